Source: an optimization exercise on an open RTL-to-GDS flow (aim: a short achievable clock period and few clock cycles per item). Production flows keep margins and buffers that such runs may drop.
Where RTL was checked, it was by simulation tests only, not by an equivalence proof against the original.
Runs are listed by start time; runs that overlapped did not see each other's results, and the first one shown may already differ from the original design.
Some runs may be left out. An edit can pass the tests and still lose a function that they never use.
Function not checked in runs 2 and 3: the RTL went through the layout flow alone.
No activity file was given, so power comes from the tool's default toggle rates.

## design/flow/run.sh

```bash
#!/bin/bash
# synth_recipe.tcl (not shown) runs the flow's synth.tcl, then flattens the netlist and writes it again
# the make line also repeats each setting of config.mk as NAME=value (left out here)
make -C /OpenROAD-flow-scripts/flow DESIGN_CONFIG=/design/flow/config.mk WORK_HOME=/design/flow/orfs CLKGATE_MAP_FILE= SYNTH_SCRIPT=/design/flow/synth_recipe.tcl finish
```

## design/flow/config.mk

```make
export PLATFORM = sky130hd
export DESIGN_NAME = dns_name_decompressor
export DESIGN_NICKNAME = dns_name_decompressor
export VERILOG_FILES = /design/flow/design.v
export SDC_FILE = /design/flow/constraint.sdc
export NUM_CORES = 4
export LEC_CHECK = 0
export CAP_MARGIN = 20
export CORE_MARGIN = 2
export CORE_UTILIZATION = 18
export GPL_ROUTABILITY_DRIVEN = 1
export PLACE_DENSITY = 0.35
export SLEW_MARGIN = 20
```

## design/flow/constraint.sdc

```tcl
create_clock -name core_clock -period 8.0 [get_ports {i_clk}]
set_input_delay 1.6000 -clock core_clock [delete_from_list [all_inputs] [get_ports {i_clk}]]
set_output_delay 1.6000 -clock core_clock [all_outputs]
set_load 0.01 [all_outputs]
```

## design/flow/design.v

```verilog
`timescale 1ns / 1ps
package dnd_pkg;
    localparam int STORE_DEPTH = 512;
    localparam int NAME_MAX    = 255;
    localparam int ADDR_W     = $clog2(STORE_DEPTH);
    localparam int POS_W      = 15;                       
    localparam int LEN_W      = $clog2(NAME_MAX + 1);
    localparam int CHARS_PER  = 8;
    localparam int WIDX_W     = LEN_W - 3;
    localparam int NAME_WORDS = 2 ** WIDX_W;
    localparam int LIMIT_W    = 6;
    localparam logic [LIMIT_W-1:0] LIMIT_RESET = LIMIT_W'(16);
    localparam logic [7:0]         CHAR_DOT    = 8'h2E;
    localparam logic OP_LOAD   = 1'b0;
    localparam logic OP_DECODE = 1'b1;
    localparam logic [1:0] ST_OK    = 2'd0;
    localparam logic [1:0] ST_PTR   = 2'd1;
    localparam logic [1:0] ST_LONG  = 2'd2;
    localparam logic [1:0] ST_RANGE = 2'd3;
    typedef struct packed {
        logic       op;
        logic [8:0] address;
        logic [7:0] byte_value;
    } t_in;
    typedef struct packed {
        logic [63:0] name_chars;
        logic [3:0]  char_count;
        logic        last;
        logic [8:0]  consumed;
        logic [1:0]  status;
    } t_out;
    typedef struct packed {
        logic       append;
        logic [7:0] ch;
        logic       finish;
        logic [1:0] status;
        logic [8:0] consumed;
    } t_walk_evt;
    localparam logic [1:0] W_IDLE = 2'd0;
    localparam logic [1:0] W_WALK = 2'd1;
    localparam logic [1:0] W_PTR  = 2'd2;
    localparam logic [1:0] E_COLLECT = 2'd0;
    localparam logic [1:0] E_READ    = 2'd1;
    localparam logic [1:0] E_SHOW    = 2'd2;
endpackage
`timescale 1ns / 1ps
import dnd_pkg::*;
module dnd_walk (
    input  logic                         i_clk,
    input  logic                         i_rst_n,
    input  logic                         i_load,
    input  logic                         i_start,
    input  logic [8:0]                   i_addr,
    input  logic [7:0]                   i_byte,
    input  logic [dnd_pkg::LIMIT_W-1:0]  i_limit,
    input  logic [dnd_pkg::LEN_W-1:0]    i_len,
    output logic                         o_idle,
    output dnd_pkg::t_walk_evt           o_evt
);
    logic [7:0] mem [STORE_DEPTH];
    logic [7:0] r_rdata;
    logic [1:0] r_state, n_state;
    logic [POS_W-1:0]   r_pos, n_pos;
    logic [POS_W-1:0]   r_start, n_start;
    logic [7:0]         r_rem, n_rem;
    logic [LIMIT_W-1:0] r_ptrs, n_ptrs;
    logic               r_jumped, n_jumped;
    logic [8:0]         r_cons, n_cons;
    logic [5:0]         r_hi, n_hi;
    logic [POS_W-1:0] addr_ext;
    logic             pos_out;
    logic             len_full;
    logic             is_ptr;
    logic [POS_W-1:0] here_cons;
    assign addr_ext  = POS_W'(i_addr);
    assign pos_out   = r_pos >= POS_W'(STORE_DEPTH);
    assign len_full  = i_len >= LEN_W'(NAME_MAX);
    assign is_ptr    = r_rdata[7:6] == 2'b11;
    assign here_cons = r_pos - r_start;
    always_ff @(posedge i_clk) begin
        if (i_load && addr_ext < POS_W'(STORE_DEPTH)) begin
            mem[addr_ext[ADDR_W-1:0]] <= i_byte;
        end
        r_rdata <= mem[n_pos[ADDR_W-1:0]];
    end
    always_comb begin
        n_state = r_state;
        unique case (r_state)
            W_IDLE: begin
                if (i_start) begin
                    n_state = W_WALK;
                end
            end
            W_WALK: begin
                if (pos_out) begin
                    n_state = W_IDLE;
                end else if (r_rem != 8'd0) begin
                    if (len_full) begin
                        n_state = W_IDLE;
                    end
                end else if (r_rdata == 8'd0) begin
                    n_state = W_IDLE;
                end else if (is_ptr) begin
                    if (r_pos == POS_W'(STORE_DEPTH - 1) || r_ptrs >= i_limit) begin
                        n_state = W_IDLE;
                    end else begin
                        n_state = W_PTR;
                    end
                end else if (i_len != '0 && len_full) begin
                    n_state = W_IDLE;
                end
            end
            W_PTR: begin
                n_state = W_WALK;
            end
            default: n_state = W_IDLE;
        endcase
    end
    always_comb begin
        n_pos    = r_pos;
        n_start  = r_start;
        n_rem    = r_rem;
        n_ptrs   = r_ptrs;
        n_jumped = r_jumped;
        n_cons   = r_cons;
        n_hi     = r_hi;
        o_evt    = '0;
        unique case (r_state)
            W_IDLE: begin
                if (i_start) begin
                    n_pos    = addr_ext;
                    n_start  = addr_ext;
                    n_rem    = 8'd0;
                    n_ptrs   = '0;
                    n_jumped = 1'b0;
                    n_cons   = 9'd0;
                end
            end
            W_WALK: begin
                if (pos_out) begin
                    o_evt.finish = 1'b1;
                    o_evt.status = ST_RANGE;
                end else if (r_rem != 8'd0) begin
                    if (len_full) begin
                        o_evt.finish = 1'b1;
                        o_evt.status = ST_LONG;
                    end else begin
                        o_evt.append = 1'b1;
                        o_evt.ch     = r_rdata;
                        n_pos        = r_pos + 1'b1;
                        n_rem        = r_rem - 8'd1;
                    end
                end else if (r_rdata == 8'd0) begin
                    o_evt.finish   = 1'b1;
                    o_evt.status   = ST_OK;
                    o_evt.consumed = r_jumped ? r_cons : here_cons[8:0] + 9'd1;
                end else if (is_ptr) begin
                    if (r_pos == POS_W'(STORE_DEPTH - 1)) begin
                        o_evt.finish = 1'b1;
                        o_evt.status = ST_RANGE;
                    end else if (r_ptrs >= i_limit) begin
                        o_evt.finish = 1'b1;
                        o_evt.status = ST_PTR;
                    end else begin
                        if (!r_jumped) begin
                            n_cons   = here_cons[8:0] + 9'd2;
                            n_jumped = 1'b1;
                        end
                        n_ptrs = r_ptrs + 1'b1;
                        n_hi   = r_rdata[5:0];
                        n_pos  = r_pos + 1'b1;
                    end
                end else if (i_len != '0 && len_full) begin
                    o_evt.finish = 1'b1;
                    o_evt.status = ST_LONG;
                end else begin
                    o_evt.append = i_len != '0;
                    o_evt.ch     = CHAR_DOT;
                    n_rem        = r_rdata;
                    n_pos        = r_pos + 1'b1;
                end
            end
            W_PTR: begin
                n_pos = POS_W'({r_hi, r_rdata});
            end
            default: begin
            end
        endcase
    end
    always_ff @(posedge i_clk) begin
        if (!i_rst_n) begin
            r_state <= W_IDLE;
        end else begin
            r_state <= n_state;
        end
        r_pos    <= n_pos;
        r_start  <= n_start;
        r_rem    <= n_rem;
        r_ptrs   <= n_ptrs;
        r_jumped <= n_jumped;
        r_cons   <= n_cons;
        r_hi     <= n_hi;
    end
    assign o_idle = r_state == W_IDLE;
endmodule
`timescale 1ns / 1ps
import dnd_pkg::*;
module dnd_emit (
    input  logic                       i_clk,
    input  logic                       i_rst_n,
    input  dnd_pkg::t_walk_evt         i_evt,
    input  logic                       i_out_ready,
    output logic [dnd_pkg::LEN_W-1:0]  o_len,
    output logic                       o_idle,
    output logic                       o_out_valid,
    output dnd_pkg::t_out              o_out
);
    logic [63:0] mem [NAME_WORDS];
    logic [63:0] r_rd;
    logic [1:0] r_state, n_state;
    logic [LEN_W-1:0]  r_len, n_len;
    logic [63:0]       r_word, n_word;
    logic [WIDX_W-1:0] r_widx, n_widx;
    logic [1:0]        r_status, n_status;
    logic [8:0]        r_cons, n_cons;
    logic              r_single, n_single;
    logic [2:0]        lane;
    logic              wr_en;
    logic [WIDX_W-1:0] wr_addr;
    logic [63:0]       wr_data;
    logic [LEN_W-1:0]  len_m1;
    logic              last_word;
    logic              fail_or_empty;
    assign lane          = r_len[2:0];
    assign len_m1        = r_len - 1'b1;
    assign last_word     = r_single || r_widx == len_m1[LEN_W-1:3];
    assign fail_or_empty = i_evt.status != ST_OK || r_len == '0;
    always_ff @(posedge i_clk) begin
        if (wr_en) begin
            mem[wr_addr] <= wr_data;
        end
        if (r_state == E_READ) begin
            r_rd <= mem[r_widx];
        end
    end
    always_comb begin
        n_state = r_state;
        unique case (r_state)
            E_COLLECT: begin
                if (i_evt.finish) begin
                    n_state = fail_or_empty ? E_SHOW : E_READ;
                end
            end
            E_READ: n_state = E_SHOW;
            E_SHOW: begin
                if (i_out_ready) begin
                    n_state = last_word ? E_COLLECT : E_READ;
                end
            end
            default: n_state = E_COLLECT;
        endcase
    end
    always_comb begin
        n_len    = r_len;
        n_word   = r_word;
        n_widx   = r_widx;
        n_status = r_status;
        n_cons   = r_cons;
        n_single = r_single;
        wr_en    = 1'b0;
        wr_addr  = r_len[LEN_W-1:3];
        wr_data  = r_word;
        unique case (r_state)
            E_COLLECT: begin
                if (i_evt.append) begin
                    n_word = (lane == 3'd0 ? 64'd0 : r_word)
                             | (64'(i_evt.ch) << {lane, 3'b000});
                    n_len  = r_len + 1'b1;
                    if (lane == 3'd7) begin
                        wr_en   = 1'b1;
                        wr_data = n_word;
                    end
                end else if (i_evt.finish) begin
                    n_status = i_evt.status;
                    n_cons   = i_evt.status == ST_OK ? i_evt.consumed : 9'd0;
                    n_single = fail_or_empty;
                    n_widx   = '0;
                    wr_en    = !fail_or_empty && lane != 3'd0;
                end
            end
            E_READ: begin
            end
            E_SHOW: begin
                if (i_out_ready) begin
                    if (last_word) begin
                        n_len = '0;
                    end else begin
                        n_widx = r_widx + 1'b1;
                    end
                end
            end
            default: begin
            end
        endcase
    end
    always_comb begin
        o_out            = '0;
        o_out_valid      = r_state == E_SHOW;
        o_out.last       = last_word;
        if (!r_single) begin
            o_out.name_chars = r_rd;
            o_out.char_count = (last_word && lane != 3'd0) ? {1'b0, lane} : 4'(CHARS_PER);
        end
        if (last_word) begin
            o_out.consumed = r_cons;
            o_out.status   = r_status;
        end
    end
    always_ff @(posedge i_clk) begin
        if (!i_rst_n) begin
            r_state <= E_COLLECT;
            r_len   <= '0;
        end else begin
            r_state <= n_state;
            r_len   <= n_len;
        end
        r_word   <= n_word;
        r_widx   <= n_widx;
        r_status <= n_status;
        r_cons   <= n_cons;
        r_single <= n_single;
    end
    assign o_len  = r_len;
    assign o_idle = r_state == E_COLLECT;
endmodule
`timescale 1ns / 1ps
import dnd_pkg::*;
module dns_name_decompressor (
    input  logic                        i_clk,
    input  logic                        i_rst_n,
    input  logic                        i_in_valid,
    output logic                        o_in_ready,
    input  logic                        i_in_op,
    input  logic [8:0]                  i_in_address,
    input  logic [7:0]                  i_in_byte,
    output logic                        o_out_valid,
    input  logic                        i_out_ready,
    output logic [63:0]                 o_name_chars,
    output logic [3:0]                  o_char_count,
    output logic                        o_last,
    output logic [8:0]                  o_consumed,
    output logic [1:0]                  o_status,
    input  logic                        i_cfg_we,
    input  logic [5:0]                  i_cfg_data
);
    dnd_pkg::t_in       i_in;
    dnd_pkg::t_out      o_out;
    logic [LIMIT_W-1:0] r_limit;
    logic               in_fire;
    logic               walk_idle;
    logic               emit_idle;
    logic [LEN_W-1:0]   name_len;
    dnd_pkg::t_walk_evt evt;
    assign i_in.op         = i_in_op;
    assign i_in.address    = i_in_address;
    assign i_in.byte_value = i_in_byte;
    assign o_name_chars    = o_out.name_chars;
    assign o_char_count    = o_out.char_count;
    assign o_last          = o_out.last;
    assign o_consumed      = o_out.consumed;
    assign o_status        = o_out.status;
    assign o_in_ready = walk_idle && emit_idle;
    assign in_fire    = i_in_valid && o_in_ready;
    always_ff @(posedge i_clk) begin
        if (!i_rst_n) begin
            r_limit <= LIMIT_RESET;
        end else if (i_cfg_we) begin
            r_limit <= i_cfg_data;
        end
    end
    dnd_walk u_walk (
        .i_clk   (i_clk),
        .i_rst_n (i_rst_n),
        .i_load  (in_fire && i_in.op == OP_LOAD),
        .i_start (in_fire && i_in.op == OP_DECODE),
        .i_addr  (i_in.address),
        .i_byte  (i_in.byte_value),
        .i_limit (r_limit),
        .i_len   (name_len),
        .o_idle  (walk_idle),
        .o_evt   (evt)
    );
    dnd_emit u_emit (
        .i_clk       (i_clk),
        .i_rst_n     (i_rst_n),
        .i_evt       (evt),
        .i_out_ready (i_out_ready),
        .o_len       (name_len),
        .o_idle      (emit_idle),
        .o_out_valid (o_out_valid),
        .o_out       (o_out)
    );
endmodule
```

==> results of run 1 <==
[per-layer routing]
metal,track usage [%],vias to the layer above
met4,2.420,8
met5,0,-
met2,21.87,4953
li1,-,63440
met3,2.136,993
met1,20.11,81560
[layout make-up]
cell class | count | area (sq um)
Antenna cell | 21 | 52.55
Clock buffer | 950 | 19560
Clock inverter | 378 | 3314
Fill cell | 147500 | 1096000
Inverter | 38 | 186.4
Multi-Input combinational cell | 8460 | 57580
Sequential cell | 6369 | 190900
Tap cell | 18570 | 23240
Timing Repair Buffer | 953 | 9867
[kinds of logic after synthesis]
group / Yosys count
AOI/OAI and AO/OA: 1882
xor gates and xnor gates: 45
adders and majority gates: 25
buffers and inverters: 1145
DFF: 6369
muxes: 1046
other: 1
and+or+nand+nor: 5461
[power by group]
group          internal [uW]  switching, uW
logic                   2590           7010
clock network          18700          14200
registers              36600            189
total                  57800          21400
[placed cells by master (no fill, tap or decap), drive strengths merged, types with 44 or more instances in the layout]
cell / instances
buf: 851
bufinv: 44
a311oi: 281
clkdlybuf4s50: 102
nor3: 75
nand4: 53
edfxtp: 6334
a211oi: 356
a32oi: 103
a31oi: 355
clkbuf: 950
a21oi: 224
mux2i: 266
a22o: 45
o21ai: 139
mux4: 644
inv: 62
clkinv: 303
and3: 463
o22ai: 73
nor2: 715
nand2: 3050
nor2b: 97
mux2: 136
nand3: 900
[stage by stage]
step	setup WS (ns)	total power, uW	cell area, sq um	utilization [%]	hold slack, ns
6_report	0.2336	79270	304700	21.75	0.5147
5_1_grt	0.1971	81650	304600	21.75	0.5339
4_1_cts	0.3870	80120	304600	21.74	0.5169
3_5_place_dp	-0.3035	47090	281700	20.11	0.5083
3_3_place_gp	-1.439	47130	281600	20.10	0.5010
2_1_floorplan	-0.4965	41540	252700	-	0.4614
[final timing paths]
| check | start | cells past startpoint | end |
|---|---|---|---|
| min reg2reg | r_limit[4]$_SDFFE_PN1P_ | 2 | r_limit[4]$_SDFFE_PN1P_ |
| max reg2reg | u_emit.r_len[5]$_SDFFE_PN0P_ | 18 | u_walk.r_rdata[3]$_DFF_P_ |
| max | u_emit.r_len[5]$_SDFFE_PN0P_ | 18 | u_walk.r_rdata[3]$_DFF_P_ |
| min | r_limit[4]$_SDFFE_PN1P_ | 2 | r_limit[4]$_SDFFE_PN1P_ |
[sequential cells by signal (all words and copies together) (netlist names)]
| register | cells |
|---|---|
| r_limit | 6 |
| u_emit.mem | 2048 |
| u_emit.r_cons | 9 |
| u_emit.r_len | 8 |
| u_emit.r_rd | 64 |
| u_emit.r_single | 1 |
| u_emit.r_state | 2 |
| u_emit.r_status | 2 |
| u_emit.r_widx | 5 |
| u_emit.r_word | 64 |
| u_walk.mem | 4096 |
| u_walk.r_cons | 9 |
| u_walk.r_hi | 6 |
| u_walk.r_jumped | 1 |
| u_walk.r_pos | 15 |
| u_walk.r_ptrs | 6 |
| u_walk.r_rdata | 8 |
| u_walk.r_rem | 8 |
| u_walk.r_start | 9 |
| u_walk.r_state | 2 |
[worst reg2reg max path, delay by kind of cell (launching register included)]
family | cells | cell delay [ns]
buffers and inverters | 7 | 2.03
AOI/OAI and AO/OA | 6 | 2.37
DFF | 1 | 0.70
and+or+nand+nor | 5 | 2.56
==> summary.md, run 1 <==
Compared with the post-synthesis result, the final layout area differs by 20.60%. The post-route netlist has 16.19% of its cells at a drive strength greater than 1. For the number of sinks driven by the clock tree, the log shows 6369. The initial utilization of the core area, before any placement, comes to 18.03%.

Along the worst path, the maximum fanout reaches 39. Wire segments on met3 add up to 59340 microns in the final route. The mux share of post-synthesis cell area is 7.401%, and the number of buffers added by the clock tree synthesis step is 738. IR analysis of the VDD net gives a maximum drop of 220.6 uV. The tools report the clock root buffer master as clkbuf_16. The area share of fa/ha/maj cells after synthesis is 0.1268%, and the I/O pin count is 111. The data required time at the worst endpoint is 8.99 ns, and the final-stage net count is 16610.

Cell type with the highest aggregate area in the netlist: edfxtp_1. The run gives 75.56% as the register area share after synthesis. Timing would allow up to 128.8 MHz. The core region is 1401000 sq um. The HPWL after detailed placement is 616600 microns. The startpoint kind of the worst setup timing path was a flop. The detailed-route wire length on metal 1 came out at 475000 microns.

In this run the tightest slew margin relative to its limit is 15.15%. The run gives 16780 as the initial DRC count. The tools report the maximum number of pins on one net before global-route repair as 152. Ranked by total cell area, the synthesized netlist is headed by edfxtp_1 75%, mux4_2 5.7%, nand2_1 4.5%. The vias per cell came out at 4.223. The tools report the floorplan row count as 435.

Of all flip-flops after synthesis, the portion carrying an async set or reset was 0%. Across the run, the number of max-cap violations was 0. For the arrival time at the worst endpoint, the log shows 8.76 ns.

After synthesis the cells add up to 252600 sq um. The first global-routing pass estimated 1369000 microns of wire. The total count of hold-check failures in the final report was 0; the post-cts sizing count was 0. The number of search-and-repair iterations in the first detailed-routing pass came out at 6.

For the number of pins with negative max-slew slack in the final report, the log shows 0. Adding up every negative setup slack in the final design gives 0 ns. The later pin in the worst-skew pair is clocked with a latency of 1.17 ns. The xor and xnor fraction of the mapped netlist area was 0.1560%; the die extent in y was 1189 microns. On the final layout, the worst clock skew is 0.1311 ns. Of the total synthesized cell area, the portion taken by AND, OR, NAND and NOR gates is 9.363%.

For the leakage dissipation, the log shows 0.09438 uW. Grouping stages by cell kind, the critical path spends the most delay in simple AND/OR/NAND/NOR gates. CTS built an H-tree with a depth of 6. The total global-route track usage was 13.81%; the via count of the first global-routing pass was 147500. Instance count after placement with tap cells included: 34390.

Setup violations remaining at the end of the flow were counted as 0. The compound-cell area share of the yosys netlist works out to 5.377%. The final period demand of the worst path works out to 7.766 ns. The mean cell area of the mapped netlist works out to 15.82 sq um.

Top cell type's share of synthesized area: 75.28%. By instance count, the leading cell after synthesis is edfxtp_1. In this run the register-to-register setup slack is 0.23 ns. Flip-flop and latch count after synthesis: 6369. The logs give 15970 for the instance count of the mapped netlist and 117 for the initial antenna violation count. The final route contains 151000 vias. TritonCTS built the clock tree. The power per cell area works out to 260.2 nW/um^2. The run finished with no timing, DRC or antenna violations. The run gives 5 as the maximum buffer depth of the clock tree.

The number of I/O port buffers is 110, and the post-route fraction of the period consumed by the critical path is 97.08%. Measured along the x axis, the die boundary spans 1189 microns. By area, the combinational part of the netlist is dominated by simple AND/OR/NAND/NOR gates. After detailed routing, the total wire length is 1015000 microns. Setup repair after global routing left no endpoint under its margin. The count of cells in the finished layout, fillers not included, comes to 35740. For the pin with the worst max-slew slack, the measured transition is 1.253 ns. The tightest min-delay check is of the reg -> reg type. The top layer used by detailed routing was met5. The final routed wire length divided by cell count works out to 28.40 microns. The number of warnings printed during yosys synthesis is 3. The CTS clock-pin slew for the worst setup and hold paths is 0.06 ns. The leading register cell type out of synthesis is edfxtp_1.

The buffers plus inverters on the worst setup path is 7. After global routing the overflow that remains totals 0. The worst setup path is captured at a flop. The number of unique standard cell types used by synthesis came out at 94. Buffers added to address setup during post-CTS repair amount to 0. The final antenna-violating net count is 0. The weighted congestion reported at the end of routability-driven placement is 0.7951. The logs give 1413000 sq um for the overall die area and 0 for the number of remaining DRC errors. Sorting the synthesized cells by how often they occur yields 6334 x edfxtp_1, 3049 x nand2_1, 900 x nand3_1. The tools report the total length of routed met2 wires as 462600 microns. Kind of critical path: reg -> reg.

The number of enable flip-flop cells after synthesis works out to 6334. Traced cell by cell, the critical path runs through nand3_1 > nor3_1 > buf_4 > a21oi_2 > a21oi_2 > o211ai_1 > buf_12 > inv_8 > buf_12 > buf_12 > nand3_1 > a31oi_1 > o22ai_1 > buf_4 > a22o_1 > nor4_1 > buf_4 > nand4b_1. The number of buffers added to fix hold violations after cts is 0.

Delay of the slowest cell on the worst path: 0.89 ns. The slowest stage of the critical path belongs to the cell nor4_1. Counting every net in the synthesized netlist gives 16030.
Testbench counts, summed over its fixed seeds: cycles 34,430, names 790.
==> run 2: changes to the inputs <==
==> design/flow/design.v (replaced) <==
`timescale 1ns / 1ps
package dnd_pkg;
    localparam int STORE_DEPTH = 512;
    localparam int NAME_MAX    = 255;
    localparam int LIMIT_W     = 6;
    localparam logic [LIMIT_W-1:0] LIMIT_RESET = LIMIT_W'(16);
    localparam logic [7:0]         CHAR_DOT    = 8'h2E;
    localparam logic [1:0] ST_OK    = 2'd0;
    localparam logic [1:0] ST_PTR   = 2'd1;
    localparam logic [1:0] ST_LONG  = 2'd2;
    localparam logic [1:0] ST_RANGE = 2'd3;
    localparam int QD_W = 3;
    localparam int MD_W = 3;
    localparam logic [1:0] B_IDLE = 2'd0;
    localparam logic [1:0] B_WALK = 2'd1;
    localparam logic [1:0] B_PLO  = 2'd2;
endpackage
`timescale 1ns / 1ps
import dnd_pkg::*;
module dnd_walk (
    input  logic                 i_clk,
    input  logic                 i_rst_n,
    input  logic                 i_in_valid,
    output logic                 o_in_ready,
    input  logic                 i_in_op,
    input  logic [8:0]           i_in_address,
    input  logic [7:0]           i_in_byte,
    input  logic [LIMIT_W-1:0]   i_limit,
    input  logic [1:0][5:0]      i_head,
    input  logic [1:0]           i_meta_room,
    output logic [1:0]           o_wa_en,
    output logic [1:0][7:0]      o_wa_idx,
    output logic [1:0][7:0]      o_wa_ch,
    output logic [1:0]           o_wb_en,
    output logic [1:0][7:0]      o_wb_idx,
    output logic [1:0][7:0]      o_wb_ch,
    output logic [1:0]           o_m_push,
    output logic [1:0]           o_m_single,
    output logic [1:0][5:0]      o_m_nw,
    output logic [1:0][2:0]      o_m_lastlane,
    output logic [1:0][8:0]      o_m_cons,
    output logic [1:0][1:0]      o_m_status
);
    localparam int QD = 2 ** QD_W;
    logic       r_ready;
    logic       r_iv;
    logic       r_iop;
    logic [8:0] r_ia;
    logic [7:0] r_ib;
    logic       r_pend;      
    logic       r_dirty;     
    logic       r_tog;       
    logic [8:0]      q_mem [2][QD];
    logic [QD_W:0]   r_qcnt [2];
    logic [QD_W-1:0] r_qwp [2];
    logic [QD_W-1:0] r_qrp [2];
    logic [QD_W:0]   qcnt_next [2];
    logic in_fire;
    logic i_load, i_dec, i_stuck, i_push;
    logic [1:0] q_pop;
    logic [1:0] active_next;
    logic q_full, q_full_next;
    logic pend_next, dirty_next, iv_next, iop_next, stuck_next;
    assign o_in_ready = r_ready;
    assign in_fire    = i_in_valid && r_ready;
    assign q_full  = r_qcnt[0][QD_W] || r_qcnt[1][QD_W];
    assign i_load  = r_iv && !r_iop;
    assign i_stuck = r_iop && ((r_pend && r_dirty) || q_full);
    assign i_dec   = r_iv && r_iop;
    assign i_push  = i_dec && !i_stuck;
    for (genvar w = 0; w < 2; w++) begin : g_q
        assign qcnt_next[w] = r_qcnt[w] + (QD_W+1)'(i_push && r_tog == 1'(w)) - (QD_W+1)'(q_pop[w]);
        always_ff @(posedge i_clk) begin
            if (!i_rst_n) begin
                r_qcnt[w] <= '0;
                r_qwp[w]  <= '0;
                r_qrp[w]  <= '0;
            end else begin
                r_qcnt[w] <= qcnt_next[w];
                if (i_push && r_tog == 1'(w)) r_qwp[w] <= r_qwp[w] + 1'b1;
                if (q_pop[w]) r_qrp[w] <= r_qrp[w] + 1'b1;
            end
            if (i_push && r_tog == 1'(w)) q_mem[w][r_qwp[w]] <= r_ia;
        end
    end
    assign q_full_next = qcnt_next[0][QD_W] || qcnt_next[1][QD_W];
    assign dirty_next  = i_load || (r_pend && r_dirty);
    assign pend_next   = qcnt_next[0] != '0 || qcnt_next[1] != '0 || active_next != 2'b00;
    assign iv_next     = in_fire || (r_iv && i_stuck);
    assign iop_next    = in_fire ? i_in_op : r_iop;
    assign stuck_next  = (pend_next && dirty_next) || q_full_next;
    always_ff @(posedge i_clk) begin
        if (!i_rst_n) begin
            r_ready <= 1'b1;
            r_iv    <= 1'b0;
            r_pend  <= 1'b0;
            r_dirty <= 1'b1;
            r_tog   <= 1'b0;
        end else begin
            r_ready <= !(iv_next && iop_next && stuck_next);
            r_iv    <= iv_next;
            r_pend  <= pend_next;
            r_dirty <= dirty_next;
            if (i_push) r_tog <= !r_tog;
        end
        if (in_fire) begin
            r_iop <= i_in_op;
            r_ia  <= i_in_address;
            r_ib  <= i_in_byte;
        end
    end
    logic [STORE_DEPTH*8-1:0] m_st;
    logic [STORE_DEPTH*8-1:0] s_st;
    for (genvar k = 0; k < STORE_DEPTH; k++) begin : g_store
        always_ff @(posedge i_clk) begin
            if (i_load && r_ia == 9'(k)) m_st[k*8 +: 8] <= r_ib;
            if (!r_pend) s_st[k*8 +: 8] <= m_st[k*8 +: 8];
        end
    end
    for (genvar w = 0; w < 2; w++) begin : g_w
        dnd_walker u_walker (
            .i_clk         (i_clk),
            .i_rst_n       (i_rst_n),
            .i_store       (s_st),
            .i_limit       (i_limit),
            .i_q_valid     (r_qcnt[w] != '0),
            .i_q_addr      (q_mem[w][r_qrp[w]]),
            .o_q_pop       (q_pop[w]),
            .o_active_next (active_next[w]),
            .i_head        (i_head[w]),
            .i_meta_room   (i_meta_room[w]),
            .o_wa_en       (o_wa_en[w]),
            .o_wa_idx      (o_wa_idx[w]),
            .o_wa_ch       (o_wa_ch[w]),
            .o_wb_en       (o_wb_en[w]),
            .o_wb_idx      (o_wb_idx[w]),
            .o_wb_ch       (o_wb_ch[w]),
            .o_m_push      (o_m_push[w]),
            .o_m_single    (o_m_single[w]),
            .o_m_nw        (o_m_nw[w]),
            .o_m_lastlane  (o_m_lastlane[w]),
            .o_m_cons      (o_m_cons[w]),
            .o_m_status    (o_m_status[w])
        );
    end
endmodule
module dnd_walker (
    input  logic                       i_clk,
    input  logic                       i_rst_n,
    input  logic [STORE_DEPTH*8-1:0]   i_store,
    input  logic [LIMIT_W-1:0]         i_limit,
    input  logic                       i_q_valid,
    input  logic [8:0]                 i_q_addr,
    output logic                       o_q_pop,
    output logic                       o_active_next,
    input  logic [5:0]                 i_head,
    input  logic                       i_meta_room,
    output logic                       o_wa_en,
    output logic [7:0]                 o_wa_idx,
    output logic [7:0]                 o_wa_ch,
    output logic                       o_wb_en,
    output logic [7:0]                 o_wb_idx,
    output logic [7:0]                 o_wb_ch,
    output logic                       o_m_push,
    output logic                       o_m_single,
    output logic [5:0]                 o_m_nw,
    output logic [2:0]                 o_m_lastlane,
    output logic [8:0]                 o_m_cons,
    output logic [1:0]                 o_m_status
);
    logic [8:0] r_ra, r_ra1;
    logic       r_ra_oor, r_ra1_oor;
    logic       r_ra_v;
    logic [7:0] r_rd0, r_rd1;
    logic [8:0] r_rd_pos, r_rd_pos1;
    logic       r_rd_oor0, r_rd_oor1;
    logic       r_rd_v;
    logic [1:0]         r_st, n_st;
    logic [7:0]         r_rem, n_rem;
    logic [7:0]         r_len, n_len;
    logic [LIMIT_W-1:0] r_ptrs, n_ptrs;
    logic               r_jumped, n_jumped;
    logic [8:0]         r_cons, n_cons;
    logic [8:0]         r_start, n_start;
    logic [5:0]         r_hi, n_hi;
    logic [5:0]         r_wbase;
    logic       adv;
    logic       start_new;
    logic       redirect;
    logic [8:0] red_addr;
    logic       red_oor;
    logic       fin;
    logic [1:0] fin_st;
    logic [8:0] fin_cons;
    logic       app0, app1;
    logic [7:0] ch0, ch1;
    logic [7:0] len0;
    logic [7:0] len_fin;
    logic [5:0] cw;
    logic [5:0] used;
    logic       empty_res;
    logic [8:0] pos_d;
    logic [8:0] red_addr1;
    logic [7:0] cbase;
    assign cw   = r_wbase + {1'b0, r_len[7:3]};
    assign used = cw - i_head;
    assign adv  = i_meta_room && !(r_len[2:0] == 3'd0 && used[5])
                              && !(r_len[2:0] == 3'd7 && r_len != 8'd255 && used >= 6'd31);
    assign pos_d = r_rd_pos - r_start;
    always_comb begin
        n_st     = r_st;
        n_rem    = r_rem;
        n_ptrs   = r_ptrs;
        n_jumped = r_jumped;
        n_cons   = r_cons;
        n_start  = r_start;
        n_hi     = r_hi;
        start_new = 1'b0;
        redirect  = 1'b0;
        red_addr  = {r_hi[0], r_rd0};
        red_oor   = r_hi[5:1] != 5'd0;
        fin       = 1'b0;
        fin_st    = ST_OK;
        fin_cons  = 9'd0;
        app0      = 1'b0;
        app1      = 1'b0;
        ch0       = r_rd0;
        ch1       = r_rd1;
        len0      = r_len;
        unique case (r_st)
            B_IDLE: begin
                start_new = i_q_valid;
            end
            B_PLO: begin
                if (r_rd_v) begin
                    redirect = 1'b1;
                    n_st     = B_WALK;
                end
            end
            B_WALK: begin
                if (r_rd_v) begin
                    if (r_rd_oor0) begin
                        fin    = 1'b1;
                        fin_st = ST_RANGE;
                    end else if (n_rem != 8'd0) begin
                        if (r_len == 8'd255) begin
                            fin    = 1'b1;
                            fin_st = ST_LONG;
                        end else begin
                            app0  = 1'b1;
                            n_rem = n_rem - 8'd1;
                        end
                    end else if (r_rd0 == 8'd0) begin
                        fin      = 1'b1;
                        fin_st   = ST_OK;
                        fin_cons = r_jumped ? r_cons : pos_d + 9'd1;
                    end else if (r_rd0[7:6] == 2'b11) begin
                        if (r_rd_pos == 9'd511) begin
                            fin    = 1'b1;
                            fin_st = ST_RANGE;
                        end else if (r_ptrs >= i_limit) begin
                            fin    = 1'b1;
                            fin_st = ST_PTR;
                        end else begin
                            n_ptrs = r_ptrs + 1'b1;
                            if (!r_jumped) begin
                                n_cons   = pos_d + 9'd2;
                                n_jumped = 1'b1;
                            end
                            redirect = 1'b1;
                            red_addr = {r_rd0[0], r_rd1};
                            red_oor  = r_rd0[5:1] != 5'd0;
                        end
                    end else if (r_len == 8'd255) begin
                        fin    = 1'b1;
                        fin_st = ST_LONG;
                    end else begin
                        app0  = r_len != 8'd0;
                        ch0   = CHAR_DOT;
                        n_rem = r_rd0;
                    end
                    len0 = r_len + 8'(app0);
                    if (!fin && !redirect) begin
                        if (r_rd_oor1) begin
                            fin    = 1'b1;
                            fin_st = ST_RANGE;
                        end else if (n_rem != 8'd0) begin
                            if (len0 == 8'd255) begin
                                fin    = 1'b1;
                                fin_st = ST_LONG;
                            end else begin
                                app1  = 1'b1;
                                n_rem = n_rem - 8'd1;
                            end
                        end else if (r_rd1 == 8'd0) begin
                            fin      = 1'b1;
                            fin_st   = ST_OK;
                            fin_cons = r_jumped ? r_cons : pos_d + 9'd2;
                        end else if (r_rd1[7:6] == 2'b11) begin
                            if (r_rd_pos1 == 9'd511) begin
                                fin    = 1'b1;
                                fin_st = ST_RANGE;
                            end else if (r_ptrs >= i_limit) begin
                                fin    = 1'b1;
                                fin_st = ST_PTR;
                            end else begin
                                n_ptrs = r_ptrs + 1'b1;
                                if (!r_jumped) begin
                                    n_cons   = pos_d + 9'd3;
                                    n_jumped = 1'b1;
                                end
                                n_hi = r_rd1[5:0];
                                n_st = B_PLO;
                            end
                        end else if (len0 == 8'd255) begin
                            fin    = 1'b1;
                            fin_st = ST_LONG;
                        end else begin
                            app1  = len0 != 8'd0;
                            ch1   = CHAR_DOT;
                            n_rem = r_rd1;
                        end
                    end
                end
            end
            default: n_st = B_IDLE;
        endcase
        len_fin = r_len + 8'(app0) + 8'(app1);
        n_len   = len_fin;
        if (fin) begin
            n_st      = B_IDLE;
            start_new = i_q_valid;
        end
        if (start_new) begin
            n_st     = B_WALK;
            n_rem    = 8'd0;
            n_len    = 8'd0;
            n_ptrs   = '0;
            n_jumped = 1'b0;
            n_cons   = 9'd0;
            n_start  = i_q_addr;
            redirect = 1'b1;
            red_addr = i_q_addr;
            red_oor  = 1'b0;
        end
    end
    assign o_q_pop       = adv && start_new;
    assign o_active_next = adv ? n_st != B_IDLE : r_st != B_IDLE;
    assign empty_res     = fin_st != ST_OK || len_fin == 8'd0;
    assign red_addr1     = red_addr + 9'd1;
    assign cbase         = {r_wbase[4:0], 3'b000} + r_len;
    always_ff @(posedge i_clk) begin
        if (!i_rst_n) begin
            r_st     <= B_IDLE;
            r_ra_v   <= 1'b0;
            r_rd_v   <= 1'b0;
            r_wbase  <= '0;
            o_wa_en  <= 1'b0;
            o_wb_en  <= 1'b0;
            o_m_push <= 1'b0;
        end else begin
            o_wa_en  <= adv && (app0 || app1);
            o_wb_en  <= adv && app0 && app1;
            o_m_push <= adv && fin;
            if (adv) begin
                r_st <= n_st;
                if (redirect) begin
                    r_ra_v <= 1'b1;
                    r_rd_v <= 1'b0;
                end else if (fin) begin
                    r_ra_v <= 1'b0;
                    r_rd_v <= 1'b0;
                end else begin
                    r_rd_v <= r_ra_v;
                end
                if (fin && !empty_res) begin
                    r_wbase <= r_wbase + 6'(len_fin[7:3]) + 6'(len_fin[2:0] != 3'd0);
                end
            end
        end
        if (adv) begin
            r_rem    <= n_rem;
            r_len    <= n_len;
            r_ptrs   <= n_ptrs;
            r_jumped <= n_jumped;
            r_cons   <= n_cons;
            r_start  <= n_start;
            r_hi     <= n_hi;
            if (redirect) begin
                r_ra      <= red_addr;
                r_ra_oor  <= red_oor;
                r_ra1     <= red_addr1;
                r_ra1_oor <= red_oor || red_addr == 9'd511;
            end else begin
                r_ra      <= r_ra + 9'd2;
                r_ra_oor  <= r_ra_oor || r_ra >= 9'd510;
                r_ra1     <= r_ra1 + 9'd2;
                r_ra1_oor <= r_ra1_oor || r_ra1 >= 9'd510;
            end
            r_rd0     <= i_store[r_ra*8 +: 8];
            r_rd1     <= i_store[r_ra1*8 +: 8];
            r_rd_pos  <= r_ra;
            r_rd_pos1 <= r_ra1;
            r_rd_oor0 <= r_ra_oor;
            r_rd_oor1 <= r_ra1_oor;
            o_wa_idx <= cbase;
            o_wa_ch  <= app0 ? ch0 : ch1;
            o_wb_idx <= cbase + 8'd1;
            o_wb_ch  <= ch1;
            o_m_single   <= empty_res;
            o_m_nw       <= 6'(len_fin[7:3]) + 6'(len_fin[2:0] != 3'd0);
            o_m_lastlane <= len_fin[2:0];
            o_m_cons     <= fin_cons;
            o_m_status   <= fin_st;
        end
    end
endmodule
`timescale 1ns / 1ps
import dnd_pkg::*;
module dnd_nbuf (
    input  logic        i_clk,
    input  logic        i_rst_n,
    input  logic        i_wa_en,
    input  logic [7:0]  i_wa_idx,
    input  logic [7:0]  i_wa_ch,
    input  logic        i_wb_en,
    input  logic [7:0]  i_wb_idx,
    input  logic [7:0]  i_wb_ch,
    input  logic        i_m_push,
    input  logic        i_m_single,
    input  logic [5:0]  i_m_nw,
    input  logic [2:0]  i_m_lastlane,
    input  logic [8:0]  i_m_cons,
    input  logic [1:0]  i_m_status,
    output logic [5:0]  o_head,
    output logic        o_meta_room,
    output logic        o_have,
    output logic        o_single,
    output logic        o_is_last,
    output logic [2:0]  o_lastlane,
    output logic [8:0]  o_cons,
    output logic [1:0]  o_status,
    output logic [63:0] o_word,
    input  logic        i_take
);
    localparam int MD = 2 ** MD_W;
    logic [2047:0] nb;
    for (genvar c = 0; c < 256; c++) begin : g_char
        always_ff @(posedge i_clk) begin
            if (i_wa_en && i_wa_idx == 8'(c)) begin
                nb[c*8 +: 8] <= i_wa_ch;
            end else if (i_wb_en && i_wb_idx == 8'(c)) begin
                nb[c*8 +: 8] <= i_wb_ch;
            end
        end
    end
    logic            mf_single [MD];
    logic [4:0]      mf_nwm1   [MD];
    logic [2:0]      mf_ll     [MD];
    logic [8:0]      mf_cons   [MD];
    logic [1:0]      mf_st     [MD];
    logic [MD_W:0]   r_mcnt;
    logic [MD_W-1:0] r_mwp, r_mrp;
    logic [5:0]      r_head;
    logic [4:0]      r_widx;
    logic            pop;
    assign o_have      = r_mcnt != '0;
    assign o_single    = mf_single[r_mrp];
    assign o_is_last   = mf_single[r_mrp] || r_widx == mf_nwm1[r_mrp];
    assign o_lastlane  = mf_ll[r_mrp];
    assign o_cons      = mf_cons[r_mrp];
    assign o_status    = mf_st[r_mrp];
    assign o_word      = nb[r_head[4:0]*64 +: 64];
    assign pop         = i_take && o_is_last;
    assign o_head      = r_head;
    assign o_meta_room = (r_mcnt + (MD_W+1)'(i_m_push)) <= (MD_W+1)'(MD - 2);
    always_ff @(posedge i_clk) begin
        if (i_m_push) begin
            mf_single[r_mwp] <= i_m_single;
            mf_nwm1[r_mwp]   <= 5'(i_m_nw - 6'd1);
            mf_ll[r_mwp]     <= i_m_lastlane;
            mf_cons[r_mwp]   <= i_m_cons;
            mf_st[r_mwp]     <= i_m_status;
        end
    end
    always_ff @(posedge i_clk) begin
        if (!i_rst_n) begin
            r_mcnt <= '0;
            r_mwp  <= '0;
            r_mrp  <= '0;
            r_head <= '0;
            r_widx <= '0;
        end else begin
            r_mcnt <= r_mcnt + (MD_W+1)'(i_m_push) - (MD_W+1)'(pop);
            if (i_m_push) r_mwp <= r_mwp + 1'b1;
            if (pop)      r_mrp <= r_mrp + 1'b1;
            if (i_take) begin
                if (!o_single) r_head <= r_head + 1'b1;
                r_widx <= o_is_last ? 5'd0 : r_widx + 1'b1;
            end
        end
    end
endmodule
module dnd_emit (
    input  logic             i_clk,
    input  logic             i_rst_n,
    input  logic [1:0]       i_wa_en,
    input  logic [1:0][7:0]  i_wa_idx,
    input  logic [1:0][7:0]  i_wa_ch,
    input  logic [1:0]       i_wb_en,
    input  logic [1:0][7:0]  i_wb_idx,
    input  logic [1:0][7:0]  i_wb_ch,
    input  logic [1:0]       i_m_push,
    input  logic [1:0]       i_m_single,
    input  logic [1:0][5:0]  i_m_nw,
    input  logic [1:0][2:0]  i_m_lastlane,
    input  logic [1:0][8:0]  i_m_cons,
    input  logic [1:0][1:0]  i_m_status,
    output logic [1:0][5:0]  o_head,
    output logic [1:0]       o_meta_room,
    input  logic             i_out_ready,
    output logic             o_out_valid,
    output logic [63:0]      o_name_chars,
    output logic [3:0]       o_char_count,
    output logic             o_last,
    output logic [8:0]       o_consumed,
    output logic [1:0]       o_status
);
    logic [1:0]       have, single, is_last;
    logic [1:0][2:0]  lastlane;
    logic [1:0][8:0]  cons;
    logic [1:0][1:0]  status;
    logic [1:0][63:0] word;
    logic [1:0]       btake;
    logic        r_cur;       
    logic        take;
    logic        c_have, c_single, c_last;
    logic [2:0]  c_ll;
    logic [63:0] lane_mask;
    for (genvar w = 0; w < 2; w++) begin : g_b
        dnd_nbuf u_nbuf (
            .i_clk        (i_clk),
            .i_rst_n      (i_rst_n),
            .i_wa_en      (i_wa_en[w]),
            .i_wa_idx     (i_wa_idx[w]),
            .i_wa_ch      (i_wa_ch[w]),
            .i_wb_en      (i_wb_en[w]),
            .i_wb_idx     (i_wb_idx[w]),
            .i_wb_ch      (i_wb_ch[w]),
            .i_m_push     (i_m_push[w]),
            .i_m_single   (i_m_single[w]),
            .i_m_nw       (i_m_nw[w]),
            .i_m_lastlane (i_m_lastlane[w]),
            .i_m_cons     (i_m_cons[w]),
            .i_m_status   (i_m_status[w]),
            .o_head       (o_head[w]),
            .o_meta_room  (o_meta_room[w]),
            .o_have       (have[w]),
            .o_single     (single[w]),
            .o_is_last    (is_last[w]),
            .o_lastlane   (lastlane[w]),
            .o_cons       (cons[w]),
            .o_status     (status[w]),
            .o_word       (word[w]),
            .i_take       (btake[w])
        );
        assign btake[w] = take && c_have && r_cur == 1'(w);
    end
    assign take     = !o_out_valid || i_out_ready;
    assign c_have   = have[r_cur];
    assign c_single = single[r_cur];
    assign c_last   = is_last[r_cur];
    assign c_ll     = lastlane[r_cur];
    always_comb begin
        for (int l = 0; l < 8; l++) begin
            lane_mask[l*8 +: 8] = (!c_last || c_ll == 3'd0 || 3'(l) < c_ll) ? 8'hFF : 8'h00;
        end
    end
    always_ff @(posedge i_clk) begin
        if (!i_rst_n) begin
            r_cur       <= 1'b0;
            o_out_valid <= 1'b0;
        end else if (take) begin
            o_out_valid <= c_have;
            if (c_have && c_last) r_cur <= !r_cur;
        end
        if (take && c_have) begin
            o_name_chars <= c_single ? 64'd0 : word[r_cur] & lane_mask;
            o_char_count <= c_single ? 4'd0 : (c_last && c_ll != 3'd0) ? {1'b0, c_ll} : 4'd8;
            o_last       <= c_last;
            o_consumed   <= c_last ? cons[r_cur] : 9'd0;
            o_status     <= c_last ? status[r_cur] : ST_OK;
        end
    end
endmodule
`timescale 1ns / 1ps
import dnd_pkg::*;
module dns_name_decompressor (
    input  logic                        i_clk,
    input  logic                        i_rst_n,
    input  logic                        i_in_valid,
    output logic                        o_in_ready,
    input  logic                        i_in_op,
    input  logic [8:0]                  i_in_address,
    input  logic [7:0]                  i_in_byte,
    output logic                        o_out_valid,
    input  logic                        i_out_ready,
    output logic [63:0]                 o_name_chars,
    output logic [3:0]                  o_char_count,
    output logic                        o_last,
    output logic [8:0]                  o_consumed,
    output logic [1:0]                  o_status,
    input  logic                        i_cfg_we,
    input  logic [5:0]                  i_cfg_data
);
    logic [LIMIT_W-1:0] r_limit;
    logic [1:0]      wa_en, wb_en;
    logic [1:0][7:0] wa_idx, wb_idx;
    logic [1:0][7:0] wa_ch, wb_ch;
    logic [1:0]      m_push;
    logic [1:0]      m_single;
    logic [1:0][5:0] m_nw;
    logic [1:0][2:0] m_lastlane;
    logic [1:0][8:0] m_cons;
    logic [1:0][1:0] m_status;
    logic [1:0][5:0] head;
    logic [1:0]      meta_room;
    always_ff @(posedge i_clk) begin
        if (!i_rst_n) begin
            r_limit <= LIMIT_RESET;
        end else if (i_cfg_we) begin
            r_limit <= i_cfg_data;
        end
    end
    dnd_walk u_walk (
        .i_clk        (i_clk),
        .i_rst_n      (i_rst_n),
        .i_in_valid   (i_in_valid),
        .o_in_ready   (o_in_ready),
        .i_in_op      (i_in_op),
        .i_in_address (i_in_address),
        .i_in_byte    (i_in_byte),
        .i_limit      (r_limit),
        .i_head       (head),
        .i_meta_room  (meta_room),
        .o_wa_en      (wa_en),
        .o_wa_idx     (wa_idx),
        .o_wa_ch      (wa_ch),
        .o_wb_en      (wb_en),
        .o_wb_idx     (wb_idx),
        .o_wb_ch      (wb_ch),
        .o_m_push     (m_push),
        .o_m_single   (m_single),
        .o_m_nw       (m_nw),
        .o_m_lastlane (m_lastlane),
        .o_m_cons     (m_cons),
        .o_m_status   (m_status)
    );
    dnd_emit u_emit (
        .i_clk        (i_clk),
        .i_rst_n      (i_rst_n),
        .i_wa_en      (wa_en),
        .i_wa_idx     (wa_idx),
        .i_wa_ch      (wa_ch),
        .i_wb_en      (wb_en),
        .i_wb_idx     (wb_idx),
        .i_wb_ch      (wb_ch),
        .i_m_push     (m_push),
        .i_m_single   (m_single),
        .i_m_nw       (m_nw),
        .i_m_lastlane (m_lastlane),
        .i_m_cons     (m_cons),
        .i_m_status   (m_status),
        .o_head       (head),
        .o_meta_room  (meta_room),
        .i_out_ready  (i_out_ready),
        .o_out_valid  (o_out_valid),
        .o_name_chars (o_name_chars),
        .o_char_count (o_char_count),
        .o_last       (o_last),
        .o_consumed   (o_consumed),
        .o_status     (o_status)
    );
endmodule
--- a/design/flow/config.mk
+++ b/design/flow/config.mk
@@ -7,7 +7,8 @@
 export LEC_CHECK = 0
 export CAP_MARGIN = 20
 export CORE_MARGIN = 2
-export CORE_UTILIZATION = 18
+export CORE_UTILIZATION = 40
 export GPL_ROUTABILITY_DRIVEN = 1
-export PLACE_DENSITY = 0.35
+export PLACE_DENSITY = 0.55
+export SETUP_SLACK_MARGIN = 4.0
 export SLEW_MARGIN = 20
==> summary.md, run 2 <==
For the worst ir drop on vdd, the log shows 535.6 uV (+140%). Leaving out fill and tap cells, the most frequent cell in the layout is edfxtp_1. The maximum fanout count along the critical path is 4 (-90%).

The maximum buffer depth of the clock tree is 6 (+1). TritonCTS built the clock tree. The run gives 27.59% (+14 points) as the total global-route track usage. The post-route setup TNS came out at 0 ns (unchanged). The logs give 0.2851 ns (-0.2296 ns) for the worst hold margin and 51440 (+50%) for the instance count after placement with tap cells included. The run gives 7.04 ns (-1.72 ns) as the arrival time at the worst endpoint. Ranked by total cell area, the synthesized netlist is headed by edfxtp_1 62%, mux4_2 24%, mux2_2 7.5%. The largest registers in the layout are u_emit.g_b.u_nbuf.nb: 4096 flops, u_walk.m_st: 4096 flops, u_walk.s_st: 4096 flops.

For the overall die area, the log shows 1595000 sq um (+13%). Leakage dissipation: 0.2291 uW (+140%). The power per cell area came out at 393.9 nW/um^2 (+51%).

The standard cell core area is 1582000 sq um (+13%), and the number of I/O port buffers is 110 (unchanged). The logs give 1052000 microns (+130%) for the total length of routed met2 wires and 0 (unchanged) for the total setup violations reported at the end of the flow. The maximum number of pins on one net before global-route repair was 192 (+26%).

The total met3 wirelength after detailed routing came out at 217900 microns (+270%). The weighted congestion reported at the end of routability-driven placement was 0.8748 (+10%); the net count after synthesis was 31980 (+100%). The first-pass GRT wire length came out at 3060000 microns (+120%). Leading register cell type out of synthesis: edfxtp_1. The top layer used by detailed routing is met5. The number of standard cells in the final layout excluding fillers was 55060 (+54%); the flip-flop and latch count after synthesis was 13270 (+110%). Yosys instantiated no cell more often than edfxtp_1. The final antenna-violating net count is 0 (unchanged). The floorplan row count came out at 462 (+6.2%). The worst setup skew after layout is 0.1339 ns (+0.002813 ns). The sum of overflow across all layers after global routing was 0 (unchanged); the die extent in y was 1263 microns (+6.2%).

The tools report the mapped cell area as 634100 sq um (+150%). Leaving out fill and tap cells, the most frequent cells in the layout are 13160 x edfxtp_1, 6696 x mux4_2, 4212 x mux2_2. For the starting utilization of the core area, the log shows 40.09% (+22 points). In this run the clock root is driven by a clkbuf_16.

The number of max-cap violations was 0 (unchanged); the synthesis-to-layout area growth was 15.63%. For the total wire length, the log shows 2270000 microns (+120%). The kind of path behind the tightest hold check was reg -> reg. Final instance area: 733200 sq um (+140%).

The post-route fraction of the period consumed by the critical path came out at 73.19% (-24 points). The routed via count is 358000 (+140%). The worst relative slew slack is 10.95% (-4.2 points). The tools report the number of remaining DRC errors as 0 (unchanged). Number of enable flip-flop cells after synthesis: 13160 (+110%). The post-placement cell area was 665800 sq um (+140%). The number of unique standard cell types used by synthesis was 91 (-3.2%); the number of buffers added to fix hold violations after cts was 0 (unchanged). The via count of the first global-routing pass is 350600 (+140%), and the I/O pin count is 111 (unchanged). The commonest cells after synthesis are 13160 x edfxtp_1, 6696 x mux4_2, 4231 x mux2_2. The flow ran to the end and the layout has no timing, DRC or antenna violations. The number of search-and-repair iterations in the first detailed-routing pass is 6 (unchanged), and the count of cells along the worst hold path is 0 (-2).

The logs give 32870 (+98%) for the final-stage net count and 50010 (+200%) for the initial DRC count. The tools report the number of sinks driven by the clock tree as 13270 (+110%). The tools report the register area share after synthesis as 62.67% (-13 points). The length in cells of the worst reg-to-reg path was 25 (+7). The run gives 0 (unchanged) as the number of pins with negative max-slew slack in the final report. The number of buffers added by the clock tree synthesis step is 1507 (+100%). The tools report the number of H-tree levels as 7 (+1). The worst setup path is launched from a flop.

The top achievable clock speed was 170.8 MHz (+33%). The run gives 31790 (+99%) as the instance count of the mapped netlist. STA classifies the critical path endpoint as a flop. The run gives 2.145 ns (+1.911 ns) as the worst setup slack after layout.

The number of warnings printed during yosys synthesis was 13 (+10); the share of layout cells above drive strength 1 was 47.98% (+32 points). The post-synthesis async set-or-reset flop share was 0% (unchanged); the detailed-placement wirelength estimate was 1378000 microns (+120%). The transition time of the tightest slew-check pin works out to 1.333 ns (+0.07954 ns).

Data required time at the worst endpoint: 9.19 ns (+0.20 ns). Setup repair after global routing could not meet its margin everywhere. The critical path is of the reg -> reg type.

The overall die width is 1263 microns (+6.2%). The synthesized design spends more area on one cell type than any other, namely edfxtp_1. The initial antenna violation count is 231 (+97%). The mean cell area of the mapped netlist works out to 19.94 sq um (+26%). Clock latency at the later pin of the worst-skew pair: 1.37 ns (+0.20 ns). The CTS clock-pin slew for the worst setup and hold paths works out to 0.06 ns (about the same). The top cell type's share of synthesized area was 62.32% (-13 points).

The detailed-route wire length on metal 1 was 859500 microns (+81%). The total count of hold-check failures in the final report is 0 (unchanged). The worst setup timing slack at the placement stage was 1.003 ns (+1.306 ns). The vias per cell was 6.502 (+54%); the setup slack of the worst register-to-register path was 2.14 ns (+1.91 ns). The final period demand of the worst path works out to 5.855 ns (-1.911 ns).

The final routed wire length divided by cell count is 41.22 microns (+45%).
[run 2: logic make-up after synthesis]
logic type                 Yosys count  share of synthesized area (%)
DFF                              13270                          62.67
muxes                            11200                          31.74
buffers and inverters             3082                          1.847
and+or+nand+nor                   2488                          1.749
AOI/OAI and AO/OA                 1386                          1.377
xor gates and xnor gates           205                         0.2853
adders and majority gates          157                         0.3359
[run 2: report_power, final]
group | switching [uW] | leakage, uW | internal [uW]
logic | 78100 | 0.0830 | 56100
clock network | 28600 | 0.0230 | 39500
registers | 2930 | 0.123 | 83600
[run 2: worst max-delay path: stages (launching register included)]
cell and delay, ns:
edfxtp_1 0.50, inv_1 0.32, nand4_1 0.21, nor3_4 0.31, nor4_4 0.07, a21oi_4 0.15
nor2_4 0.06, ha_4 0.18, ha_4 0.28, nand4_1 0.16, or4_4 0.62, buf_6 0.15
nand2_4 0.07, a311oi_4 0.13, o21ai_4 0.16, and2_4 0.16, buf_8 0.11, ha_4 0.20
inv_4 0.05, ha_4 0.13, inv_2 0.05, fa_2 0.54, or4b_4 0.48, nor4_4 0.21
nand4b_1 0.16, o31ai_1 0.25
[run 2: layer usage]
layer / track usage (%) / vias up
met5: 0.03840 / -
met4: 13.95 / 106
met3: 6.041 / 4413
met2: 43.10 / 20910
met1: 36.65 / 194800
li1: - / 137700
[run 2: stage by stage]
stage | total power (uW) | util, %
after floorplan | 157900 | -
after global placement | 205200 | 42.06
after detailed placement | 206200 | 42.10
after CTS | 284700 | 46.01
after global routing | 294600 | 46.35
final | 288800 | 46.36
[run 2: what timing repair did]
action | CTS | global route
setup buffers | 362 | 245
cloned | 178 | 50
pin swaps | 154 | 128
gates resized for setup | 1449 | 407
setup endpoints to repair | 2676 | 918
[run 2: final cells by class]
type / instances / area [sq um]
Fill cell: 132000 / 848400
Sequential cell: 13270 / 397400
Multi-Input combinational cell: 15450 / 231100
Clock buffer: 1797 / 39210
Timing Repair Buffer: 2282 / 29940
Tap cell: 21110 / 26420
Clock inverter: 850 / 8019
Inverter: 181 / 732.0
Antenna cell: 117 / 292.8
Timing Repair inverter: 1 / 7.507
[run 2: path summary, 6_finish.rpt]
check	end	startpoint
max	u_walk.r_ready$_SDFF_PN1_	u_walk.g_w[1].u_walker.r_len[6]$_SDFFCE_PP0P_
min	u_walk.s_st[3886]$_DFFE_PN_	u_walk.m_st[3886]$_DFFE_PP_
max reg2reg	u_walk.r_ready$_SDFF_PN1_	u_walk.g_w[1].u_walker.r_len[6]$_SDFFCE_PP0P_
min reg2reg	u_walk.s_st[3886]$_DFFE_PN_	u_walk.m_st[3886]$_DFFE_PP_
==> run 3: changes to the inputs <==
==> design/flow/design.v (replaced) <==
`timescale 1ns / 1ps
package dnd_pkg;
    localparam int STORE_DEPTH = 512;
    localparam int NAME_MAX    = 255;
    localparam int LIMIT_W     = 6;
    localparam logic [LIMIT_W-1:0] LIMIT_RESET = LIMIT_W'(16);
    localparam logic [7:0]         CHAR_DOT    = 8'h2E;
    localparam logic [1:0] ST_OK    = 2'd0;
    localparam logic [1:0] ST_PTR   = 2'd1;
    localparam logic [1:0] ST_LONG  = 2'd2;
    localparam logic [1:0] ST_RANGE = 2'd3;
    localparam int QD_W = 3;
    localparam int MD_W = 3;
    localparam logic [1:0] B_IDLE = 2'd0;
    localparam logic [1:0] B_WALK = 2'd1;
    localparam logic [1:0] B_PLO  = 2'd2;
endpackage
`timescale 1ns / 1ps
import dnd_pkg::*;
module dnd_walk (
    input  logic                 i_clk,
    input  logic                 i_rst_n,
    input  logic                 i_in_valid,
    output logic                 o_in_ready,
    input  logic                 i_in_op,
    input  logic [8:0]           i_in_address,
    input  logic [7:0]           i_in_byte,
    input  logic [LIMIT_W-1:0]   i_limit,
    input  logic [1:0][5:0]      i_head,
    input  logic [1:0]           i_meta_room,
    output logic [1:0]           o_wa_en,
    output logic [1:0][7:0]      o_wa_idx,
    output logic [1:0][7:0]      o_wa_ch,
    output logic [1:0]           o_wb_en,
    output logic [1:0][7:0]      o_wb_idx,
    output logic [1:0][7:0]      o_wb_ch,
    output logic [1:0]           o_m_push,
    output logic [1:0][7:0]      o_m_len,
    output logic [1:0][8:0]      o_m_cons,
    output logic [1:0][1:0]      o_m_status
);
    localparam int QD = 2 ** QD_W;
    logic       r_ready;
    logic       r_iv;
    logic       r_iop;
    logic [8:0] r_ia;
    logic [7:0] r_ib;
    logic [7:0] r_ia_hi, r_ia_mid, r_ia_lo;    
    logic       r_pend;      
    logic       r_dirty;     
    logic       r_tog;       
    logic [8:0]      q_mem [2][QD];
    logic [QD_W:0]   r_qcnt [2];
    logic [QD_W-1:0] r_qwp [2];
    logic [QD_W-1:0] r_qrp [2];
    logic [QD_W:0]   qcnt_next [2];
    logic in_fire;
    logic i_load, i_dec, i_stuck, i_push;
    logic [1:0] q_pop;
    logic [1:0] active;
    logic q_full, q_full_next;
    logic pend_next, dirty_next, iv_next, iop_next, stuck_next;
    assign o_in_ready = r_ready;
    assign in_fire    = i_in_valid && r_ready;
    assign q_full  = r_qcnt[0][QD_W] || r_qcnt[1][QD_W];
    assign i_load  = r_iv && !r_iop;
    assign i_stuck = r_iop && ((r_pend && r_dirty) || q_full);
    assign i_dec   = r_iv && r_iop;
    assign i_push  = i_dec && !i_stuck;
    for (genvar w = 0; w < 2; w++) begin : g_q
        assign qcnt_next[w] = r_qcnt[w] + (QD_W+1)'(i_push && r_tog == 1'(w)) - (QD_W+1)'(q_pop[w]);
        always_ff @(posedge i_clk) begin
            if (!i_rst_n) begin
                r_qcnt[w] <= '0;
                r_qwp[w]  <= '0;
                r_qrp[w]  <= '0;
            end else begin
                r_qcnt[w] <= qcnt_next[w];
                if (i_push && r_tog == 1'(w)) r_qwp[w] <= r_qwp[w] + 1'b1;
                if (q_pop[w]) r_qrp[w] <= r_qrp[w] + 1'b1;
            end
            if (i_push && r_tog == 1'(w)) q_mem[w][r_qwp[w]] <= r_ia;
        end
    end
    assign q_full_next = r_qcnt[0] >= (QD_W+1)'(QD - 1) || r_qcnt[1] >= (QD_W+1)'(QD - 1);
    assign dirty_next  = i_load || (r_pend && r_dirty);
    assign pend_next   = i_push || r_qcnt[0] != '0 || r_qcnt[1] != '0 || active != 2'b00;
    assign iv_next     = in_fire || (r_iv && i_stuck);
    assign iop_next    = in_fire ? i_in_op : r_iop;
    assign stuck_next  = (pend_next && dirty_next) || q_full_next;
    always_ff @(posedge i_clk) begin
        if (!i_rst_n) begin
            r_ready <= 1'b1;
            r_iv    <= 1'b0;
            r_pend  <= 1'b0;
            r_dirty <= 1'b1;
            r_tog   <= 1'b0;
        end else begin
            r_ready <= !(iv_next && iop_next && stuck_next);
            r_iv    <= iv_next;
            r_pend  <= pend_next;
            r_dirty <= dirty_next;
            if (i_push) r_tog <= !r_tog;
        end
        if (in_fire) begin
            r_iop    <= i_in_op;
            r_ia     <= i_in_address;
            r_ib     <= i_in_byte;
            r_ia_hi  <= 8'd1 << i_in_address[8:6];
            r_ia_mid <= 8'd1 << i_in_address[5:3];
            r_ia_lo  <= 8'd1 << i_in_address[2:0];
        end
    end
    logic [STORE_DEPTH*8-1:0] m_st;
    logic [STORE_DEPTH*8-1:0] s_st;
    for (genvar k = 0; k < STORE_DEPTH; k++) begin : g_store
        always_ff @(posedge i_clk) begin
            if (i_load && r_ia_hi[k/64] && r_ia_mid[(k/8)%8] && r_ia_lo[k%8]) m_st[k*8 +: 8] <= r_ib;
            if (!r_pend) s_st[k*8 +: 8] <= m_st[k*8 +: 8];
        end
    end
    for (genvar w = 0; w < 2; w++) begin : g_w
        dnd_walker u_walker (
            .i_clk         (i_clk),
            .i_rst_n       (i_rst_n),
            .i_store       (s_st),
            .i_limit       (i_limit),
            .i_q_valid     (r_qcnt[w] != '0),
            .i_q_addr      (q_mem[w][r_qrp[w]]),
            .o_q_pop       (q_pop[w]),
            .o_active      (active[w]),
            .i_head        (i_head[w]),
            .i_meta_room   (i_meta_room[w]),
            .o_wa_en       (o_wa_en[w]),
            .o_wa_idx      (o_wa_idx[w]),
            .o_wa_ch       (o_wa_ch[w]),
            .o_wb_en       (o_wb_en[w]),
            .o_wb_idx      (o_wb_idx[w]),
            .o_wb_ch       (o_wb_ch[w]),
            .o_m_push      (o_m_push[w]),
            .o_m_len       (o_m_len[w]),
            .o_m_cons      (o_m_cons[w]),
            .o_m_status    (o_m_status[w])
        );
    end
endmodule
module dnd_walker (
    input  logic                       i_clk,
    input  logic                       i_rst_n,
    input  logic [STORE_DEPTH*8-1:0]   i_store,
    input  logic [LIMIT_W-1:0]         i_limit,
    input  logic                       i_q_valid,
    input  logic [8:0]                 i_q_addr,
    output logic                       o_q_pop,
    output logic                       o_active,
    input  logic [5:0]                 i_head,
    input  logic                       i_meta_room,
    output logic                       o_wa_en,
    output logic [7:0]                 o_wa_idx,
    output logic [7:0]                 o_wa_ch,
    output logic                       o_wb_en,
    output logic [7:0]                 o_wb_idx,
    output logic [7:0]                 o_wb_ch,
    output logic                       o_m_push,
    output logic [7:0]                 o_m_len,
    output logic [8:0]                 o_m_cons,
    output logic [1:0]                 o_m_status
);
    logic [STORE_DEPTH-1:0] r_oh;      
    logic [8:0]             r_ra;      
    logic                   r_oor;     
    logic                   r_ra_v;
    logic [7:0] r_rd0, r_rd1;
    logic       r_rd_v;
    logic       r_rd_oor0, r_rd_oor1;
    logic       r_rd_end0, r_rd_end1;   
    logic [8:0] r_d1;                   
    logic [1:0]         r_st;
    logic [7:0]         r_rem;
    logic [7:0]         r_len;
    logic [LIMIT_W-1:0] r_ptrs;
    logic               r_ptr_ok;   
    logic               r_jumped;
    logic [8:0]         r_cons;
    logic [8:0]         r_start;
    logic [5:0]         r_hi;
    logic [8:0]         r_cptr;    
    logic [5:0]         r_wbase;   
    logic [5:0]         r_wend;    
    logic [7:0] rd0, rd1;
    always_comb begin
        rd0 = 8'd0;
        rd1 = 8'd0;
        for (int i = 0; i < STORE_DEPTH; i++) begin
            rd0 = rd0 | ({8{r_oh[i]}} & i_store[i*8 +: 8]);
            rd1 = rd1 | ({8{r_oh[i]}} & i_store[((i + 1) % STORE_DEPTH)*8 +: 8]);
        end
    end
    logic rem_nz, rem_ge2, len255, len254, len0, ptr_ok;
    logic z0, p0, z1, p1;
    logic walk;
    logic s0_oor, s0_char, s0_zero, s0_ptr, s0_lab;
    logic s0_ptr_go;
    logic s1_on, s1_rem_nz, s1_len255, s1_len0;
    logic s1_oor, s1_char, s1_zero, s1_ptr, s1_lab;
    logic s1_ptr_go;
    logic app0, app1;
    logic fin, fin_ok;
    logic [1:0] fin_st;
    logic plo_go;
    logic start_new;
    logic redirect;
    logic adv;
    logic [8:0] d2, d3;
    assign rem_nz  = r_rem != 8'd0;
    assign rem_ge2 = r_rem[7:1] != 7'd0;
    assign len255  = r_len == 8'd255;
    assign len254  = r_len == 8'd254;
    assign len0    = r_len == 8'd0;
    assign ptr_ok  = r_ptr_ok;
    assign z0      = r_rd0 == 8'd0;
    assign p0      = r_rd0[7:6] == 2'b11;
    assign z1      = r_rd1 == 8'd0;
    assign p1      = r_rd1[7:6] == 2'b11;
    assign d2      = r_d1 + 9'd1;
    assign d3      = r_d1 + 9'd2;
    assign walk    = r_st == B_WALK && r_rd_v;
    assign s0_oor    = walk && r_rd_oor0;
    assign s0_char   = walk && !r_rd_oor0 && rem_nz;
    assign s0_zero   = walk && !r_rd_oor0 && !rem_nz && z0;
    assign s0_ptr    = walk && !r_rd_oor0 && !rem_nz && p0;
    assign s0_lab    = walk && !r_rd_oor0 && !rem_nz && !z0 && !p0;
    assign s0_ptr_go = s0_ptr && !r_rd_end0 && ptr_ok;
    assign app0      = (s0_char && !len255) || (s0_lab && !len255 && !len0);
    assign s1_on     = (s0_char || s0_lab) && !len255;
    assign s1_rem_nz = s0_lab || rem_ge2;
    assign s1_len255 = len254 && app0;
    assign s1_len0   = len0 && !app0;
    assign s1_oor    = s1_on && r_rd_oor1;
    assign s1_char   = s1_on && !r_rd_oor1 && s1_rem_nz;
    assign s1_zero   = s1_on && !r_rd_oor1 && !s1_rem_nz && z1;
    assign s1_ptr    = s1_on && !r_rd_oor1 && !s1_rem_nz && p1;
    assign s1_lab    = s1_on && !r_rd_oor1 && !s1_rem_nz && !z1 && !p1;
    assign s1_ptr_go = s1_ptr && !r_rd_end1 && ptr_ok;
    assign app1      = (s1_char && !s1_len255) || (s1_lab && !s1_len255 && !s1_len0);
    assign plo_go    = r_st == B_PLO && r_rd_v;
    always_comb begin
        fin    = 1'b1;
        fin_st = ST_OK;
        if (s0_oor || (s0_ptr && r_rd_end0) || s1_oor || (s1_ptr && r_rd_end1)) begin
            fin_st = ST_RANGE;
        end else if ((s0_ptr && !ptr_ok) || (s1_ptr && !ptr_ok)) begin
            fin_st = ST_PTR;
        end else if (((s0_char || s0_lab) && len255) || ((s1_char || s1_lab) && s1_len255)) begin
            fin_st = ST_LONG;
        end else if (s0_zero || s1_zero) begin
            fin_st = ST_OK;
        end else begin
            fin = 1'b0;
        end
    end
    assign fin_ok    = s0_zero || s1_zero;
    assign start_new = i_q_valid && r_st == B_IDLE;
    assign redirect  = start_new || s0_ptr_go || plo_go;
    logic [8:0] tgt_a, tgt_b;
    logic       oor_a, oor_b;
    logic [STORE_DEPTH-1:0] oh_next;
    assign tgt_a = {r_rd0[0], r_rd1};
    assign oor_a = r_rd0[5:1] != 5'd0;
    assign tgt_b = {r_hi[0], r_rd0};
    assign oor_b = r_hi[5:1] != 5'd0;
    always_comb begin
        for (int i = 0; i < STORE_DEPTH; i++) begin
            oh_next[i] = (start_new && i_q_addr == 9'(i))
                       || (s0_ptr_go && tgt_a == 9'(i))
                       || (plo_go && tgt_b == 9'(i))
                       || (!redirect && r_oh[(i + STORE_DEPTH - 2) % STORE_DEPTH]);
        end
    end
    logic       commit;
    logic       inc;
    logic [5:0] wend_next;
    logic [5:0] wbase_new;
    logic [5:0] used;
    logic [7:0] len_fin;
    logic [8:0] cons_fin;
    assign commit    = fin_ok && (!len0 || app0);
    assign inc       = (r_cptr[2:0] == 3'd0 && (app0 || app1)) || (r_cptr[2:0] == 3'd7 && app0 && app1);
    assign wend_next = inc ? r_wend + 6'd1 : r_wend;
    assign wbase_new = commit ? wend_next : r_wbase;
    assign len_fin   = (app0 && app1) ? r_len + 8'd2 : (app0 || app1) ? r_len + 8'd1 : r_len;
    assign cons_fin  = !fin_ok ? 9'd0 : r_jumped ? r_cons : s0_zero ? r_d1 : d2;
    logic       r_room;
    logic [7:0] len_ahead;
    logic [5:0] wmax;
    assign len_ahead = r_len > 8'd251 ? 8'd254 : r_len + 8'd3;
    assign wmax      = r_wbase + {1'b0, len_ahead[7:3]};
    assign used      = wmax - i_head;
    assign adv       = r_room && i_meta_room;
    assign o_q_pop  = adv && start_new;
    assign o_active = r_st != B_IDLE;
    always_ff @(posedge i_clk) begin
        if (!i_rst_n) begin
            r_st     <= B_IDLE;
            r_ra_v   <= 1'b0;
            r_rd_v   <= 1'b0;
            r_wbase  <= '0;
            o_wa_en  <= 1'b0;
            o_wb_en  <= 1'b0;
            o_m_push <= 1'b0;
            r_room   <= 1'b0;
        end else begin
            r_room   <= !used[5];
            o_wa_en  <= adv && (app0 || app1);
            o_wb_en  <= adv && app0 && app1;
            o_m_push <= adv && fin;
            if (adv) begin
                if (start_new) begin
                    r_st <= B_WALK;
                end else if (fin) begin
                    r_st <= B_IDLE;
                end else if (s1_ptr_go) begin
                    r_st <= B_PLO;
                end else if (plo_go) begin
                    r_st <= B_WALK;
                end
                if (redirect) begin
                    r_ra_v <= 1'b1;
                    r_rd_v <= 1'b0;
                end else if (fin) begin
                    r_ra_v <= 1'b0;
                    r_rd_v <= 1'b0;
                end else begin
                    r_rd_v <= r_ra_v;
                end
                r_wbase <= wbase_new;
            end
        end
        if (adv) begin
            r_oh <= oh_next;
            if (start_new) begin
                r_ra  <= i_q_addr;
                r_oor <= 1'b0;
            end else if (s0_ptr_go) begin
                r_ra  <= tgt_a;
                r_oor <= oor_a;
            end else if (plo_go) begin
                r_ra  <= tgt_b;
                r_oor <= oor_b;
            end else begin
                r_ra  <= r_ra + 9'd2;
                r_oor <= r_oor || r_oh[STORE_DEPTH-1] || r_oh[STORE_DEPTH-2];
            end
            r_rd0     <= rd0;
            r_rd1     <= rd1;
            r_rd_oor0 <= r_oor;
            r_rd_oor1 <= r_oor || r_oh[STORE_DEPTH-1];
            r_rd_end0 <= r_oh[STORE_DEPTH-1];
            r_rd_end1 <= r_oh[STORE_DEPTH-2];
            r_d1      <= r_ra - r_start + 9'd1;
            if (start_new) begin
                r_rem    <= 8'd0;
                r_len    <= 8'd0;
                r_ptrs   <= '0;
                r_ptr_ok <= i_limit != '0;
                r_jumped <= 1'b0;
                r_cons   <= 9'd0;
                r_start  <= i_q_addr;
                r_cptr   <= {wbase_new, 3'b000};
                r_wend   <= wbase_new;
            end else begin
                if (s1_char) begin
                    r_rem <= s0_lab ? r_rd0 - 8'd1 : r_rem - 8'd2;
                end else if (s1_lab) begin
                    r_rem <= r_rd1;
                end else if (s0_char) begin
                    r_rem <= r_rem - 8'd1;
                end else if (s0_lab) begin
                    r_rem <= r_rd0;
                end
                r_len  <= fin ? 8'd0 : len_fin;
                if (fin) begin
                    r_cptr <= {wbase_new, 3'b000};
                    r_wend <= wbase_new;
                end else begin
                    r_cptr <= (app0 && app1) ? r_cptr + 9'd2 : (app0 || app1) ? r_cptr + 9'd1 : r_cptr;
                    r_wend <= wend_next;
                end
                if (s0_ptr_go || s1_ptr_go) begin
                    r_ptrs   <= r_ptrs + 1'b1;
                    r_ptr_ok <= r_ptrs + 1'b1 < i_limit;
                    r_jumped <= 1'b1;
                end
                if (!r_jumped && s0_ptr_go) r_cons <= d2;
                if (!r_jumped && s1_ptr_go) r_cons <= d3;
                if (s1_ptr_go) r_hi <= r_rd1[5:0];
            end
            o_wa_idx   <= r_cptr[7:0];
            o_wa_ch    <= app0 ? (s0_lab ? CHAR_DOT : r_rd0) : (s1_lab ? CHAR_DOT : r_rd1);
            o_wb_idx   <= r_cptr[7:0] + 8'd1;
            o_wb_ch    <= s1_lab ? CHAR_DOT : r_rd1;
            o_m_len    <= len_fin;
            o_m_cons   <= cons_fin;
            o_m_status <= fin_st;
        end
        if (!i_rst_n) begin
            r_cptr <= 9'd0;
            r_wend <= 6'd0;
        end
    end
endmodule
`timescale 1ns / 1ps
import dnd_pkg::*;
module dnd_nbuf (
    input  logic        i_clk,
    input  logic        i_rst_n,
    input  logic        i_wa_en,
    input  logic [7:0]  i_wa_idx,
    input  logic [7:0]  i_wa_ch,
    input  logic        i_wb_en,
    input  logic [7:0]  i_wb_idx,
    input  logic [7:0]  i_wb_ch,
    input  logic        i_m_push,
    input  logic [7:0]  i_m_len,
    input  logic [8:0]  i_m_cons,
    input  logic [1:0]  i_m_status,
    output logic [5:0]  o_head,
    output logic        o_meta_room,
    output logic        o_have,
    output logic        o_single,
    output logic        o_is_last,
    output logic [2:0]  o_lastlane,
    output logic [8:0]  o_cons,
    output logic [1:0]  o_status,
    output logic [63:0] o_word,
    input  logic        i_take
);
    localparam int MD = 2 ** MD_W;
    logic [2047:0] nb;
    for (genvar c = 0; c < 256; c++) begin : g_char
        always_ff @(posedge i_clk) begin
            if (i_wa_en && i_wa_idx == 8'(c)) begin
                nb[c*8 +: 8] <= i_wa_ch;
            end else if (i_wb_en && i_wb_idx == 8'(c)) begin
                nb[c*8 +: 8] <= i_wb_ch;
            end
        end
    end
    logic            mf_single [MD];
    logic [4:0]      mf_nwm1   [MD];
    logic [2:0]      mf_ll     [MD];
    logic [8:0]      mf_cons   [MD];
    logic [1:0]      mf_st     [MD];
    logic [MD_W:0]   r_mcnt;
    logic [MD_W-1:0] r_mwp, r_mrp;
    logic [5:0]      r_head;
    logic [4:0]      r_widx;
    logic            pop;
    assign o_have      = r_mcnt != '0;
    assign o_single    = mf_single[r_mrp];
    assign o_is_last   = mf_single[r_mrp] || r_widx == mf_nwm1[r_mrp];
    assign o_lastlane  = mf_ll[r_mrp];
    assign o_cons      = mf_cons[r_mrp];
    assign o_status    = mf_st[r_mrp];
    assign o_word      = nb[r_head[4:0]*64 +: 64];
    assign pop         = i_take && o_is_last;
    assign o_head      = r_head;
    always_ff @(posedge i_clk) begin
        o_meta_room <= r_mcnt <= (MD_W+1)'(MD - 2);
    end
    always_ff @(posedge i_clk) begin
        if (i_m_push) begin
            mf_single[r_mwp] <= i_m_status != ST_OK || i_m_len == 8'd0;
            mf_nwm1[r_mwp]   <= 5'((i_m_len - 8'd1) >> 3);
            mf_ll[r_mwp]     <= i_m_len[2:0];
            mf_cons[r_mwp]   <= i_m_cons;
            mf_st[r_mwp]     <= i_m_status;
        end
    end
    always_ff @(posedge i_clk) begin
        if (!i_rst_n) begin
            r_mcnt <= '0;
            r_mwp  <= '0;
            r_mrp  <= '0;
            r_head <= '0;
            r_widx <= '0;
        end else begin
            r_mcnt <= r_mcnt + (MD_W+1)'(i_m_push) - (MD_W+1)'(pop);
            if (i_m_push) r_mwp <= r_mwp + 1'b1;
            if (pop)      r_mrp <= r_mrp + 1'b1;
            if (i_take) begin
                if (!o_single) r_head <= r_head + 1'b1;
                r_widx <= o_is_last ? 5'd0 : r_widx + 1'b1;
            end
        end
    end
endmodule
module dnd_emit (
    input  logic             i_clk,
    input  logic             i_rst_n,
    input  logic [1:0]       i_wa_en,
    input  logic [1:0][7:0]  i_wa_idx,
    input  logic [1:0][7:0]  i_wa_ch,
    input  logic [1:0]       i_wb_en,
    input  logic [1:0][7:0]  i_wb_idx,
    input  logic [1:0][7:0]  i_wb_ch,
    input  logic [1:0]       i_m_push,
    input  logic [1:0][7:0]  i_m_len,
    input  logic [1:0][8:0]  i_m_cons,
    input  logic [1:0][1:0]  i_m_status,
    output logic [1:0][5:0]  o_head,
    output logic [1:0]       o_meta_room,
    input  logic             i_out_ready,
    output logic             o_out_valid,
    output logic [63:0]      o_name_chars,
    output logic [3:0]       o_char_count,
    output logic             o_last,
    output logic [8:0]       o_consumed,
    output logic [1:0]       o_status
);
    logic [1:0]       have, single, is_last;
    logic [1:0][2:0]  lastlane;
    logic [1:0][8:0]  cons;
    logic [1:0][1:0]  status;
    logic [1:0][63:0] word;
    logic [1:0]       btake;
    logic        r_cur;       
    logic        take;        
    logic        stake;       
    logic        c_have, c_single, c_last;
    logic [2:0]  c_ll;
    logic [63:0] lane_mask;
    logic        r_sv;
    logic [63:0] r_schars;
    logic [3:0]  r_scount;
    logic        r_slast;
    logic [8:0]  r_scons;
    logic [1:0]  r_sstatus;
    for (genvar w = 0; w < 2; w++) begin : g_b
        dnd_nbuf u_nbuf (
            .i_clk        (i_clk),
            .i_rst_n      (i_rst_n),
            .i_wa_en      (i_wa_en[w]),
            .i_wa_idx     (i_wa_idx[w]),
            .i_wa_ch      (i_wa_ch[w]),
            .i_wb_en      (i_wb_en[w]),
            .i_wb_idx     (i_wb_idx[w]),
            .i_wb_ch      (i_wb_ch[w]),
            .i_m_push     (i_m_push[w]),
            .i_m_len      (i_m_len[w]),
            .i_m_cons     (i_m_cons[w]),
            .i_m_status   (i_m_status[w]),
            .o_head       (o_head[w]),
            .o_meta_room  (o_meta_room[w]),
            .o_have       (have[w]),
            .o_single     (single[w]),
            .o_is_last    (is_last[w]),
            .o_lastlane   (lastlane[w]),
            .o_cons       (cons[w]),
            .o_status     (status[w]),
            .o_word       (word[w]),
            .i_take       (btake[w])
        );
        assign btake[w] = stake && c_have && r_cur == 1'(w);
    end
    assign take     = !o_out_valid || i_out_ready;
    assign stake    = !r_sv || take;
    assign c_have   = have[r_cur];
    assign c_single = single[r_cur];
    assign c_last   = is_last[r_cur];
    assign c_ll     = lastlane[r_cur];
    always_comb begin
        for (int l = 0; l < 8; l++) begin
            lane_mask[l*8 +: 8] = (!c_last || c_ll == 3'd0 || 3'(l) < c_ll) ? 8'hFF : 8'h00;
        end
    end
    always_ff @(posedge i_clk) begin
        if (!i_rst_n) begin
            r_cur       <= 1'b0;
            r_sv        <= 1'b0;
            o_out_valid <= 1'b0;
        end else begin
            if (stake) begin
                r_sv <= c_have;
                if (c_have && c_last) r_cur <= !r_cur;
            end
            if (take) begin
                o_out_valid <= r_sv;
            end
        end
        if (stake && c_have) begin
            r_schars  <= c_single ? 64'd0 : word[r_cur] & lane_mask;
            r_scount  <= c_single ? 4'd0 : (c_last && c_ll != 3'd0) ? {1'b0, c_ll} : 4'd8;
            r_slast   <= c_last;
            r_scons   <= c_last ? cons[r_cur] : 9'd0;
            r_sstatus <= c_last ? status[r_cur] : ST_OK;
        end
        if (take && r_sv) begin
            o_name_chars <= r_schars;
            o_char_count <= r_scount;
            o_last       <= r_slast;
            o_consumed   <= r_scons;
            o_status     <= r_sstatus;
        end
    end
endmodule
`timescale 1ns / 1ps
import dnd_pkg::*;
module dns_name_decompressor (
    input  logic                        i_clk,
    input  logic                        i_rst_n,
    input  logic                        i_in_valid,
    output logic                        o_in_ready,
    input  logic                        i_in_op,
    input  logic [8:0]                  i_in_address,
    input  logic [7:0]                  i_in_byte,
    output logic                        o_out_valid,
    input  logic                        i_out_ready,
    output logic [63:0]                 o_name_chars,
    output logic [3:0]                  o_char_count,
    output logic                        o_last,
    output logic [8:0]                  o_consumed,
    output logic [1:0]                  o_status,
    input  logic                        i_cfg_we,
    input  logic [5:0]                  i_cfg_data
);
    logic [LIMIT_W-1:0] r_limit;
    logic [1:0]      wa_en, wb_en;
    logic [1:0][7:0] wa_idx, wb_idx;
    logic [1:0][7:0] wa_ch, wb_ch;
    logic [1:0]      m_push;
    logic [1:0][7:0] m_len;
    logic [1:0][8:0] m_cons;
    logic [1:0][1:0] m_status;
    logic [1:0][5:0] head;
    logic [1:0]      meta_room;
    always_ff @(posedge i_clk) begin
        if (!i_rst_n) begin
            r_limit <= LIMIT_RESET;
        end else if (i_cfg_we) begin
            r_limit <= i_cfg_data;
        end
    end
    dnd_walk u_walk (
        .i_clk        (i_clk),
        .i_rst_n      (i_rst_n),
        .i_in_valid   (i_in_valid),
        .o_in_ready   (o_in_ready),
        .i_in_op      (i_in_op),
        .i_in_address (i_in_address),
        .i_in_byte    (i_in_byte),
        .i_limit      (r_limit),
        .i_head       (head),
        .i_meta_room  (meta_room),
        .o_wa_en      (wa_en),
        .o_wa_idx     (wa_idx),
        .o_wa_ch      (wa_ch),
        .o_wb_en      (wb_en),
        .o_wb_idx     (wb_idx),
        .o_wb_ch      (wb_ch),
        .o_m_push     (m_push),
        .o_m_len      (m_len),
        .o_m_cons     (m_cons),
        .o_m_status   (m_status)
    );
    dnd_emit u_emit (
        .i_clk        (i_clk),
        .i_rst_n      (i_rst_n),
        .i_wa_en      (wa_en),
        .i_wa_idx     (wa_idx),
        .i_wa_ch      (wa_ch),
        .i_wb_en      (wb_en),
        .i_wb_idx     (wb_idx),
        .i_wb_ch      (wb_ch),
        .i_m_push     (m_push),
        .i_m_len      (m_len),
        .i_m_cons     (m_cons),
        .i_m_status   (m_status),
        .o_head       (head),
        .o_meta_room  (meta_room),
        .i_out_ready  (i_out_ready),
        .o_out_valid  (o_out_valid),
        .o_name_chars (o_name_chars),
        .o_char_count (o_char_count),
        .o_last       (o_last),
        .o_consumed   (o_consumed),
        .o_status     (o_status)
    );
endmodule
--- a/design/flow/config.mk
+++ b/design/flow/config.mk
@@ -7,8 +7,10 @@
 export LEC_CHECK = 0
 export CAP_MARGIN = 20
 export CORE_MARGIN = 2
-export CORE_UTILIZATION = 40
+export CORE_UTILIZATION = 50
+export CTS_CLUSTER_DIAMETER = 100
+export CTS_CLUSTER_SIZE = 30
 export GPL_ROUTABILITY_DRIVEN = 1
-export PLACE_DENSITY = 0.55
-export SETUP_SLACK_MARGIN = 4.0
+export PLACE_DENSITY = 0.62
+export SETUP_SLACK_MARGIN = 4.5
 export SLEW_MARGIN = 20
==> summary.md, run 3 <==
The run stopped with a tool error. Stage where the flow stopped: global routing. The tool reported: "[ERROR GRT-0116] Global routing finished with congestion. Check the congestion regions in the DRC Viewer". The die extent in y is 1142 microns (-9.6%). The mapped cell area came out at 647600 sq um (+2.1%). The run gives 13 (unchanged) as the number of warnings printed during yosys synthesis. The weighted congestion reported at the end of routability-driven placement was 2.292 (+160%); the maximum number of pins on one net before global-route repair was 197. The area share of fa/ha/maj cells after synthesis was 0.2944% (-0.041 points). In this run the clock root is driven by a clkbuf_16. The run gives 6 (-1) as the number of H-tree levels. Summed over all instances, the cell type with the most area after synthesis is edfxtp_1. The number of buffers added by the clock tree synthesis step came out at 608 (-60%).

The top cell type's share of synthesized area came out at 66.09% (+3.8 points). The area fraction in and, or, nand and nor cells after synthesis works out to 3.895% (+2.1 points). Instance count of the mapped netlist: 40940 (+29%). The register area share after synthesis is 66.54% (+3.9 points). The number of I/O port buffers works out to 110 (unchanged). The number of sinks driven by the clock tree was 14400 (+8.5%); the flip-flop and latch count after synthesis was 14400 (+8.5%).

The tools report the number of unique standard cell types used by synthesis as 99 (+8.8%). After synthesis, the largest family of logic cells by area is compound AO/OA/AOI/OAI gates. The tools report the floorplan row count as 418 (-9.5%).

For the first-pass GRT wire length, the log shows 10500000 microns. Most frequent cell after synthesis: edfxtp_1. The detailed-placement wirelength estimate was 5418000 microns (+290%); the mux share of post-synthesis cell area was 12.21% (-20 points). The mean cell area of the mapped netlist is 15.82 sq um (-21%), and the overall die width is 1142 microns (-9.6%). The compound-cell area share of the yosys netlist is 14.11% (+13 points), and the post-placement cell area is 699300 sq um (+5.0%). The run gives 330300 as the sum of overflow across all layers after global routing. The commonest cells after synthesis are 14250 x edfxtp_1, 4114 x mux2_2, 4089 x clkbuf_1. The logs give 111 (unchanged) for the I/O pin count and 131.0% for the total global-route track usage.

The number of enable flip-flop cells after synthesis was 14250 (+8.3%). In the synthesized netlist the dominant register cell turns out to be edfxtp_1. Net count after synthesis: 41120 (+29%). The run gives 644200 as the via count of the first global-routing pass.

The worst setup timing slack at the placement stage was 2.076 ns (+1.073 ns). Xor and xnor fraction of the mapped netlist area: 0.2624% (-0.023 points). The maximum buffer depth of the clock tree is 5 (-1).

Post-synthesis async set-or-reset flop share: 0% (unchanged). In the post-synthesis netlist, the biggest area contributors are edfxtp_1 66%, mux2_2 7.2%, mux4_2 4.9%. The starting utilization of the core area is 50.07% (+10 points).
-- run 3: cell count changes after synthesis, sizes merged, moves of 510 or more --
| cell | previous run | this run |
|---|---|---|
| a22o | 2 | 2867 |
| edfxtp | 13159 | 14253 |
| clkbuf | 2162 | 4090 |
| o21ai | 361 | 949 |
| nand4 | 44 | 1139 |
| nor2 | 1138 | 595 |
| a22oi | 59 | 2982 |
| a221oi | 13 | 2865 |
| o221ai | 3 | 513 |
| mux4 | 6696 | 1396 |
-- run 3: what timing repair did --
item	in CTS
pin swaps	223
gates resized for setup	2279
setup buffers	473
endpoints found under the setup margin	2960
endpoints found under the hold margin	0
hold buffers	0
cloned	21
-- run 3: worst min-delay path by stage --
stage	end	slack, ns	from
2_1_floorplan	u_emit.o_char_count[0]$_DFFE_PP_	0.40	u_emit.r_scount[0]$_SDFFCE_PP0P_
3_3_place_gp	u_walk.s_st[955]$_DFFE_PN_	0.40	u_walk.m_st[955]$_DFFE_PP_
3_5_place_dp	u_emit.o_name_chars[26]$_DFFE_PP_	0.40	u_emit.r_schars[26]$_SDFFCE_PP0P_
4_1_cts	u_walk.s_st[1015]$_DFFE_PN_	0.34	u_walk.m_st[1015]$_DFFE_PP_
-- run 3: metal layers --
layer,overflow,GRT usage (%)
met4,27450,114.5
met5,3086,96.76
met3,37490,110.8
met2,179700,165.0
met1,82610,124.3
-- run 3: cell families after synthesis --
family,count (synthesis)
DFF,14400
AOI/OAI and AO/OA,11330
muxes,5640
and+or+nand+nor,4664
buffers and inverters,4577
xor gates and xnor gates,194
adders and majority gates,144
-- run 3: stage by stage --
stage | utilization, % | hold WS (ns) | std cells
floorplan | - | 0.4003 | 40940
detailed placement | 54.07 | 0.4045 | 58850
global placement | 53.88 | 0.4000 | 58730
CTS | 56.62 | 0.3369 | 60190
-- run 3: power groups by stage --
| stage | sequential, uW | combinational, uW | clock (uW) |
|---|---|---|---|
| after global placement | 121000 | 139000 | 0 |
| after floorplan | 96200 | 26500 | 0 |
| after CTS | 117000 | 146000 | 39200 |
| after detailed placement | 120000 | 139000 | 0 |
==> run 4: changes to the inputs <==
--- a/design/flow/design.v
+++ b/design/flow/design.v
@@ -29,10 +29,12 @@
     input  logic [1:0][5:0]      i_head,
     input  logic [1:0]           i_meta_room,
     output logic [1:0]           o_wa_en,
-    output logic [1:0][7:0]      o_wa_idx,
+    output logic [1:0][31:0]     o_wa_word,
+    output logic [1:0][7:0]      o_wa_lane,
     output logic [1:0][7:0]      o_wa_ch,
     output logic [1:0]           o_wb_en,
-    output logic [1:0][7:0]      o_wb_idx,
+    output logic [1:0][31:0]     o_wb_word,
+    output logic [1:0][7:0]      o_wb_lane,
     output logic [1:0][7:0]      o_wb_ch,
     output logic [1:0]           o_m_push,
     output logic [1:0][7:0]      o_m_len,
@@ -132,10 +134,12 @@
             .i_head        (i_head[w]),
             .i_meta_room   (i_meta_room[w]),
             .o_wa_en       (o_wa_en[w]),
-            .o_wa_idx      (o_wa_idx[w]),
+            .o_wa_word     (o_wa_word[w]),
+            .o_wa_lane     (o_wa_lane[w]),
             .o_wa_ch       (o_wa_ch[w]),
             .o_wb_en       (o_wb_en[w]),
-            .o_wb_idx      (o_wb_idx[w]),
+            .o_wb_word     (o_wb_word[w]),
+            .o_wb_lane     (o_wb_lane[w]),
             .o_wb_ch       (o_wb_ch[w]),
             .o_m_push      (o_m_push[w]),
             .o_m_len       (o_m_len[w]),
@@ -156,20 +160,29 @@
     input  logic [5:0]                 i_head,
     input  logic                       i_meta_room,
     output logic                       o_wa_en,
-    output logic [7:0]                 o_wa_idx,
+    output logic [31:0]                o_wa_word,    
+    output logic [7:0]                 o_wa_lane,    
     output logic [7:0]                 o_wa_ch,
     output logic                       o_wb_en,
-    output logic [7:0]                 o_wb_idx,
+    output logic [31:0]                o_wb_word,
+    output logic [7:0]                 o_wb_lane,
     output logic [7:0]                 o_wb_ch,
     output logic                       o_m_push,
     output logic [7:0]                 o_m_len,
     output logic [8:0]                 o_m_cons,
     output logic [1:0]                 o_m_status
 );
-    logic [STORE_DEPTH-1:0] r_oh;      
     logic [8:0]             r_ra;      
+    logic [8:0]             r_ra1;     
     logic                   r_oor;     
     logic                   r_ra_v;
+    logic [63:0] r_bk0, r_bk1;
+    logic [2:0]  r_bk_hi0, r_bk_hi1;
+    logic        r_bk_v;
+    logic        r_bk_oor0, r_bk_oor1;
+    logic        r_bk_end0, r_bk_end1;
+    logic [8:0]  r_bk_d1;
+    logic [63:0] bk0, bk1;
     logic [7:0] r_rd0, r_rd1;
     logic       r_rd_v;
     logic       r_rd_oor0, r_rd_oor1;
@@ -177,6 +190,7 @@
     logic [8:0] r_d1;                   
     logic [1:0]         r_st;
     logic [7:0]         r_rem;
+    logic               r_rem_nz;   
     logic [7:0]         r_len;
     logic [LIMIT_W-1:0] r_ptrs;
     logic               r_ptr_ok;   
@@ -188,14 +202,14 @@
     logic [5:0]         r_wbase;   
     logic [5:0]         r_wend;    
     logic [7:0] rd0, rd1;
-    always_comb begin
-        rd0 = 8'd0;
-        rd1 = 8'd0;
-        for (int i = 0; i < STORE_DEPTH; i++) begin
-            rd0 = rd0 | ({8{r_oh[i]}} & i_store[i*8 +: 8]);
-            rd1 = rd1 | ({8{r_oh[i]}} & i_store[((i + 1) % STORE_DEPTH)*8 +: 8]);
-        end
+    logic [7:0] cptr1;
+    assign cptr1 = r_cptr[7:0] + 8'd1;
+    for (genvar b = 0; b < 8; b++) begin : g_bk
+        assign bk0[b*8 +: 8] = i_store[(b*64 + r_ra[5:0])*8 +: 8];
+        assign bk1[b*8 +: 8] = i_store[(b*64 + r_ra1[5:0])*8 +: 8];
     end
+    assign rd0 = r_bk0[r_bk_hi0*8 +: 8];
+    assign rd1 = r_bk1[r_bk_hi1*8 +: 8];
     logic rem_nz, rem_ge2, len255, len254, len0, ptr_ok;
     logic z0, p0, z1, p1;
     logic walk;
@@ -212,7 +226,7 @@
     logic redirect;
     logic adv;
     logic [8:0] d2, d3;
-    assign rem_nz  = r_rem != 8'd0;
+    assign rem_nz  = r_rem_nz;
     assign rem_ge2 = r_rem[7:1] != 7'd0;
     assign len255  = r_len == 8'd255;
     assign len254  = r_len == 8'd254;
@@ -264,17 +278,29 @@
     assign redirect  = start_new || s0_ptr_go || plo_go;
     logic [8:0] tgt_a, tgt_b;
     logic       oor_a, oor_b;
-    logic [STORE_DEPTH-1:0] oh_next;
+    logic [8:0] ra_next, ra1_next;
     assign tgt_a = {r_rd0[0], r_rd1};
     assign oor_a = r_rd0[5:1] != 5'd0;
     assign tgt_b = {r_hi[0], r_rd0};
     assign oor_b = r_hi[5:1] != 5'd0;
     always_comb begin
-        for (int i = 0; i < STORE_DEPTH; i++) begin
-            oh_next[i] = (start_new && i_q_addr == 9'(i))
-                       || (s0_ptr_go && tgt_a == 9'(i))
-                       || (plo_go && tgt_b == 9'(i))
-                       || (!redirect && r_oh[(i + STORE_DEPTH - 2) % STORE_DEPTH]);
+        if (start_new) begin
+            ra_next = i_q_addr;
+        end else if (s0_ptr_go) begin
+            ra_next = tgt_a;
+        end else if (plo_go) begin
+            ra_next = tgt_b;
+        end else begin
+            ra_next = r_ra + 9'd2;
+        end
+        if (start_new) begin
+            ra1_next = i_q_addr + 9'd1;
+        end else if (s0_ptr_go) begin
+            ra1_next = tgt_a + 9'd1;
+        end else if (plo_go) begin
+            ra1_next = tgt_b + 9'd1;
+        end else begin
+            ra1_next = r_ra1 + 9'd2;
         end
     end
     logic       commit;
@@ -303,6 +329,7 @@
         if (!i_rst_n) begin
             r_st     <= B_IDLE;
             r_ra_v   <= 1'b0;
+            r_bk_v   <= 1'b0;
             r_rd_v   <= 1'b0;
             r_wbase  <= '0;
             o_wa_en  <= 1'b0;
@@ -326,40 +353,50 @@
                 end
                 if (redirect) begin
                     r_ra_v <= 1'b1;
+                    r_bk_v <= 1'b0;
                     r_rd_v <= 1'b0;
                 end else if (fin) begin
                     r_ra_v <= 1'b0;
+                    r_bk_v <= 1'b0;
                     r_rd_v <= 1'b0;
                 end else begin
-                    r_rd_v <= r_ra_v;
+                    r_bk_v <= r_ra_v;
+                    r_rd_v <= r_bk_v;
                 end
                 r_wbase <= wbase_new;
             end
         end
         if (adv) begin
-            r_oh <= oh_next;
+            r_ra     <= ra_next;
+            r_ra1    <= ra1_next;
             if (start_new) begin
-                r_ra  <= i_q_addr;
                 r_oor <= 1'b0;
             end else if (s0_ptr_go) begin
-                r_ra  <= tgt_a;
                 r_oor <= oor_a;
             end else if (plo_go) begin
-                r_ra  <= tgt_b;
                 r_oor <= oor_b;
             end else begin
-                r_ra  <= r_ra + 9'd2;
-                r_oor <= r_oor || r_oh[STORE_DEPTH-1] || r_oh[STORE_DEPTH-2];
+                r_oor <= r_oor || r_ra >= 9'd510;
             end
+            r_bk0     <= bk0;
+            r_bk1     <= bk1;
+            r_bk_hi0  <= r_ra[8:6];
+            r_bk_hi1  <= r_ra1[8:6];
+            r_bk_oor0 <= r_oor;
+            r_bk_oor1 <= r_oor || r_ra == 9'd511;
+            r_bk_end0 <= r_ra == 9'd511;
+            r_bk_end1 <= r_ra == 9'd510;
+            r_bk_d1   <= r_ra - r_start + 9'd1;
             r_rd0     <= rd0;
             r_rd1     <= rd1;
-            r_rd_oor0 <= r_oor;
-            r_rd_oor1 <= r_oor || r_oh[STORE_DEPTH-1];
-            r_rd_end0 <= r_oh[STORE_DEPTH-1];
-            r_rd_end1 <= r_oh[STORE_DEPTH-2];
-            r_d1      <= r_ra - r_start + 9'd1;
+            r_rd_oor0 <= r_bk_oor0;
+            r_rd_oor1 <= r_bk_oor1;
+            r_rd_end0 <= r_bk_end0;
+            r_rd_end1 <= r_bk_end1;
+            r_d1      <= r_bk_d1;
             if (start_new) begin
                 r_rem    <= 8'd0;
+                r_rem_nz <= 1'b0;
                 r_len    <= 8'd0;
                 r_ptrs   <= '0;
                 r_ptr_ok <= i_limit != '0;
@@ -370,13 +407,17 @@
                 r_wend   <= wbase_new;
             end else begin
                 if (s1_char) begin
-                    r_rem <= s0_lab ? r_rd0 - 8'd1 : r_rem - 8'd2;
+                    r_rem    <= s0_lab ? r_rd0 - 8'd1 : r_rem - 8'd2;
+                    r_rem_nz <= s0_lab ? r_rd0 != 8'd1 : r_rem != 8'd2;
                 end else if (s1_lab) begin
-                    r_rem <= r_rd1;
+                    r_rem    <= r_rd1;
+                    r_rem_nz <= 1'b1;
                 end else if (s0_char) begin
-                    r_rem <= r_rem - 8'd1;
+                    r_rem    <= r_rem - 8'd1;
+                    r_rem_nz <= r_rem != 8'd1;
                 end else if (s0_lab) begin
-                    r_rem <= r_rd0;
+                    r_rem    <= r_rd0;
+                    r_rem_nz <= 1'b1;
                 end
                 r_len  <= fin ? 8'd0 : len_fin;
                 if (fin) begin
@@ -395,9 +436,11 @@
                 if (!r_jumped && s1_ptr_go) r_cons <= d3;
                 if (s1_ptr_go) r_hi <= r_rd1[5:0];
             end
-            o_wa_idx   <= r_cptr[7:0];
+            o_wa_word  <= 32'd1 << r_cptr[7:3];
+            o_wa_lane  <= 8'd1 << r_cptr[2:0];
+            o_wb_word  <= 32'd1 << cptr1[7:3];
+            o_wb_lane  <= 8'd1 << cptr1[2:0];
             o_wa_ch    <= app0 ? (s0_lab ? CHAR_DOT : r_rd0) : (s1_lab ? CHAR_DOT : r_rd1);
-            o_wb_idx   <= r_cptr[7:0] + 8'd1;
             o_wb_ch    <= s1_lab ? CHAR_DOT : r_rd1;
             o_m_len    <= len_fin;
             o_m_cons   <= cons_fin;
@@ -415,10 +458,12 @@
     input  logic        i_clk,
     input  logic        i_rst_n,
     input  logic        i_wa_en,
-    input  logic [7:0]  i_wa_idx,
+    input  logic [31:0] i_wa_word,
+    input  logic [7:0]  i_wa_lane,
     input  logic [7:0]  i_wa_ch,
     input  logic        i_wb_en,
-    input  logic [7:0]  i_wb_idx,
+    input  logic [31:0] i_wb_word,
+    input  logic [7:0]  i_wb_lane,
     input  logic [7:0]  i_wb_ch,
     input  logic        i_m_push,
     input  logic [7:0]  i_m_len,
@@ -439,9 +484,9 @@
     logic [2047:0] nb;
     for (genvar c = 0; c < 256; c++) begin : g_char
         always_ff @(posedge i_clk) begin
-            if (i_wa_en && i_wa_idx == 8'(c)) begin
+            if (i_wa_en && i_wa_word[c/8] && i_wa_lane[c%8]) begin
                 nb[c*8 +: 8] <= i_wa_ch;
-            end else if (i_wb_en && i_wb_idx == 8'(c)) begin
+            end else if (i_wb_en && i_wb_word[c/8] && i_wb_lane[c%8]) begin
                 nb[c*8 +: 8] <= i_wb_ch;
             end
         end
@@ -453,18 +498,24 @@
     logic [1:0]      mf_st     [MD];
     logic [MD_W:0]   r_mcnt;
     logic [MD_W-1:0] r_mwp, r_mrp;
+    logic            r_fv;         
+    logic            r_fsingle;
+    logic [4:0]      r_fleft;      
+    logic            r_flast;      
+    logic [2:0]      r_fll;
+    logic [8:0]      r_fcons;
+    logic [1:0]      r_fst;
     logic [5:0]      r_head;
-    logic [4:0]      r_widx;
-    logic            pop;
-    assign o_have      = r_mcnt != '0;
-    assign o_single    = mf_single[r_mrp];
-    assign o_is_last   = mf_single[r_mrp] || r_widx == mf_nwm1[r_mrp];
-    assign o_lastlane  = mf_ll[r_mrp];
-    assign o_cons      = mf_cons[r_mrp];
-    assign o_status    = mf_st[r_mrp];
+    logic            fload;        
+    assign o_have      = r_fv;
+    assign o_single    = r_fsingle;
+    assign o_is_last   = r_flast;
+    assign o_lastlane  = r_fll;
+    assign o_cons      = r_fcons;
+    assign o_status    = r_fst;
     assign o_word      = nb[r_head[4:0]*64 +: 64];
-    assign pop         = i_take && o_is_last;
     assign o_head      = r_head;
+    assign fload       = r_mcnt != '0 && (!r_fv || (i_take && r_flast));
     always_ff @(posedge i_clk) begin
         o_meta_room <= r_mcnt <= (MD_W+1)'(MD - 2);
     end
@@ -476,6 +527,17 @@
             mf_cons[r_mwp]   <= i_m_cons;
             mf_st[r_mwp]     <= i_m_status;
         end
+        if (fload) begin
+            r_fsingle <= mf_single[r_mrp];
+            r_fleft   <= mf_single[r_mrp] ? 5'd0 : mf_nwm1[r_mrp];
+            r_flast   <= mf_single[r_mrp] || mf_nwm1[r_mrp] == 5'd0;
+            r_fll     <= mf_ll[r_mrp];
+            r_fcons   <= mf_cons[r_mrp];
+            r_fst     <= mf_st[r_mrp];
+        end else if (i_take) begin
+            r_fleft <= r_fleft - 5'd1;
+            r_flast <= r_fleft == 5'd1;
+        end
     end
     always_ff @(posedge i_clk) begin
         if (!i_rst_n) begin
@@ -483,15 +545,17 @@
             r_mwp  <= '0;
             r_mrp  <= '0;
             r_head <= '0;
-            r_widx <= '0;
+            r_fv   <= 1'b0;
         end else begin
-            r_mcnt <= r_mcnt + (MD_W+1)'(i_m_push) - (MD_W+1)'(pop);
+            r_mcnt <= r_mcnt + (MD_W+1)'(i_m_push) - (MD_W+1)'(fload);
             if (i_m_push) r_mwp <= r_mwp + 1'b1;
-            if (pop)      r_mrp <= r_mrp + 1'b1;
-            if (i_take) begin
-                if (!o_single) r_head <= r_head + 1'b1;
-                r_widx <= o_is_last ? 5'd0 : r_widx + 1'b1;
+            if (fload)    r_mrp <= r_mrp + 1'b1;
+            if (fload) begin
+                r_fv <= 1'b1;
+            end else if (i_take && r_flast) begin
+                r_fv <= 1'b0;
             end
+            if (i_take && !r_fsingle) r_head <= r_head + 1'b1;
         end
     end
 endmodule
@@ -499,10 +563,12 @@
     input  logic             i_clk,
     input  logic             i_rst_n,
     input  logic [1:0]       i_wa_en,
-    input  logic [1:0][7:0]  i_wa_idx,
+    input  logic [1:0][31:0] i_wa_word,
+    input  logic [1:0][7:0]  i_wa_lane,
     input  logic [1:0][7:0]  i_wa_ch,
     input  logic [1:0]       i_wb_en,
-    input  logic [1:0][7:0]  i_wb_idx,
+    input  logic [1:0][31:0] i_wb_word,
+    input  logic [1:0][7:0]  i_wb_lane,
     input  logic [1:0][7:0]  i_wb_ch,
     input  logic [1:0]       i_m_push,
     input  logic [1:0][7:0]  i_m_len,
@@ -531,7 +597,9 @@
     logic [2:0]  c_ll;
     logic [63:0] lane_mask;
     logic        r_sv;
-    logic [63:0] r_schars;
+    logic [63:0] r_schars;     
+    logic        r_ssingle;
+    logic [2:0]  r_sll;
     logic [3:0]  r_scount;
     logic        r_slast;
     logic [8:0]  r_scons;
@@ -541,10 +609,12 @@
             .i_clk        (i_clk),
             .i_rst_n      (i_rst_n),
             .i_wa_en      (i_wa_en[w]),
-            .i_wa_idx     (i_wa_idx[w]),
+            .i_wa_word    (i_wa_word[w]),
+            .i_wa_lane    (i_wa_lane[w]),
             .i_wa_ch      (i_wa_ch[w]),
             .i_wb_en      (i_wb_en[w]),
-            .i_wb_idx     (i_wb_idx[w]),
+            .i_wb_word    (i_wb_word[w]),
+            .i_wb_lane    (i_wb_lane[w]),
             .i_wb_ch      (i_wb_ch[w]),
             .i_m_push     (i_m_push[w]),
             .i_m_len      (i_m_len[w]),
@@ -571,7 +641,8 @@
     assign c_ll     = lastlane[r_cur];
     always_comb begin
         for (int l = 0; l < 8; l++) begin
-            lane_mask[l*8 +: 8] = (!c_last || c_ll == 3'd0 || 3'(l) < c_ll) ? 8'hFF : 8'h00;
+            lane_mask[l*8 +: 8] = r_ssingle ? 8'h00
+                                : (!r_slast || r_sll == 3'd0 || 3'(l) < r_sll) ? 8'hFF : 8'h00;
         end
     end
     always_ff @(posedge i_clk) begin
@@ -589,14 +660,16 @@
             end
         end
         if (stake && c_have) begin
-            r_schars  <= c_single ? 64'd0 : word[r_cur] & lane_mask;
+            r_schars  <= word[r_cur];
+            r_ssingle <= c_single;
+            r_sll     <= c_ll;
             r_scount  <= c_single ? 4'd0 : (c_last && c_ll != 3'd0) ? {1'b0, c_ll} : 4'd8;
             r_slast   <= c_last;
             r_scons   <= c_last ? cons[r_cur] : 9'd0;
             r_sstatus <= c_last ? status[r_cur] : ST_OK;
         end
         if (take && r_sv) begin
-            o_name_chars <= r_schars;
+            o_name_chars <= r_schars & lane_mask;
             o_char_count <= r_scount;
             o_last       <= r_slast;
             o_consumed   <= r_scons;
@@ -626,7 +699,8 @@
 );
     logic [LIMIT_W-1:0] r_limit;
     logic [1:0]      wa_en, wb_en;
-    logic [1:0][7:0] wa_idx, wb_idx;
+    logic [1:0][31:0] wa_word, wb_word;
+    logic [1:0][7:0]  wa_lane, wb_lane;
     logic [1:0][7:0] wa_ch, wb_ch;
     logic [1:0]      m_push;
     logic [1:0][7:0] m_len;
@@ -653,10 +727,12 @@
         .i_head       (head),
         .i_meta_room  (meta_room),
         .o_wa_en      (wa_en),
-        .o_wa_idx     (wa_idx),
+        .o_wa_word    (wa_word),
+        .o_wa_lane    (wa_lane),
         .o_wa_ch      (wa_ch),
         .o_wb_en      (wb_en),
-        .o_wb_idx     (wb_idx),
+        .o_wb_word    (wb_word),
+        .o_wb_lane    (wb_lane),
         .o_wb_ch      (wb_ch),
         .o_m_push     (m_push),
         .o_m_len      (m_len),
@@ -667,10 +743,12 @@
         .i_clk        (i_clk),
         .i_rst_n      (i_rst_n),
         .i_wa_en      (wa_en),
-        .i_wa_idx     (wa_idx),
+        .i_wa_word    (wa_word),
+        .i_wa_lane    (wa_lane),
         .i_wa_ch      (wa_ch),
         .i_wb_en      (wb_en),
-        .i_wb_idx     (wb_idx),
+        .i_wb_word    (wb_word),
+        .i_wb_lane    (wb_lane),
         .i_wb_ch      (wb_ch),
         .i_m_push     (m_push),
         .i_m_len      (m_len),
==> design/flow/config.mk (replaced) <==
export PLATFORM = sky130hd
export DESIGN_NAME = dns_name_decompressor
export DESIGN_NICKNAME = dns_name_decompressor
export VERILOG_FILES = /design/flow/design.v
export SDC_FILE = /design/flow/constraint.sdc
export NUM_CORES = 4
export LEC_CHECK = 0
export CAP_MARGIN = 30
export CORE_MARGIN = 2
export CORE_UTILIZATION = 40
export CTS_CLUSTER_DIAMETER = 100
export CTS_CLUSTER_SIZE = 24
export GPL_ROUTABILITY_DRIVEN = 1
export PLACE_DENSITY = 0.55
export SETUP_SLACK_MARGIN = 4.5
export SLEW_MARGIN = 45
==> summary.md, run 4 <==
In this run the tightest slew margin relative to its limit is 32.28%. Mean cell area of the mapped netlist: 19.87 sq um (+26%). The run gives 63.40% (-3.1 points) as the register area share after synthesis. The number of enable flip-flop cells after synthesis came out at 13720 (-3.8%).

TritonCTS built the clock tree. The most frequent cell after synthesis was edfxtp_1. The first-pass GRT wire length was 3093000 microns; the total global-route track usage was 27.35%. edfxtp_1 takes more of the synthesized area than any other cell. The post-synthesis async set-or-reset flop share works out to 0% (unchanged). For this run, the slowest stage of the critical path takes 0.68 ns. Ranked by total cell area, the synthesized netlist is headed by edfxtp_1 63%, mux4_2 23%, mux2_2 7.2%. Leaving out fill and tap cells, the most frequent cell in the layout is edfxtp_1. The worst setup timing slack at the placement stage was 2.098 ns (+0.02220 ns); the final period demand of the worst path was 3.756 ns. The setup check on the worst reg-to-reg path leaves a slack of 4.36 ns. The top cell type's share of synthesized area was 62.97% (-3.1 points).

The CTS clock-pin slew for the worst setup and hold paths works out to 0.10 ns. Area fraction in and, or, nand and nor cells after synthesis: 2.527% (-1.4 points). After detailed routing, the number of vias per cell comes to 6.537. The run gives 0 as the sum of overflow across all layers after global routing.

The number of pins with negative max-slew slack in the final report is 0, and the buffers plus inverters on the worst setup path is 1. The total count of hold-check failures in the final report was 0; the initial DRC count was 52910. The critical path capture point type is an output port. After synthesis, the most frequently instantiated cells are 13720 x edfxtp_1, 6775 x mux4_2, 4208 x mux2_2. The die covers 1645000 sq um. For the worst setup path, the data arrival time is 2.16 ns. The initial antenna violation count is 334.

The number of buffers added to fix hold violations after cts came out at 0 (unchanged). The post-route setup TNS was 0 ns. The maximum fanout count along the critical path was 1; the clock latency at the later pin of the worst-skew pair was 1.30 ns.

Across all hold checks on the routed design, the worst slack comes to 0.3317 ns. STA classifies the critical path startpoint as a flop. The mux share of post-synthesis cell area is 30.85% (+19 points). Counting instances, the worst hold path has a depth of 0. The overall die width came out at 1283 microns (+12%). The top achievable clock speed was 266.3 MHz. The number of sinks driven by the clock tree was 13860 (-3.8%); the power per cell area was 327.9 nW/um^2. Across the VDD grid, the largest voltage drop is 377.8 uV.

For the pin with the worst max-slew slack, the measured transition is 1.016 ns. The instance count of the mapped netlist is 32920 (-20%). In the final layout, the share of cells above drive strength 1 is 43.27%. The number of search-and-repair iterations in the first detailed-routing pass was 9; the area share of fa/ha/maj cells after synthesis was 0.3221% (+0.028 points).

The worst setup skew after layout is 0.1056 ns, and the post-route fraction of the period consumed by the critical path is 46.94%. The number of H-tree levels is 6 (unchanged), and the worst setup slack after layout is 4.244 ns. The kind of critical path is reg -> out.

Reg-to-reg critical path startpoint: u_walk.g_w[1].u_walker.r_ra[0]$_DFFE_PP_. Number of unique standard cell types used by synthesis: 98 (-1.0%). Among all stages on the critical path, the largest delay is contributed by edfxtp_1. For the worst flop-to-flop path, the logic depth is 11. The run gives 40.11% (-10 points) as the starting utilization of the core area.

For the net count after synthesis, the log shows 33110 (-19%). The routed design has 2316000 microns of wire. In the synthesized netlist the dominant register cell turns out to be edfxtp_1.

In this run the critical register-to-register path is captured at u_walk.g_w[1].u_walker.r_bk0[49]$_DFFE_PP_. The clock root buffer master was clkbuf_16. The flip-flop and latch count after synthesis was 13860 (-3.8%); the final instance area was 717400 sq um. The standard cell core area is 1631000 sq um.

In this design, the largest share of critical-path delay is due to flip-flops. The routed via count is 357200, and the via count of the first global-routing pass is 344400. The maximum buffer depth of the clock tree was 5 (unchanged); the utilization after layout was 43.99%. The detailed-placement wirelength estimate is 1445000 microns (-73%).

The xor and xnor fraction of the mapped netlist area was 0.3348% (+0.072 points); the post-placement cell area was 684100 sq um (-2.2%). Weighted congestion reported at the end of routability-driven placement: 0.8823 (-61%). The flow ran to the end and the layout has no timing, DRC or antenna violations. The data required time at the worst endpoint is 6.40 ns, and the final-stage net count is 32320. The maximum number of pins on one net before global-route repair came out at 162.

The compound-cell area share of the yosys netlist is 0.7185% (-13 points), and the total setup violations reported at the end of the flow is 0. The number of I/O port buffers was 110 (unchanged); the die extent in y was 1283 microns (+12%). Number of max-cap violations: 0.

The number of warnings printed during yosys synthesis was 13 (unchanged). Worst min-delay path endpoint: u_walk.s_st[3374]$_DFFE_PN_. After detailed routing, the average wire length per cell comes to 42.38 microns. The I/O pin count is 111 (unchanged).

Setup repair after global routing could not meet its margin everywhere. The logs give 683 (+12%) for the number of buffers added by the clock tree synthesis step and 0 for the final antenna-violating net count. In the layout the commonest cells are 13720 x edfxtp_1, 6775 x mux4_2, 4204 x mux2_2. The largest registers in the layout are u_emit.g_b.u_nbuf.nb: 4096 flops, u_walk.m_st: 4096 flops, u_walk.s_st: 4096 flops. The tools report the floorplan row count as 469 (+12%). The signal on the critical path passes through buf_2.

The synthesis-to-layout area growth works out to 9.675%. The dominant combinational cell family by area after synthesis is multiplexers. In this run the most critical hold path is launched from u_walk.m_st[3374]$_DFFE_PP_.

The kind of path behind the tightest hold check is reg -> reg. The logs give 654100 sq um (+1.0%) for the mapped cell area and 0.2255 uW for the leakage dissipation. After detailed routing, the number of remaining DRC violations is 0.
run 4: cell count changes after synthesis, moves of 494 or more:
cell	change
mux4_2	+5379
a22oi_1	-2979
a22o_1	-2864
a221oi_1	-2863
clkbuf_1	-1682
nand4_1	-1113
nand2_1	+1072
edfxtp_1	-536
a222oi_1	-509
nand3_1	-506
o21ai_0	-494
run 4: layout make-up:
| class | count | area, sq um |
|---|---|---|
| multi-input cells | 15860 | 229300 |
| flip-flops and latches | 13860 | 414700 |
| well taps | 21670 | 27110 |
| clock buffers | 801 | 18000 |
| clock inverters | 130 | 1699 |
| diodes | 597 | 1494 |
| inverters | 162 | 646.9 |
| repair buffers | 1571 | 24410 |
| fillers | 138800 | 913400 |
run 4: power breakdown:
| part | leakage, uW | switching (uW) | internal, uW |
|---|---|---|---|
| combinational | 0.0869 | 53300 | 40100 |
| sequential | 0.129 | 8230 | 92600 |
| clock | 0.00958 | 24200 | 16800 |
run 4: logic make-up (layout without fill, tap and decap cells):
family | after synthesis | after routing
flops | 13860 | 13860
xor+xnor | 250 | 250
buf+inv | 3207 | 2664
other cells | 0 | 597
simple gates | 3549 | 3549
fa+ha+maj | 160 | 160
compound gates | 739 | 740
mux | 11160 | 11160
run 4: routing by layer:
metal	global-route usage, %	wire length (microns)	vias up	part of all wire [%]
met5	0.03146	535	-	0.023
met4	14.01	134300	68	5.8
met3	5.557	217100	3412	9.4
met2	43.02	1091000	20550	47
met1	36.30	872700	196300	38
li1	-	-	136900	-
run 4: per-stage QoR:
stage / total power (uW) / instances
2_1_floorplan: 134600 / 32920
3_3_place_gp: 187800 / 52480
3_5_place_dp: 189600 / 52600
4_1_cts: 233200 / 53840
5_1_grt: 240300 / 54460
6_report: 235200 / 54640
run 4: worst max-delay path by stage:
stage | slack (ns) | to | start | cells after the start
final | 4.24 | o_name_chars[4] | u_emit.o_name_chars[4]$_DFFE_PP_ | 1
after global routing | 4.15 | o_name_chars[4] | u_emit.o_name_chars[4]$_DFFE_PP_ | 1
after CTS | 4.11 | o_name_chars[4] | u_emit.o_name_chars[4]$_DFFE_PP_ | 1
after detailed placement | 2.10 | u_emit.g_b[1].u_nbuf.r_mcnt[2]$_SDFF_PN0_ | i_out_ready | 13
after global placement | 1.84 | u_emit.g_b[1].u_nbuf.r_mcnt[2]$_SDFF_PN0_ | i_out_ready | 13
after floorplan | -54.47 | u_walk.s_st[0]$_DFFE_PN_ | u_walk.r_pend$_SDFF_PN0_ | 1
run 4: what timing repair did:
| item | in CTS | in global routing |
|---|---|---|
| setup endpoints to repair | 572 | 274 |
| cloned | 152 | 51 |
| resized for setup | 835 | 141 |
| setup buffers | 151 | 113 |
| pin swaps | 10 | 9 |
Testbench counts for the RTL of run 4, summed over its fixed seeds: cycles 16,043, names 790.
==> run 5: changes to the inputs <==
--- a/design/flow/config.mk
+++ b/design/flow/config.mk
@@ -9,8 +9,9 @@
 export CORE_MARGIN = 2
 export CORE_UTILIZATION = 40
 export CTS_CLUSTER_DIAMETER = 100
-export CTS_CLUSTER_SIZE = 24
+export CTS_CLUSTER_SIZE = 20
 export GPL_ROUTABILITY_DRIVEN = 1
+export GPL_TIMING_DRIVEN = 1
 export PLACE_DENSITY = 0.55
 export SETUP_SLACK_MARGIN = 4.5
 export SLEW_MARGIN = 45
==> summary.md, run 5 <==
The number of unique standard cell types used by synthesis is 98 (unchanged). The maximum fanout count along the critical path was 1 (unchanged); the weighted congestion reported at the end of routability-driven placement was 0.8823 (unchanged). The cell type with the highest aggregate area in the netlist was edfxtp_1. The source of the worst hold timing path is u_walk.m_st[140]$_DFFE_PP_. The worst setup path is launched from a flop. The post-synthesis async set-or-reset flop share was 0% (unchanged); the top cell type's share of synthesized area was 62.97% (unchanged). The logs give 111 (unchanged) for the I/O pin count and 13 (unchanged) for the number of warnings printed during yosys synthesis. The maximum buffer depth of the clock tree is 5 (unchanged).

The CTS clock-pin slew for the worst setup and hold paths was 0.09 ns (about the same). The maximum number of pins on one net before global-route repair came out at 162 (unchanged). The instance count of the mapped netlist came out at 32920 (unchanged).

Top achievable clock speed: 261.3 MHz (-1.9%). The clock latency at the later pin of the worst-skew pair is 1.31 ns (about the same), and the net count after synthesis is 33110 (unchanged). The flip-flop and latch count after synthesis works out to 13860 (unchanged). The library cell used most frequently in the layout, excluding fill and tap cells, is edfxtp_1. The run gives 1 (+1) as the final antenna-violating net count. Walking the worst path, the cells encountered are buf_2. The run gives 414700 sq um (unchanged) as the area used by sequential logic in the layout. The vias per cell was 6.540 (about the same); the initial antenna violation count was 327 (-2.1%). The run gives 6.40 ns (about the same) as the data required time at the worst endpoint. For this run, the leading register cell type out of synthesis is edfxtp_1. The logs give 63.40% (unchanged) for the register area share after synthesis and 0 (unchanged) for the number of max-cap violations. In this design, the largest share of critical-path delay is due to flip-flops. The tools report the worst min-delay path endpoint as u_walk.s_st[140]$_DFFE_PN_.

The floorplan row count is 469 (unchanged). The number of I/O port buffers is 110 (unchanged), and the fraction of met3 tracks used by global routing is 5.275% (-0.28 points). The overall die width was 1283 microns (unchanged).

The fraction of met1 tracks used by global routing was 36.54% (+0.24 points). The initial DRC count is 53480 (+1.1%), and the leakage dissipation is 0.2259 uW (+0.18%). The first-pass GRT wire length is 3098000 microns (+0.16%), and the count of cells along the worst hold path is 0 (unchanged).

The power per cell area is 330.0 nW/um^2 (+0.66%). Area of the multi-input gates: 229200 sq um (about the same). In the layout the commonest cells are 13720 x edfxtp_1, 6775 x mux4_2, 4207 x mux2_2. The worst relative slew slack came out at 19.11% (-13 points).

The logs give 0 (unchanged) for the number of remaining DRC errors and 0 (unchanged) for the total count of hold-check failures in the final report. The detailed-placement wirelength estimate was 1445000 microns (unchanged); the die extent in y was 1283 microns (unchanged). For the overall die area, the log shows 1645000 sq um (unchanged).

The number of enable flip-flop cells after synthesis came out at 13720 (unchanged). Fill cell instance count of the final layout: 138600 (-0.085%). The via count of the first global-routing pass was 345000 (+0.16%).

The sum of overflow across all layers after global routing is 0 (unchanged), and the number of sinks driven by the clock tree is 13860 (unchanged). The mean cell area of the mapped netlist works out to 19.87 sq um (unchanged). The layout checks failed on antenna rules. The worst setup path is captured at an output port. Most used routing layer: met2.

The met2 usage is 43.18% (+0.16 points), and the worst setup skew after layout is 0.1157 ns (+0.01014 ns). The run gives 0 (unchanged) as the number of pins with negative max-slew slack in the final report. The number of H-tree levels was 6 (unchanged); the share of layout cells above drive strength 1 was 43.23% (about the same).

The endpoint identified for the worst register-to-register timing path is u_walk.g_w[1].u_walker.r_bk0[28]$_DFFE_PP_. The run finished, with violations left. The final routed wire length divided by cell count was 42.36 microns (about the same). The slowest stage of the critical path is the edfxtp_1 cell. The largest registers in the layout are u_emit.g_b.u_nbuf.nb: 4096 flops, u_walk.m_st: 4096 flops, u_walk.s_st: 4096 flops.

The run gives 654100 sq um (unchanged) as the mapped cell area. In this run the worst hold path is classified as reg -> reg. The total setup violations reported at the end of the flow is 0 (unchanged). Total global-route track usage: 27.39% (+0.041 points). The logs give 0 ns (unchanged) for the post-route setup TNS and 4.39 ns (+0.03 ns) for the setup slack of the worst register-to-register path. The number of buffers added to fix hold violations after cts was 0 (unchanged); the transition time of the tightest slew-check pin was 1.213 ns (+0.1974 ns). In this run the critical register-to-register path is launched from u_walk.g_w[1].u_walker.r_ra[0]$_DFFE_PP_. The number of buffers added by the clock tree synthesis step was 788 (+15%).

The routed via count came out at 357400 (+0.045%). By count the netlist is led by 13720 x edfxtp_1, 6775 x mux4_2, 4208 x mux2_2. Clock tree synthesis selected as its root buffer the cell clkbuf_16. The delay of the slowest cell on the worst path came out at 0.68 ns (about the same). TritonCTS built the clock tree.

The run gives 1631000 sq um (unchanged) as the standard cell core area. Final-stage net count: 32350 (+0.071%). The utilization after layout is 44.04% (+0.053 points). The synthesis-to-layout area growth came out at 9.806%.

The number of search-and-repair iterations in the first detailed-routing pass is 8 (-1), and the worst ir drop on vdd is 377.4 uV (-0.10%). The kind of critical path was reg -> out. The post-route fraction of the period consumed by the critical path was 47.84% (+0.90 points).

The arrival time at the worst endpoint came out at 2.23 ns (+0.07 ns). Ranked by total cell area, the synthesized netlist is headed by edfxtp_1 63%, mux4_2 23%, mux2_2 7.2%. The starting utilization of the core area came out at 40.11% (unchanged). Among all cell types in the netlist, the one instantiated most often is edfxtp_1. Setup repair after global routing could not meet its margin everywhere. The final period demand of the worst path was 3.827 ns (+0.07183 ns). The buffers plus inverters on the worst setup path came out at 1 (unchanged).

The total wire length is 2314000 microns (about the same), and the length in cells of the worst reg-to-reg path is 8 (-3).
==> run 5: what timing repair did <==
item | in CTS | in global routing
cloned | 155 | 35
gates resized for setup | 805 | 122
pin swaps | 11 | 8
setup buffers | 142 | 56
setup endpoints to repair | 576 | 280
==> run 5: area by class of cell <==
type	instances	area share (%)
sequential	13860	57.75
multi-input combinational	15860	31.92
tap	21670	3.774
timing repair buffer	1488	3.243
clock buffer	899	2.836
antenna	610	0.2125
clock inverter	97	0.1827
inverter	162	0.09007
==> run 5: per-stage QoR <==
step                      cell area, sq um  total power (uW)  hold slack [ns]  setup slack [ns]  std cells
after detailed placement            684100            189600           0.4045             2.098      52600
after CTS                           713800            235400           0.3625             4.040      53900
final                               718200            237000           0.3658             4.173      54640
after global routing                717800            242200           0.3809             4.093      54460
after global placement              680500            187800           0.4001             1.845      52480
after floorplan                     654100            134600           0.4003            -54.47      32920
==> run 5: layer usage <==
layer  share of wire (%)  vias up
met1                  38   196000
li1                    -   136900
met2                  47    20930
met3                 9.3     3467
met4                 5.9       56
met5               0.019        -
==> run 5: report_power, final <==
| part | internal (uW) | switching (uW) |
|---|---|---|
| Clock | 18400 | 24600 |
| Sequential | 92600 | 8250 |
| Combinational | 40000 | 53300 |
| Total | 151000 | 86100 |
==> run 5: how the worst max path moves through the flow <==
stage	startpoint	end	cells past startpoint
after global placement	i_out_ready	u_emit.g_b[1].u_nbuf.r_mcnt[2]$_SDFF_PN0_	13
final	u_emit.o_name_chars[4]$_DFFE_PP_	o_name_chars[4]	1
after CTS	u_emit.o_name_chars[4]$_DFFE_PP_	o_name_chars[4]	1
after detailed placement	i_out_ready	u_emit.g_b[1].u_nbuf.r_mcnt[2]$_SDFF_PN0_	13
after floorplan	u_walk.r_pend$_SDFF_PN0_	u_walk.s_st[0]$_DFFE_PN_	1
after global routing	u_emit.o_name_chars[4]$_DFFE_PP_	o_name_chars[4]	1
==> run 5: kinds of logic (layout without fill, tap and decap cells) <==
family	Yosys count	count (layout)	share of synthesized area, %
AOI/OAI and AO/OA	739	741	0.7185
xor gates and xnor gates	250	250	0.3348
adders and majority gates	160	160	0.3221
buffers and inverters	3207	2646	1.856
DFF	13860	13860	63.40
muxes	11160	11160	30.85
other	0	610	0
and+or+nand+nor	3549	3549	2.527
==> run 6: changes to the inputs <==
--- a/design/flow/design.v
+++ b/design/flow/design.v
@@ -108,7 +108,7 @@
             r_iop    <= i_in_op;
             r_ia     <= i_in_address;
             r_ib     <= i_in_byte;
-            r_ia_hi  <= 8'd1 << i_in_address[8:6];
+            r_ia_hi  <= i_in_op ? 8'd0 : 8'd1 << i_in_address[8:6];
             r_ia_mid <= 8'd1 << i_in_address[5:3];
             r_ia_lo  <= 8'd1 << i_in_address[2:0];
         end
@@ -117,7 +117,7 @@
     logic [STORE_DEPTH*8-1:0] s_st;
     for (genvar k = 0; k < STORE_DEPTH; k++) begin : g_store
         always_ff @(posedge i_clk) begin
-            if (i_load && r_ia_hi[k/64] && r_ia_mid[(k/8)%8] && r_ia_lo[k%8]) m_st[k*8 +: 8] <= r_ib;
+            if (r_iv && r_ia_hi[k/64] && r_ia_mid[(k/8)%8] && r_ia_lo[k%8]) m_st[k*8 +: 8] <= r_ib;
             if (!r_pend) s_st[k*8 +: 8] <= m_st[k*8 +: 8];
         end
     end
@@ -176,13 +176,13 @@
     logic [8:0]             r_ra1;     
     logic                   r_oor;     
     logic                   r_ra_v;
-    logic [63:0] r_bk0, r_bk1;
-    logic [2:0]  r_bk_hi0, r_bk_hi1;
+    logic [127:0] r_bk0, r_bk1;
+    logic [3:0]   r_bk_hi0, r_bk_hi1;
     logic        r_bk_v;
     logic        r_bk_oor0, r_bk_oor1;
     logic        r_bk_end0, r_bk_end1;
     logic [8:0]  r_bk_d1;
-    logic [63:0] bk0, bk1;
+    logic [127:0] bk0, bk1;
     logic [7:0] r_rd0, r_rd1;
     logic       r_rd_v;
     logic       r_rd_oor0, r_rd_oor1;
@@ -204,9 +204,9 @@
     logic [7:0] rd0, rd1;
     logic [7:0] cptr1;
     assign cptr1 = r_cptr[7:0] + 8'd1;
-    for (genvar b = 0; b < 8; b++) begin : g_bk
-        assign bk0[b*8 +: 8] = i_store[(b*64 + r_ra[5:0])*8 +: 8];
-        assign bk1[b*8 +: 8] = i_store[(b*64 + r_ra1[5:0])*8 +: 8];
+    for (genvar b = 0; b < 16; b++) begin : g_bk
+        assign bk0[b*8 +: 8] = i_store[(b*32 + r_ra[4:0])*8 +: 8];
+        assign bk1[b*8 +: 8] = i_store[(b*32 + r_ra1[4:0])*8 +: 8];
     end
     assign rd0 = r_bk0[r_bk_hi0*8 +: 8];
     assign rd1 = r_bk1[r_bk_hi1*8 +: 8];
@@ -274,7 +274,7 @@
         end
     end
     assign fin_ok    = s0_zero || s1_zero;
-    assign start_new = i_q_valid && r_st == B_IDLE;
+    assign start_new = i_q_valid && (r_st == B_IDLE || fin);
     assign redirect  = start_new || s0_ptr_go || plo_go;
     logic [8:0] tgt_a, tgt_b;
     logic       oor_a, oor_b;
@@ -380,8 +380,8 @@
             end
             r_bk0     <= bk0;
             r_bk1     <= bk1;
-            r_bk_hi0  <= r_ra[8:6];
-            r_bk_hi1  <= r_ra1[8:6];
+            r_bk_hi0  <= r_ra[8:5];
+            r_bk_hi1  <= r_ra1[8:5];
             r_bk_oor0 <= r_oor;
             r_bk_oor1 <= r_oor || r_ra == 9'd511;
             r_bk_end0 <= r_ra == 9'd511;
==> summary.md, run 6 <==
In the layout the commonest cells are 13980 x edfxtp_1, 6608 x mux4_2, 4397 x mux2_2. In the synthesized netlist the dominant register cell turns out to be edfxtp_1. Power per cell area: 326.4 nW/um^2 (-1.1%). The number of max-cap violations was 0 (unchanged). The critical path goes through buf_6. The transition time of the tightest slew-check pin was 0.9715 ns (-0.2418 ns); the synthesis-to-layout area growth was 9.189%.

For the worst setup skew after layout, the log shows 0.1394 ns (+0.02370 ns). The vias per cell is 6.458 (-1.3%), and the register area share after synthesis is 63.66% (+0.26 points). The final-stage net count is 33330 (+3.1%). Final routed wire length divided by cell count: 40.55 microns (-4.3%). The post-synthesis async set-or-reset flop share works out to 0% (unchanged). The number of enable flip-flop cells after synthesis is 13980 (+1.9%), and the count of cells along the worst hold path is 0 (unchanged). By instance count, the leading cell after synthesis is edfxtp_1. The run gives 6.40 ns (about the same) as the data required time at the worst endpoint.

The tools report the clock root buffer master as clkbuf_16. The flow ran to the end, but the layout failed its checks. STA classifies the critical path startpoint as a flop. Maximum fanout count along the critical path: 1 (unchanged). The mean cell area of the mapped netlist was 19.53 sq um (-1.7%); the total global-route track usage was 26.29% (-1.1 points).

In this run the worst setup path begins at u_emit.o_consumed[7]$_DFFE_PP_. Most common cell after layout, fill and taps aside: edfxtp_1. The starting utilization of the core area came out at 40.06% (-0.047 points). The worst ir drop on vdd was 315.0 uV (-17%); the top cell type's share of synthesized area was 63.24% (+0.27 points). The flip-flop and latch count after synthesis is 14120 (+1.9%), and the number of warnings printed during yosys synthesis is 13 (unchanged).

The run gives 236500 uW (-0.21%) as the final total power. The tools report the fill cell instance count of the final layout as 141200 (+1.9%). Setup repair after global routing could not meet its margin everywhere.

The number of search-and-repair iterations in the first detailed-routing pass is 6 (-2). The kind of path behind the tightest hold check was reg -> reg. Final instance area: 724600 sq um (+0.89%). Buffers plus inverters on the worst setup path: 1 (unchanged). For the first-pass GRT wire length, the log shows 3053000 microns (-1.4%). The delay of the slowest cell on the worst path was 0.88 ns (+0.20 ns).

The tools report the floorplan row count as 473 (+0.85%). The endpoint of the lowest-slack register-to-register path is u_walk.r_qcnt[1][2]$_SDFF_PN0_. Number of remaining DRC errors: 0 (unchanged). The tools report the setup slack of the worst register-to-register path as 4.00 ns (-0.39 ns). The total setup violations reported at the end of the flow came out at 0 (unchanged).

By startpoint and endpoint, the worst setup path is classified as reg -> out. The logs give 663600 sq um (+1.5%) for the mapped cell area and 111 (unchanged) for the I/O pin count. The CTS clock-pin slew for the worst setup and hold paths works out to 0.08 ns (about the same).

The startpoint identified for the worst register-to-register timing path is u_walk.g_w[1].u_walker.r_rd0[4]$_DFFE_PP_. Sorting the synthesized cells by how often they occur yields 13980 x edfxtp_1, 6608 x mux4_2, 4398 x mux2_2. The run gives 248.6 MHz (-4.9%) as the top achievable clock speed. The die extent in y works out to 1292 microns (+0.73%).

The tools report the routed via count as 360100 (+0.76%). The post-route fraction of the period consumed by the critical path works out to 50.28% (+2.4 points). For the maximum buffer depth of the clock tree, the log shows 5 (unchanged). The overall die width was 1292 microns (+0.73%). The length in cells of the worst reg-to-reg path was 15 (+7); the number of I/O port buffers was 110 (unchanged). Arrival time at the worst endpoint: 2.42 ns (+0.19 ns). The final period demand of the worst path is 4.023 ns (+0.1951 ns).

Leakage dissipation: 0.2279 uW (+0.88%). edfxtp_1 takes more of the synthesized area than any other cell. The number of buffers added by the clock tree synthesis step is 796 (+1.0%).

In this run the most critical hold path is launched from u_walk.m_st[2708]$_DFFE_PP_. The run gives 2261000 microns (-2.3%) as the total wire length. For the net count after synthesis, the log shows 34170 (+3.2%). The detailed-placement wirelength estimate came out at 1388000 microns (-4.0%).

The largest registers in the layout are u_emit.g_b.u_nbuf.nb: 4096 flops, u_walk.m_st: 4096 flops, u_walk.s_st: 4096 flops. The run gives 2 (+1) as the final antenna-violating net count. The number of H-tree levels was 6 (unchanged). The total count of hold-check failures in the final report was 0 (unchanged). The tools report the weighted congestion reported at the end of routability-driven placement as 0.8569 (-2.9%).

For the post-placement cell area, the log shows 693900 sq um (+1.4%). The standard cell core area is 1657000 sq um (+1.6%), and the number of buffers added to fix hold violations after cts is 0 (unchanged). Critical path capture point type: an output port. On the critical path the largest part of the delay comes from flip-flops.

Maximum number of pins on one net before global-route repair: 160 (-1.2%). The number of pins with negative max-slew slack in the final report is 0 (unchanged), and the sum of overflow across all layers after global routing is 0 (unchanged). The cell type of the slowest stage on the worst timing path is edfxtp_1.

The share of layout cells above drive strength 1 works out to 41.98% (-1.3 points). The number of sinks driven by the clock tree is 14120 (+1.9%), and the initial DRC count is 51900 (-3.0%). The initial antenna violation count came out at 301 (-8.0%).

The worst min-delay path endpoint is u_walk.s_st[2708]$_DFFE_PN_. The clock latency at the later pin of the worst-skew pair came out at 1.36 ns (+0.05 ns). Overall die area: 1669000 sq um (+1.5%).

TritonCTS built the clock tree. The checks that failed: antenna rules. For the via count of the first global-routing pass, the log shows 351500 (+1.9%).

After synthesis, the cell types taking the most area are edfxtp_1 63%, mux4_2 22%, mux2_2 7.5%. The tools report the post-route setup TNS as 0 ns (unchanged). The instance count of the mapped netlist was 33980 (+3.2%); the number of unique standard cell types used by synthesis was 93 (-5.1%).

The worst relative slew slack came out at 35.24% (+16 points).
[run 6: cell count changes in the layout (fill, tap and decap cells not counted), moves of 90 or more]
cell and change:
and2_1 +148, and2_2 +336, and3_1 -177, and3_2 -287, buf_16 -90, diode_2 -265
edfxtp_1 +260, mux2_2 +190, mux4_2 -167, nand2_1 +696
[run 6: how the worst max path moves through the flow]
| stage | depth (start not counted) | slack, ns | to |
|---|---|---|---|
| 2_1_floorplan | 1 | -54.47 | u_walk.s_st[0]$_DFFE_PN_ |
| 3_3_place_gp | 16 | 2.05 | u_walk.r_qcnt[1][2]$_SDFF_PN0_ |
| 3_5_place_dp | 17 | 2.48 | u_walk.r_qcnt[1][2]$_SDFF_PN0_ |
| 4_1_cts | 1 | 3.89 | o_consumed[3] |
| 5_1_grt | 15 | 3.89 | u_walk.r_qcnt[1][3]$_SDFF_PN0_ |
| 6_report | 1 | 3.98 | o_consumed[7] |
[run 6: metrics by stage]
step           hold slack, ns  instances  utilization, %  setup WS (ns)
3_5_place_dp           0.4045      54100           41.89          2.479
6_report               0.3439      55760           43.74          3.977
3_3_place_gp           0.4002      53980           41.68          2.054
5_1_grt                0.3689      55540           43.71          3.888
2_1_floorplan          0.4003      33980               -         -54.47
4_1_cts                0.3425      55280           43.50          3.887
[run 6: repair_timing]
| action | CTS | global route |
|---|---|---|
| cloned | 87 | 26 |
| resized for setup | 688 | 160 |
| endpoints found under the setup margin | 939 | 350 |
| endpoints found under the hold margin | 0 | 0 |
| setup buffers | 114 | 58 |
| pin swaps | 44 | 40 |
[run 6: metal layers]
metal,global-route usage [%],share of wire [%],wire length (microns),vias up
met5,0,0.035,784,-
met4,10.01,4.4,98780,112
met3,5.803,9.8,221000,3561
met2,40.82,46,1046000,20150
met1,36.47,40,894000,196900
li1,-,-,-,139400
[run 6: final cells by class]
| cell class | instances | area (sq um) | area share, % |
|---|---|---|---|
| multi-input cells | 16700 | 231500 | 31.95 |
| flip-flops and latches | 14120 | 422500 | 58.31 |
| inverters | 181 | 742.0 | 0.1024 |
| repair inverters | 4 | 41.29 | 0.005698 |
| well taps | 22090 | 27640 | 3.814 |
| diodes | 345 | 863.3 | 0.1191 |
| clock buffers | 885 | 20470 | 2.825 |
| clock inverters | 92 | 1301 | 0.1796 |
| repair buffers | 1343 | 19480 | 2.688 |
[run 6: kinds of logic (layout without fill, tap and decap cells)]
logic type	count (synthesis)	in the layout	synth area share, %
muxes	11220	11220	30.22
and+or+nand+nor	4322	4322	2.938
xor gates and xnor gates	248	248	0.3273
AOI/OAI and AO/OA	751	751	0.7453
other	0	345	0
DFF	14120	14120	63.66
adders and majority gates	159	159	0.3156
buffers and inverters	3164	2505	1.796
[run 6: where the power goes]
group	switching (uW)	internal, uW	total, uW
combinational	51400	38700	90100
sequential	8190	95100	103000
clock	24700	18500	43200
total	84300	152000	237000
Testbench counts for the RTL of run 6, summed over its fixed seeds: cycles 15,989, names 790.
==> run 7: changes to the inputs <==
--- a/design/flow/config.mk
+++ b/design/flow/config.mk
@@ -9,9 +9,8 @@
 export CORE_MARGIN = 2
 export CORE_UTILIZATION = 40
 export CTS_CLUSTER_DIAMETER = 100
-export CTS_CLUSTER_SIZE = 20
+export CTS_CLUSTER_SIZE = 24
 export GPL_ROUTABILITY_DRIVEN = 1
-export GPL_TIMING_DRIVEN = 1
 export PLACE_DENSITY = 0.55
 export SETUP_SLACK_MARGIN = 4.5
 export SLEW_MARGIN = 45
==> summary.md, run 7 <==
The run finished with no timing, DRC or antenna violations. The logs give 26.33% (+0.039 points) for the total global-route track usage and 0 (unchanged) for the number of pins with negative max-slew slack in the final report. The final routed wire length divided by cell count was 40.52 microns (about the same); the initial antenna violation count was 293 (-2.7%). The net count after synthesis is 34170 (unchanged), and the worst relative slew slack is 36.70% (+1.5 points). The number of H-tree levels is 6 (unchanged). The tools report the via count of the first global-routing pass as 350100 (-0.40%). The post-synthesis async set-or-reset flop share works out to 0% (unchanged). Number of remaining DRC errors: 0 (unchanged). The run gives 4.00 ns (about the same) as the setup slack of the worst register-to-register path. The signal on the critical path passes through buf_6.

Floorplan row count: 473 (unchanged). Setup repair after global routing could not meet its margin everywhere. The mean cell area of the mapped netlist works out to 19.53 sq um (unchanged). Die extent in y: 1292 microns (unchanged).

Leaving out fill and tap cells, the most frequent cells in the layout are 13980 x edfxtp_1, 6608 x mux4_2, 4398 x mux2_2. The library cell used most frequently in the layout, excluding fill and tap cells, is edfxtp_1. The total count of hold-check failures in the final report came out at 0 (unchanged).

The kind of path behind the tightest hold check was reg -> reg. The transition time of the tightest slew-check pin came out at 0.9495 ns (-0.02196 ns). The sum of overflow across all layers after global routing was 0 (unchanged); the mapped cell area was 663600 sq um (unchanged). The maximum number of pins on one net before global-route repair came out at 160 (unchanged). Final instance area: 722500 sq um (-0.29%). The run gives 6.40 ns (about the same) as the data required time at the worst endpoint. The worst setup path is launched from a flop. The worst setup slack after layout was 3.929 ns (-0.04799 ns).

The worst setup timing slack at the placement stage is 2.479 ns (unchanged), and the fraction of met1 tracks used by global routing is 36.58% (+0.11 points). The run gives 141600 (+0.25%) as the fill cell instance count of the final layout. For the initial DRC count, the log shows 52200 (+0.59%).

The tools report the register area share after synthesis as 63.66% (unchanged). The logs give 40.06% (unchanged) for the starting utilization of the core area and 93 (unchanged) for the number of unique standard cell types used by synthesis. The share of layout cells above drive strength 1 works out to 41.82% (-0.16 points). The run gives 0 (-2) as the final antenna-violating net count.

The leakage dissipation was 0.2269 uW (-0.43%); the detailed-placement wirelength estimate was 1388000 microns (unchanged). In this run the most used layer during global routing was met2. The I/O pin count is 111 (unchanged), and the post-route fraction of the period consumed by the critical path is 50.88% (+0.60 points).

Relative to the synthesized area, the layout overhead comes to 8.871%. The overall die width came out at 1292 microns (unchanged). The number of I/O port buffers was 110 (unchanged). The arrival time at the worst endpoint is 2.47 ns (+0.05 ns), and the CTS clock-pin slew for the worst setup and hold paths is 0.10 ns (+0.02 ns). The number of enable flip-flop cells after synthesis was 13980 (unchanged); the total wire length was 2258000 microns (-0.14%).

For the first-pass GRT wire length, the log shows 3055000 microns (about the same). The standard cell core area is 1657000 sq um (unchanged), and the maximum fanout count along the critical path is 1 (unchanged). The worst setup skew after layout was 0.1203 ns (-0.01912 ns); the buffers plus inverters on the worst setup path was 1 (unchanged). TritonCTS built the clock tree.

In this run the critical register-to-register path is captured at u_walk.r_qcnt[1][3]$_SDFF_PN0_. In this run the worst setup path begins at u_emit.o_consumed[8]$_DFFE_PP_. The top achievable clock speed is 245.7 MHz (-1.2%).

The worst setup path is captured at an output port. The number of warnings printed during yosys synthesis was 13 (unchanged). The tools report the post-placement cell area as 693900 sq um (unchanged). The vias per cell came out at 6.462 (about the same).

For this design, the slowest cell found on the critical path is edfxtp_1. The total setup violations reported at the end of the flow is 0 (unchanged). In this run the critical register-to-register path is launched from u_walk.g_w[1].u_walker.r_rd0[4]$_DFFE_PP_.

The flip-flop and latch count after synthesis was 14120 (unchanged); the delay of the slowest cell on the worst path was 0.94 ns (+0.06 ns). The number of max-cap violations was 0 (unchanged); the maximum buffer depth of the clock tree was 5 (unchanged). The leading register cell type out of synthesis is edfxtp_1. The number of search-and-repair iterations in the first detailed-routing pass is 9 (+3).

By count the netlist is led by 13980 x edfxtp_1, 6608 x mux4_2, 4398 x mux2_2. Kind of critical path: reg -> out. The logs give 5.792% (-0.011 points) for the fraction of met3 tracks used by global routing and 0.8569 (unchanged) for the weighted congestion reported at the end of routability-driven placement. The tools report the number of sinks driven by the clock tree as 14120 (unchanged). The instance count of the mapped netlist is 33980 (unchanged), and the worst ir drop on vdd is 326.4 uV (+3.6%). The largest registers in the layout are u_emit.g_b.u_nbuf.nb: 4096 flops, u_walk.m_st: 4096 flops, u_walk.s_st: 4096 flops. edfxtp_1 is the most common cell in the netlist. The routed via count was 360100 (-0.0044%); the post-route setup TNS was 0 ns (unchanged).

The cell depth of the worst setup path was 1 (unchanged). Cell type with the highest aggregate area in the netlist: edfxtp_1. In the post-synthesis netlist, the biggest area contributors are edfxtp_1 63%, mux4_2 22%, mux2_2 7.5%. Top cell type's share of synthesized area: 63.24% (unchanged). Broken down by cell family, the worst path's largest delay share belongs to flip-flops. Worst setup path endpoint: o_consumed[8]. The met2 usage is 40.88% (+0.056 points), and the length in cells of the worst reg-to-reg path is 16 (+1). The final period demand of the worst path is 4.071 ns (+0.04799 ns).

CTS placed an instance of clkbuf_16 at the clock tree root. The overall die area came out at 1669000 sq um (unchanged). The power per cell area was 324.4 nW/um^2 (-0.63%); the number of buffers added by the clock tree synthesis step was 688 (-14%). Clock latency at the later pin of the worst-skew pair: 1.31 ns (-0.05 ns).

Final-stage net count: 33230 (-0.32%).
[run 7: power breakdown]
| group | internal [uW] | switching, uW | leakage (uW) |
|---|---|---|---|
| Combinational | 38700 | 51400 | 0.0858 |
| Sequential | 95100 | 8190 | 0.132 |
| Clock | 16600 | 24400 | 0.00956 |
| Total | 150000 | 84000 | 0.227 |
[run 7: worst min path at each step]
stage	from	end	slack (ns)	cells past startpoint
after floorplan	u_emit.r_scount[0]$_SDFFCE_PP0P_	u_emit.o_char_count[0]$_DFFE_PP_	0.40	0
after global placement	u_walk.m_st[3219]$_DFFE_PP_	u_walk.s_st[3219]$_DFFE_PN_	0.40	0
after detailed placement	u_walk.m_st[1017]$_DFFE_PP_	u_walk.s_st[1017]$_DFFE_PN_	0.40	0
after CTS	u_walk.m_st[1060]$_DFFE_PP_	u_walk.s_st[1060]$_DFFE_PN_	0.32	0
after global routing	u_walk.m_st[1060]$_DFFE_PP_	u_walk.s_st[1060]$_DFFE_PN_	0.35	0
final	u_walk.m_st[2935]$_DFFE_PP_	u_walk.s_st[2935]$_DFFE_PN_	0.34	0
[run 7: area by class of cell]
type / instances / area [sq um] / share of cell area (%)
repair inverters: 3 / 25.02 / 0.003464
inverters: 181 / 742.0 / 0.1027
flip-flops and latches: 14120 / 422500 / 58.48
repair buffers: 1346 / 19600 / 2.713
multi-input cells: 16700 / 231500 / 32.04
clock inverters: 145 / 1762 / 0.2438
well taps: 22090 / 27640 / 3.825
clock buffers: 777 / 17790 / 2.463
diodes: 365 / 913.4 / 0.1264
[run 7: logic make-up (layout without fill, tap and decap cells)]
logic type,Yosys count,after routing,share of synthesized area (%)
XOR/XNOR,248,248,0.3273
buffers and inverters,3164,2452,1.796
multiplexers,11220,11220,30.22
AND/OR/NAND/NOR,4322,4322,2.938
other,0,365,0
flip-flops,14120,14120,63.66
AO/OA/AOI/OAI,751,751,0.7453
adder cells (fa/ha/maj),159,159,0.3156
[run 7: repair_timing]
action / in CTS / in global routing
setup endpoints to repair: 967 / 321
pin swaps: 41 / 38
setup buffers: 105 / 65
hold buffers: 0 / 0
resized for setup: 673 / 151
cloned: 95 / 15
[run 7: per-stage QoR]
stage | std cells | hold slack (ns) | util, % | total power, uW
floorplan | 33980 | 0.4003 | - | 133100
global placement | 53980 | 0.4002 | 41.68 | 188200
detailed placement | 54100 | 0.4045 | 41.89 | 190000
CTS | 55220 | 0.3246 | 43.38 | 232800
global route | 55450 | 0.3512 | 43.58 | 240500
finish | 55720 | 0.3380 | 43.62 | 234400
[run 7: per-layer routing]
metal	up-vias	share of wire, %
met5	-	0.033
met1	197300	40
met4	108	4.2
li1	139100	-
met2	20210	46
met3	3341	9.8

re-timing with driven ports:
Ports are ideal in the flow. The routed layouts listed here were re-timed in OpenROAD.
Step 1 (the two cells are an assumption about what drives the block):
set clk [get_ports {i_clk}]
set_driving_cell -lib_cell sky130_fd_sc_hd__clkbuf_16 $clk
set_driving_cell -lib_cell sky130_fd_sc_hd__buf_2 [delete_from_list [all_inputs] $clk]
Step 2 times the ports against the registers' clock, not the clock port: input delays grow and output delays shrink by t, the midpoint of the rising clock arrivals with the driver on.
Slacks: no drivers / after step 1 / after step 2; pairs: no drivers / after step 1.
run	shift t [ns]	slack for setup (ns)	worst setup path after step 2	worst slew at a driven data input, ns
run 1	1.262	0.234 / 0.234 / -0.485	input to register	0.33
run 2	1.490	2.145 / 2.145 / 2.145	register to register	0.58
run 4	1.455	4.244 / 4.038 / 3.351	input to register	0.48
run 5	1.450	4.173 / 3.976 / 3.334	input to register	0.45
run 6	1.478	3.977 / 3.775 / 3.325	input to register	0.31
run 7	1.436	3.929 / 3.738 / 3.434	input to register	0.34
With both steps, setup timing fails in run 1, where it was met with ideal ports. The setup slack of run 4, which loses most, moves by -0.206 ns with the drivers and by -0.893 ns with both steps.
